Source: an optimization exercise on an open RTL-to-GDS flow (aim: a short achievable clock period and few clock cycles). Production flows keep margins and buffers that such runs may drop.
Where RTL was checked, it was by simulation tests only, not by an equivalence proof against the original.
Order is by start time. A run may have started before the one above it ended, and the first run may already hold edits.
Not every run is shown, and edits may drop behaviour that the tests do not exercise.
The RTL of runs 3 to 5, 10 to 12, 14 and 15 was laid out without a check of its function.
No activity file was given, so power comes from the tool's default toggle rates.

==> design.v <==
package rv_pkg;
    localparam int XLEN      = 32;
    localparam int REG_COUNT = 32;
    localparam int REG_AW    = 5;
    localparam int APB_AW    = 12;
    localparam int ALU_OPW   = 4;
    typedef logic [XLEN-1:0]    word_t;
    typedef logic [REG_AW-1:0]  reg_addr_t;
    typedef logic [ALU_OPW-1:0] alu_op_t;
    typedef logic [APB_AW-1:0]  apb_addr_t;
    typedef enum logic [1:0] {
        IDLE,
        DECODE,
        EXECUTE,
        WRITEBACK
    } state_t;
    localparam logic [6:0] OPC_LUI    = 7'b0110111;
    localparam logic [6:0] OPC_AUIPC  = 7'b0010111;
    localparam logic [6:0] OPC_JAL    = 7'b1101111;
    localparam logic [6:0] OPC_JALR   = 7'b1100111;
    localparam logic [6:0] OPC_BRANCH = 7'b1100011;
    localparam logic [6:0] OPC_OP_IMM = 7'b0010011;
    localparam logic [6:0] OPC_OP     = 7'b0110011;
    localparam logic [2:0] F3_ADD_SUB = 3'b000;
    localparam logic [2:0] F3_SLL     = 3'b001;
    localparam logic [2:0] F3_SLT     = 3'b010;
    localparam logic [2:0] F3_SLTU    = 3'b011;
    localparam logic [2:0] F3_XOR     = 3'b100;
    localparam logic [2:0] F3_SRL_SRA = 3'b101;
    localparam logic [2:0] F3_OR      = 3'b110;
    localparam logic [2:0] F3_AND     = 3'b111;
    localparam logic [2:0] F3_BEQ  = 3'b000;
    localparam logic [2:0] F3_BNE  = 3'b001;
    localparam logic [2:0] F3_BLT  = 3'b100;
    localparam logic [2:0] F3_BGE  = 3'b101;
    localparam logic [2:0] F3_BLTU = 3'b110;
    localparam logic [2:0] F3_BGEU = 3'b111;
    localparam logic [6:0] F7_BASE = 7'b0000000;
    localparam logic [6:0] F7_ALT  = 7'b0100000;  
    localparam alu_op_t ALU_ADD    = 4'd0;
    localparam alu_op_t ALU_SUB    = 4'd1;
    localparam alu_op_t ALU_SLT    = 4'd2;
    localparam alu_op_t ALU_SLTU   = 4'd3;
    localparam alu_op_t ALU_AND    = 4'd4;
    localparam alu_op_t ALU_OR     = 4'd5;
    localparam alu_op_t ALU_XOR    = 4'd6;
    localparam alu_op_t ALU_SLL    = 4'd7;
    localparam alu_op_t ALU_SRL    = 4'd8;
    localparam alu_op_t ALU_SRA    = 4'd9;
    localparam alu_op_t ALU_PASS_B = 4'd10;  
    localparam apb_addr_t REG_BASE   = 12'h000;
    localparam apb_addr_t PC_ADDR    = 12'h080;
    localparam apb_addr_t INSTR_ADDR = 12'h084;
    localparam word_t RESET_PC = 32'h0000_0000;
endpackage
`timescale 1ns/1ps
module rv_slice_top (
    input  logic        clk,
    input  logic        rst_n,
    input  logic [11:0] paddr,
    input  logic        psel,
    input  logic        penable,
    input  logic        pwrite,
    input  logic [31:0] pwdata,
    output logic [31:0] prdata,
    output logic        pready,
    output logic        pslverr
);
    logic [31:0] regs [1:31];
    logic [31:0] pc;
    logic [32*32-1:0] rf_flat;    
    always_comb begin
        rf_flat[31:0] = 32'd0;
        for (int i = 1; i < 32; i++) rf_flat[32*i +: 32] = regs[i];
    end
    logic [31:0] ins;
    logic [31:0] rs1_v, rs2_v, rdp_v;
    logic [6:0]  opc;
    logic [2:0]  f3;
    logic [6:0]  f7;
    logic        d_lui, d_auipc, d_jal, d_jalr, d_br, d_opi, d_op, d_legal;
    logic        is_instr, read_ok;
    assign ins = pwdata;
    assign opc = ins[6:0];
    assign f3  = ins[14:12];
    assign f7  = ins[31:25];
    assign d_lui   = opc == 7'b0110111;
    assign d_auipc = opc == 7'b0010111;
    assign d_jal   = opc == 7'b1101111;
    assign d_jalr  = opc == 7'b1100111 && f3 == 3'b000;
    assign d_br    = opc == 7'b1100011 && f3[2:1] != 2'b01;
    assign d_opi   = opc == 7'b0010011 &&
                     (f3 == 3'b001 ? f7 == 7'h00 :
                      f3 == 3'b101 ? (f7 == 7'h00 || f7 == 7'h20) : 1'b1);
    assign d_op    = opc == 7'b0110011 &&
                     (f7 == 7'h00 || (f7 == 7'h20 && (f3 == 3'b000 || f3 == 3'b101)));
    assign d_legal = d_lui | d_auipc | d_jal | d_jalr | d_br | d_opi | d_op;
    assign rs1_v = rf_flat[32*ins[19:15] +: 32];
    assign rs2_v = rf_flat[32*ins[24:20] +: 32];
    assign rdp_v = rf_flat[32*paddr[6:2] +: 32];
    assign is_instr = paddr == 12'h084;
    assign read_ok  = (paddr[11:7] == 5'd0 && paddr[1:0] == 2'b00) || paddr == 12'h080;
    logic [31:0] op_a, op_b, imm;
    logic [4:0]  rd;
    logic [2:0]  fn;
    logic        alt, sub;
    logic        k_lui, k_auipc, k_link, k_jalr, k_jal, k_br, k_alu;
    logic        exec;
    logic        err_q, rdy_q;
    logic [31:0] rdata_q;
    always_ff @(posedge clk) begin
        op_a  <= rs1_v;
        op_b  <= (opc[5] & ~opc[2]) ? rs2_v : {{20{ins[31]}}, ins[31:20]};
        imm   <= opc[2] ? (opc[3] ? {{12{ins[31]}}, ins[19:12], ins[20], ins[30:21], 1'b0}
                                  : {ins[31:12], 12'b0})
                        : {{20{ins[31]}}, ins[7], ins[30:25], ins[11:8], 1'b0};
        rd    <= ins[11:7];
        fn    <= f3;
        alt   <= ins[30] & (f3 == 3'b101 || (f3 == 3'b000 && opc[5]));
        sub   <= opc[5] & ~opc[2] & (f3 != 3'b000 || ins[30] || opc[6]) |
                 ~opc[5] & (f3[2:1] == 2'b01);
        k_lui   <= d_lui;
        k_auipc <= d_auipc;
        k_link  <= d_jal | d_jalr;
        k_jal   <= d_jal;
        k_jalr  <= d_jalr;
        k_br    <= d_br;
        k_alu   <= d_opi | d_op;
        rdata_q <= (paddr == 12'h080) ? pc : rdp_v;
    end
    always_ff @(posedge clk or negedge rst_n) begin
        if (!rst_n) begin
            exec  <= 1'b0;
            err_q <= 1'b0;
            rdy_q <= 1'b0;
        end else begin
            exec  <= psel & ~penable & pwrite & is_instr & d_legal;
            err_q <= pwrite ? ~(is_instr & d_legal) : ~read_ok;
            rdy_q <= 1'b1;
        end
    end
    assign prdata  = rdata_q;
    assign pslverr = err_q;
    assign pready  = rdy_q;
    logic [31:0] b_eff, sum, pc4, tgt, shl, shr, alu_res, rd_data, pc_nxt;
    logic        c_out, lt_s, lt_u, eq, cond, taken;
    logic [4:0]  sh;
    assign b_eff        = sub ? ~op_b : op_b;
    assign {c_out, sum} = {1'b0, op_a} + {1'b0, b_eff} + {32'd0, sub};
    assign lt_u         = ~c_out;
    assign lt_s         = (op_a[31] ^ op_b[31]) ? op_a[31] : sum[31];
    assign eq           = op_a == op_b;
    assign sh  = op_b[4:0];
    assign shl = op_a << sh;
    assign shr = 32'($signed({alt & op_a[31], op_a}) >>> sh);
    always_comb begin
        case (fn)
            3'b000: alu_res = sum;
            3'b001: alu_res = shl;
            3'b010: alu_res = {31'd0, lt_s};
            3'b011: alu_res = {31'd0, lt_u};
            3'b100: alu_res = op_a ^ op_b;
            3'b101: alu_res = shr;
            3'b110: alu_res = op_a | op_b;
            default: alu_res = op_a & op_b;
        endcase
    end
    assign pc4 = pc + 32'd4;
    assign tgt = pc + imm;
    always_comb begin
        case (fn[2:1])
            2'b00:   cond = eq;
            2'b10:   cond = lt_s;
            default: cond = lt_u;
        endcase
    end
    assign taken = k_jal | (k_br & (cond ^ fn[0]));
    assign rd_data = k_lui   ? imm :
                     k_auipc ? tgt :
                     k_link  ? pc4 : alu_res;
    assign pc_nxt  = k_jalr ? {sum[31:1], 1'b0} : taken ? tgt : pc4;
    always_ff @(posedge clk or negedge rst_n) begin
        if (!rst_n) begin
            pc <= 32'd0;
            for (int i = 1; i < 32; i++) regs[i] <= 32'd0;
        end else if (exec) begin
            pc <= pc_nxt;
            if (!k_br)
                for (int i = 1; i < 32; i++)
                    if (rd == i[4:0]) regs[i] <= rd_data;
        end
    end
endmodule
==> run.sh <==
#!/bin/bash
# synth_recipe.tcl (not shown) runs the flow's synth.tcl, then flattens the netlist and writes it again
# the make line also repeats each setting of config.mk as NAME=value (left out here)
make -C /OpenROAD-flow-scripts/flow DESIGN_CONFIG=/design/flow/config.mk WORK_HOME=/design/flow/orfs CLKGATE_MAP_FILE= SYNTH_SCRIPT=/design/flow/synth_recipe.tcl finish
==> config.mk <==
export PLATFORM = sky130hd
export DESIGN_NAME = rv_slice_top
export DESIGN_NICKNAME = rv_slice_top
export VERILOG_FILES = /design/flow/design.v
export SDC_FILE = /design/flow/constraint.sdc
export NUM_CORES = 4
export LEC_CHECK = 0
export ABC_CLOCK_PERIOD_IN_PS = 3000
export CAP_MARGIN = 20
export CORE_MARGIN = 2
export CORE_UTILIZATION = 25
export PLACE_DENSITY = 0.32
export SETUP_SLACK_MARGIN = 5
export SLEW_MARGIN = 20
==> constraint.sdc <==
create_clock -name core_clock -period 12.0 [get_ports {clk}]
set_input_delay 2.4000 -clock core_clock [delete_from_list [all_inputs] [get_ports {clk}]]
set_output_delay 2.4000 -clock core_clock [all_outputs]
set_load 0.01 [all_outputs]
==> impl_metrics.csv, run 1 <==
group,metric,value,unit
final_layout,fin_nets,6652,
floorplanning,num_rows,202,
yosys,yosysSeqAreaShare,37.45,%
yosys,synth_nets,6879,
clocking,cts_buffer_depth,4,
sta,finClkSkew,0.07299,ns
sta,fmax,168.2,MHz
routing,drt_wl_total,373200,um
final_layout,area_growth_syn_to_layout,14.24,%
yosys,synth_top_cell_area_share,33.70,%
clocking,post_cts_buffers,0,
floorplanning,die_area,309200,um^2
floorplanning,start_util,25.14,%
status,status,"finished clean",
final_layout,fin_util,28.72,%
power,p_sw,2.869,mW
setup_path,reg2reg_to,"regs[31][28]",
power,comb_power_share,10.5,%
global_routing,overflow,0,
setup_path,r2r-start,"op_a[0]",
final_layout,final_common_cell,"dfrtp_1",
routing,vias,58934,
setup_path,startpoint,"op_a[0]",
setup_path,crit_end,"regs[31][28]",
placed_design,gp_congestion,0.9099,
yosys,yosys-top-cells-area,"dfrtp_1 (34%), mux4_2 (27%), o21ai_0 (5.2%)",
clocking,cts_root_buffer,"clkbuf_16",
clocking,htreeDepth,4,
floorplanning,pin_count,83,
yosys,ys.flop_type,"dfrtp_1",
routing,dr.pass1.iters,8,
global_routing,grt_pass1_vias,58837,
min_path,hp-class,"reg2reg",
yosys,yosysWarnings,2,
power,power.share.clock,50.0,%
placed_design,portBuffers,82,
power,power_leakage,35.05,nW
power,intPower,7.256,mW
yosys,syn-cell-area,76200,um^2
setup_path,max_stage_delay,0.97,ns
setup_path,crit_path_start_kind,"flip-flop",
setup_path,cp.buffers_inverters,1,
sta,tns,0,ns
final_layout,final_cell_mix,"dfrtp_1 (1026), mux4_2 (910), nand2_1 (893)",
job,maxCapViolations,0,
floorplanning,fp.coreArea,303000,um^2
placed_design,dp_hpwl,239900,um
yosys,synth_edf_count,0,
yosys,async_flop_share,87.77,%
global_routing,antenna_found_initial,27,
routing,drc,0,
power,p_per_area,116.3,nW/um^2
clocking,clk_pin_slew,0.05,ns
setup_path,reg2reg_slack,6.05,ns
routing,viasPerCell,5.565,
sta,setup_viol,0,
yosys,synth.largest_area_cell,"dfrtp_1",
routing,drt-initial-drc-count,5719,
setup_path,crit_family,"compound AO/OA/AOI/OAI gates",
floorplanning,die_y,556.1,um
power,peakVddDrop,0.1088,mV
sta,rsz0062_at_grt,"no",
sta,fin_crit_sh,49.54,%
setup_path,crit_arrival,6.61,ns
global_routing,grtUsageTotal,23.91,%
setup_path,crit_fanout,31,
setup_path,criticalPathCategory,"reg2reg",
setup_path,required,12.66,ns
clocking,cts_buffers,161,
clocking,ctsHoldBuffers,0,
yosys,syn_inst,6701,
power,sequentialPowerShare,39.5,%
clocking,cts_resized,0,
sta,tightestPinTransition,1.126,ns
yosys,synth_cell_types,89,
setup_path,cp_cell_sequence,"mux2i_1 > fa_1 > nor2b_1 > o21bai_1 > a21o_1 > a2111oi_2 > o21ai_0 > xnor2_1 > a221oi_1 > a2111oi_0 > a22oi_2 > buf_4 > o21ai_0",
final_layout,drive_above_1_share,27.94,%
clocking,cts_tree,"built",
clocking,cts.sink_count,1169,
setup_path,worst-path-stages,13,
power,sw_frac_of_total,28.34,%
global_routing,grt_max_degree,143,
setup_path,worstRegToRegCells,13,
sta,maxSlewViolCount,0,
setup_path,worstSetupEndpointType,"flip-flop",
sta,period_needed,5.945,ns
clocking,insertion_delay,0.89,ns
global_routing,grt_pass1_wl,516800,um
routing,wl_per_cell,35.24,um
yosys,synth-seq-cells,1169,
sta,hold_viol_final,0,
setup_path,cpMaxStageDelayCell,"a221oi_1",
floorplanning,die_x,556.1,um
routing,ant_nets,0,
sta,max_slew_margin,24.90,%
setup_path,cp_common_cell,"o21ai_0",
yosys,synth_area_per_cell,11.37,um^2
==> worst reg2reg max path, stage by stage (launching register included) <==
cell and delay [ns]:
dfxtp_1 0.92, mux2i_1 0.35, fa_1 0.51, nor2b_1 0.16
o21bai_1 0.18, a21o_1 0.26, a2111oi_2 0.59, o21ai_0 0.39
xnor2_1 0.37, a221oi_1 0.97, a2111oi_0 0.26, a22oi_2 0.25
buf_4 0.37, o21ai_0 0.18
==> routing by layer <==
layer,GRT usage (%),part of all wire [%]
met2,38.03,46
met1,33.62,45
met5,0,0.0035
met4,7.626,3.4
met3,3.050,4.9
==> worst min path at each step <==
stage | startpoint | endpoint | slack [ns] | cells past startpoint
6_report | regs[26][0] | regs[26][0] | 0.52 | 2
5_1_grt | regs[29][7] | regs[29][7] | 0.54 | 2
4_1_cts | regs[18][27] | regs[18][27] | 0.52 | 2
3_5_place_dp | regs[18][27] | regs[18][27] | 0.51 | 2
3_3_place_gp | regs[16][28] | regs[16][28] | 0.50 | 2
2_1_floorplan | regs[3][0] | regs[3][0] | 0.48 | 2
==> power groups by stage <==
stage | logic, mW | registers (mW) | clock network [mW]
2_1_floorplan | 0.595 | 4.04 | 0
3_3_place_gp | 1.06 | 4.07 | 0
3_5_place_dp | 1.06 | 4.07 | 0
4_1_cts | 1.07 | 4.00 | 5.22
5_1_grt | 1.13 | 4.00 | 5.37
6_report | 1.06 | 4.00 | 5.07
==> cell type report <==
class | count | area, um^2
flip-flops and latches | 1169 | 28550
repair buffers | 280 | 2560
clock inverters | 53 | 739.5
clock buffers | 242 | 4735
well taps | 3978 | 4977
inverters | 107 | 401.6
diodes | 7 | 17.52
fillers | 30867 | 216000
multi-input cells | 4755 | 45060
==> sequential cells by signal (all words and copies together) (netlist names), 3 cells and up <==
name / count
fn: 3
imm: 31
op_a: 32
op_b: 32
pc: 31
rd: 5
rdata_q: 32
regs: 992
==> synth_stat cells, types with 21 or more instances <==
library cell  count
nand3_1          43
mux2_4           30
nor2_1          330
o221ai_1         36
a221o_1          27
nor4_1           24
dfrtp_1        1026
mux4_2          910
ha_1            127
buf_2            27
nand2_1         925
mux2i_1          82
a21oi_1         349
a21o_1           47
a211oi_1         21
o31ai_1          48
dfxtp_1         143
o21ai_0         788
mux2_2          298
a22oi_1          24
nor3_1           52
xor2_1           56
nor2b_1          44
xnor2_1          45
o21ai_1          30
a22o_1           98
inv_1           105
buf_1            98
clkbuf_1        508
==> cell families (layout without fill, tap and decap cells) <==
kind of cell / Yosys count / after routing / synth area share [%]
simple gates: 1537 / 1537 / 8.437
buf+inv: 777 / 682 / 4.237
fa+ha+maj: 129 / 129 / 2.138
other cells: 1 / 8 / 0.004921
flops: 1169 / 1169 / 37.45
mux: 1341 / 1341 / 33.69
compound gates: 1646 / 1646 / 12.88
xor+xnor: 101 / 101 / 1.161
==> through the flow <==
step / hold WS (ns) / power (mW) / setup WS (ns) / area (um^2) / cells
after floorplan: 0.4765 / 4.633 / 6.987 / 76200 / 6701
after global placement: 0.5011 / 5.132 / 4.882 / 81430 / 10285
after detailed placement: 0.5096 / 5.133 / 5.703 / 81470 / 10286
after CTS: 0.5223 / 10.29 / 6.027 / 86940 / 10581
after global routing: 0.5449 / 10.49 / 5.876 / 87030 / 10585
final: 0.5187 / 10.13 / 6.055 / 87050 / 10591
Testbench counts, summed over its fixed seeds: cycles 48,000.
==> inputs of run 2 (changes only) <==
==> flow/run.sh (new file) <==
#!/bin/bash
set -euo pipefail
cd "$(dirname "$0")/.."
MARGIN=$(cat flow/margin.txt)
bash standard.sh SETUP_SLACK_MARGIN="$MARGIN" finish > flow_make.log 2>&1
==> flow/margin.txt (new file) <==
8.5
==> standard.sh (new file) <==
#!/bin/bash
# synth_recipe.tcl (not shown) runs the flow's synth.tcl, then flattens the netlist and writes it again
# the make line also repeats each setting of config.mk as NAME=value (left out here)
make -C /OpenROAD-flow-scripts/flow DESIGN_CONFIG=/design/flow/config.mk WORK_HOME=/design/flow/orfs CLKGATE_MAP_FILE= SYNTH_SCRIPT=/design/flow/synth_recipe.tcl "${@:-finish}"
removed: run.sh
==> run 2 against run 1 <==
Net effect:
- synthesized area is the same
- critical path type unchanged
- register-to-register slack improved by 1.7 ns
- first-iteration DRC count grew 21%
- largest cell class unchanged
- total power is 9.0% higher
- wire length is 20% higher
- via count increased by 12%
- flip-flop and latch count did not move
- largest power group unchanged
==> impl_metrics.csv, run 2 <==
group,metric,value,unit
status,status,"finished clean",
yosys,syn_inst,6701,
yosys,synthMuxAreaShare,33.69,%
setup_path,r2r-start,"sub",
sta,tns,0,ns
sta,hold_viol_final,0,
floorplanning,die_y,556.1,um
routing,dr.pass1.iters,6,
yosys,synth_xor_area_share,1.161,%
floorplanning,die_x,556.1,um
yosys,yosysSeqAreaShare,37.45,%
sta,max_slew_margin,16.08,%
yosys,synth_nets,6879,
final_layout,regMostFlops,"regs",
yosys,yosys-top-cells-count,"dfrtp_1 (1026), nand2_1 (925), mux4_2 (910)",
yosys,synth_comb_area_leader,"multiplexers",
setup_path,worstRegToRegCells,18,
power,intPower,7.754,mW
yosys,synth-seq-cells,1169,
routing,drc,0,
floorplanning,pin_count,83,
sta,holdWs,0.5204,ns
sta,period_needed,4.218,ns
global_routing,grt_pass1_wl,594200,um
clocking,cts_root_buffer,"clkbuf_16",
clocking,htreeDepth,4,
clocking,cts_buffers,161,
min_path,hp-start,"regs[30][28]",
sta,fmax,237.1,MHz
power,power.share.clock,45.3,%
floorplanning,die_area,309200,um^2
power,power_leakage,42.92,nW
routing,wl_per_cell,39.84,um
power,peakVddDrop,0.08121,mV
sta,fin_crit_sh,35.15,%
job,maxCapViolations,0,
final_layout,fillerInstances,29587,
yosys,synth_edf_count,0,
setup_path,crit_fanout,8,
setup_path,crit_arrival,4.90,ns
routing,ant_nets,0,
sta,setup_viol,0,
yosys,ys.flop_type,"dfrtp_1",
yosys,synth_cell_types,89,
sta,tightestPinTransition,1.259,ns
power,p_sw,3.282,mW
final_layout,seqCellArea,28710,um^2
routing,vias,66263,
setup_path,worstSetupEndpointType,"flip-flop",
routing,drt_wl_total,449600,um
placed_design,dp_hpwl,241200,um
yosys,syn-cell-area,76200,um^2
sta,finClkSkew,0.05889,ns
power,sequentialPowerShare,36.2,%
min_path,hp-class,"reg2reg",
global_routing,antenna_found_initial,22,
clocking,clk_pin_slew,0.06,ns
routing,drt-initial-drc-count,6935,
yosys,synth.most_common_cell,"dfrtp_1",
global_routing,grtUsageTotal,28.07,%
sta,maxSlewViolCount,0,
clocking,cts_buffer_depth,4,
yosys,synth_top_cell_area_share,33.70,%
setup_path,reg2reg_slack,7.78,ns
power,comb_power_share,18.6,%
yosys,synth-compound-area-share,12.88,%
final_layout,final_cell_mix,"dfrtp_1 (1020), mux4_2 (921), nand2_1 (886)",
clocking,ctsHoldBuffers,0,
final_layout,area_growth_syn_to_layout,38.76,%
setup_path,startpoint,"sub",
final_layout,largest_reg_flops,992,
yosys,yosysWarnings,2,
global_routing,grt_pass1_vias,64056,
yosys,synth_simple_gate_area_share,8.437,%
floorplanning,start_util,25.14,%
yosys,async_flop_share,87.77,%
routing,viasPerCell,5.871,
clocking,cts.sink_count,1169,
final_layout,final_common_cell,"dfrtp_1",
global_routing,overflow,0,
floorplanning,num_rows,202,
floorplanning,fp.coreArea,303000,um^2
placed_design,portBuffers,82,
setup_path,required,12.68,ns
yosys,synth.largest_area_cell,"dfrtp_1",
final_layout,drive_above_1_share,48.00,%
clocking,cts_tree,"built",
final_layout,multi_input_area,50750,um^2
power,sw_frac_of_total,29.74,%
global_routing,grt_max_degree,139,
yosys,synthAdderAreaFrac,2.138,%
yosys,synth_area_per_cell,11.37,um^2
setup_path,reg2reg_to,"regs[28][28]",
setup_path,crit_path_start_kind,"flip-flop",
final_layout,fin_nets,7350,
min_path,whs_path_depth,2,
placed_design,gp_congestion,0.8888,
clocking,insertion_delay,0.88,ns
setup_path,criticalPathCategory,"reg2reg",
min_path,min_to,"regs[30][28]",
sta,rsz0062_at_grt,"yes",
yosys,yosys-top-cells-area,"dfrtp_1 (34%), mux4_2 (27%), o21ai_0 (5.2%)",
power,p_per_area,104.4,nW/um^2
==> run 2: cell types whose count changed in the layout (fill, tap and decap cells not counted), moves of 49 or more <==
| cell | previous run | this run |
|---|---|---|
| a21oi_2 | 8 | 64 |
| a21oi_1 | 341 | 261 |
| buf_4 | 185 | 317 |
| o21ai_2 | 7 | 492 |
| mux2_4 | 30 | 144 |
| clkdlybuf4s50_1 | 66 | 17 |
| dfxtp_1 | 135 | 85 |
| buf_12 | 12 | 168 |
| buf_16 | 3 | 195 |
| buf_6 | 6 | 153 |
| o21ai_1 | 28 | 109 |
| mux2_2 | 298 | 184 |
| o21ai_0 | 782 | 204 |
==> run 2: timing repair <==
| action | CTS | global route |
|---|---|---|
| endpoints found under the setup margin | 1662 | 1610 |
| pin swaps | 354 | 289 |
| cloned | 172 | 51 |
| gates resized for setup | 1874 | 715 |
| setup buffers | 341 | 127 |
==> run 2: kinds of logic (layout without fill, tap and decap cells) <==
| group | after synthesis | count (layout) |
|---|---|---|
| buffers and inverters | 777 | 1366 |
| adder cells (fa/ha/maj) | 129 | 129 |
| AO/OA/AOI/OAI | 1646 | 1654 |
| XOR/XNOR | 101 | 101 |
| multiplexers | 1341 | 1341 |
| other | 1 | 9 |
| AND/OR/NAND/NOR | 1537 | 1539 |
| flip-flops | 1169 | 1169 |
==> run 2: critical path, cell delays in order, from the launching register on <==
cell and delay, ns:
dfxtp_4 0.40, buf_12 0.18, xor2_1 0.17, ha_1 0.36, nand2_2 0.08, buf_4 0.14, o21bai_4 0.20, a21o_4 0.26
a2111oi_4 0.33, buf_4 0.20, o21ai_4 0.11, xnor2_4 0.19, a221oi_4 0.50, a2111oi_4 0.12, a22oi_2 0.25, buf_12 0.18
buf_8 0.11, buf_16 0.13, o21ai_2 0.05
==> run 2: power groups by stage <==
stage	clock network, mW	logic, mW	registers, mW
after floorplan	0	0.667	4.04
after global placement	0	1.07	4.07
after detailed placement	0	1.07	4.07
after CTS	5.10	1.87	3.99
after global routing	5.25	2.10	3.99
final	5.00	2.05	3.99
==> run 2: per-layer routing <==
metal  up-vias  global-route usage [%]  routed length [um]
li1      26723                       -                   -
met1     35860                   38.01              193300
met2      2961                   43.90              201400
met3       709                   4.897               30920
met4        10                   12.20               23890
met5         -                       0                  71
==> run 2: per-stage QoR <==
step | setup WS [ns] | util (%) | total power, mW | instances | instance area (um^2)
after CTS | 7.886 | 33.35 | 10.96 | 11099 | 101100
after detailed placement | 5.332 | 26.94 | 5.142 | 10295 | 81640
after floorplan | 7.770 | - | 4.706 | 6701 | 78000
final | 7.782 | 34.89 | 11.04 | 11286 | 105700
after global placement | 5.338 | 26.93 | 5.143 | 10293 | 81600
after global routing | 7.752 | 34.89 | 11.34 | 11280 | 105700
==> run 2: layout make-up <==
cell class,instances,share of cell area [%]
Multi-Input combinational cell,4765,48.00
Sequential cell,1169,27.15
Timing Repair Buffer,968,14.72
Tap cell,3978,4.707
Clock buffer,251,4.531
Clock inverter,40,0.4769
Inverter,107,0.3917
Antenna cell,8,0.01893
==> run 2: worst max path at each step <==
stage              endpoint  slack (ns)  depth (start not counted)
4_1_cts        regs[17][25]        7.89                         15
3_5_place_dp    rdata_q[12]        5.33                          9
5_1_grt        regs[18][23]        7.75                         18
2_1_floorplan   rdata_q[27]        7.77                          8
3_3_place_gp    rdata_q[12]        5.34                          9
6_report       regs[28][28]        7.78                         18
==> inputs of run 3 (changes only) <==
--- a/design.v
+++ b/design.v
@@ -80,3 +80,3 @@
     logic [6:0]  f7;
-    logic        d_lui, d_auipc, d_jal, d_jalr, d_br, d_opi, d_op, d_legal;
+    logic        d_lui, d_auipc, d_jal, d_jalr, d_br, d_opi, d_op, d_legal, d_alu;
     logic        is_instr, read_ok;
@@ -86,2 +86,5 @@
     assign f7  = ins[31:25];
+    assign rs1_v = rf_flat[32*ins[19:15] +: 32];
+    assign rs2_v = rf_flat[32*ins[24:20] +: 32];
+    assign rdp_v = rf_flat[32*paddr[6:2] +: 32];
     assign d_lui   = opc == 7'b0110111;
@@ -97,12 +100,12 @@
     assign d_legal = d_lui | d_auipc | d_jal | d_jalr | d_br | d_opi | d_op;
-    assign rs1_v = rf_flat[32*ins[19:15] +: 32];
-    assign rs2_v = rf_flat[32*ins[24:20] +: 32];
-    assign rdp_v = rf_flat[32*paddr[6:2] +: 32];
     assign is_instr = paddr == 12'h084;
     assign read_ok  = (paddr[11:7] == 5'd0 && paddr[1:0] == 2'b00) || paddr == 12'h080;
+    logic c_alu, c_br;
+    assign c_alu = opc[4] & ~opc[2];             
+    assign c_br  = opc[6] & ~opc[2];             
     logic [31:0] op_a, op_b, imm;
-    logic [4:0]  rd;
-    logic [2:0]  fn;
-    logic        alt, sub;
-    logic        k_lui, k_auipc, k_link, k_jalr, k_jal, k_br, k_alu;
+    logic [31:1] wsel;
+    logic        s_add, s_sub, s_sll, s_slt, s_sltu, s_xor, s_srl, s_sra, s_or, s_and;
+    logic        s_lui, s_auipc, s_link, s_jalr;
+    logic        t_jal, t_beq, t_bne, t_blt, t_bge, t_bltu, t_bgeu;
     logic        exec;
@@ -116,14 +119,25 @@
                         : {{20{ins[31]}}, ins[7], ins[30:25], ins[11:8], 1'b0};
-        rd    <= ins[11:7];
-        fn    <= f3;
-        alt   <= ins[30] & (f3 == 3'b101 || (f3 == 3'b000 && opc[5]));
-        sub   <= opc[5] & ~opc[2] & (f3 != 3'b000 || ins[30] || opc[6]) |
-                 ~opc[5] & (f3[2:1] == 2'b01);
-        k_lui   <= d_lui;
-        k_auipc <= d_auipc;
-        k_link  <= d_jal | d_jalr;
-        k_jal   <= d_jal;
-        k_jalr  <= d_jalr;
-        k_br    <= d_br;
-        k_alu   <= d_opi | d_op;
+        for (int i = 1; i < 32; i++)
+            wsel[i] <= ins[11:7] == i[4:0] && !c_br;
+        s_add   <= c_alu & (f3 == 3'b000) & ~(opc[5] & ins[30]);
+        s_sub   <= c_alu & (f3 == 3'b000) &  (opc[5] & ins[30]);
+        s_sll   <= c_alu & (f3 == 3'b001);
+        s_slt   <= c_alu & (f3 == 3'b010);
+        s_sltu  <= c_alu & (f3 == 3'b011);
+        s_xor   <= c_alu & (f3 == 3'b100);
+        s_srl   <= c_alu & (f3 == 3'b101) & ~ins[30];
+        s_sra   <= c_alu & (f3 == 3'b101) &  ins[30];
+        s_or    <= c_alu & (f3 == 3'b110);
+        s_and   <= c_alu & (f3 == 3'b111);
+        s_lui   <= d_lui;
+        s_auipc <= d_auipc;
+        s_link  <= d_jal | d_jalr;
+        s_jalr  <= d_jalr;
+        t_jal   <= d_jal;
+        t_beq   <= c_br & (f3 == 3'b000);
+        t_bne   <= c_br & (f3 == 3'b001);
+        t_blt   <= c_br & (f3 == 3'b100);
+        t_bge   <= c_br & (f3 == 3'b101);
+        t_bltu  <= c_br & (f3 == 3'b110);
+        t_bgeu  <= c_br & (f3 == 3'b111);
         rdata_q <= (paddr == 12'h080) ? pc : rdp_v;
@@ -144,39 +158,27 @@
     assign pready  = rdy_q;
-    logic [31:0] b_eff, sum, pc4, tgt, shl, shr, alu_res, rd_data, pc_nxt;
-    logic        c_out, lt_s, lt_u, eq, cond, taken;
-    logic [4:0]  sh;
-    assign b_eff        = sub ? ~op_b : op_b;
-    assign {c_out, sum} = {1'b0, op_a} + {1'b0, b_eff} + {32'd0, sub};
-    assign lt_u         = ~c_out;
-    assign lt_s         = (op_a[31] ^ op_b[31]) ? op_a[31] : sum[31];
-    assign eq           = op_a == op_b;
-    assign sh  = op_b[4:0];
-    assign shl = op_a << sh;
-    assign shr = 32'($signed({alt & op_a[31], op_a}) >>> sh);
-    always_comb begin
-        case (fn)
-            3'b000: alu_res = sum;
-            3'b001: alu_res = shl;
-            3'b010: alu_res = {31'd0, lt_s};
-            3'b011: alu_res = {31'd0, lt_u};
-            3'b100: alu_res = op_a ^ op_b;
-            3'b101: alu_res = shr;
-            3'b110: alu_res = op_a | op_b;
-            default: alu_res = op_a & op_b;
-        endcase
-    end
+    logic [31:0] sum, diff, pc4, tgt, shl, shr, rd_data, pc_nxt;
+    logic        lt_s, lt_u, eq, taken;
+    assign sum  = op_a + op_b;
+    assign diff = op_a - op_b;
+    assign lt_u = op_a < op_b;
+    assign lt_s = $signed(op_a) < $signed(op_b);
+    assign eq   = op_a == op_b;
+    assign shl = op_a << op_b[4:0];
+    assign shr = 32'($signed({s_sra & op_a[31], op_a}) >>> op_b[4:0]);
     assign pc4 = pc + 32'd4;
     assign tgt = pc + imm;
-    always_comb begin
-        case (fn[2:1])
-            2'b00:   cond = eq;
-            2'b10:   cond = lt_s;
-            default: cond = lt_u;
-        endcase
-    end
-    assign taken = k_jal | (k_br & (cond ^ fn[0]));
-    assign rd_data = k_lui   ? imm :
-                     k_auipc ? tgt :
-                     k_link  ? pc4 : alu_res;
-    assign pc_nxt  = k_jalr ? {sum[31:1], 1'b0} : taken ? tgt : pc4;
+    assign rd_data = ({32{s_add}}   & sum)
+                   | ({32{s_sub}}   & diff)
+                   | ({32{s_sll}}   & shl)
+                   | ({32{s_srl | s_sra}} & shr)
+                   | ({32{s_xor}}   & (op_a ^ op_b))
+                   | ({32{s_or}}    & (op_a | op_b))
+                   | ({32{s_and}}   & (op_a & op_b))
+                   | {31'd0, (s_slt & lt_s) | (s_sltu & lt_u)}
+                   | ({32{s_lui}}   & imm)
+                   | ({32{s_auipc}} & tgt)
+                   | ({32{s_link}}  & pc4);
+    assign taken = t_jal | (t_beq & eq) | (t_bne & ~eq) | (t_blt & lt_s) | (t_bge & ~lt_s)
+                 | (t_bltu & lt_u) | (t_bgeu & ~lt_u);
+    assign pc_nxt = s_jalr ? {sum[31:1], 1'b0} : taken ? tgt : pc4;
     always_ff @(posedge clk or negedge rst_n) begin
@@ -187,5 +189,4 @@
             pc <= pc_nxt;
-            if (!k_br)
-                for (int i = 1; i < 32; i++)
-                    if (rd == i[4:0]) regs[i] <= rd_data;
+            for (int i = 1; i < 32; i++)
+                if (wsel[i]) regs[i] <= rd_data;
         end
==> run 3 against run 2 <==
Net effect:
- largest cell class unchanged
- worst setup slack improved by 0.14 ns
- wire length decreased by 0.58%
- synthesized area increased by 0.86%
- critical endpoint is now regs[28][26]
- critical path depth decreased by 3
==> impl_metrics.csv, run 3 <==
group,metric,value,unit
status,status,"finished clean",
sta,fmax,245.2,MHz
sta,period_needed,4.078,ns
yosys,synth_nets,7234,
clocking,cts_buffers,164,
routing,dr.pass1.iters,6,
sta,hold_viol_final,0,
global_routing,grt_pass1_vias,64500,
clocking,cts_tree,"built",
routing,drt-initial-drc-count,7801,
yosys,synth-seq-cells,1205,
floorplanning,num_rows,203,
global_routing,grt_max_degree,146,
setup_path,required,12.69,ns
yosys,synth_cell_types,94,
setup_path,crit_arrival,4.77,ns
setup_path,max_stage_delay,0.44,ns
routing,wl_per_cell,38.54,um
setup_path,cpMaxStageDelayCell,"a21oi_4",
floorplanning,start_util,25.13,%
placed_design,gp_congestion,0.9407,
sta,tightestPinTransition,1.239,ns
routing,viasPerCell,5.757,
final_layout,final_common_cell,"nor2_1",
sta,rsz0062_at_grt,"yes",
sta,max_slew_margin,17.43,%
sta,setup_viol,0,
sta,layout_setup_ws,7.922,ns
global_routing,antenna_found_initial,27,
yosys,ys.flop_type,"dfrtp_1",
yosys,synth_edf_count,0,
clocking,insertion_delay,0.86,ns
placed_design,portBuffers,82,
setup_path,cp_cell_sequence,"buf_4 > ha_4 > fa_2 > a21o_1 > nand4_1 > a2111o_1 > buf_4 > nand4_1 > buf_6 > a311oi_4 > xnor2_1 > a21oi_4 > and3_4 > buf_12 > a21oi_1",
final_layout,fillerInstances,30565,
setup_path,crit_fanout,16,
yosys,synth.largest_area_cell,"dfrtp_1",
yosys,yosysWarnings,2,
sta,maxSlewViolCount,0,
sta,fin_crit_sh,33.99,%
final_layout,seqCellArea,29510,um^2
setup_path,criticalPathCategory,"reg2reg",
floorplanning,die_y,558.5,um
yosys,synth.most_common_cell,"nor2_1",
setup_path,worstSetupEndpointType,"flip-flop",
clocking,cts.sink_count,1205,
routing,drt_wl_total,447000,um
final_layout,drive_above_1_share,40.38,%
global_routing,grtUsageTotal,27.95,%
power,power_leakage,41.84,nW
floorplanning,die_area,311900,um^2
power,peakVddDrop,0.1003,mV
job,maxCapViolations,0,
yosys,syn_inst,7045,
yosys,async_flop_share,85.15,%
power,p_per_area,104.9,nW/um^2
placed_design,pre_cts_ws,5.754,ns
final_layout,final_cell_mix,"nor2_1 (1218), dfrtp_1 (1010), mux4_2 (907)",
final_layout,regMostFlops,"regs",
routing,vias,66762,
clocking,clk_pin_slew,0.07,ns
global_routing,grt_pass1_wl,595500,um
clocking,cts_root_buffer,"clkbuf_16",
yosys,yosys-top-cells-area,"dfrtp_1 (33%), mux4_2 (27%), a21oi_1 (7.1%)",
floorplanning,die_x,558.5,um
clocking,htreeDepth,4,
yosys,yosysSeqAreaShare,38.07,%
placed_design,dp_hpwl,248900,um
final_layout,area_growth_syn_to_layout,34.51,%
clocking,ctsHoldBuffers,0,
yosys,synth_area_per_cell,10.91,um^2
clocking,cts_buffer_depth,4,
min_path,hp-class,"reg2reg",
yosys,yosys-top-cells-count,"nor2_1 (1239), a21oi_1 (1094), dfrtp_1 (1026)",
final_layout,multi_input_area,49010,um^2
final_layout,finalInstanceArea,103400,um^2
yosys,syn-cell-area,76850,um^2
floorplanning,pin_count,83,
global_routing,overflow,0,
routing,ant_nets,0,
setup_path,crit_path_start_kind,"flip-flop",
yosys,synth_top_cell_area_share,33.41,%
sta,finClkSkew,0.04506,ns
floorplanning,fp.coreArea,305800,um^2
sta,tns,0,ns
final_layout,stdcell_count,11596,
placed_design,dpl_cell_area,82100,um^2
final_layout,largest_reg_flops,992,
routing,drc,0,
setup_path,reg2reg_slack,7.92,ns
placed_design,place_inst,10681,
final_layout,fin_nets,7539,
==> run 3: cell count changes after synthesis, moves of 28 or more <==
cell,before,now
mux2_4,30,0
o21ai_0,788,161
mux2_2,298,139
xor2_1,56,26
nor2_1,330,1239
xnor2_1,45,73
mux2i_1,82,116
nand2_1,925,248
dfxtp_1,143,179
a21oi_1,349,1094
buf_2,27,90
o31ai_1,48,17
a21oi_2,2,30
==> run 3: where the power goes <==
part	leakage [nW]	internal [mW]	switching (mW)
Combinational	23.3	0.628	0.901
Sequential	15.8	4.07	0.0411
Clock	2.72	3.07	2.14
==> run 3: path summary, 6_finish.rpt <==
path | start | to | depth (start not counted)
max in group asynchronous | rst_n | pc[12] | 3
hold reg to reg | regs[7][29] | regs[7][29] | 2
hold / removal | regs[7][29] | regs[7][29] | 2
setup reg to reg | op_a[0] | regs[28][26] | 15
min in group asynchronous | rst_n | regs[20][28] | 1
setup / recovery | op_a[0] | regs[28][26] | 15
==> run 3: stage by stage <==
step | total power [mW] | util [%] | hold slack (ns)
after global routing | 11.16 | 33.80 | 0.5810
final | 10.85 | 33.80 | 0.5546
after detailed placement | 5.134 | 26.85 | 0.5534
after global placement | 5.137 | 26.83 | 0.5413
after floorplan | 4.739 | - | 0.5175
after CTS | 10.86 | 32.51 | 0.5648
==> run 3: critical path: cells and delay by family (launching register included) <==
family	cells	cell delay, ns
AOI/OAI and AO/OA	5	1.45
xor gates and xnor gates	1	0.22
adders and majority gates	2	0.54
and+or+nand+nor	3	0.49
buffers and inverters	4	0.71
DFF	1	0.42
==> run 3: repair_timing <==
action                                 4_1_cts  5_1_grt
setup endpoints to repair                 1420     1461
gates resized for setup                   1285      536
pin swaps                                  108      145
setup buffers                              295      118
gates cloned                               163       27
endpoints found under the hold margin        0        0
==> run 3: area by class of cell <==
class	count	area share (%)
Clock buffer	258	4.832
Sequential cell	1205	28.55
Multi-Input combinational cell	5008	47.41
Tap cell	4100	4.962
Inverter	122	0.4987
Timing Repair inverter	4	0.03389
Timing Repair Buffer	845	13.17
Clock inverter	45	0.5217
Antenna cell	9	0.02179
==> run 3: cells by family after synthesis <==
| family | Yosys count | synth area share [%] |
|---|---|---|
| adder cells (fa/ha/maj) | 140 | 2.309 |
| other | 1 | 0.004879 |
| multiplexers | 1162 | 30.13 |
| XOR/XNOR | 99 | 1.128 |
| buffers and inverters | 838 | 4.376 |
| AND/OR/NAND/NOR | 1799 | 9.799 |
| flip-flops | 1205 | 38.07 |
| AO/OA/AOI/OAI | 1801 | 14.19 |
==> run 3: routing by layer <==
metal	global-route usage, %	routed length [um]	vias up
li1	-	-	27161
met1	39.44	195100	35776
met2	42.39	196300	3126
met3	4.889	34500	691
met4	10.83	20970	8
met5	0	54	-
==> inputs of run 4 (changes only) <==
--- a/design.v
+++ b/design.v
@@ -70,7 +70,7 @@
     logic [31:0] pc;
-    logic [32*32-1:0] rf_flat;    
-    always_comb begin
-        rf_flat[31:0] = 32'd0;
-        for (int i = 1; i < 32; i++) rf_flat[32*i +: 32] = regs[i];
-    end
+    logic [31:0] wb_d;
+    logic [31:1] wb_we;
+    logic [31:0] regs_nx [1:31];
+    always_comb
+        for (int i = 1; i < 32; i++) regs_nx[i] = wb_we[i] ? wb_d : regs[i];
     logic [31:0] ins;
@@ -86,5 +86,21 @@
     assign f7  = ins[31:25];
-    assign rs1_v = rf_flat[32*ins[19:15] +: 32];
-    assign rs2_v = rf_flat[32*ins[24:20] +: 32];
-    assign rdp_v = rf_flat[32*paddr[6:2] +: 32];
+    logic [31:1] sel1, sel2, selp;
+    always_comb begin
+        for (int i = 1; i < 32; i++) begin
+            sel1[i] = ins[19:15] == i[4:0];
+            sel2[i] = ins[24:20] == i[4:0];
+            selp[i] = paddr[6:2] == i[4:0];
+        end
+        for (int b = 0; b < 32; b++) begin
+            logic [31:1] c1, c2, cp;
+            for (int i = 1; i < 32; i++) begin
+                c1[i] = sel1[i] & regs_nx[i][b];
+                c2[i] = sel2[i] & regs_nx[i][b];
+                cp[i] = selp[i] & regs_nx[i][b];
+            end
+            rs1_v[b] = |c1;
+            rs2_v[b] = |c2;
+            rdp_v[b] = |cp;
+        end
+    end
     assign d_lui   = opc == 7'b0110111;
@@ -142,3 +158,3 @@
         t_bgeu  <= c_br & (f3 == 3'b111);
-        rdata_q <= (paddr == 12'h080) ? pc : rdp_v;
+        rdata_q <= rdp_v | ({32{paddr == 12'h080}} & pc);
     end
@@ -185,8 +201,16 @@
         if (!rst_n) begin
-            pc <= 32'd0;
+            pc    <= 32'd0;
+            wb_we <= '0;
+        end else begin
+            if (exec) pc <= pc_nxt;
+            wb_we <= exec ? wsel : '0;
+        end
+    end
+    always_ff @(posedge clk) wb_d <= rd_data;
+    always_ff @(posedge clk or negedge rst_n) begin
+        if (!rst_n) begin
             for (int i = 1; i < 32; i++) regs[i] <= 32'd0;
-        end else if (exec) begin
-            pc <= pc_nxt;
+        end else begin
             for (int i = 1; i < 32; i++)
-                if (wsel[i]) regs[i] <= rd_data;
+                if (wb_we[i]) regs[i] <= wb_d;
         end
==> run 4 against run 3 <==
Net effect:
- largest cell class unchanged
- combinational power down 9%
- die area shrank 4.2%
- design area is 4.0% higher
- maximum frequency decreased by 9.9%
- worst setup slack got worse by 0.45 ns
- sequential power grew 6.3%
- hold slack worse by 0.12 ns
==> impl_metrics.csv, run 4 <==
group,metric,value,unit
yosys,async_flop_share,83.36,%
sta,fin_crit_sh,37.71,%
min_path,min_to,"wb_we[16]",
floorplanning,fp.coreArea,293600,um^2
yosys,synth_cell_types,102,
setup_path,crit_arrival,5.34,ns
yosys,yosys-top-cells-area,"dfrtp_1 (36%), mux2i_1 (9.1%), dfxtp_1 (5.7%)",
clocking,cts.sink_count,1268,
routing,drt_wl_total,736500,um
routing,viasPerCell,6.815,
power,power_leakage,47.92,nW
final_layout,fillerInstances,29478,
clocking,cts_tree,"built",
clocking,clk_pin_slew,0.07,ns
floorplanning,die_x,546.7,um
setup_path,startpoint,"op_a[10]",
global_routing,grt_pass1_wl,905600,um
yosys,synth.largest_area_cell,"dfrtp_1",
min_path,hp-start,"wsel[16]",
clocking,cts_buffer_depth,4,
final_layout,regMostFlops,"regs",
setup_path,required,12.81,ns
setup_path,crit_path_start_kind,"flip-flop",
routing,vias,88498,
job,maxCapViolations,0,
yosys,synth_top_cell_area_share,35.93,%
placed_design,pre_cts_ws,5.518,ns
global_routing,grt_max_degree,147,
sta,layout_setup_ws,7.475,ns
power,sw_frac_of_total,29.87,%
power,power.share.clock,48.7,%
yosys,yosys-top-cells-count,"dfrtp_1 (1057), inv_1 (763), mux2i_1 (672)",
placed_design,gp_congestion,1.023,
floorplanning,start_util,25.08,%
yosys,synth.most_common_cell,"dfrtp_1",
yosys,ys.flop_type,"dfrtp_1",
setup_path,r2r-start,"op_a[10]",
sta,rsz0062_at_grt,"yes",
sta,tightestPinTransition,1.220,ns
power,sequentialPowerShare,38.9,%
clocking,cts_root_buffer,"clkbuf_16",
placed_design,portBuffers,82,
placed_design,dpl_cell_area,81910,um^2
sta,tns,0,ns
yosys,synth_nets,7894,
yosys,synth_edf_count,0,
floorplanning,num_rows,199,
routing,dr.pass1.iters,10,
final_layout,largest_reg_flops,992,
yosys,yosysWarnings,3,
global_routing,antenna_found_initial,137,
sta,maxSlewViolCount,0,
placed_design,dp_hpwl,456100,um
placed_design,place_inst,11476,
final_layout,final_cell_mix,"dfrtp_1 (1011), buf_4 (831), inv_1 (755)",
floorplanning,die_y,546.7,um
final_layout,fin_nets,8976,
setup_path,worstSetupEndpointType,"flip-flop",
routing,drc,0,
sta,max_slew_margin,18.64,%
yosys,synth-seq-cells,1268,
floorplanning,die_area,298900,um^2
sta,finClkSkew,0.04134,ns
yosys,syn-cell-area,73620,um^2
power,p_sw,3.356,mW
floorplanning,pin_count,83,
final_layout,final_common_cell,"dfrtp_1",
power,comb_power_share,12.4,%
clocking,insertion_delay,0.93,ns
setup_path,worstRegToRegCells,15,
global_routing,grtUsageTotal,46.77,%
sta,hold_viol_final,0,
yosys,syn_inst,7705,
min_path,hp-class,"reg2reg",
routing,wl_per_cell,56.72,um
setup_path,criticalPathCategory,"reg2reg",
global_routing,overflow,0,
final_layout,area_growth_syn_to_layout,46.06,%
power,p_per_area,104.5,nW/um^2
power,peakVddDrop,0.09326,mV
min_path,whs_path_depth,1,
routing,drt-initial-drc-count,15256,
setup_path,reg2reg_slack,7.47,ns
yosys,yosysSeqAreaShare,41.66,%
setup_path,reg2reg_to,"pc[26]",
clocking,htreeDepth,4,
clocking,cts_buffers,172,
final_layout,finalInstanceArea,107500,um^2
global_routing,grt_pass1_vias,79448,
sta,fmax,221.0,MHz
routing,ant_nets,0,
power,intPower,7.879,mW
final_layout,stdcell_count,12985,
setup_path,crit_fanout,4,
final_layout,drive_above_1_share,35.60,%
sta,period_needed,4.525,ns
sta,setup_viol,0,
power,total_power,11.24,mW
status,status,"finished clean",
yosys,synth_area_per_cell,9.555,um^2
run 4: cell types whose count changed after synthesis, sizes merged, moves of 132 or more:
cell / change
a22oi: +228
mux2: +221
a21oi: -962
inv: +645
nor2: -884
buf: -132
a221oi: +244
o22ai: +624
nand2: +235
mux2i: +556
mux4: -847
run 4: metrics by stage:
stage               util [%]  hold slack [ns]
floorplan                  -           0.4187
global placement       27.86           0.4219
detailed placement     27.90           0.4259
CTS                    34.25           0.4334
global route           36.54           0.4493
finish                 36.63           0.4369
run 4: repair_timing:
item                                    4_1_cts  5_1_grt
setup buffers                               667      335
gates cloned                                 32       21
endpoints found under the setup margin      685      630
pin swaps                                   306      294
resized for setup                          1506      566
hold buffers                                  0        0
run 4: worst max-delay path, cell delays in order, from the launching register on:
cell      delay, ns
dfxtp_4        0.52
inv_2          0.09
ha_4           0.23
buf_6          0.12
or4_4          0.53
or4_4          0.46
nor4_4         0.64
mux2_4         0.39
nor4bb_4       0.34
buf_4          0.19
nand3_4        0.07
buf_6          0.16
buf_4          0.14
a21oi_4        0.18
nand2_2        0.08
a41oi_2        0.24
run 4: routing by layer:
layer / global-route usage [%] / vias to the layer above / wire (um)
met1: 52.97 / 44971 / 263100
met3: 20.25 / 3516 / 91770
met4: 44.02 / 66 / 87430
met2: 65.38 / 8749 / 292900
li1: - / 31196 / -
met5: 0.9813 / - / 1334
run 4: logic make-up after synthesis:
family | after synthesis | synth area share (%)
and+or+nand+nor | 1499 | 9.694
muxes | 1092 | 16.48
adders and majority gates | 140 | 2.410
other | 1 | 0.005093
xor gates and xnor gates | 94 | 1.118
DFF | 1268 | 41.66
buffers and inverters | 1391 | 7.189
AOI/OAI and AO/OA | 2220 | 21.44
run 4: area by class of cell:
class / instances / area, um^2 / share of cell area [%]
Timing Repair Buffer: 1516 / 18210 / 16.93
Clock inverter: 66 / 765.7 / 0.7121
Sequential cell: 1268 / 31000 / 28.82
Inverter: 767 / 2919 / 2.714
Tap cell: 3919 / 4903 / 4.560
Timing Repair inverter: 1 / 8.758 / 0.008144
Clock buffer: 250 / 4991 / 4.641
Antenna cell: 137 / 342.8 / 0.3188
Multi-Input combinational cell: 5061 / 44400 / 41.29
run 4: how the worst max path moves through the flow:
stage | slack [ns] | end | cells after the start
after floorplan | 8.00 | op_a[0] | 9
after global placement | 5.25 | op_a[25] | 6
after detailed placement | 5.52 | op_a[11] | 9
after CTS | 7.63 | pc[26] | 14
after global routing | 7.53 | pc[26] | 14
final | 7.47 | pc[26] | 15
run 4: power groups by stage:
stage	registers [mW]	logic, mW	clock network [mW]
3_5_place_dp	4.45	0.907	0
2_1_floorplan	4.39	0.421	0
3_3_place_gp	4.45	0.907	0
5_1_grt	4.36	1.37	5.67
6_report	4.37	1.39	5.47
4_1_cts	4.36	1.19	5.51
==> inputs of run 5 (changes only) <==
==> flow/margin.txt (replaced) <==
9
--- a/config.mk
+++ b/config.mk
@@ -10,4 +10,4 @@
 export CORE_MARGIN = 2
-export CORE_UTILIZATION = 25
-export PLACE_DENSITY = 0.32
+export CORE_UTILIZATION = 45
+export PLACE_DENSITY = 0.55
 export SETUP_SLACK_MARGIN = 5
==> run 5 against run 4 <==
Net effect:
- the run now fails in global routing (5_1_grt)
- synthesized cell count is the same
- synthesized area is the same
==> impl_metrics.csv, run 5 <==
group,metric,value,unit
clocking,ctsHoldBuffers,0,
placed_design,dp_hpwl,352600,um
global_routing,grt_max_degree,91,
yosys,yosys-top-cells-count,"dfrtp_1 (1057), inv_1 (763), mux2i_1 (672)",
status,firstError,"[ERROR GRT-0116] Global routing finished with congestion. Check the congestion regions in the DRC Viewer.",
status,stop_stage,"global routing (5_1_grt)",
global_routing,grt_pass1_wl,857100,um
clocking,cts_root_buffer,"clkbuf_16",
yosys,synth.largest_area_cell,"dfrtp_1",
yosys,synth_top_cell_area_share,35.93,%
clocking,cts_buffer_depth,3,
yosys,yosysSeqAreaShare,41.66,%
placed_design,pre_cts_ws,5.520,ns
floorplanning,die_y,408.5,um
placed_design,gp_congestion,1.176,
yosys,async_flop_share,83.36,%
yosys,ys.flop_type,"dfrtp_1",
status,status,"aborted with a tool error",
yosys,yosysWarnings,3,
floorplanning,pin_count,83,
yosys,syn-cell-area,73620,um^2
yosys,synth_edf_count,0,
placed_design,portBuffers,82,
global_routing,overflow,2,
global_routing,grt_pass1_vias,89014,
floorplanning,num_rows,148,
global_routing,grtUsageTotal,75.95,%
yosys,synth.most_common_cell,"dfrtp_1",
clocking,cts.sink_count,1268,
yosys,synth_cell_types,102,
clocking,htreeDepth,4,
yosys,syn_inst,7705,
yosys,synth-seq-cells,1268,
clocking,cts_buffers,146,
floorplanning,die_x,408.5,um
yosys,yosys-top-cells-area,"dfrtp_1 (36%), mux2i_1 (9.1%), dfxtp_1 (5.7%)",
yosys,synth_nets,7894,
floorplanning,start_util,45.28,%
yosys,synth_area_per_cell,9.555,um^2
run 5: cell counts after synthesis:
No cell type changed its count.
run 5: kinds of logic after synthesis:
kind of cell	count (synthesis)	synth area share (%)
and+or+nand+nor	1499	9.694
muxes	1092	16.48
buffers and inverters	1391	7.189
adders and majority gates	140	2.410
AOI/OAI and AO/OA	2220	21.44
other	1	0.005093
DFF	1268	41.66
xor gates and xnor gates	94	1.118
run 5: how the worst min path moves through the flow:
stage / from / end / slack, ns / depth (start not counted)
floorplan: wsel[10] / wb_we[10] / 0.42 / 1
global placement: wsel[12] / wb_we[12] / 0.42 / 1
detailed placement: wsel[31] / wb_we[31] / 0.43 / 1
CTS: wsel[31] / wb_we[31] / 0.44 / 1
run 5: power by group through the flow:
stage,clock network [mW],logic (mW),registers [mW]
CTS,4.69,1.17,4.36
detailed placement,0,0.795,4.46
global placement,0,0.789,4.46
floorplan,0,0.428,4.39
run 5: metal layers:
metal | GRT overflow | GRT usage, %
met4 | 0 | 72.31
met3 | 0 | 63.98
met5 | 0 | 41.98
met2 | 2 | 88.38
met1 | 0 | 77.47
run 5: timing repair:
| item | CTS |
|---|---|
| pin swaps | 473 |
| endpoints found under the setup margin | 975 |
| setup buffers | 941 |
| endpoints found under the hold margin | 0 |
| gates cloned | 53 |
| gates resized for setup | 1861 |
run 5: per-stage QoR:
| step | instances | util (%) | hold slack, ns | total power, mW | area, um^2 |
|---|---|---|---|---|---|
| 2_1_floorplan | 7705 | - | 0.4187 | 4.817 | 76880 |
| 3_3_place_gp | 9642 | 48.56 | 0.4204 | 5.245 | 78960 |
| 3_5_place_dp | 9644 | 48.61 | 0.4257 | 5.251 | 79030 |
| 4_1_cts | 10908 | 62.62 | 0.4394 | 10.23 | 101800 |
==> inputs of run 6 (changes only) <==
--- a/design.v
+++ b/design.v
@@ -70,2 +70,5 @@
     logic [31:0] pc;
+    logic        pcu_v, pcu_take;
+    logic [31:0] pcu_tgt, pcu_p4, pc_nx;
+    assign pc_nx = pcu_v ? (pcu_take ? pcu_tgt : pcu_p4) : pc;
     logic [31:0] wb_d;
@@ -86,21 +89,10 @@
     assign f7  = ins[31:25];
-    logic [31:1] sel1, sel2, selp;
+    logic [32*32-1:0] rf_flat;    
     always_comb begin
-        for (int i = 1; i < 32; i++) begin
-            sel1[i] = ins[19:15] == i[4:0];
-            sel2[i] = ins[24:20] == i[4:0];
-            selp[i] = paddr[6:2] == i[4:0];
-        end
-        for (int b = 0; b < 32; b++) begin
-            logic [31:1] c1, c2, cp;
-            for (int i = 1; i < 32; i++) begin
-                c1[i] = sel1[i] & regs_nx[i][b];
-                c2[i] = sel2[i] & regs_nx[i][b];
-                cp[i] = selp[i] & regs_nx[i][b];
-            end
-            rs1_v[b] = |c1;
-            rs2_v[b] = |c2;
-            rdp_v[b] = |cp;
-        end
-    end
+        rf_flat[31:0] = 32'd0;
+        for (int i = 1; i < 32; i++) rf_flat[32*i +: 32] = regs_nx[i];
+    end
+    assign rs1_v = rf_flat[32*ins[19:15] +: 32];
+    assign rs2_v = rf_flat[32*ins[24:20] +: 32];
+    assign rdp_v = rf_flat[32*paddr[6:2] +: 32];
     assign d_lui   = opc == 7'b0110111;
@@ -158,3 +150,3 @@
         t_bgeu  <= c_br & (f3 == 3'b111);
-        rdata_q <= rdp_v | ({32{paddr == 12'h080}} & pc);
+        rdata_q <= rdp_v | ({32{paddr == 12'h080}} & pc_nx);
     end
@@ -174,3 +166,3 @@
     assign pready  = rdy_q;
-    logic [31:0] sum, diff, pc4, tgt, shl, shr, rd_data, pc_nxt;
+    logic [31:0] sum, diff, pc4, tgt, shl, shr, rd_data;
     logic        lt_s, lt_u, eq, taken;
@@ -198,3 +190,2 @@
                  | (t_bltu & lt_u) | (t_bgeu & ~lt_u);
-    assign pc_nxt = s_jalr ? {sum[31:1], 1'b0} : taken ? tgt : pc4;
     always_ff @(posedge clk or negedge rst_n) begin
@@ -202,5 +193,7 @@
             pc    <= 32'd0;
+            pcu_v <= 1'b0;
             wb_we <= '0;
         end else begin
-            if (exec) pc <= pc_nxt;
+            pc    <= pc_nx;
+            pcu_v <= exec;
             wb_we <= exec ? wsel : '0;
@@ -208,3 +201,8 @@
     end
-    always_ff @(posedge clk) wb_d <= rd_data;
+    always_ff @(posedge clk) begin
+        wb_d     <= rd_data;
+        pcu_take <= taken | s_jalr;
+        pcu_tgt  <= s_jalr ? {sum[31:1], 1'b0} : tgt;
+        pcu_p4   <= pc4;
+    end
     always_ff @(posedge clk or negedge rst_n) begin
==> flow/margin.txt (replaced) <==
8.6
--- a/config.mk
+++ b/config.mk
@@ -7,7 +7,7 @@
 export LEC_CHECK = 0
-export ABC_CLOCK_PERIOD_IN_PS = 3000
+export ABC_CLOCK_PERIOD_IN_PS = 1500
 export CAP_MARGIN = 20
 export CORE_MARGIN = 2
-export CORE_UTILIZATION = 45
-export PLACE_DENSITY = 0.55
+export CORE_UTILIZATION = 30
+export PLACE_DENSITY = 0.4
 export SETUP_SLACK_MARGIN = 5
==> run 6 against run 5 <==
Net effect:
- the run now finishes clean
- synthesized cell count is 7.4% lower
- synthesized area is 12% higher
==> impl_metrics.csv, run 6 <==
group,metric,value,unit
routing,vias,67114,
floorplanning,fp.coreArea,273900,um^2
sta,hold_viol_final,0,
power,p_sw,3.637,mW
clocking,htreeDepth,4,
status,status,"finished clean",
power,intPower,8.489,mW
yosys,synth_cell_types,96,
sta,tns,0,ns
clocking,cts_buffer_depth,3,
yosys,synthMuxAreaShare,36.71,%
floorplanning,die_area,279700,um^2
global_routing,grt_max_degree,139,
power,peakVddDrop,0.1712,mV
power,sequentialPowerShare,38.7,%
floorplanning,die_y,528.8,um
routing,drc,0,
min_path,hp-class,"reg2reg",
yosys,yosys-top-cells-area,"dfrtp_1 (32%), mux4_2 (23%), mux2i_1 (7.9%)",
job,maxCapViolations,0,
yosys,synth.largest_area_cell,"dfrtp_1",
power,sw_frac_of_total,29.99,%
sta,fmax,259.3,MHz
clocking,cts.sink_count,1335,
yosys,synth_nets,7317,
global_routing,grt_pass1_wl,575600,um
routing,ant_nets,0,
power,power.share.clock,44.4,%
clocking,insertion_delay,0.88,ns
setup_path,max_stage_delay,0.44,ns
sta,rsz0062_at_grt,"yes",
final_layout,final_cell_mix,"dfrtp_1 (1024), mux4_2 (833), inv_1 (692)",
placed_design,portBuffers,82,
final_layout,area_growth_syn_to_layout,26.47,%
final_layout,largest_reg_flops,992,
sta,fin_crit_sh,32.14,%
final_layout,fin_util,38.16,%
setup_path,crit_path_start_kind,"flip-flop",
global_routing,grt_pass1_vias,64959,
yosys,synth-compound-area-share,9.444,%
floorplanning,start_util,30.17,%
yosys,syn_inst,7136,
floorplanning,num_rows,192,
power,power_leakage,46.24,nW
sta,period_needed,3.857,ns
yosys,synth_edf_count,0,
final_layout,fillerInstances,26325,
final_layout,fin_nets,7635,
yosys,synth_top_cell_area_share,32.07,%
yosys,yosys-top-cells-count,"dfrtp_1 (1059), mux4_2 (833), inv_1 (701)",
routing,drt_wl_total,431100,um
setup_path,cpMaxStageDelayCell,"dfxtp_4",
yosys,synth_simple_gate_area_share,5.643,%
setup_path,worstSetupEndpointType,"output pin",
global_routing,grtUsageTotal,29.77,%
setup_path,criticalPathCategory,"reg2out",
final_layout,final_common_cell,"dfrtp_1",
clocking,cts_buffers,164,
clocking,cts_root_buffer,"clkbuf_16",
yosys,synth-seq-cells,1335,
placed_design,dp_hpwl,248500,um
yosys,synthAdderAreaFrac,2.026,%
setup_path,crit_family,"flip-flops",
setup_path,crit_fanout,1,
clocking,ctsHoldBuffers,0,
yosys,synth.most_common_cell,"dfrtp_1",
sta,max_slew_margin,15.24,%
setup_path,crit_arrival,1.46,ns
sta,tightestPinTransition,1.270,ns
yosys,yosysSeqAreaShare,38.76,%
clocking,cts_tree,"built",
sta,finClkSkew,0.08618,ns
global_routing,overflow,0,
routing,dr.pass1.iters,7,
setup_path,cp.buffers_inverters,1,
final_layout,regMostFlops,"regs",
yosys,yosysWarnings,3,
global_routing,antenna_found_initial,31,
placed_design,gp_congestion,0.9528,
setup_path,cp_cell_sequence,"buf_6",
routing,wl_per_cell,38.49,um
setup_path,required,9.60,ns
power,comb_power_share,16.9,%
routing,viasPerCell,5.992,
routing,drt-initial-drc-count,7892,
sta,setup_viol,0,
floorplanning,pin_count,83,
yosys,synth_area_per_cell,11.58,um^2
floorplanning,die_x,528.8,um
yosys,async_flop_share,79.33,%
clocking,clk_pin_slew,0.06,ns
yosys,synth_xor_area_share,0.9539,%
power,p_per_area,116.0,nW/um^2
yosys,synth_comb_area_leader,"multiplexers",
final_layout,drive_above_1_share,37.05,%
sta,maxSlewViolCount,0,
yosys,ys.flop_type,"dfrtp_1",
yosys,syn-cell-area,82630,um^2
power,total_power,12.13,mW
==> run 6: cell types whose count changed after synthesis, moves of 95 or more <==
cell,delta
mux4_2,+773
o22ai_1,-623
a221oi_1,-229
a22oi_1,-219
a21oi_1,+207
clkbuf_1,-137
buf_2,+132
nor4_1,-105
nand2_1,-95
nor2_1,+95
==> run 6: final timing paths <==
kind                            slack, ns  depth (start not counted)            to        from
worst max register to register       8.32                          8      op_b[10]    wb_we[2]
min in group asynchronous            1.43                          1         rdy_q       rst_n
max in group asynchronous            8.88                          3  regs[17][23]       rst_n
worst max-delay path                 8.14                          1     prdata[4]  rdata_q[4]
worst min-delay path                 0.40                          0     pcu_p4[0]       pc[0]
worst min register to register       0.40                          0     pcu_p4[0]       pc[0]
==> run 6: metrics by stage <==
step	worst slack [ns]	area (um^2)	cells	hold WS (ns)
after floorplan	7.867	84060	7136	0.3751
after CTS	8.081	101300	11007	0.4066
after global placement	5.575	87090	10339	0.3877
after global routing	8.125	104500	11190	0.4141
after detailed placement	5.620	87120	10340	0.3930
final	8.143	104500	11201	0.4027
==> run 6: power groups by stage <==
stage                     Clock, mW  Sequential, mW  Combinational (mW)
after CTS                      5.46            4.68                1.86
after global placement            0            4.77                1.43
after global routing           5.66            4.69                2.11
after detailed placement          0            4.77                1.43
final                          5.39            4.69                2.05
after floorplan                   0            4.66               0.916
==> run 6: cell families (layout without fill, tap and decap cells) <==
family                     Yosys count  in the layout
and+or+nand+nor                   1086           1086
xor gates and xnor gates            90             90
buffers and inverters             1362           1824
other                                1             15
adders and majority gates          132            132
muxes                             1933           1933
DFF                               1335           1335
AOI/OAI and AO/OA                 1197           1197
==> run 6: metal layers <==
layer	share of wire, %	track usage (%)
met3	9.5	7.451
met4	5.2	11.52
met5	0.032	0
met2	43	44.59
met1	42	41.14
==> run 6: area by class of cell <==
| cell class | instances | area (um^2) | area share, % |
|---|---|---|---|
| antenna | 14 | 35.03 | 0.03352 |
| timing repair buffer | 799 | 11750 | 11.24 |
| clock inverter | 61 | 925.9 | 0.8859 |
| inverter | 712 | 2741 | 2.623 |
| clock buffer | 249 | 4866 | 4.656 |
| tap | 3589 | 4491 | 4.297 |
| multi-input combinational | 4439 | 47310 | 45.27 |
| timing repair inverter | 3 | 28.78 | 0.02754 |
| sequential | 1335 | 32360 | 30.97 |
==> run 6: timing repair <==
action | CTS | global route
gates resized for setup | 955 | 278
setup endpoints to repair | 600 | 438
pin swaps | 91 | 118
setup buffers | 252 | 147
gates cloned | 105 | 33
Testbench counts for the RTL of run 6, summed over its fixed seeds: cycles 48,000.
==> inputs of run 7 (changes only) <==
--- a/config.mk
+++ b/config.mk
@@ -11,3 +11,3 @@
 export CORE_UTILIZATION = 30
-export PLACE_DENSITY = 0.4
+export PLACE_DENSITY = 0.55
 export SETUP_SLACK_MARGIN = 5
==> run 7 against run 6 <==
Net effect:
- still clean on timing, DRC and antenna
- clock-buffer cell count decreased by 33
- non-clock buffer count decreased by 129
- die area unchanged
- first-iteration DRC count increased by 23%
- total power decreased by 3.9%
- synthesized area unchanged
- sequential share of layout area increased by 0.56 points
- flip-flop and latch count unchanged
- global-route usage decreased by 2.9 points
- critical path depth unchanged
==> impl_metrics.csv, run 7 <==
group,metric,value,unit
yosys,synth_xor_area_share,0.9539,%
setup_path,required,9.60,ns
placed_design,gp_congestion,0.9856,
yosys,synth_cell_types,96,
sta,rsz0062_at_grt,"yes",
clocking,cts_tree,"built",
floorplanning,die_x,528.8,um
final_layout,largest_reg_flops,992,
final_layout,stdcell_count,11040,
floorplanning,pin_count,83,
sta,maxSlewViolCount,0,
final_layout,final_cell_mix,"dfrtp_1 (1026), mux4_2 (833), inv_1 (686)",
setup_path,worstRegToRegCells,16,
final_layout,final_common_cell,"dfrtp_1",
placed_design,place_inst,10318,
final_layout,fillerInstances,26064,
setup_path,reg2reg_slack,8.23,ns
yosys,synth-compound-area-share,9.444,%
power,comb_power_share,16.9,%
sta,hold_viol_final,0,
power,p_per_area,113.6,nW/um^2
routing,viasPerCell,6.176,
power,power_leakage,45.27,nW
clocking,clk_pin_slew,0.07,ns
final_layout,regMostFlops,"regs",
routing,ant_nets,0,
setup_path,cp.buffers_inverters,1,
yosys,synthMuxAreaShare,36.71,%
setup_path,cpMaxStageDelayCell,"dfxtp_4",
setup_path,reg2reg_to,"wb_d[20]",
clocking,cts_root_buffer,"clkbuf_16",
floorplanning,die_area,279700,um^2
routing,drc,0,
sta,tightestPinTransition,1.253,ns
setup_path,crit_fanout,1,
global_routing,grt_max_degree,91,
routing,dr.pass1.iters,6,
yosys,synth.most_common_cell,"dfrtp_1",
clocking,cts.sink_count,1335,
yosys,synth_nets,7317,
setup_path,crit_path_start_kind,"flip-flop",
yosys,synth-seq-cells,1335,
yosys,yosysWarnings,3,
sta,setup_viol,0,
sta,tns,0,ns
routing,drt_wl_total,388500,um
power,intPower,8.180,mW
floorplanning,start_util,30.17,%
final_layout,seqCellArea,32320,um^2
placed_design,dp_hpwl,218300,um
yosys,syn_inst,7136,
clocking,insertion_delay,0.85,ns
status,status,"finished clean",
global_routing,grtUsageTotal,26.89,%
setup_path,cp_cell_sequence,"buf_6",
setup_path,r2r-start,"op_b[1]",
yosys,synth_simple_gate_area_share,5.643,%
min_path,hp-start,"wsel[23]",
power,sw_frac_of_total,29.78,%
yosys,yosysSeqAreaShare,38.76,%
sta,fin_crit_sh,32.05,%
placed_design,portBuffers,82,
min_path,min_to,"wb_we[23]",
yosys,synth_comb_area_leader,"multiplexers",
yosys,synthAdderAreaFrac,2.026,%
floorplanning,fp.coreArea,273900,um^2
sta,max_slew_margin,16.49,%
routing,drt-initial-drc-count,9726,
final_layout,drive_above_1_share,35.88,%
setup_path,criticalPathCategory,"reg2out",
setup_path,max_stage_delay,0.47,ns
min_path,whs_path_depth,1,
final_layout,fin_nets,7490,
global_routing,antenna_found_initial,35,
sta,finClkSkew,0.06109,ns
setup_path,worstSetupEndpointType,"output pin",
final_layout,area_growth_syn_to_layout,24.08,%
power,peakVddDrop,0.09705,mV
yosys,yosys-top-cells-count,"dfrtp_1 (1059), mux4_2 (833), inv_1 (701)",
yosys,synth_top_cell_area_share,32.07,%
yosys,ys.flop_type,"dfrtp_1",
job,maxCapViolations,0,
global_routing,grt_pass1_vias,65911,
setup_path,crit_family,"flip-flops",
yosys,synth.largest_area_cell,"dfrtp_1",
power,p_sw,3.469,mW
routing,vias,68182,
yosys,async_flop_share,79.33,%
floorplanning,die_y,528.8,um
final_layout,multi_input_area,47220,um^2
global_routing,grt_pass1_wl,531900,um
power,sequentialPowerShare,40.3,%
routing,wl_per_cell,35.19,um
yosys,yosys-top-cells-area,"dfrtp_1 (32%), mux4_2 (23%), mux2i_1 (7.9%)",
setup_path,worst-path-stages,1,
clocking,cts_buffer_depth,3,
yosys,synth_area_per_cell,11.58,um^2
sta,fmax,260.0,MHz
clocking,htreeDepth,4,
yosys,syn-cell-area,82630,um^2
setup_path,crit_arrival,1.45,ns
min_path,hp-class,"reg2reg",
floorplanning,num_rows,192,
sta,period_needed,3.846,ns
clocking,cts_buffers,150,
clocking,ctsHoldBuffers,0,
global_routing,overflow,0,
power,power.share.clock,42.8,%
yosys,synth_edf_count,0,
## run 7: layout make-up
cell class	count	area share, %
Timing Repair inverter	1	0.008543
Clock inverter	62	0.8054
Antenna cell	16	0.03905
Timing Repair Buffer	670	10.17
Multi-Input combinational cell	4439	46.05
Tap cell	3589	4.380
Sequential cell	1335	31.53
Inverter	712	2.695
Clock buffer	216	4.325
## run 7: power by group through the flow
stage	Combinational, mW	Clock (mW)	Sequential, mW
after global placement	1.34	0	4.78
after CTS	1.78	5.00	4.69
after detailed placement	1.35	0	4.78
after global routing	2.02	5.21	4.70
final	1.97	4.98	4.70
after floorplan	0.916	0	4.66
## run 7: cell families after synthesis
group,count (synthesis)
AND/OR/NAND/NOR,1086
adder cells (fa/ha/maj),132
AO/OA/AOI/OAI,1197
other,1
buffers and inverters,1362
flip-flops,1335
multiplexers,1933
XOR/XNOR,90
## run 7: worst max path at each step
| stage | endpoint | startpoint |
|---|---|---|
| after floorplan | rdata_q[21] | paddr[2] |
| after global placement | op_a[24] | pwdata[15] |
| after detailed placement | op_a[21] | pwdata[15] |
| after CTS | prdata[4] | rdata_q[4] |
| after global routing | prdata[9] | rdata_q[9] |
| final | prdata[4] | rdata_q[4] |
## run 7: timing repair
| action | 4_1_cts | 5_1_grt |
|---|---|---|
| cloned | 114 | 22 |
| gates resized for setup | 951 | 256 |
| hold endpoints to repair | 0 | 0 |
| setup endpoints to repair | 990 | 767 |
| setup buffers | 209 | 83 |
| pin swaps | 103 | 128 |
## run 7: per-layer routing
layer / part of all wire, % / vias to the layer above / wire length [um] / track usage [%]
met5: 0.095 / - / 370 / 0.3117
met4: 5.5 / 36 / 21450 / 11.63
met3: 15 / 1116 / 59840 / 11.87
met2: 41 / 5254 / 159400 / 37.92
met1: 38 / 35191 / 147400 / 35.35
li1: - / 26585 / - / -
## run 7: through the flow
stage / instance area [um^2] / total power, mW / utilization (%) / hold slack, ns / setup WS (ns)
global placement: 86880 / 6.124 / 31.72 / 0.4166 / 5.724
finish: 102500 / 11.65 / 37.44 / 0.4310 / 8.154
floorplan: 84060 / 5.573 / - / 0.3751 / 7.867
detailed placement: 86890 / 6.126 / 31.73 / 0.4242 / 5.724
global route: 102500 / 11.92 / 37.42 / 0.4460 / 8.146
CTS: 100200 / 11.47 / 36.60 / 0.4391 / 8.123
==> inputs of run 8 (changes only) <==
--- a/config.mk
+++ b/config.mk
@@ -10,4 +10,4 @@
 export CORE_MARGIN = 2
-export CORE_UTILIZATION = 30
-export PLACE_DENSITY = 0.55
+export CORE_UTILIZATION = 36
+export PLACE_DENSITY = 0.45
 export SETUP_SLACK_MARGIN = 5
==> run 8 against run 7 <==
Net effect:
- sequential share of layout area increased by 0.47 points
- final cell count shrank 5.5%
- critical path depth grew 9
- design area decreased by 1.3%
- worst setup slack improved by 0.025 ns
- via count down 3.3%
- total power rose by 3.0%
- clock-buffer cell count up 31
- combinational power fell by 3%
- clock power up 8.4%
- critical endpoint is now rdata_q[5]
- largest power group unchanged
- highest routed layer unchanged
==> impl_metrics.csv, run 8 <==
group,metric,value,unit
placed_design,dp_hpwl,230400,um
yosys,yosysSeqAreaShare,38.76,%
global_routing,grt_max_degree,158,
floorplanning,pin_count,83,
power,peakVddDrop,0.1562,mV
yosys,yosys-top-cells-count,"dfrtp_1 (1059), mux4_2 (833), inv_1 (701)",
final_layout,final_common_cell,"dfrtp_1",
placed_design,pre_cts_ws,5.815,ns
setup_path,crit_arrival,4.57,ns
yosys,synth_top_cell_area_share,32.07,%
routing,ant_nets,0,
yosys,synth.largest_area_cell,"dfrtp_1",
setup_path,startpoint,"paddr[4]",
final_layout,largest_reg_flops,992,
global_routing,grt_pass1_wl,543300,um
job,maxCapViolations,0,
placed_design,portBuffers,82,
clocking,htreeDepth,4,
routing,drt-initial-drc-count,7444,
routing,m1WireLength,161700,um
power,power_leakage,45.00,nW
final_layout,fin_util,44.42,%
placed_design,gp_congestion,0.9745,
routing,wl_met3,38410,um
routing,dr_wl_met2,175300,um
routing,drt_wl_total,397300,um
global_routing,grt_pass1_vias,64494,
yosys,async_flop_share,79.33,%
yosys,synth.most_common_cell,"dfrtp_1",
floorplanning,fp.coreArea,227700,um^2
sta,max_slew_margin,17.45,%
global_routing,antenna_found_initial,33,
yosys,synth_edf_count,0,
sta,rsz0062_at_grt,"yes",
yosys,synth_cell_types,96,
routing,wl_per_cell,38.07,um
sta,hold_viol_final,0,
clocking,insertion_delay,0.87,ns
clocking,clk_pin_slew,0.05,ns
placed_design,place_inst,9749,
min_path,hp-start,"wsel[8]",
setup_path,required,12.75,ns
final_layout,fin_nets,7457,
final_layout,regMostFlops,"regs",
yosys,synth_nets,7317,
sta,period_needed,3.821,ns
routing,vias,65898,
clocking,cts_buffers,164,
final_layout,drive_above_1_share,34.69,%
yosys,ys.flop_type,"dfrtp_1",
sta,layout_setup_ws,8.179,ns
routing,viasPerCell,6.314,
routing,dr.pass1.iters,6,
setup_path,reg2reg_slack,8.41,ns
min_path,hp-class,"reg2reg",
sta,setup_viol,0,
floorplanning,start_util,36.29,%
yosys,syn-cell-area,82630,um^2
global_routing,grtUsageTotal,33.02,%
setup_path,max_stage_delay,0.86,ns
global_routing,overflow,0,
clocking,ctsHoldBuffers,0,
power,p_per_area,118.6,nW/um^2
sta,fmax,261.7,MHz
setup_path,crit_fanout,7,
sta,tightestPinTransition,1.238,ns
floorplanning,die_x,483.1,um
setup_path,cpMaxStageDelayCell,"nor4_4",
clocking,cts_tree,"built",
final_layout,area_growth_syn_to_layout,22.42,%
setup_path,cp_cell_sequence,"buf_16 > nor4_4 > nand4_1 > buf_4 > nor2_4 > buf_12 > buf_16 > buf_12 > nand2_2 > o211ai_1",
setup_path,worstRegToRegCells,6,
setup_path,crit_path_start_kind,"primary input",
sta,fin_crit_sh,31.84,%
status,status,"finished clean",
floorplanning,die_area,233400,um^2
clocking,cts.sink_count,1335,
clocking,cts_buffer_depth,3,
sta,maxSlewViolCount,0,
setup_path,criticalPathCategory,"in2reg",
yosys,synth_area_per_cell,11.58,um^2
routing,drc,0,
final_layout,stdcell_count,10436,
yosys,yosys-top-cells-area,"dfrtp_1 (32%), mux4_2 (23%), mux2i_1 (7.9%)",
setup_path,worstSetupEndpointType,"flip-flop",
sta,finClkSkew,0.06377,ns
clocking,cts_root_buffer,"clkbuf_16",
yosys,synth-seq-cells,1335,
setup_path,reg2reg_to,"rdata_q[3]",
sta,tns,0,ns
final_layout,final_cell_mix,"dfrtp_1 (1024), mux4_2 (833), inv_1 (693)",
floorplanning,die_y,483.1,um
floorplanning,num_rows,175,
yosys,yosysWarnings,3,
yosys,syn_inst,7136,
routing,routed.top_layer,"met5",
setup_path,crit_end,"rdata_q[5]",
setup_path,r2r-start,"wb_we[29]",
## run 8: repair_timing
item / 4_1_cts / 5_1_grt
pin swaps: 79 / 102
setup endpoints to repair: 773 / 613
setup buffers: 170 / 88
gates resized for setup: 841 / 192
gates cloned: 89 / 22
## run 8: how the worst min path moves through the flow
stage / slack (ns) / endpoint / cells after the start
2_1_floorplan: 0.38 / pcu_p4[0] / 0
3_3_place_gp: 0.42 / pcu_p4[1] / 0
3_5_place_dp: 0.42 / pcu_p4[1] / 0
4_1_cts: 0.44 / wb_we[8] / 1
5_1_grt: 0.45 / wb_we[17] / 1
6_report: 0.44 / wb_we[8] / 1
## run 8: area by class of cell
type / count / area (um^2)
clock inverters: 60 / 1022
well taps: 3009 / 3765
flip-flops and latches: 1335 / 32370
multi-input cells: 4439 / 46980
repair buffers: 623 / 9440
diodes: 10 / 25.02
clock buffers: 247 / 4820
fillers: 20967 / 126600
repair inverters: 1 / 8.758
inverters: 712 / 2730
## run 8: layer usage
| layer | track usage [%] | vias to the layer above |
|---|---|---|
| met5 | 0 | - |
| met4 | 14.21 | 24 |
| met1 | 44.94 | 34854 |
| met3 | 8.044 | 832 |
| li1 | - | 26525 |
| met2 | 50.11 | 3663 |
## run 8: cell families after synthesis
kind of cell	share of synthesized area, %
simple gates	5.643
mux	36.71
compound gates	9.444
xor+xnor	0.9539
flops	38.76
buf+inv	6.461
other cells	0.004538
fa+ha+maj	2.026
## run 8: per-stage QoR
step | instance area [um^2] | power [mW] | hold slack (ns)
final | 101200 | 11.99 | 0.4357
after global routing | 101100 | 12.31 | 0.4493
after CTS | 98980 | 11.91 | 0.4380
after detailed placement | 86330 | 6.163 | 0.4234
after global placement | 86270 | 6.164 | 0.4169
after floorplan | 84060 | 5.573 | 0.3751
## run 8: where the power goes
part | internal [mW] | switching [mW] | total [mW]
registers | 4.54 | 0.132 | 4.67
logic | 0.732 | 1.19 | 1.92
clock network | 3.21 | 2.20 | 5.40
## run 8: worst max-delay path: cells and delay by family
family	cells	cell delay (ns)
AND/OR/NAND/NOR	4	1.22
buffers and inverters	5	0.78
AO/OA/AOI/OAI	1	0.12
==> inputs of run 9 (changes only) <==
--- a/config.mk
+++ b/config.mk
@@ -7,7 +7,7 @@
 export LEC_CHECK = 0
-export ABC_CLOCK_PERIOD_IN_PS = 1500
+export ABC_CLOCK_PERIOD_IN_PS = 1000
 export CAP_MARGIN = 20
 export CORE_MARGIN = 2
-export CORE_UTILIZATION = 36
-export PLACE_DENSITY = 0.45
+export CORE_UTILIZATION = 30
+export PLACE_DENSITY = 0.4
 export SETUP_SLACK_MARGIN = 5
==> run 9 against run 8 <==
Net effect:
- still clean
- global-route usage down 3.3 points
- register-to-register slack worse by 0.09 ns
- clock-buffer cell count up 2
- wire length up 8.5%
- via count up 1.8%
- worst setup slack worse by 0.036 ns
- first-iteration DRC count up 6.0%
- final cell count up 7.3%
- critical endpoint is now prdata[4]
==> impl_metrics.csv, run 9 <==
group,metric,value,unit
status,status,"finished clean",
sta,period_needed,3.857,ns
power,peakVddDrop,0.1712,mV
setup_path,crit_family,"flip-flops",
global_routing,grt_pass1_wl,575600,um
power,power_leakage,46.24,nW
power,total_power,12.13,mW
setup_path,cp_cell_sequence,"buf_6",
floorplanning,pin_count,83,
sta,finClkSkew,0.08618,ns
setup_path,crit_arrival,1.46,ns
setup_path,crit_fanout,1,
yosys,async_flop_share,79.33,%
final_layout,final_cell_mix,"dfrtp_1 (1024), mux4_2 (833), inv_1 (692)",
floorplanning,start_util,30.17,%
sta,rsz0062_at_grt,"yes",
final_layout,fin_nets,7635,
global_routing,overflow,0,
clocking,clk_pin_slew,0.06,ns
min_path,hp-class,"reg2reg",
routing,ant_nets,0,
yosys,yosysWarnings,3,
yosys,syn_inst,7136,
yosys,ys.flop_type,"dfrtp_1",
floorplanning,fp.coreArea,273900,um^2
power,p_per_area,116.0,nW/um^2
yosys,synth-seq-cells,1335,
routing,viasPerCell,5.992,
sta,fmax,259.3,MHz
routing,drc,0,
sta,max_slew_margin,15.24,%
clocking,insertion_delay,0.88,ns
global_routing,antenna_found_initial,31,
sta,setup_viol,0,
sta,maxSlewViolCount,0,
routing,drt-initial-drc-count,7892,
floorplanning,die_y,528.8,um
yosys,synth_top_cell_area_share,32.07,%
yosys,synth_edf_count,0,
placed_design,dp_hpwl,248500,um
sta,tns,0,ns
sta,hold_viol_final,0,
setup_path,required,9.60,ns
job,maxCapViolations,0,
setup_path,criticalPathCategory,"reg2out",
yosys,synth_area_per_cell,11.58,um^2
clocking,cts_buffer_depth,3,
yosys,synth.largest_area_cell,"dfrtp_1",
global_routing,grt_max_degree,139,
clocking,cts.sink_count,1335,
setup_path,cp.buffers_inverters,1,
setup_path,crit_path_start_kind,"flip-flop",
routing,m1WireLength,181900,um
global_routing,grtUsageTotal,29.77,%
floorplanning,die_x,528.8,um
routing,wl_met3,41060,um
floorplanning,num_rows,192,
final_layout,final_common_cell,"dfrtp_1",
clocking,cts_root_buffer,"clkbuf_16",
clocking,htreeDepth,4,
routing,wl_per_cell,38.49,um
yosys,yosys-top-cells-area,"dfrtp_1 (32%), mux4_2 (23%), mux2i_1 (7.9%)",
global_routing,grt_pass1_vias,64959,
routing,dr_wl_met2,185600,um
yosys,yosys-top-cells-count,"dfrtp_1 (1059), mux4_2 (833), inv_1 (701)",
setup_path,cpMaxStageDelayCell,"dfxtp_4",
clocking,cts_buffers,164,
final_layout,area_growth_syn_to_layout,26.47,%
routing,vias,67114,
yosys,synth_nets,7317,
final_layout,regMostFlops,"regs",
routing,drt_wl_total,431100,um
floorplanning,die_area,279700,um^2
setup_path,worstSetupEndpointType,"output pin",
setup_path,max_stage_delay,0.44,ns
clocking,cts_tree,"built",
sta,fin_crit_sh,32.14,%
routing,routed.top_layer,"met5",
placed_design,gp_congestion,0.9528,
placed_design,portBuffers,82,
yosys,synth.most_common_cell,"dfrtp_1",
final_layout,largest_reg_flops,992,
yosys,yosysSeqAreaShare,38.76,%
final_layout,drive_above_1_share,37.05,%
sta,tightestPinTransition,1.270,ns
yosys,syn-cell-area,82630,um^2
routing,dr.pass1.iters,7,
yosys,synth_cell_types,96,
[run 9: cell counts after synthesis]
Identical to the previous run, type by type.
[run 9: routing by layer]
layer / GRT usage (%) / up-vias
met3: 7.451 / 786
met4: 11.52 / 20
met5: 0 / -
met1: 41.14 / 35694
met2: 44.59 / 3693
li1: - / 26921
[run 9: cell families (layout without fill, tap and decap cells)]
kind of cell | count (synthesis) | count (layout) | share of synthesized area, %
adder cells (fa/ha/maj) | 132 | 132 | 2.026
multiplexers | 1933 | 1933 | 36.71
AO/OA/AOI/OAI | 1197 | 1197 | 9.444
XOR/XNOR | 90 | 90 | 0.9539
other | 1 | 15 | 0.004538
buffers and inverters | 1362 | 1824 | 6.461
flip-flops | 1335 | 1335 | 38.76
AND/OR/NAND/NOR | 1086 | 1086 | 5.643
[run 9: stage by stage]
step	setup WS (ns)	instances	area, um^2	utilization [%]	hold slack, ns
after floorplan	7.867	7136	84060	-	0.3751
after global placement	5.575	10339	87090	31.80	0.3877
after detailed placement	5.620	10340	87120	31.81	0.3930
after CTS	8.081	11007	101300	37.00	0.4066
after global routing	8.125	11190	104500	38.15	0.4141
final	8.143	11201	104500	38.16	0.4027
[run 9: layout make-up]
cell class	instances	area (um^2)
clock buffer	249	4866
fill	26325	169400
sequential	1335	32360
timing repair inverter	3	28.78
tap	3589	4491
multi-input combinational	4439	47310
inverter	712	2741
antenna	14	35.03
timing repair buffer	799	11750
clock inverter	61	925.9
[run 9: timing repair]
action                     in CTS  in global routing
setup buffers                 252                147
gates cloned                  105                 33
hold buffers                    0                  0
resized for setup             955                278
pin swaps                      91                118
setup endpoints to repair     600                438
[run 9: final timing paths]
kind	startpoint	to	slack, ns	cells past startpoint
worst max-delay path	rdata_q[4]	prdata[4]	8.14	1
worst min-delay path	pc[0]	pcu_p4[0]	0.40	0
worst max register to register	wb_we[2]	op_b[10]	8.32	8
worst min register to register	pc[0]	pcu_p4[0]	0.40	0
max in group asynchronous	rst_n	regs[17][23]	8.88	3
min in group asynchronous	rst_n	rdy_q	1.43	1
[run 9: report_power, final]
part           internal (mW)  switching, mW
Clock                   3.15           2.24
Combinational          0.800           1.25
Sequential              4.54          0.150
Total                   8.49           3.64
==> inputs of run 10 (changes only) <==
--- a/design.v
+++ b/design.v
@@ -90,2 +90,3 @@
     logic [32*32-1:0] rf_flat;    
+    logic [32*32-1:0] rf_flat_p;  
     always_comb begin
@@ -93,2 +94,4 @@
         for (int i = 1; i < 32; i++) rf_flat[32*i +: 32] = regs_nx[i];
+        rf_flat_p = rf_flat;
+        rf_flat_p[31:0] = {32{paddr == 12'h080}} & pc_nx;   
     end
@@ -96,3 +99,3 @@
     assign rs2_v = rf_flat[32*ins[24:20] +: 32];
-    assign rdp_v = rf_flat[32*paddr[6:2] +: 32];
+    assign rdp_v = rf_flat_p[32*paddr[6:2] +: 32];
     assign d_lui   = opc == 7'b0110111;
@@ -107,3 +110,15 @@
                      (f7 == 7'h00 || (f7 == 7'h20 && (f3 == 3'b000 || f3 == 3'b101)));
-    assign d_legal = d_lui | d_auipc | d_jal | d_jalr | d_br | d_opi | d_op;
+    logic f7_base, f7_zero, opc11;
+    assign f7_base = ~f7[6] & ~|f7[4:0];
+    assign f7_zero = f7_base & ~f7[5];
+    assign opc11   = opc[1] & opc[0];
+    assign d_legal = opc11 & (
+          (~opc[6] &  opc[4] & ~opc[3] & opc[2])                           
+        | ( opc[6] &  opc[5] & ~opc[4] & opc[3] & opc[2])                  
+        | ( opc[6] &  opc[5] & ~opc[4] & ~opc[3] & opc[2] & ~|f3)          
+        | ( opc[6] &  opc[5] & ~opc[4] & ~opc[3] & ~opc[2] & (f3[2] | ~f3[1]))    
+        | (~opc[6] & ~opc[5] &  opc[4] & ~opc[3] & ~opc[2] &
+           (f3[1] | ~f3[0] | (f3[2] ? f7_base : f7_zero)))                 
+        | (~opc[6] &  opc[5] &  opc[4] & ~opc[3] & ~opc[2] &
+           f7_base & (~f7[5] | (f3[1:0] == 2'b00 & ~f3[2]) | (f3 == 3'b101))));  
     assign is_instr = paddr == 12'h084;
@@ -118,3 +133,3 @@
     logic        t_jal, t_beq, t_bne, t_blt, t_bge, t_bltu, t_bgeu;
-    logic        exec;
+    logic        exec, xfer_q, legal_q;
     logic        err_q, rdy_q;
@@ -150,3 +165,3 @@
         t_bgeu  <= c_br & (f3 == 3'b111);
-        rdata_q <= rdp_v | ({32{paddr == 12'h080}} & pc_nx);
+        rdata_q <= rdp_v;
     end
@@ -154,3 +169,4 @@
         if (!rst_n) begin
-            exec  <= 1'b0;
+            xfer_q  <= 1'b0;
+            legal_q <= 1'b0;
             err_q <= 1'b0;
@@ -158,3 +174,4 @@
         end else begin
-            exec  <= psel & ~penable & pwrite & is_instr & d_legal;
+            xfer_q  <= psel & ~penable & pwrite & is_instr;
+            legal_q <= d_legal;
             err_q <= pwrite ? ~(is_instr & d_legal) : ~read_ok;
@@ -163,2 +180,3 @@
     end
+    assign exec    = xfer_q & legal_q;
     assign prdata  = rdata_q;
--- a/config.mk
+++ b/config.mk
@@ -7,7 +7,7 @@
 export LEC_CHECK = 0
-export ABC_CLOCK_PERIOD_IN_PS = 1000
+export ABC_CLOCK_PERIOD_IN_PS = 1500
 export CAP_MARGIN = 20
 export CORE_MARGIN = 2
-export CORE_UTILIZATION = 30
-export PLACE_DENSITY = 0.4
+export CORE_UTILIZATION = 40
+export PLACE_DENSITY = 0.5
 export SETUP_SLACK_MARGIN = 5
==> run 10 against run 9 <==
Net effect:
- still clean
- design area decreased by 3.2%
- sequential share of layout area increased by 1.0 points
- die area decreased by 25%
- global-route usage increased by 6.3 points
- register-to-register slack got worse by 0.07 ns
- utilization increased by 11 points
- synthesized cell count increased by 1.3%
- worst setup slack improved by 0.017 ns
- non-clock buffer count decreased by 154
- via count decreased by 0.67%
- critical endpoint unchanged
==> impl_metrics.csv, run 10 <==
group,metric,value,unit
status,status,"finished clean",
global_routing,grt_pass1_wl,529300,um
yosys,synth-seq-cells,1336,
clocking,cts.sink_count,1336,
routing,m1WireLength,154800,um
global_routing,grt_max_degree,133,
final_layout,fin_nets,7560,
yosys,synth_nets,7411,
sta,tns,0,ns
setup_path,criticalPathCategory,"reg2out",
placed_design,dp_hpwl,216900,um
floorplanning,start_util,40.29,%
routing,drt-initial-drc-count,9175,
final_layout,fin_util,49.34,%
clocking,cts_tree,"built",
yosys,yosys-top-cells-count,"dfrtp_1 (1060), mux2i_1 (863), inv_1 (861)",
yosys,synth_area_per_cell,11.42,um^2
sta,hold_viol_final,0,
setup_path,worstSetupEndpointType,"output pin",
setup_path,crit_fanout,1,
floorplanning,num_rows,166,
sta,period_needed,3.840,ns
floorplanning,die_y,458.4,um
routing,dr_wl_met2,162300,um
sta,finClkSkew,0.04520,ns
final_layout,final_common_cell,"dfrtp_1",
floorplanning,pin_count,83,
yosys,synth.largest_area_cell,"dfrtp_1",
floorplanning,die_area,210100,um^2
min_path,whs_path_depth,0,
yosys,synth_top_cell_area_share,32.12,%
routing,drt_wl_total,387000,um
setup_path,startpoint,"rdata_q[4]",
setup_path,worst-path-stages,1,
power,peakVddDrop,0.1016,mV
clocking,ctsHoldBuffers,0,
clocking,cts_buffers,156,
yosys,syn_inst,7230,
routing,wl_per_cell,37.88,um
routing,ant_nets,0,
yosys,ys.flop_type,"dfrtp_1",
routing,viasPerCell,6.526,
setup_path,required,9.60,ns
setup_path,max_stage_delay,0.45,ns
yosys,synth.most_common_cell,"dfrtp_1",
setup_path,crit_end,"prdata[4]",
yosys,yosysSeqAreaShare,38.81,%
global_routing,antenna_found_initial,21,
clocking,cts_buffer_depth,3,
setup_path,reg2reg_to,"wb_d[28]",
placed_design,portBuffers,82,
final_layout,area_growth_syn_to_layout,22.47,%
power,p_per_area,114.8,nW/um^2
sta,maxSlewViolCount,0,
sta,fin_crit_sh,32.00,%
sta,setup_viol,0,
global_routing,grt_pass1_vias,63852,
setup_path,cpMaxStageDelayCell,"dfxtp_4",
global_routing,grtUsageTotal,36.02,%
sta,rsz0062_at_grt,"yes",
setup_path,crit_family,"flip-flops",
routing,routed.top_layer,"met5",
job,maxCapViolations,0,
yosys,synth_edf_count,0,
setup_path,crit_arrival,1.44,ns
final_layout,final_cell_mix,"dfrtp_1 (1028), mux2i_1 (863), inv_1 (854)",
min_path,hp-class,"reg2reg",
power,power_leakage,45.81,nW
sta,max_slew_margin,14.62,%
clocking,clk_pin_slew,0.06,ns
setup_path,r2r-start,"op_b[0]",
clocking,insertion_delay,0.86,ns
setup_path,cp_cell_sequence,"buf_6",
setup_path,cp.buffers_inverters,1,
yosys,yosysWarnings,3,
sta,tightestPinTransition,1.281,ns
clocking,cts_root_buffer,"clkbuf_16",
power,total_power,11.61,mW
yosys,synth_cell_types,88,
setup_path,worstRegToRegCells,13,
routing,wl_met3,43450,um
routing,drc,0,
routing,vias,66665,
yosys,syn-cell-area,82590,um^2
final_layout,drive_above_1_share,32.01,%
clocking,htreeDepth,4,
yosys,async_flop_share,79.34,%
routing,dr.pass1.iters,6,
floorplanning,fp.coreArea,205000,um^2
sta,fmax,260.4,MHz
global_routing,overflow,0,
floorplanning,die_x,458.4,um
yosys,yosys-top-cells-area,"dfrtp_1 (32%), mux4_2 (22%), mux2i_1 (10%)",
final_layout,regMostFlops,"regs",
setup_path,reg2reg_slack,8.25,ns
placed_design,gp_congestion,1.012,
setup_path,crit_path_start_kind,"flip-flop",
final_layout,largest_reg_flops,992,
## run 10: cell count changes in the layout (fill, tap and decap cells not counted), moves of 26 or more
cell	previous run	this run
a21oi_1	332	370
inv_1	692	854
o211ai_1	85	58
buf_4	358	252
mux4_2	833	807
nand2_1	354	267
a211oi_2	18	46
buf_16	129	99
mux2i_1	644	863
and3_1	4	41
mux2_2	451	270
a211oi_1	39	72
## run 10: layout make-up
class                      count  area [um^2]
fill                       18013       103900
multi-input combinational   4372        46680
sequential                  1336        32350
timing repair buffer         645         9953
clock buffer                 222         4558
tap                         2688         3363
inverter                     864         3313
clock inverter                71        845.8
timing repair inverter         4        47.55
antenna                       14        35.03
## run 10: how the worst min path moves through the flow
stage / startpoint / end / slack (ns)
2_1_floorplan: pc[0] / pcu_p4[0] / 0.38
3_3_place_gp: pc[0] / pcu_p4[0] / 0.41
3_5_place_dp: pc[0] / pcu_p4[0] / 0.43
4_1_cts: pc[0] / pcu_p4[0] / 0.45
5_1_grt: pc[0] / pcu_p4[0] / 0.47
6_report: pc[0] / pcu_p4[0] / 0.45
## run 10: power by group
part	internal [mW]	switching [mW]	total, mW
Combinational	0.725	1.12	1.84
Sequential	4.55	0.138	4.68
Clock	2.97	2.12	5.09
## run 10: kinds of logic after synthesis
kind of cell / Yosys count / synth area share, %
multiplexers: 1944 / 36.20
XOR/XNOR: 101 / 1.071
flip-flops: 1336 / 38.81
buffers and inverters: 1522 / 7.236
other: 1 / 0.004541
AO/OA/AOI/OAI: 1211 / 9.473
AND/OR/NAND/NOR: 983 / 5.178
adder cells (fa/ha/maj): 132 / 2.027
## run 10: metal layers
metal / GRT usage, % / vias to the layer above
met4: 21.21 / 24
met2: 51.05 / 4372
met5: 0 / -
li1: - / 26627
met3: 9.748 / 913
met1: 49.36 / 34729
## run 10: repair_timing
| item | in CTS | in global routing |
|---|---|---|
| gates cloned | 105 | 17 |
| pin swaps | 97 | 116 |
| setup buffers | 180 | 91 |
| endpoints found under the setup margin | 873 | 378 |
| gates resized for setup | 887 | 253 |
## run 10: per-stage QoR
step	cell area, um^2	std cells	hold slack, ns	worst slack (ns)
after floorplan	83970	7230	0.3754	7.887
after global placement	85830	9516	0.4120	5.958
after detailed placement	85830	9516	0.4259	5.969
after CTS	98750	10094	0.4455	8.114
after global routing	101100	10202	0.4663	8.138
final	101100	10216	0.4536	8.160
==> inputs of run 11 (changes only) <==
--- a/config.mk
+++ b/config.mk
@@ -10,4 +10,4 @@
 export CORE_MARGIN = 2
-export CORE_UTILIZATION = 40
-export PLACE_DENSITY = 0.5
+export CORE_UTILIZATION = 36
+export PLACE_DENSITY = 0.45
 export SETUP_SLACK_MARGIN = 5
==> run 11 against run 10 <==
Net effect:
- flip-flop and latch count stayed put
- synthesized area did not move
- via count shrank 2.6%
- wire length up 1.0%
- combinational power hardly changed
- still clean
- first-iteration DRC count fell by 19%
- clock skew rose by 0.0053 ns
- maximum frequency fell by 0.49%
- highest routed layer unchanged
- non-clock buffer count fell by 87
==> impl_metrics.csv, run 11 <==
group,metric,value,unit
status,status,"finished clean",
yosys,yosysWarnings,3,
floorplanning,die_y,483.0,um
yosys,yosysSeqAreaShare,38.81,%
final_layout,final_common_cell,"dfrtp_1",
yosys,syn_inst,7230,
yosys,synth-compound-area-share,9.473,%
routing,viasPerCell,6.209,
yosys,synth-seq-cells,1336,
routing,ant_nets,0,
routing,drt-initial-drc-count,7391,
yosys,synth_edf_count,0,
final_layout,fin_nets,7475,
routing,drt_wl_total,390900,um
setup_path,cpMaxStageDelayCell,"dfxtp_4",
floorplanning,pin_count,83,
sta,tns,0,ns
global_routing,antenna_found_initial,16,
setup_path,crit_arrival,1.46,ns
placed_design,dpl_cell_area,86060,um^2
yosys,synth_simple_gate_area_share,5.178,%
clocking,cts_buffers,160,
routing,wl_per_cell,37.40,um
placed_design,portBuffers,82,
min_path,hp-class,"reg2reg",
final_layout,area_growth_syn_to_layout,21.93,%
setup_path,crit_family,"flip-flops",
sta,tightestPinTransition,1.238,ns
yosys,synth.most_common_cell,"dfrtp_1",
sta,fmax,259.2,MHz
routing,drc,0,
final_layout,fillerInstances,21102,
sta,maxSlewViolCount,0,
clocking,cts_root_buffer,"clkbuf_16",
sta,rsz0062_at_grt,"yes",
setup_path,r2r-start,"op_b[0]",
yosys,yosys-top-cells-area,"dfrtp_1 (32%), mux4_2 (22%), mux2i_1 (10%)",
power,peakVddDrop,0.1545,mV
global_routing,use_met1,45.65,%
global_routing,overflow,0,
sta,max_slew_margin,17.44,%
final_layout,fin_util,44.22,%
sta,fin_crit_sh,32.16,%
setup_path,worstRegToRegCells,13,
clocking,clk_pin_slew,0.06,ns
setup_path,reg2reg_slack,8.30,ns
routing,dr.pass1.iters,6,
global_routing,gr-usage-met3,7.917,%
yosys,synth_nets,7411,
setup_path,crit_path_start_kind,"flip-flop",
setup_path,cp_cell_sequence,"buf_6",
setup_path,startpoint,"rdata_q[4]",
yosys,synthMuxAreaShare,36.20,%
clocking,cts_tree,"built",
sta,setup_viol,0,
clocking,cts_buffer_depth,3,
setup_path,cp.buffers_inverters,1,
final_layout,drive_above_1_share,31.36,%
power,p_per_area,115.8,nW/um^2
placed_design,gp_congestion,0.9871,
sta,hold_viol_final,0,
setup_path,crit_fanout,1,
yosys,async_flop_share,79.34,%
yosys,yosys-top-cells-count,"dfrtp_1 (1060), mux2i_1 (863), inv_1 (861)",
yosys,synth_xor_area_share,1.071,%
placed_design,dp_hpwl,217900,um
clocking,htreeDepth,4,
global_routing,top_usage_layer,"met2",
clocking,cts.sink_count,1336,
routing,vias,64899,
sta,finClkSkew,0.05046,ns
yosys,synth.largest_area_cell,"dfrtp_1",
floorplanning,die_x,483.0,um
final_layout,final_cell_mix,"dfrtp_1 (1028), mux2i_1 (863), inv_1 (853)",
yosys,synth_area_per_cell,11.42,um^2
floorplanning,fp.coreArea,227700,um^2
floorplanning,die_area,233300,um^2
global_routing,grt_pass1_wl,536000,um
setup_path,crit_end,"prdata[4]",
global_routing,grt.met2_usage,48.60,%
final_layout,largest_reg_flops,992,
global_routing,grt_max_degree,144,
setup_path,worstSetupEndpointType,"output pin",
floorplanning,num_rows,175,
power,power_leakage,45.33,nW
final_layout,finalInstanceArea,100700,um^2
setup_path,reg2reg_to,"wb_d[28]",
setup_path,criticalPathCategory,"reg2out",
setup_path,max_stage_delay,0.45,ns
job,maxCapViolations,0,
yosys,syn-cell-area,82590,um^2
yosys,synth_top_cell_area_share,32.12,%
setup_path,required,9.60,ns
sta,period_needed,3.859,ns
yosys,synth_cell_types,88,
yosys,synth_comb_area_leader,"multiplexers",
final_layout,regMostFlops,"regs",
global_routing,grtUsageTotal,33.01,%
floorplanning,start_util,36.27,%
global_routing,grt_pass1_vias,63616,
min_path,whs_path_depth,0,
yosys,synthAdderAreaFrac,2.027,%
setup_path,worst-path-stages,1,
yosys,ys.flop_type,"dfrtp_1",
clocking,insertion_delay,0.87,ns
-- run 11: cell counts after synthesis --
No cell type changed its count.
-- run 11: final cells by class --
type	instances	area (um^2)	share of cell area, %
antenna	11	27.53	0.02734
clock buffer	245	4822	4.789
sequential	1336	32360	32.13
timing repair buffer	558	9165	9.101
timing repair inverter	2	32.53	0.03231
tap	3009	3765	3.739
clock inverter	56	675.6	0.6710
multi-input combinational	4372	46550	46.22
inverter	864	3308	3.285
-- run 11: how the worst min path moves through the flow --
stage               startpoint  slack, ns         to
CTS                      pc[0]       0.43  pcu_p4[0]
global placement         pc[0]       0.39  pcu_p4[0]
global route             pc[1]       0.46  pcu_p4[1]
floorplan                pc[0]       0.38  pcu_p4[0]
finish                   pc[0]       0.43  pcu_p4[0]
detailed placement       pc[0]       0.42  pcu_p4[0]
-- run 11: cells by family after synthesis --
family,Yosys count
flops,1336
xor+xnor,101
simple gates,983
mux,1944
other cells,1
compound gates,1211
fa+ha+maj,132
buf+inv,1522
-- run 11: repair_timing --
action	CTS	global route
hold buffers	0	0
gates cloned	110	13
pin swaps	93	95
setup endpoints to repair	672	571
gates resized for setup	903	256
setup buffers	154	48
-- run 11: per-stage QoR --
stage          total power, mW  worst slack, ns  hold slack, ns  cells
3_5_place_dp             6.100            5.931          0.4180   9815
4_1_cts                  11.62            8.098          0.4309  10380
2_1_floorplan            5.565            7.887          0.3754   7230
3_3_place_gp             6.103            5.984          0.3943   9815
5_1_grt                  11.98            8.125          0.4618  10444
6_report                 11.66            8.141          0.4337  10453
-- run 11: metal layers --
layer  vias up  wire (um)
li1      26488          -
met4         8      22270
met3       771      37300
met1     34232     162200
met5         -         54
met2      3400     169100
-- run 11: report_power, final --
part / internal [mW] / switching [mW]
Combinational: 0.711 / 1.13
Clock: 2.97 / 2.17
Sequential: 4.55 / 0.135
Total: 8.23 / 3.44
==> inputs of run 12 (changes only) <==
--- a/config.mk
+++ b/config.mk
@@ -11,2 +11,4 @@
 export CORE_UTILIZATION = 36
+export CTS_CLUSTER_DIAMETER = 120
+export CTS_CLUSTER_SIZE = 24
 export PLACE_DENSITY = 0.45
==> run 12 against run 11 <==
Net effect:
- flip-flop and latch count unchanged
- register-to-register slack improved by 0.03 ns
- clock-buffer cell count decreased by 131
- total power decreased by 19%
- maximum frequency increased by 2.1%
- via count about the same
- sequential power about the same
- synthesized area unchanged
- wire length increased by 0.72%
- die area unchanged
- largest cell class unchanged
==> impl_metrics.csv, run 12 <==
group,metric,value,unit
setup_path,crit_arrival,4.48,ns
setup_path,cpMaxStageDelayCell,"mux4_2",
final_layout,stdcell_count,10335,
status,status,"finished clean",
global_routing,grt_max_degree,144,
setup_path,worstSetupEndpointType,"flip-flop",
clocking,cts.sink_count,1336,
sta,fmax,264.7,MHz
yosys,yosys-top-cells-area,"dfrtp_1 (32%), mux4_2 (22%), mux2i_1 (10%)",
placed_design,place_inst,9815,
yosys,yosys-top-cells-count,"dfrtp_1 (1060), mux2i_1 (863), inv_1 (861)",
clocking,clk_pin_slew,0.10,ns
sta,tns,0,ns
yosys,yosysWarnings,3,
routing,ant_nets,0,
yosys,synth_cell_types,88,
setup_path,cp.buffers_inverters,5,
sta,rsz0062_at_grt,"yes",
routing,drt-initial-drc-count,7582,
yosys,syn_inst,7230,
final_layout,seqCellArea,32360,um^2
yosys,yosysSeqAreaShare,38.81,%
sta,finClkSkew,0.06711,ns
placed_design,portBuffers,82,
power,sequentialPowerShare,49.6,%
setup_path,crit_fanout,7,
final_layout,drive_above_1_share,31.09,%
power,power.share.clock,30.3,%
power,p_sw,2.995,mW
clocking,cts_buffers,68,
yosys,synth_area_per_cell,11.42,um^2
sta,tightestPinTransition,1.261,ns
yosys,synth.most_common_cell,"dfrtp_1",
floorplanning,pin_count,83,
min_path,hp-start,"pc[0]",
global_routing,antenna_found_initial,15,
final_layout,fillerInstances,21246,
setup_path,cp_cell_sequence,"buf_16 > buf_16 > buf_12 > buf_8 > buf_16 > mux4_2 > mux4_2 > nand2_1 > o21ai_1 > o21ai_1",
routing,drc,0,
sta,holdWs,0.4391,ns
yosys,ys.flop_type,"dfrtp_1",
setup_path,crit_path_start_kind,"primary input",
power,power_leakage,44.17,nW
routing,drt_wl_total,393700,um
final_layout,fin_util,43.26,%
clocking,htreeDepth,3,
yosys,synth-seq-cells,1336,
sta,max_slew_margin,15.93,%
sta,maxSlewViolCount,0,
clocking,ctsHoldBuffers,0,
floorplanning,die_y,483.0,um
yosys,synth_nets,7411,
sta,period_needed,3.778,ns
floorplanning,die_x,483.0,um
global_routing,grtUsageTotal,32.97,%
clocking,cts_tree,"built",
clocking,cts_root_buffer,"clkbuf_16",
floorplanning,fp.coreArea,227700,um^2
final_layout,multi_input_area,46840,um^2
yosys,synth_edf_count,0,
global_routing,grt_pass1_vias,62920,
yosys,synth.largest_area_cell,"dfrtp_1",
job,maxCapViolations,0,
routing,viasPerCell,6.281,
yosys,synth_top_cell_area_share,32.12,%
final_layout,final_cell_mix,"dfrtp_1 (1028), mux2i_1 (856), inv_1 (852)",
clocking,insertion_delay,0.78,ns
min_path,hp-class,"reg2reg",
power,comb_power_share,20.2,%
yosys,async_flop_share,79.34,%
power,p_per_area,95.71,nW/um^2
global_routing,overflow,0,
setup_path,startpoint,"pwdata[20]",
final_layout,fin_nets,7446,
final_layout,largest_reg_flops,992,
power,peakVddDrop,0.1058,mV
sta,setup_viol,0,
power,sw_frac_of_total,31.76,%
setup_path,crit_family,"multiplexers",
global_routing,grt_pass1_wl,535400,um
floorplanning,num_rows,175,
routing,dr.pass1.iters,10,
yosys,syn-cell-area,82590,um^2
routing,vias,64913,
sta,fin_crit_sh,31.48,%
setup_path,max_stage_delay,0.52,ns
placed_design,dp_hpwl,217900,um
final_layout,area_growth_syn_to_layout,19.29,%
clocking,cts_buffer_depth,3,
placed_design,gp_congestion,0.9871,
setup_path,cp_common_cell,"buf_16",
floorplanning,start_util,36.27,%
sta,hold_viol_final,0,
final_layout,final_common_cell,"dfrtp_1",
placed_design,pre_cts_ws,5.931,ns
setup_path,required,12.70,ns
power,intPower,6.434,mW
final_layout,regMostFlops,"regs",
routing,wl_per_cell,38.10,um
setup_path,criticalPathCategory,"in2reg",
setup_path,r2r-start,"op_a[1]",
sta,layout_setup_ws,8.222,ns
floorplanning,die_area,233300,um^2
run 12: cell counts after synthesis:
No cell type changed its count.
run 12: worst register-to-register path, cell delays in order, from the launching register on:
cell	delay (ns)
dfxtp_4	0.42
buf_4	0.23
fa_2	0.44
a21oi_4	0.17
nor2_4	0.05
o31a_1	0.33
o31a_4	0.34
a31oi_4	0.23
o211ai_4	0.15
a2111oi_4	0.34
nor3_2	0.09
a221o_1	0.37
a211o_4	0.40
run 12: path summary, 6_finish.rpt:
| check | to | cells after the start | slack [ns] |
|---|---|---|---|
| min in group asynchronous | regs[12][24] | 1 | 1.57 |
| worst max-delay path | op_b[21] | 10 | 8.22 |
| worst min register to register | pcu_p4[0] | 0 | 0.44 |
| worst max register to register | wb_d[28] | 12 | 8.33 |
| worst min-delay path | pcu_p4[0] | 0 | 0.44 |
| max in group asynchronous | regs[29][0] | 3 | 8.75 |
run 12: routing by layer:
layer	vias to the layer above	track usage (%)	wire [um]
met4	0	14.72	21890
met5	-	0	0
met2	3460	49.13	170800
met3	709	6.922	36390
li1	26320	-	-
met1	34424	46.15	164700
run 12: final cells by class:
cell class / instances / share of cell area, %
inverters: 864 / 3.361
clock inverters: 11 / 0.1486
clock buffers: 114 / 1.977
diodes: 6 / 0.01524
repair buffers: 619 / 10.23
well taps: 3009 / 3.822
multi-input cells: 4372 / 47.55
repair inverters: 4 / 0.05842
flip-flops and latches: 1336 / 32.85
run 12: repair_timing:
action / in CTS / in global routing
cloned: 118 / 20
endpoints found under the setup margin: 700 / 415
setup buffers: 180 / 70
pin swaps: 117 / 99
gates resized for setup: 988 / 282
run 12: cells by family (layout without fill, tap and decap cells):
family,Yosys count,after routing,synth area share [%]
multiplexers,1944,1944,36.20
buffers and inverters,1522,1612,7.236
flip-flops,1336,1336,38.81
AO/OA/AOI/OAI,1211,1211,9.473
AND/OR/NAND/NOR,983,983,5.178
adder cells (fa/ha/maj),132,132,2.027
XOR/XNOR,101,101,1.071
other,1,7,0.004541
run 12: power by group through the flow:
stage | combinational [mW] | sequential, mW | clock [mW]
CTS | 1.76 | 4.67 | 2.91
global route | 1.97 | 4.68 | 3.06
finish | 1.90 | 4.67 | 2.85
floorplan | 0.902 | 4.66 | 0
detailed placement | 1.34 | 4.76 | 0
global placement | 1.34 | 4.76 | 0
run 12: per-stage QoR:
step | instance area (um^2) | power (mW)
2_1_floorplan | 83970 | 5.565
3_3_place_gp | 86060 | 6.103
3_5_place_dp | 86060 | 6.100
4_1_cts | 96170 | 9.339
5_1_grt | 98510 | 9.703
6_report | 98520 | 9.429
==> inputs of run 13 (changes only) <==
--- a/design.v
+++ b/design.v
@@ -95,3 +95,3 @@
         rf_flat_p = rf_flat;
-        rf_flat_p[31:0] = {32{paddr == 12'h080}} & pc_nx;   
+        rf_flat_p[31:0] = {32{paddr[7]}} & pc_nx;
     end
--- a/config.mk
+++ b/config.mk
@@ -11,4 +11,4 @@
 export CORE_UTILIZATION = 36
-export CTS_CLUSTER_DIAMETER = 120
-export CTS_CLUSTER_SIZE = 24
+export CTS_CLUSTER_DIAMETER = 100
+export CTS_CLUSTER_SIZE = 16
 export PLACE_DENSITY = 0.45
==> run 13 against run 12 <==
Net effect:
- hold slack better by 0.030 ns
- design area up 1.4%
- combinational power up 5%
- global-route usage up 0.61 points
==> impl_metrics.csv, run 13 <==
group,metric,value,unit
status,status,"finished clean",
setup_path,r2r-start,"op_b[2]",
routing,drc,0,
yosys,synth.most_common_cell,"dfrtp_1",
global_routing,antenna_found_initial,33,
power,p_per_area,101.9,nW/um^2
floorplanning,die_area,235100,um^2
yosys,yosysSeqAreaShare,38.51,%
final_layout,final_common_cell,"dfrtp_1",
yosys,synth_nets,7503,
yosys,synth.largest_area_cell,"dfrtp_1",
setup_path,crit_fanout,1,
final_layout,regMostFlops,"regs",
floorplanning,die_y,484.8,um
floorplanning,num_rows,176,
sta,finClkSkew,0.05753,ns
yosys,syn-cell-area,83230,um^2
global_routing,grt_pass1_wl,553100,um
final_layout,fin_util,43.44,%
routing,viasPerCell,6.357,
sta,hold_viol_final,0,
final_layout,final_cell_mix,"dfrtp_1 (1022), inv_1 (883), mux2i_1 (871)",
setup_path,criticalPathCategory,"reg2out",
yosys,synth_edf_count,0,
clocking,cts_buffer_depth,3,
routing,dr.pass1.iters,8,
sta,setup_viol,0,
sta,maxSlewViolCount,0,
setup_path,crit_path_start_kind,"flip-flop",
routing,drt_wl_total,405700,um
placed_design,portBuffers,82,
setup_path,worst-path-stages,1,
floorplanning,die_x,484.8,um
sta,rsz0062_at_grt,"yes",
global_routing,grt_max_degree,144,
setup_path,cp_cell_sequence,"buf_6",
clocking,htreeDepth,3,
setup_path,reg2reg_to,"wb_d[21]",
final_layout,stdcell_count,10509,
final_layout,area_growth_syn_to_layout,19.99,%
setup_path,crit_end,"prdata[20]",
setup_path,crit_arrival,1.37,ns
setup_path,cp.buffers_inverters,1,
global_routing,grt_pass1_vias,64861,
power,sequentialPowerShare,45.8,%
setup_path,worstSetupEndpointType,"output pin",
floorplanning,pin_count,83,
setup_path,cpMaxStageDelayCell,"dfxtp_4",
power,power.share.clock,34.6,%
global_routing,overflow,0,
sta,fmax,265.4,MHz
yosys,yosys-top-cells-count,"dfrtp_1 (1060), inv_1 (894), mux2i_1 (874)",
yosys,synth_cell_types,94,
yosys,yosys-top-cells-area,"dfrtp_1 (32%), mux4_2 (22%), mux2i_1 (11%)",
setup_path,reg2reg_slack,8.50,ns
routing,drt-initial-drc-count,8430,
routing,ant_nets,0,
power,intPower,6.962,mW
sta,tightestPinTransition,1.315,ns
sta,tns,0,ns
power,peakVddDrop,0.1108,mV
clocking,ctsHoldBuffers,0,
sta,max_slew_margin,12.31,%
setup_path,required,9.60,ns
power,comb_power_share,19.6,%
final_layout,fin_nets,7566,
power,p_sw,3.215,mW
clocking,cts.sink_count,1336,
floorplanning,fp.coreArea,229900,um^2
job,maxCapViolations,0,
placed_design,gp_congestion,1.001,
final_layout,fillerInstances,21495,
routing,wl_per_cell,38.61,um
setup_path,crit_family,"flip-flops",
yosys,yosysWarnings,3,
sta,period_needed,3.767,ns
clocking,cts_buffers,99,
yosys,synth_top_cell_area_share,31.87,%
yosys,synth_area_per_cell,11.37,um^2
clocking,cts_root_buffer,"clkbuf_16",
clocking,clk_pin_slew,0.09,ns
global_routing,grtUsageTotal,33.58,%
final_layout,largest_reg_flops,992,
setup_path,worstRegToRegCells,12,
min_path,hp-class,"reg2reg",
yosys,syn_inst,7322,
placed_design,place_inst,9930,
yosys,ys.flop_type,"dfrtp_1",
power,power_leakage,44.78,nW
power,sw_frac_of_total,31.59,%
final_layout,drive_above_1_share,30.63,%
placed_design,dp_hpwl,233800,um
setup_path,max_stage_delay,0.42,ns
yosys,synth-seq-cells,1336,
setup_path,startpoint,"rdata_q[20]",
sta,fin_crit_sh,31.39,%
clocking,insertion_delay,0.82,ns
yosys,async_flop_share,79.34,%
routing,vias,66803,
clocking,cts_tree,"built",
floorplanning,start_util,36.20,%
## run 13: metal layers
| layer | up-vias | wire, um | track usage, % |
|---|---|---|---|
| li1 | 26804 | - | - |
| met1 | 35141 | 167200 | 46.41 |
| met2 | 3966 | 173200 | 49.08 |
| met3 | 882 | 40340 | 8.152 |
| met4 | 10 | 24660 | 16.73 |
| met5 | - | 352 | 0 |
## run 13: kinds of logic (layout without fill, tap and decap cells)
kind of cell / after synthesis / count (layout) / share of synthesized area, %
simple gates: 1036 / 1036 / 5.466
compound gates: 1203 / 1203 / 9.414
fa+ha+maj: 132 / 132 / 2.011
other cells: 1 / 14 / 0.004506
buf+inv: 1569 / 1717 / 7.315
xor+xnor: 96 / 96 / 1.010
mux: 1949 / 1949 / 36.27
flops: 1336 / 1336 / 38.51
## run 13: per-stage QoR
step	hold WS (ns)	power (mW)	instance area, um^2	worst slack [ns]
global route	0.4756	10.46	99840	8.179
global placement	0.4560	6.174	86760	5.678
finish	0.4696	10.18	99870	8.233
CTS	0.4650	10.09	97530	8.170
floorplan	0.3754	5.590	84580	7.895
detailed placement	0.4507	6.173	86760	5.686
## run 13: power groups by stage
stage / clock network, mW / logic, mW / registers, mW
after floorplan: 0 / 0.925 / 4.66
after global placement: 0 / 1.42 / 4.76
after detailed placement: 0 / 1.42 / 4.76
after CTS: 3.59 / 1.85 / 4.66
after global routing: 3.74 / 2.06 / 4.66
final: 3.52 / 2.00 / 4.66
## run 13: timing repair
item | CTS | global route
resized for setup | 883 | 314
setup buffers | 162 | 76
pin swaps | 73 | 123
setup endpoints to repair | 754 | 482
gates cloned | 119 | 23
## run 13: layout make-up
cell class / count / area [um^2] / share of cell area (%)
sequential: 1336 / 32380 / 32.42
clock buffer: 164 / 2731 / 2.735
timing repair buffer: 626 / 10180 / 10.20
clock inverter: 22 / 321.6 / 0.3220
tap: 3026 / 3786 / 3.791
timing repair inverter: 2 / 17.52 / 0.01754
multi-input combinational: 4417 / 46940 / 47.00
antenna: 13 / 32.53 / 0.03257
inverter: 903 / 3480 / 3.484
## run 13: worst min-delay path by stage
stage	from	endpoint	slack (ns)	depth (start not counted)
after detailed placement	t_bgeu	pcu_take	0.45	2
after floorplan	pc[0]	pcu_p4[0]	0.38	0
final	wsel[1]	wb_we[1]	0.47	1
after global placement	wsel[14]	wb_we[14]	0.46	1
after CTS	t_bgeu	pcu_take	0.46	2
after global routing	t_bgeu	pcu_take	0.48	2
Testbench counts for the RTL of run 13, summed over its fixed seeds: cycles 48,000.
==> inputs of run 14 (changes only) <==
--- a/design.v
+++ b/design.v
@@ -89,4 +89,7 @@
     assign f7  = ins[31:25];
+    logic [4:0]       ra1;
+    logic [31:0]      ra1_v;
     logic [32*32-1:0] rf_flat;    
-    logic [32*32-1:0] rf_flat_p;  
+    logic [32*32-1:0] rf_flat_1;
+    assign ra1 = pwrite ? ins[19:15] : paddr[6:2];
     always_comb begin
@@ -94,8 +97,9 @@
         for (int i = 1; i < 32; i++) rf_flat[32*i +: 32] = regs_nx[i];
-        rf_flat_p = rf_flat;
-        rf_flat_p[31:0] = {32{paddr[7]}} & pc_nx;
-    end
-    assign rs1_v = rf_flat[32*ins[19:15] +: 32];
+        rf_flat_1 = rf_flat;
+        rf_flat_1[31:0] = {32{paddr[7] & ~pwrite}} & pc_nx;
+    end
+    assign ra1_v = rf_flat_1[32*ra1 +: 32];
+    assign rs1_v = ra1_v;
+    assign rdp_v = ra1_v;
     assign rs2_v = rf_flat[32*ins[24:20] +: 32];
-    assign rdp_v = rf_flat_p[32*paddr[6:2] +: 32];
     assign d_lui   = opc == 7'b0110111;
==> run 14 against run 13 <==
Net effect:
- utilization up 2.8 points
- maximum frequency down 3.5%
- sequential power hardly changed
- design area decreased by 4.3%
- still clean
- sequential share of layout area is 0.64 points higher
- combinational power is 67% higher
- via count is 0.59% higher
- hold slack lost 0.0063 ns
- clock power fell by 6.5%
- worst setup slack got worse by 0.14 ns
- synthesized area fell by 10%
==> impl_metrics.csv, run 14 <==
group,metric,value,unit
sta,holdWs,0.4632,ns
final_layout,regMostFlops,"regs",
power,p_per_area,118.1,nW/um^2
floorplanning,die_y,459.6,um
floorplanning,pin_count,83,
yosys,syn-cell-area,74730,um^2
final_layout,final_common_cell,"dfrtp_1",
yosys,yosysWarnings,3,
sta,max_slew_margin,21.39,%
final_layout,fin_util,46.23,%
min_path,hp-class,"reg2reg",
final_layout,multi_input_area,42770,um^2
yosys,synthAdderAreaFrac,2.240,%
clocking,cts_buffers,92,
clocking,ctsHoldBuffers,0,
yosys,yosys-top-cells-area,"dfrtp_1 (35%), mux2_2 (11%), mux4_2 (8.7%)",
status,status,"finished clean",
placed_design,dp_hpwl,196200,um
yosys,yosysSeqAreaShare,42.03,%
routing,wl_per_cell,39.12,um
global_routing,grt_max_degree,153,
clocking,htreeDepth,3,
final_layout,stdcell_count,10383,
yosys,synth.most_common_cell,"dfrtp_1",
placed_design,place_inst,9579,
yosys,yosys-top-cells-count,"dfrtp_1 (1060), nor2_1 (851), mux2_2 (715)",
routing,drt_wl_total,406200,um
yosys,ys.flop_type,"dfrtp_1",
global_routing,grt_pass1_wl,536000,um
sta,tightestPinTransition,1.179,ns
final_layout,fin_nets,7766,
floorplanning,start_util,36.16,%
setup_path,reg2reg_slack,8.24,ns
clocking,cts_tree,"built",
final_layout,area_growth_syn_to_layout,27.85,%
clocking,clk_pin_slew,0.08,ns
setup_path,required,9.60,ns
min_path,whs_path_depth,1,
setup_path,criticalPathCategory,"reg2out",
floorplanning,die_x,459.6,um
yosys,synth_top_cell_area_share,35.50,%
clocking,cts_root_buffer,"clkbuf_16",
setup_path,crit_family,"flip-flops",
final_layout,largest_reg_flops,992,
sta,period_needed,3.904,ns
min_path,hp-start,"wsel[28]",
yosys,synth_simple_gate_area_share,11.01,%
setup_path,cp.buffers_inverters,1,
floorplanning,num_rows,167,
setup_path,crit_arrival,1.50,ns
yosys,synth_cell_types,96,
yosys,synth_xor_area_share,1.206,%
routing,vias,67197,
job,maxCapViolations,0,
routing,viasPerCell,6.472,
routing,ant_nets,0,
setup_path,reg2reg_to,"wb_d[16]",
setup_path,crit_path_start_kind,"flip-flop",
min_path,min_to,"wb_we[28]",
final_layout,fillerInstances,18881,
global_routing,overflow,0,
setup_path,crit_fanout,2,
yosys,async_flop_share,81.29,%
yosys,synth.largest_area_cell,"dfrtp_1",
floorplanning,fp.coreArea,206700,um^2
final_layout,drive_above_1_share,33.89,%
placed_design,portBuffers,82,
global_routing,grt_pass1_vias,63176,
power,peakVddDrop,0.1195,mV
setup_path,r2r-start,"rdata_q[0]",
yosys,synth_comb_area_leader,"multiplexers",
yosys,synth_area_per_cell,10.19,um^2
yosys,synth_nets,7515,
setup_path,worstRegToRegCells,17,
setup_path,cp_cell_sequence,"buf_6",
final_layout,final_cell_mix,"dfrtp_1 (1026), nor2_1 (767), mux2_2 (710)",
routing,dr.pass1.iters,13,
clocking,cts.sink_count,1304,
clocking,cts_buffer_depth,3,
sta,setup_viol,0,
floorplanning,die_area,211200,um^2
sta,tns,0,ns
setup_path,cpMaxStageDelayCell,"dfxtp_4",
routing,drt-initial-drc-count,9462,
final_layout,finalInstanceArea,95540,um^2
power,power_leakage,42.97,nW
placed_design,gp_congestion,0.9701,
setup_path,worstSetupEndpointType,"output pin",
sta,rsz0062_at_grt,"yes",
final_layout,seqCellArea,31590,um^2
setup_path,max_stage_delay,0.53,ns
placed_design,dpl_cell_area,77690,um^2
sta,hold_viol_final,0,
yosys,syn_inst,7334,
yosys,synth-seq-cells,1304,
sta,fmax,256.1,MHz
yosys,synth_edf_count,0,
global_routing,antenna_found_initial,30,
sta,finClkSkew,0.05474,ns
global_routing,grtUsageTotal,36.31,%
yosys,synth-compound-area-share,12.22,%
clocking,insertion_delay,0.81,ns
routing,drc,0,
sta,maxSlewViolCount,0,
yosys,synthMuxAreaShare,25.60,%
sta,fin_crit_sh,32.53,%
-- run 14: changes by cell type in the layout (fill, tap and decap cells not counted), sizes merged, moves of 72 or more --
| cell | delta |
|---|---|
| nor3 | +263 |
| a31oi | +84 |
| buf | +190 |
| mux4 | -539 |
| a21oi | -121 |
| mux2 | +481 |
| mux2i | -420 |
| inv | -479 |
| nor2 | +452 |
| o311ai | +72 |
| a211oi | +95 |
-- run 14: cell families (layout without fill, tap and decap cells) --
kind of cell             Yosys count  count (layout)
AND/OR/NAND/NOR                 1885            1885
multiplexers                    1459            1471
AO/OA/AOI/OAI                   1350            1351
flip-flops                      1304            1304
buffers and inverters           1101            1417
adder cells (fa/ha/maj)          132             132
XOR/XNOR                         102             102
other                              1              17
-- run 14: where the power goes --
part / leakage (nW) / internal [mW] / switching (mW)
sequential: 16.8 / 4.45 / 0.206
combinational: 24.9 / 1.31 / 2.02
clock: 1.32 / 1.52 / 1.78
-- run 14: area by class of cell --
type,instances,share of cell area (%)
sequential,1304,33.06
clock buffer,161,2.736
clock inverter,11,0.1624
multi-input combinational,4942,44.77
tap,2704,3.541
timing repair buffer,813,13.87
timing repair inverter,4,0.05632
antenna,16,0.04191
inverter,428,1.765
-- run 14: how the worst max path moves through the flow --
stage / startpoint / end / cells after the start
4_1_cts: rdata_q[22] / prdata[22] / 1
3_3_place_gp: pwrite / rdata_q[8] / 10
2_1_floorplan: pwdata[20] / op_b[21] / 7
6_report: rdata_q[22] / prdata[22] / 1
3_5_place_dp: pwrite / rdata_q[8] / 9
5_1_grt: rdata_q[22] / prdata[22] / 1
-- run 14: stage by stage --
stage	setup slack (ns)	power (mW)
after floorplan	7.932	5.868
after global placement	5.373	6.718
after detailed placement	5.351	6.707
after CTS	8.087	10.92
after global routing	8.113	11.55
final	8.096	11.28
-- run 14: routing by layer --
| layer | vias up | wire length [um] | track usage, % |
|---|---|---|---|
| li1 | 26865 | - | - |
| met1 | 34808 | 163700 | 50.30 |
| met2 | 4449 | 168900 | 52.19 |
| met3 | 1053 | 48230 | 9.317 |
| met4 | 22 | 25210 | 18.36 |
| met5 | - | 127 | 0 |
-- run 14: what timing repair did --
action	4_1_cts	5_1_grt
gates cloned	174	45
pin swaps	258	257
endpoints found under the hold margin	0	0
endpoints found under the setup margin	705	595
resized for setup	1206	445
setup buffers	296	100
==> inputs of run 15 (changes only) <==
--- a/design.v
+++ b/design.v
@@ -89,7 +89,4 @@
     assign f7  = ins[31:25];
-    logic [4:0]       ra1;
-    logic [31:0]      ra1_v;
     logic [32*32-1:0] rf_flat;    
-    logic [32*32-1:0] rf_flat_1;
-    assign ra1 = pwrite ? ins[19:15] : paddr[6:2];
+    logic [32*32-1:0] rf_flat_p;  
     always_comb begin
@@ -97,9 +94,17 @@
         for (int i = 1; i < 32; i++) rf_flat[32*i +: 32] = regs_nx[i];
-        rf_flat_1 = rf_flat;
-        rf_flat_1[31:0] = {32{paddr[7] & ~pwrite}} & pc_nx;
-    end
-    assign ra1_v = rf_flat_1[32*ra1 +: 32];
-    assign rs1_v = ra1_v;
-    assign rdp_v = ra1_v;
-    assign rs2_v = rf_flat[32*ins[24:20] +: 32];
+        rf_flat_p = rf_flat;
+        rf_flat_p[31:0] = {32{paddr[7]}} & pc_nx;
+    end
+    assign rs1_v = rf_flat[32*ins[19:15] +: 32];
+    logic             b_rs2;
+    logic [4:0]       ra2;
+    logic [32*32-1:0] rf_flat_2;
+    assign b_rs2 = opc[5] & ~opc[2];
+    assign ra2   = ins[24:20] & {5{b_rs2}};
+    always_comb begin
+        rf_flat_2 = rf_flat;
+        rf_flat_2[31:0] = b_rs2 ? 32'd0 : {{20{ins[31]}}, ins[31:20]};
+    end
+    assign rs2_v = rf_flat_2[32*ra2 +: 32];
+    assign rdp_v = rf_flat_p[32*paddr[6:2] +: 32];
     assign d_lui   = opc == 7'b0110111;
@@ -142,3 +147,3 @@
         op_a  <= rs1_v;
-        op_b  <= (opc[5] & ~opc[2]) ? rs2_v : {{20{ins[31]}}, ins[31:20]};
+        op_b  <= rs2_v;
         imm   <= opc[2] ? (opc[3] ? {{12{ins[31]}}, ins[19:12], ins[20], ins[30:21], 1'b0}
==> run 15 against run 14 <==
Net effect:
- synthesized cell count rose by 9.0%
- first-iteration DRC count rose by 16%
- combinational power fell by 23%
- largest cell class unchanged
- global-route usage rose by 1.2 points
- wire length rose by 13%
- maximum frequency fell by 4.5%
- flip-flop and latch count rose by 32
- clock power rose by 8.5%
- total power fell by 4.1%
- utilization fell by 0.94 points
- largest power group unchanged
- die area rose by 11%
- still clean on timing, DRC and antenna
==> impl_metrics.csv, run 15 <==
group,metric,value,unit
status,status,"finished clean",
sta,layout_setup_ws,7.912,ns
sta,tns,0,ns
final_layout,area_growth_syn_to_layout,25.38,%
sta,maxSlewViolCount,0,
yosys,yosys-top-cells-area,"dfrtp_1 (32%), mux4_2 (15%), mux2i_1 (11%)",
sta,finClkSkew,0.04861,ns
yosys,syn_inst,7994,
placed_design,dp_hpwl,253900,um
power,power.share.clock,33.0,%
setup_path,max_stage_delay,0.95,ns
setup_path,cp.buffers_inverters,2,
routing,dr.pass1.iters,9,
yosys,synth_nets,8175,
routing,viasPerCell,6.563,
placed_design,dpl_cell_area,86620,um^2
min_path,hp-class,"reg2reg",
yosys,synth_cell_types,91,
floorplanning,start_util,36.12,%
yosys,synth_edf_count,0,
power,comb_power_share,23.8,%
sta,setup_viol,0,
routing,vias,74540,
sta,tightestPinTransition,1.269,ns
yosys,ys.flop_type,"dfrtp_1",
routing,drc,0,
final_layout,multi_input_area,47870,um^2
clocking,cts_buffer_depth,3,
power,p_sw,3.616,mW
final_layout,fillerInstances,21478,
setup_path,cpMaxStageDelayCell,"o211ai_1",
yosys,synth-seq-cells,1336,
setup_path,cp_cell_sequence,"buf_4 > inv_8 > mux4_2 > o211ai_1",
sta,hold_viol_final,0,
sta,fmax,244.6,MHz
floorplanning,num_rows,176,
power,sequentialPowerShare,43.2,%
yosys,synth.largest_area_cell,"dfrtp_1",
final_layout,drive_above_1_share,29.00,%
clocking,ctsHoldBuffers,0,
clocking,cts.sink_count,1336,
power,p_per_area,104.1,nW/um^2
power,power_leakage,47.39,nW
yosys,async_flop_share,79.34,%
setup_path,required,12.58,ns
final_layout,final_common_cell,"dfrtp_1",
setup_path,criticalPathCategory,"in2reg",
global_routing,grtUsageTotal,37.48,%
placed_design,gp_congestion,0.9575,
yosys,synth_top_cell_area_share,32.00,%
sta,max_slew_margin,15.40,%
placed_design,pre_cts_ws,5.042,ns
setup_path,worstSetupEndpointType,"flip-flop",
sta,period_needed,4.088,ns
power,intPower,7.204,mW
yosys,yosys-top-cells-count,"dfrtp_1 (1060), mux2i_1 (945), inv_1 (915)",
global_routing,grt_pass1_vias,70308,
global_routing,grt_pass1_wl,611600,um
final_layout,fin_util,45.29,%
min_path,hp-start,"t_jal",
yosys,synth.most_common_cell,"dfrtp_1",
power,peakVddDrop,0.1117,mV
yosys,yosysWarnings,3,
floorplanning,die_x,483.8,um
min_path,whs_path_depth,2,
setup_path,startpoint,"paddr[5]",
routing,drt-initial-drc-count,10972,
global_routing,antenna_found_initial,34,
yosys,syn-cell-area,82880,um^2
setup_path,r2r-start,"wb_we[27]",
yosys,yosysSeqAreaShare,38.67,%
setup_path,worstRegToRegCells,6,
placed_design,portBuffers,82,
global_routing,overflow,0,
setup_path,crit_arrival,4.67,ns
floorplanning,die_area,234100,um^2
final_layout,regMostFlops,"regs",
final_layout,final_cell_mix,"dfrtp_1 (1023), mux2i_1 (942), inv_1 (904)",
clocking,cts_tree,"built",
routing,drt_wl_total,458900,um
floorplanning,fp.coreArea,229500,um^2
setup_path,worst-path-stages,4,
clocking,htreeDepth,3,
global_routing,grt_max_degree,153,
floorplanning,die_y,483.8,um
clocking,cts_root_buffer,"clkbuf_16",
routing,wl_per_cell,40.40,um
routing,ant_nets,0,
sta,rsz0062_at_grt,"yes",
yosys,synth_area_per_cell,10.37,um^2
sta,fin_crit_sh,34.07,%
final_layout,fin_nets,8414,
final_layout,seqCellArea,32330,um^2
setup_path,crit_family,"compound AO/OA/AOI/OAI gates",
setup_path,crit_path_start_kind,"primary input",
job,maxCapViolations,0,
clocking,cts_buffers,99,
setup_path,crit_fanout,18,
clocking,clk_pin_slew,0.07,ns
final_layout,largest_reg_flops,992,
clocking,insertion_delay,0.81,ns
floorplanning,pin_count,83,
power,sw_frac_of_total,33.42,%
final_layout,finalInstanceArea,103900,um^2
[run 15: cell types whose count changed in the layout (fill, tap and decap cells not counted), moves of 57 or more]
cell / delta
a221oi_1: +61
mux2_2: -485
nor3_1: -208
a211oi_1: -57
nand2_1: +64
mux4_2: +275
buf_4: +80
mux2i_1: +492
inv_1: +495
nor3_2: -66
nor2_1: -314
o21ai_0: +112
a21oi_1: +121
[run 15: cell families (layout without fill, tap and decap cells)]
logic type | count (synthesis) | count (layout) | share of synthesized area, %
AND/OR/NAND/NOR | 1288 | 1299 | 6.657
AO/OA/AOI/OAI | 1735 | 1735 | 13.96
flip-flops | 1336 | 1336 | 38.67
buffers and inverters | 1661 | 1970 | 7.747
XOR/XNOR | 106 | 106 | 1.120
adder cells (fa/ha/maj) | 132 | 132 | 2.020
other | 1 | 19 | 0.004525
multiplexers | 1735 | 1735 | 29.82
[run 15: timing repair]
action                     in CTS  in global routing
setup endpoints to repair     676                296
resized for setup            1248                364
pin swaps                     202                200
cloned                        147                 21
setup buffers                 271                134
[run 15: final timing paths]
path / to / slack [ns]
max: rdata_q[5] / 7.91
min in group asynchronous: rdy_q / 1.53
min reg2reg: pcu_take / 0.45
max reg2reg: rdata_q[5] / 8.00
max in group asynchronous: pc[10] / 8.82
min: pcu_take / 0.45
[run 15: metal layers]
layer,wire [um],vias to the layer above,global-route usage (%)
met2,191100,5374,54.71
met1,173000,38168,48.15
li1,-,29465,-
met4,39630,32,24.22
met5,405,-,0
met3,54800,1501,11.30
[run 15: power groups by stage]
stage | logic (mW) | registers, mW | clock network, mW
floorplan | 1.07 | 4.67 | 0
global placement | 1.75 | 4.75 | 0
detailed placement | 1.74 | 4.75 | 0
CTS | 2.32 | 4.66 | 3.60
global route | 2.63 | 4.68 | 3.76
finish | 2.58 | 4.68 | 3.57
[run 15: through the flow]
step           power [mW]  instances  hold slack (ns)
2_1_floorplan       5.745       7994           0.3754
3_3_place_gp        6.499      10585           0.4230
3_5_place_dp        6.497      10585           0.4245
4_1_cts             10.59      11185           0.4420
5_1_grt             11.06      11342           0.4797
6_report            10.82      11358           0.4450
[run 15: area by class of cell]
cell class | count | area share [%]
multi-input combinational | 5008 | 46.06
inverter | 926 | 3.511
clock buffer | 164 | 2.708
timing repair inverter | 1 | 0.008428
timing repair buffer | 861 | 12.67
clock inverter | 18 | 0.2492
antenna | 18 | 0.04335
sequential | 1336 | 31.11
tap | 3026 | 3.643
[run 15: worst reg2reg max path: cells and delay by family (launching register included)]
family,cells,cell delay [ns]
mux,3,1.28
buf+inv,2,0.83
compound gates,1,0.95
flops,1,0.73
==> inputs of run 16 (changes only) <==
--- a/design.v
+++ b/design.v
@@ -98,12 +98,3 @@
     assign rs1_v = rf_flat[32*ins[19:15] +: 32];
-    logic             b_rs2;
-    logic [4:0]       ra2;
-    logic [32*32-1:0] rf_flat_2;
-    assign b_rs2 = opc[5] & ~opc[2];
-    assign ra2   = ins[24:20] & {5{b_rs2}};
-    always_comb begin
-        rf_flat_2 = rf_flat;
-        rf_flat_2[31:0] = b_rs2 ? 32'd0 : {{20{ins[31]}}, ins[31:20]};
-    end
-    assign rs2_v = rf_flat_2[32*ra2 +: 32];
+    assign rs2_v = rf_flat[32*ins[24:20] +: 32];
     assign rdp_v = rf_flat_p[32*paddr[6:2] +: 32];
@@ -147,3 +138,3 @@
         op_a  <= rs1_v;
-        op_b  <= rs2_v;
+        op_b  <= (opc[5] & ~opc[2]) ? rs2_v : {{20{ins[31]}}, ins[31:20]};
         imm   <= opc[2] ? (opc[3] ? {{12{ins[31]}}, ins[19:12], ins[20], ins[30:21], 1'b0}
==> flow/margin.txt (replaced) <==
8.35
==> run 16 against run 15 <==
Net effect:
- still clean on timing, DRC and antenna
- clock skew is 0.0047 ns higher
- die area up 0.42%
- flip-flop and latch count is the same
- sequential share of layout area grew 3.0 points
- combinational power shrank 33%
- register-to-register slack gained 0.27 ns
- total power fell by 8.0%
- non-clock buffer count fell by 443
- synthesized cell count decreased by 8.4%
- critical path depth increased by 3
- via count decreased by 13%
- largest power group unchanged
==> impl_metrics.csv, run 16 <==
group,metric,value,unit
final_layout,final_common_cell,"dfrtp_1",
job,maxCapViolations,0,
setup_path,crit_fanout,6,
setup_path,criticalPathCategory,"in2reg",
placed_design,portBuffers,82,
sta,setup_viol,0,
routing,drt_wl_total,387300,um
clocking,htreeDepth,3,
routing,vias,64767,
yosys,yosysWarnings,3,
final_layout,drive_above_1_share,25.96,%
global_routing,antenna_found_initial,28,
yosys,syn_inst,7322,
setup_path,crit_arrival,4.53,ns
setup_path,crit_path_start_kind,"primary input",
floorplanning,fp.coreArea,229900,um^2
global_routing,grt_pass1_vias,62858,
sta,hold_viol_final,0,
sta,tightestPinTransition,1.273,ns
clocking,cts.sink_count,1336,
yosys,ys.flop_type,"dfrtp_1",
final_layout,largest_reg_flops,992,
setup_path,cp_cell_sequence,"buf_16 > buf_16 > buf_16 > mux4_2 > mux4_2 > a211oi_4 > a21o_1",
global_routing,grt_max_degree,143,
yosys,synth_edf_count,0,
clocking,clk_pin_slew,0.08,ns
routing,dr.pass1.iters,9,
global_routing,overflow,0,
sta,tns,0,ns
final_layout,final_cell_mix,"dfrtp_1 (1026), inv_1 (891), mux2i_1 (873)",
sta,period_needed,3.794,ns
power,power_leakage,42.61,nW
routing,drt-initial-drc-count,8460,
yosys,synth.most_common_cell,"dfrtp_1",
setup_path,max_stage_delay,0.53,ns
sta,max_slew_margin,15.12,%
sta,rsz0062_at_grt,"yes",
placed_design,dp_hpwl,232800,um
floorplanning,num_rows,176,
floorplanning,die_area,235100,um^2
clocking,ctsHoldBuffers,0,
clocking,cts_buffer_depth,3,
placed_design,gp_congestion,0.9950,
power,peakVddDrop,0.1344,mV
status,status,"finished clean",
setup_path,worstSetupEndpointType,"flip-flop",
yosys,synth.largest_area_cell,"dfrtp_1",
power,p_per_area,104.8,nW/um^2
yosys,yosys-top-cells-area,"dfrtp_1 (32%), mux4_2 (22%), mux2i_1 (11%)",
yosys,yosys-top-cells-count,"dfrtp_1 (1060), inv_1 (894), mux2i_1 (874)",
routing,drc,0,
yosys,synth_cell_types,94,
final_layout,area_growth_syn_to_layout,14.11,%
clocking,cts_tree,"built",
routing,wl_per_cell,37.61,um
yosys,syn-cell-area,83230,um^2
floorplanning,die_y,484.8,um
setup_path,required,12.74,ns
routing,viasPerCell,6.289,
final_layout,fillerInstances,21852,
clocking,cts_buffers,99,
floorplanning,pin_count,83,
routing,ant_nets,0,
floorplanning,start_util,36.20,%
global_routing,grtUsageTotal,31.81,%
setup_path,cp_common_cell,"buf_16",
yosys,async_flop_share,79.34,%
final_layout,regMostFlops,"regs",
floorplanning,die_x,484.8,um
placed_design,pre_cts_ws,5.811,ns
final_layout,fin_nets,7358,
yosys,synth_top_cell_area_share,31.87,%
yosys,synth_nets,7503,
yosys,synth_area_per_cell,11.37,um^2
sta,fin_crit_sh,31.62,%
sta,layout_setup_ws,8.206,ns
yosys,synth-seq-cells,1336,
sta,fmax,263.5,MHz
sta,finClkSkew,0.05331,ns
global_routing,grt_pass1_wl,528100,um
clocking,insertion_delay,0.82,ns
clocking,cts_root_buffer,"clkbuf_16",
yosys,yosysSeqAreaShare,38.51,%
setup_path,cpMaxStageDelayCell,"mux4_2",
sta,maxSlewViolCount,0,
min_path,hp-class,"reg2reg",
run 16: changes by cell type in the layout (fill, tap and decap cells not counted), sizes merged, moves of 72 or more:
cell / before / now
a21oi: 465 / 393
buf: 749 / 338
mux4: 565 / 829
nand2: 485 / 333
nor2: 487 / 399
o21ai: 358 / 231
run 16: worst max-delay path: cells and delay by family:
kind | cells | cell delay [ns]
buf+inv | 3 | 0.44
compound gates | 2 | 0.60
mux | 2 | 1.06
run 16: per-stage QoR:
step / util [%] / instance area (um^2) / cells / hold WS [ns] / power, mW
after floorplan: - / 84460 / 7322 / 0.3754 / 5.584
after global placement: 37.69 / 86660 / 9916 / 0.4336 / 6.176
final: 41.31 / 94970 / 10298 / 0.4672 / 9.955
after CTS: 40.53 / 93180 / 10206 / 0.4646 / 9.891
after detailed placement: 37.70 / 86670 / 9916 / 0.4463 / 6.175
after global routing: 41.30 / 94960 / 10292 / 0.4814 / 10.25
run 16: per-layer routing:
metal  up-vias  part of all wire (%)  GRT usage [%]
met5         -                 0.034              0
met4        20                   5.5          13.63
met3       773                   9.7          7.592
met2      3613                    43          47.16
met1     34029                    42          44.34
li1      26332                     -              -
run 16: cells by family (layout without fill, tap and decap cells):
| family | after synthesis | after routing | share of synthesized area [%] |
|---|---|---|---|
| compound gates | 1203 | 1203 | 9.414 |
| xor+xnor | 96 | 96 | 1.010 |
| fa+ha+maj | 132 | 132 | 2.011 |
| buf+inv | 1569 | 1508 | 7.315 |
| flops | 1336 | 1336 | 38.51 |
| mux | 1949 | 1949 | 36.27 |
| other cells | 1 | 11 | 0.004506 |
| simple gates | 1036 | 1037 | 5.466 |
run 16: final timing paths:
| kind | from | cells after the start | endpoint | slack (ns) |
|---|---|---|---|---|
| max in group asynchronous | rst_n | 3 | wb_we[8] | 8.75 |
| worst min-delay path | wsel[3] | 1 | wb_we[3] | 0.47 |
| worst max register to register | wb_we[23] | 7 | op_b[1] | 8.27 |
| worst min register to register | wsel[3] | 1 | wb_we[3] | 0.47 |
| min in group asynchronous | rst_n | 1 | rdy_q | 1.51 |
| worst max-delay path | pwdata[20] | 7 | op_b[8] | 8.21 |
run 16: what timing repair did:
| item | 4_1_cts | 5_1_grt |
|---|---|---|
| endpoints found under the hold margin | 0 | 0 |
| gates cloned | 46 | 25 |
| pin swaps | 26 | 45 |
| setup buffers | 58 | 57 |
| resized for setup | 577 | 186 |
| setup endpoints to repair | 623 | 587 |
run 16: final cells by class:
type / count / area [um^2] / area share, %
antenna: 10 / 25.02 / 0.02635
clock buffer: 167 / 2784 / 2.931
clock inverter: 19 / 310.3 / 0.3267
inverter: 903 / 3455 / 3.637
multi-input combinational: 4418 / 46130 / 48.57
sequential: 1336 / 32380 / 34.09
tap: 3026 / 3786 / 3.987
timing repair buffer: 418 / 6093 / 6.416
timing repair inverter: 1 / 8.758 / 0.009222
run 16: power breakdown:
| group | internal [mW] | switching [mW] |
|---|---|---|
| clock | 1.67 | 1.87 |
| combinational | 0.611 | 1.12 |
| sequential | 4.54 | 0.139 |
| total | 6.82 | 3.13 |
Testbench counts for the RTL of run 16, summed over its fixed seeds: cycles 48,000.
==> inputs of run 17 (changes only) <==
==> flow/margin.txt (replaced) <==
8.6
--- a/config.mk
+++ b/config.mk
@@ -10,6 +10,6 @@
 export CORE_MARGIN = 2
-export CORE_UTILIZATION = 36
+export CORE_UTILIZATION = 33
 export CTS_CLUSTER_DIAMETER = 100
 export CTS_CLUSTER_SIZE = 16
-export PLACE_DENSITY = 0.45
+export PLACE_DENSITY = 0.5
 export SETUP_SLACK_MARGIN = 5
==> run 17 against run 16 <==
Net effect:
- total power grew 2.0%
- global-route usage shrank 2.1 points
- flip-flop and latch count is the same
- first-iteration DRC count grew 3.5%
- clock power shrank 2%
- utilization shrank 1.4 points
- synthesized area is the same
- worst setup slack lost 0.0094 ns
- sequential share of layout area shrank 1.8 points
- clock-buffer cell count is the same
==> impl_metrics.csv, run 17 <==
group,metric,value,unit
yosys,synth_cell_types,94,
min_path,hp-class,"reg2reg",
routing,drt_wl_total,396900,um
yosys,yosysSeqAreaShare,38.51,%
setup_path,criticalPathCategory,"reg2out",
placed_design,place_inst,10255,
clocking,cts_root_buffer,"clkbuf_16",
clocking,cts_buffers,98,
final_layout,stdcell_count,10885,
yosys,async_flop_share,79.34,%
sta,maxSlewViolCount,0,
placed_design,dp_hpwl,224500,um
floorplanning,start_util,33.14,%
yosys,synth_top_cell_area_share,31.87,%
final_layout,regMostFlops,"regs",
yosys,synth-seq-cells,1336,
setup_path,crit_path_start_kind,"flip-flop",
setup_path,cp_cell_sequence,"buf_6",
setup_path,crit_arrival,1.40,ns
sta,setup_viol,0,
final_layout,fillerInstances,23783,
global_routing,antenna_found_initial,32,
final_layout,area_growth_syn_to_layout,20.56,%
final_layout,fin_nets,7610,
yosys,synth_area_per_cell,11.37,um^2
clocking,clk_pin_slew,0.09,ns
setup_path,required,9.60,ns
yosys,yosysWarnings,3,
yosys,yosys-top-cells-count,"dfrtp_1 (1060), inv_1 (894), mux2i_1 (874)",
sta,finClkSkew,0.07608,ns
power,p_per_area,101.2,nW/um^2
final_layout,largest_reg_flops,992,
power,peakVddDrop,0.1042,mV
setup_path,max_stage_delay,0.44,ns
final_layout,final_common_cell,"dfrtp_1",
status,status,"finished clean",
global_routing,grt_max_degree,102,
yosys,synth.most_common_cell,"dfrtp_1",
yosys,synth_nets,7503,
yosys,yosys-top-cells-area,"dfrtp_1 (32%), mux4_2 (22%), mux2i_1 (11%)",
setup_path,worstSetupEndpointType,"output pin",
placed_design,portBuffers,82,
yosys,synth_edf_count,0,
floorplanning,num_rows,184,
yosys,synth.largest_area_cell,"dfrtp_1",
clocking,htreeDepth,3,
routing,drc,0,
final_layout,drive_above_1_share,31.23,%
global_routing,grt_pass1_vias,65445,
setup_path,cpMaxStageDelayCell,"dfxtp_4",
global_routing,grt_pass1_wl,540600,um
clocking,cts_tree,"built",
global_routing,overflow,0,
yosys,syn-cell-area,83230,um^2
sta,max_slew_margin,9.417,%
final_layout,final_cell_mix,"dfrtp_1 (1028), inv_1 (884), mux2i_1 (866)",
routing,dr.pass1.iters,7,
sta,tns,0,ns
global_routing,grtUsageTotal,29.75,%
sta,rsz0062_at_grt,"yes",
yosys,syn_inst,7322,
sta,tightestPinTransition,1.359,ns
sta,fin_crit_sh,31.70,%
job,maxCapViolations,0,
setup_path,cp.buffers_inverters,1,
routing,viasPerCell,6.215,
placed_design,gp_congestion,0.9573,
floorplanning,die_y,506.2,um
yosys,ys.flop_type,"dfrtp_1",
setup_path,crit_family,"flip-flops",
floorplanning,die_x,506.2,um
clocking,insertion_delay,0.83,ns
power,power_leakage,44.79,nW
clocking,cts_buffer_depth,3,
setup_path,crit_fanout,1,
floorplanning,fp.coreArea,251200,um^2
routing,drt-initial-drc-count,8757,
sta,fmax,262.9,MHz
clocking,cts.sink_count,1336,
floorplanning,die_area,256200,um^2
sta,period_needed,3.804,ns
routing,vias,67646,
routing,wl_per_cell,36.46,um
clocking,ctsHoldBuffers,0,
floorplanning,pin_count,83,
sta,hold_viol_final,0,
routing,ant_nets,0,
## run 17: cell counts after synthesis
Identical to the previous run, type by type.
## run 17: cell type report
cell class	instances	area, um^2	share of cell area (%)
Antenna cell	25	62.56	0.06234
Clock buffer	167	2784	2.774
Clock inverter	16	200.2	0.1995
Inverter	903	3458	3.446
Multi-Input combinational cell	4417	47130	46.96
Sequential cell	1336	32390	32.28
Tap cell	3348	4189	4.175
Timing Repair Buffer	672	10130	10.09
Timing Repair inverter	1	8.758	0.008728
## run 17: worst paths after layout
check                            from           end  slack [ns]  cells past startpoint
max                        rdata_q[8]     prdata[8]        8.20                      1
min                             t_jal      pcu_take        0.47                      2
max reg2reg                   op_b[6]      wb_d[20]        8.47                     11
min reg2reg                     t_jal      pcu_take        0.47                      2
max in group asynchronous       rst_n   regs[7][22]        8.78                      4
min in group asynchronous       rst_n  regs[27][17]        1.55                      1
## run 17: logic make-up (layout without fill, tap and decap cells)
family	Yosys count	count (layout)	share of synthesized area [%]
muxes	1949	1949	36.27
AOI/OAI and AO/OA	1203	1203	9.414
buffers and inverters	1569	1759	7.315
other	1	26	0.004506
and+or+nand+nor	1036	1036	5.466
DFF	1336	1336	38.51
adders and majority gates	132	132	2.011
xor gates and xnor gates	96	96	1.010
## run 17: timing repair
action                                  CTS  global route
pin swaps                                86           117
endpoints found under the setup margin  855           559
setup buffers                           170           119
resized for setup                       891           300
cloned                                  102            30
## run 17: through the flow
stage                     cell area, um^2  util (%)  power (mW)  setup slack (ns)  hold WS (ns)
after floorplan                     84580         -       5.590             7.895        0.3754
after global placement              87190     34.71       6.175             5.858        0.4457
after detailed placement            87210     34.72       6.175             5.896        0.4468
after CTS                           97210     38.70       9.980             8.148        0.4654
after global routing               100300     39.93       10.42             8.171        0.4795
final                              100300     39.95       10.16             8.196        0.4668
## run 17: power by group
group	total (mW)	leakage, nW	switching (mW)	internal [mW]
Clock	3.48	1.43	1.86	1.62
Sequential	4.69	17.1	0.152	4.54
Combinational	1.99	26.3	1.21	0.778
## run 17: metal layers
| metal | vias up | track usage [%] | share of wire (%) |
|---|---|---|---|
| li1 | 26883 | - | - |
| met1 | 35288 | 39.32 | 39 |
| met2 | 4299 | 43.94 | 43 |
| met3 | 1148 | 7.705 | 11 |
| met4 | 28 | 17.43 | 7.2 |
| met5 | - | 0 | 0.13 |
==> inputs of run 18 (changes only) <==
==> flow/margin.txt (replaced) <==
9.2
--- a/config.mk
+++ b/config.mk
@@ -10,6 +10,6 @@
 export CORE_MARGIN = 2
-export CORE_UTILIZATION = 33
+export CORE_UTILIZATION = 36
 export CTS_CLUSTER_DIAMETER = 100
 export CTS_CLUSTER_SIZE = 16
-export PLACE_DENSITY = 0.5
+export PLACE_DENSITY = 0.45
 export SETUP_SLACK_MARGIN = 5
==> run 18 against run 17 <==
Net effect:
- hold slack got worse by 0.0038 ns
- die area down 8.3%
- worst setup slack better by 0.034 ns
- first-iteration DRC count shrank 4.6%
- via count up 1.0%
- clock power about the same
- sequential power barely moved
- clock skew decreased by 0.028 ns
==> impl_metrics.csv, run 18 <==
group,metric,value,unit
routing,viasPerCell,6.382,
min_path,hp-start,"pc[1]",
floorplanning,start_util,36.20,%
clocking,clk_pin_slew,0.08,ns
min_path,whs_path_depth,0,
clocking,cts_root_buffer,"clkbuf_16",
sta,tns,0,ns
final_layout,area_growth_syn_to_layout,24.44,%
placed_design,place_inst,9941,
clocking,cts_buffer_depth,3,
yosys,synth_cell_types,94,
yosys,yosys-top-cells-area,"dfrtp_1 (32%), mux4_2 (22%), mux2i_1 (11%)",
status,status,"finished clean",
placed_design,pre_cts_ws,5.784,ns
sta,fin_crit_sh,31.41,%
global_routing,gr-usage-met3,9.282,%
sta,period_needed,3.770,ns
global_routing,grtUsageTotal,34.66,%
setup_path,cpMaxStageDelayCell,"dfxtp_4",
routing,wl_per_cell,39.02,um
yosys,synth_nets,7503,
yosys,synth.most_common_cell,"dfrtp_1",
routing,ant_nets,0,
sta,rsz0062_at_grt,"yes",
setup_path,max_stage_delay,0.44,ns
sta,fmax,265.3,MHz
yosys,async_flop_share,79.34,%
floorplanning,die_x,484.8,um
clocking,insertion_delay,0.81,ns
yosys,synth_edf_count,0,
setup_path,crit_family,"flip-flops",
placed_design,gp_congestion,1.008,
yosys,synth_area_per_cell,11.37,um^2
sta,finClkSkew,0.04777,ns
final_layout,final_cell_mix,"dfrtp_1 (1018), inv_1 (880), mux2i_1 (864)",
setup_path,cp.buffers_inverters,1,
final_layout,largest_reg_flops,992,
routing,drt_wl_total,417900,um
setup_path,crit_path_start_kind,"flip-flop",
setup_path,reg2reg_slack,8.40,ns
final_layout,finalInstanceArea,103600,um^2
clocking,htreeDepth,3,
power,power_leakage,46.35,nW
global_routing,use_met1,46.42,%
routing,dr.pass1.iters,6,
final_layout,stdcell_count,10710,
yosys,syn-cell-area,83230,um^2
placed_design,portBuffers,82,
global_routing,grt.met2_usage,51.09,%
placed_design,dpl_cell_area,87140,um^2
sta,tightestPinTransition,1.423,ns
setup_path,reg2reg_to,"wb_d[25]",
global_routing,overflow,0,
setup_path,required,9.60,ns
setup_path,cp_cell_sequence,"buf_6",
min_path,min_to,"pcu_p4[1]",
yosys,synth_top_cell_area_share,31.87,%
sta,setup_viol,0,
sta,holdWs,0.4630,ns
setup_path,crit_fanout,1,
sta,hold_viol_final,0,
setup_path,crit_arrival,1.37,ns
routing,drc,0,
yosys,synth-seq-cells,1336,
placed_design,dp_hpwl,234900,um
global_routing,top_usage_layer,"met2",
global_routing,grt_pass1_wl,568900,um
yosys,yosysSeqAreaShare,38.51,%
floorplanning,pin_count,83,
power,peakVddDrop,0.1105,mV
setup_path,worstSetupEndpointType,"output pin",
yosys,yosysWarnings,3,
clocking,ctsHoldBuffers,0,
power,p_per_area,100.2,nW/um^2
global_routing,antenna_found_initial,35,
final_layout,fin_nets,7770,
yosys,synth.largest_area_cell,"dfrtp_1",
global_routing,grt_pass1_vias,66330,
setup_path,worstRegToRegCells,14,
job,maxCapViolations,0,
final_layout,drive_above_1_share,34.96,%
sta,layout_setup_ws,8.230,ns
floorplanning,fp.coreArea,229900,um^2
setup_path,criticalPathCategory,"reg2out",
yosys,ys.flop_type,"dfrtp_1",
clocking,cts.sink_count,1336,
routing,vias,68351,
floorplanning,die_y,484.8,um
sta,max_slew_margin,5.134,%
final_layout,final_common_cell,"dfrtp_1",
yosys,yosys-top-cells-count,"dfrtp_1 (1060), inv_1 (894), mux2i_1 (874)",
global_routing,grt_max_degree,73,
min_path,hp-class,"reg2reg",
setup_path,r2r-start,"op_b[3]",
clocking,cts_tree,"built",
final_layout,regMostFlops,"regs",
clocking,cts_buffers,99,
routing,drt-initial-drc-count,8353,
yosys,syn_inst,7322,
floorplanning,die_area,235100,um^2
sta,maxSlewViolCount,0,
floorplanning,num_rows,176,
[run 18: cell counts after synthesis]
Identical to the previous run, type by type.
[run 18: power breakdown]
group          total (mW)  switching, mW  internal (mW)
logic                2.24           1.33          0.905
clock network        3.48           1.87           1.61
registers            4.66          0.127           4.54
[run 18: cells by family after synthesis]
family,count (synthesis),synth area share [%]
AOI/OAI and AO/OA,1203,9.414
xor gates and xnor gates,96,1.010
adders and majority gates,132,2.011
buffers and inverters,1569,7.315
DFF,1336,38.51
muxes,1949,36.27
other,1,0.004506
and+or+nand+nor,1036,5.466
[run 18: layout make-up]
cell class,instances,area (um^2)
Sequential cell,1336,32370
Timing Repair Buffer,824,12390
Fill cell,21136,126300
Multi-Input combinational cell,4420,48490
Antenna cell,12,30.03
Timing Repair inverter,5,43.79
Clock buffer,166,2750
Clock inverter,18,222.7
Inverter,903,3496
Tap cell,3026,3786
[run 18: metal layers]
metal  part of all wire [%]  up-vias
met1                     40    35861
met5                  0.068        -
met3                     11     1070
met4                    6.7       34
li1                       -    27213
met2                     43     4173
[run 18: timing repair]
item | 4_1_cts | 5_1_grt
setup buffers | 328 | 96
setup endpoints to repair | 1230 | 397
resized for setup | 1241 | 323
pin swaps | 175 | 172
gates cloned | 134 | 15
[run 18: stage by stage]
step	util (%)	total power [mW]
2_1_floorplan	-	5.622
3_3_place_gp	37.88	6.221
3_5_place_dp	37.90	6.223
4_1_cts	43.94	10.27
5_1_grt	45.04	10.65
6_report	45.05	10.38
[run 18: worst max-delay path by stage]
stage                     startpoint   endpoint  slack (ns)  depth (start not counted)
after floorplan           pwdata[20]   op_b[21]        7.90                          7
after global placement    pwdata[21]    op_b[7]        5.87                          8
after detailed placement  pwdata[21]    op_b[6]        5.78                          8
after CTS                 rdata_q[7]  prdata[7]        8.18                          1
after global routing      rdata_q[7]  prdata[7]        8.21                          1
final                     rdata_q[7]  prdata[7]        8.23                          1
[run 18: worst reg2reg max path: stages, from the launching register on]
cell      delay, ns
dfxtp_4        0.41
buf_6          0.11
buf_6          0.09
buf_12         0.11
inv_16         0.04
ha_4           0.31
nor3_2         0.05
a31oi_2        0.23
or3b_4         0.43
a21oi_4        0.27
a211oi_2       0.14
o41a_1         0.45
a41oi_2        0.25
xnor2_1        0.11
a221o_1        0.44
==> inputs of run 19 (changes only) <==
==> flow/margin.txt (replaced) <==
10
==> run 19 against run 18 <==
Net effect:
- sequential power barely moved
- register-to-register slack lost 0.18 ns
- clock-buffer cell count rose by 1
- clock power grew 5%
- final cell count increased by 3.2%
- critical path depth did not move
- flip-flop and latch count unchanged
- synthesized cell count is the same
- synthesized area unchanged
- via count grew 3.7%
- clock skew grew 0.012 ns
==> impl_metrics.csv, run 19 <==
group,metric,value,unit
status,status,"finished clean",
sta,tns,0,ns
power,comb_power_share,23.3,%
yosys,synth.most_common_cell,"dfrtp_1",
power,p_per_area,97.41,nW/um^2
setup_path,reg2reg_to,"wb_d[21]",
placed_design,dpl_cell_area,87250,um^2
routing,routed.top_layer,"met5",
yosys,synth_top_cell_area_share,31.87,%
final_layout,final_common_cell,"dfrtp_1",
final_layout,area_growth_syn_to_layout,34.07,%
setup_path,worstRegToRegCells,13,
setup_path,criticalPathCategory,"reg2out",
setup_path,r2r-start,"op_b[0]",
setup_path,crit_arrival,1.41,ns
placed_design,place_inst,9939,
yosys,synth_cell_types,94,
routing,wl_met3,48090,um
power,sequentialPowerShare,43.1,%
final_layout,final_cell_mix,"dfrtp_1 (1017), inv_1 (878), mux2i_1 (857)",
yosys,synth_nets,7503,
sta,fin_crit_sh,31.73,%
setup_path,crit_fanout,2,
setup_path,max_stage_delay,0.45,ns
sta,maxSlewViolCount,0,
clocking,cts.sink_count,1336,
yosys,synth-seq-cells,1336,
power,intPower,7.380,mW
floorplanning,fp.coreArea,229900,um^2
global_routing,antenna_found_initial,30,
min_path,hp-start,"t_bgeu",
routing,m1WireLength,171800,um
final_layout,regMostFlops,"regs",
sta,hold_viol_final,0,
clocking,cts_tree,"built",
global_routing,grt_max_degree,62,
sta,tightestPinTransition,1.057,ns
power,sw_frac_of_total,32.10,%
placed_design,portBuffers,82,
setup_path,cpMaxStageDelayCell,"dfxtp_4",
sta,setup_viol,0,
placed_design,dp_hpwl,233400,um
yosys,synth.largest_area_cell,"dfrtp_1",
clocking,cts_buffer_depth,3,
setup_path,cp.buffers_inverters,1,
yosys,synth_edf_count,0,
clocking,insertion_delay,0.84,ns
clocking,cts_buffers,101,
yosys,yosys-top-cells-count,"dfrtp_1 (1060), inv_1 (894), mux2i_1 (874)",
final_layout,drive_above_1_share,39.31,%
clocking,clk_pin_slew,0.08,ns
power,p_sw,3.490,mW
job,maxCapViolations,0,
routing,wl_per_cell,39.96,um
floorplanning,die_x,484.8,um
sta,finClkSkew,0.06018,ns
clocking,cts_root_buffer,"clkbuf_16",
yosys,ys.flop_type,"dfrtp_1",
routing,viasPerCell,6.412,
setup_path,crit_path_start_kind,"flip-flop",
sta,rsz0062_at_grt,"yes",
floorplanning,num_rows,176,
yosys,syn-cell-area,83230,um^2
yosys,syn_inst,7322,
power,power.share.clock,33.6,%
setup_path,cp_cell_sequence,"buf_6",
routing,ant_nets,0,
global_routing,overflow,0,
floorplanning,start_util,36.20,%
routing,drt_wl_total,441800,um
setup_path,required,9.60,ns
yosys,yosysWarnings,3,
setup_path,crit_family,"flip-flops",
sta,fmax,262.6,MHz
floorplanning,die_area,235100,um^2
final_layout,largest_reg_flops,992,
min_path,whs_path_depth,2,
min_path,hp-class,"reg2reg",
yosys,yosysSeqAreaShare,38.51,%
sta,max_slew_margin,29.25,%
routing,dr_wl_met2,186100,um
floorplanning,die_y,484.8,um
clocking,ctsHoldBuffers,0,
final_layout,stdcell_count,11057,
global_routing,grt_pass1_wl,597400,um
yosys,async_flop_share,79.34,%
global_routing,grt_pass1_vias,68620,
setup_path,worstSetupEndpointType,"output pin",
min_path,min_to,"pcu_take",
setup_path,reg2reg_slack,8.22,ns
routing,drt-initial-drc-count,9586,
placed_design,gp_congestion,1.015,
routing,dr.pass1.iters,6,
routing,drc,0,
clocking,htreeDepth,3,
yosys,yosys-top-cells-area,"dfrtp_1 (32%), mux4_2 (22%), mux2i_1 (11%)",
global_routing,grtUsageTotal,36.52,%
routing,vias,70901,
sta,period_needed,3.808,ns
power,power_leakage,49.89,nW
final_layout,finalInstanceArea,111600,um^2
power,peakVddDrop,0.1203,mV
yosys,synth_area_per_cell,11.37,um^2
floorplanning,pin_count,83,
final_layout,fillerInstances,20283,
final_layout,fin_nets,8104,
## run 19: changes by cell type in the layout (fill, tap and decap cells not counted), moves of 14 or more
cell	previous run	this run
buf_16	143	285
buf_12	105	182
buf_6	128	195
buf_8	29	81
nor2_1	370	343
nor2_2	18	42
a21oi_1	302	280
a21oi_2	69	90
clkbuf_16	115	131
o21ai_0	101	86
buf_4	331	317
## run 19: area by class of cell
cell class	instances	area, um^2	area share (%)
timing repair buffer	1156	19480	17.46
timing repair inverter	7	61.31	0.05494
clock inverter	24	407.9	0.3655
inverter	903	3537	3.170
tap	3026	3786	3.393
antenna	20	50.05	0.04485
sequential	1336	32390	29.02
multi-input combinational	4418	49050	43.95
clock buffer	167	2825	2.532
## run 19: power by group through the flow
stage	Clock (mW)	Sequential, mW	Combinational [mW]
finish	3.65	4.68	2.54
global placement	0	4.77	1.44
global route	3.86	4.68	2.59
detailed placement	0	4.77	1.44
CTS	3.69	4.67	2.30
floorplan	0	4.67	0.968
## run 19: kinds of logic (layout without fill, tap and decap cells)
logic type,count (synthesis),in the layout,synth area share [%]
buffers and inverters,1569,2257,7.315
flip-flops,1336,1336,38.51
AND/OR/NAND/NOR,1036,1037,5.466
other,1,21,0.004506
XOR/XNOR,96,96,1.010
AO/OA/AOI/OAI,1203,1203,9.414
multiplexers,1949,1949,36.27
adder cells (fa/ha/maj),132,132,2.011
## run 19: worst max-delay path by stage
stage                     cells after the start        from         to
after detailed placement                      8  pwdata[20]    op_b[9]
after global routing                          1  rdata_q[6]  prdata[6]
after global placement                        8  pwdata[20]   op_b[13]
final                                         1  rdata_q[6]  prdata[6]
after CTS                                     1  rdata_q[6]  prdata[6]
after floorplan                               7  pwdata[20]   op_b[21]
## run 19: stage by stage
step / worst slack [ns] / hold slack [ns] / util, % / total power, mW
2_1_floorplan: 7.899 / 0.3754 / - / 5.635
3_3_place_gp: 5.592 / 0.4557 / 37.95 / 6.217
3_5_place_dp: 5.559 / 0.4470 / 37.95 / 6.216
4_1_cts: 8.168 / 0.4715 / 46.81 / 10.66
5_1_grt: 8.181 / 0.4935 / 48.52 / 11.12
6_report: 8.192 / 0.4676 / 48.54 / 10.87
## run 19: repair_timing
item                                     CTS  global route
setup buffers                            465           153
pin swaps                                201           194
resized for setup                       1702           435
endpoints found under the setup margin  1859          1217
cloned                                   256            33
## run 19: metal layers
layer / vias to the layer above / global-route usage (%)
met5: - / 0
met4: 14 / 23.05
met3: 1239 / 10.02
met2: 4668 / 53.09
met1: 37046 / 48.08
li1: 27934 / -

port drivers added, routing unchanged:
The flow's constraints put no driver on any port. The routed layouts listed below were extracted and timed again, unchanged, in two steps. Step 1 assumes that a clkbuf_16 drives the clock port and a buf_2 every other input. Step 2 also shifts input and output timing later by t, the mid clock arrival at the registers, as if the neighbouring blocks saw the same clock. a / b / c = no drivers / after step 1 / after step 2; a / b = the first two.
run	shift t [ns]	slack for setup (ns)	slew at the worst register clock pin (ns)
run 1	0.948	6.055 / 6.055 / 5.755	0.07 / 0.07
run 2	0.944	7.782 / 7.782 / 7.048	0.07 / 0.07
run 3	0.941	7.922 / 7.908 / 6.967	0.08 / 0.08
run 4	1.015	7.475 / 7.475 / 6.992	0.08 / 0.08
run 6	0.943	8.143 / 8.044 / 7.179	0.07 / 0.07
run 7	0.917	8.154 / 8.053 / 7.207	0.07 / 0.07
run 8	0.937	8.179 / 8.089 / 7.152	0.07 / 0.07
run 9	0.943	8.143 / 8.044 / 7.179	0.07 / 0.07
run 10	0.934	8.160 / 8.065 / 7.132	0.07 / 0.07
run 11	0.938	8.141 / 8.053 / 7.245	0.07 / 0.07
run 12	0.835	8.222 / 8.052 / 7.217	0.12 / 0.12
run 13	0.887	8.233 / 7.992 / 7.105	0.09 / 0.09
run 14	0.883	8.096 / 7.964 / 7.081	0.09 / 0.09
run 15	0.888	7.912 / 7.727 / 6.839	0.09 / 0.09
run 16	0.879	8.206 / 8.002 / 7.122	0.09 / 0.09
run 17	0.882	8.196 / 8.105 / 7.244	0.09 / 0.09
run 18	0.871	8.230 / 8.106 / 7.235	0.09 / 0.09
run 19	0.897	8.192 / 8.100 / 7.282	0.09 / 0.09
After both steps setup and hold are still met in every run listed. For run 13, which loses most, drivers alone change the setup slack by -0.241 ns; drivers and shift together by -1.128 ns.
